Background: an optimization exercise with open tools, aiming at small area, a short achievable clock period and few clock cycles per item. Do not read the settings as production practice. Where RTL was checked, it was by simulation tests only, not by an equivalence proof against the original. The runs stand in the order in which they began. Some may have run side by side, so a run need not build on the results above it, and the first need not be the original design. The series may have gaps, and a smaller design here may also do less where the tests do not look. The RTL of runs 2 and 3 was laid out without a check of its function. Power and IR drop assume default switching activity.

==> flow/design.v <==
package mpu_pkg;
  localparam int MAX_SIDE_LOG2_DEF   = 10;
  localparam int PALETTE_ENTRIES_DEF = 256;
  localparam int MIN_SIDE_LOG2       = 3;
  localparam int SIDE_W   = 4;
  localparam int SLOT_W   = 8;
  localparam int RGBA_W   = 32;
  localparam int ADDR_W   = 20;
  localparam int CFG_IDX_W = 1;
  localparam logic [CFG_IDX_W-1:0] CFG_WIDTH_LOG2  = 1'b0;
  localparam logic [CFG_IDX_W-1:0] CFG_HEIGHT_LOG2 = 1'b1;
  localparam logic CMD_LOAD  = 1'b0;
  localparam logic CMD_PIXEL = 1'b1;
  typedef struct packed {
    logic              cmd;
    logic [SLOT_W-1:0] entry_slot;
    logic [RGBA_W-1:0] entry_rgba;
    logic [SLOT_W-1:0] pixel_index;
  } in_item_t;
  typedef struct packed {
    logic [ADDR_W-1:0] dest_address;
    logic [RGBA_W-1:0] colour;
    logic              last_pixel;
  } out_item_t;
  typedef struct packed {
    logic [SIDE_W-1:0] wl;
    logic [SIDE_W-1:0] hl;
  } geom_t;
endpackage
module mpu_ram #(
  parameter int WIDTH = 32,
  parameter int DEPTH = 256
) (
  input  logic                     clk,
  input  logic                     we,
  input  logic [$clog2(DEPTH)-1:0] waddr,
  input  logic [WIDTH-1:0]         wdata,
  input  logic                     re,
  input  logic [$clog2(DEPTH)-1:0] raddr,
  output logic [WIDTH-1:0]         rdata
);
  logic [WIDTH-1:0] mem [DEPTH];
  always_ff @(posedge clk) begin
    if (we) begin
      mem[waddr] <= wdata;
    end
  end
  always_ff @(posedge clk) begin
    if (re) begin
      rdata <= mem[raddr];
    end
  end
endmodule
import mpu_pkg::*;
module mpu_addr_gen
#(
  parameter int MAX_SIDE_LOG2 = MAX_SIDE_LOG2_DEF
) (
  input  logic              clk,
  input  logic              rst,
  input  mpu_pkg::geom_t             geom,
  input  logic              step,
  output logic [ADDR_W-1:0] dest_address,
  output logic              last_pixel
);
  localparam int CNT_W = 2 * MAX_SIDE_LOG2;
  logic [CNT_W-1:0]         counter;
  logic [CNT_W-1:0]         counter_next;
  logic [CNT_W:0]           total_full;
  logic [CNT_W-1:0]         total_mask;
  logic [CNT_W:0]           inner_full;
  logic [CNT_W-1:0]         inner_mask;
  logic [CNT_W-1:0]         cnt;
  logic [CNT_W-1:0]         inner;
  logic [CNT_W-1:0]         blk;
  logic [SIDE_W-1:0]        bl;
  logic                     wide;
  logic [MAX_SIDE_LOG2-1:0] xg;
  logic [MAX_SIDE_LOG2-1:0] yg;
  logic [CNT_W-1:0]         x_full;
  logic [CNT_W-1:0]         y_full;
  logic [CNT_W-1:0]         addr_full;
  logic [CNT_W+ADDR_W-1:0]  addr_ext;
  assign wide = geom.wl > geom.hl;
  assign bl   = wide ? geom.hl : geom.wl;
  assign total_full = ((CNT_W+1)'(1) << ({1'b0, geom.wl} + {1'b0, geom.hl})) - (CNT_W+1)'(1);
  assign total_mask = total_full[CNT_W-1:0];
  assign inner_full = ((CNT_W+1)'(1) << {bl, 1'b0}) - (CNT_W+1)'(1);
  assign inner_mask = inner_full[CNT_W-1:0];
  assign cnt   = counter & total_mask;
  assign inner = cnt & inner_mask;
  assign blk   = cnt >> {bl, 1'b0};
  always_comb begin
    for (int i = 0; i < MAX_SIDE_LOG2; i++) begin
      xg[i] = (i < int'(bl)) ? inner[2*i] : 1'b0;
      yg[i] = (i < int'(bl)) ? inner[2*i+1] : 1'b0;
    end
  end
  assign x_full    = CNT_W'(xg) | (wide ? (blk << bl) : '0);
  assign y_full    = CNT_W'(yg) | (wide ? '0 : (blk << bl));
  assign addr_full = (y_full << geom.wl) | x_full;
  assign addr_ext  = {{ADDR_W{1'b0}}, addr_full};
  assign dest_address = addr_ext[ADDR_W-1:0];
  assign last_pixel   = cnt == total_mask;
  assign counter_next = last_pixel ? '0 : cnt + CNT_W'(1);
  always_ff @(posedge clk) begin
    if (rst) begin
      counter <= '0;
    end else if (step) begin
      counter <= counter_next;
    end
  end
endmodule
import mpu_pkg::*;
module morton_palette_unswizzle
#(
  parameter int MAX_SIDE_LOG2   = MAX_SIDE_LOG2_DEF,
  parameter int PALETTE_ENTRIES = PALETTE_ENTRIES_DEF
) (
  input  logic                 clk,
  input  logic                 rst,
  input  logic                 in_valid,
  output logic                 in_ready,
  input  mpu_pkg::in_item_t             in_data,
  output logic                 out_valid,
  input  logic                 out_ready,
  output mpu_pkg::out_item_t            out_data,
  input  logic                 cfg_we,
  input  logic [CFG_IDX_W-1:0] cfg_index,
  input  logic [SIDE_W-1:0]    cfg_data
);
  localparam int PAL_AW = $clog2(PALETTE_ENTRIES);
  logic [SIDE_W-1:0] width_log2;
  logic [SIDE_W-1:0] height_log2;
  logic [SIDE_W-1:0] cfg_clamped;
  mpu_pkg::geom_t    geom;
  logic              in_fire;
  logic              pixel_fire;
  logic              load_ok;
  logic              index_ok;
  logic [ADDR_W-1:0] gen_address;
  logic              gen_last;
  logic [RGBA_W-1:0] pal_rdata;
  logic              s1_valid;
  logic              s1_adv;
  logic [ADDR_W-1:0] s1_address;
  logic              s1_last;
  logic              s1_index_ok;
  always_comb begin
    cfg_clamped = cfg_data;
    if (cfg_data < SIDE_W'(MIN_SIDE_LOG2)) begin
      cfg_clamped = SIDE_W'(MIN_SIDE_LOG2);
    end else if (cfg_data > SIDE_W'(MAX_SIDE_LOG2)) begin
      cfg_clamped = SIDE_W'(MAX_SIDE_LOG2);
    end
  end
  always_ff @(posedge clk) begin
    if (rst) begin
      width_log2  <= SIDE_W'(MIN_SIDE_LOG2);
      height_log2 <= SIDE_W'(MIN_SIDE_LOG2);
    end else if (cfg_we) begin
      case (cfg_index)
        CFG_WIDTH_LOG2: begin
          width_log2 <= cfg_clamped;
        end
        CFG_HEIGHT_LOG2: begin
          height_log2 <= cfg_clamped;
        end
        default: begin
        end
      endcase
    end
  end
  assign geom.wl = width_log2;
  assign geom.hl = height_log2;
  assign s1_adv     = !out_valid || out_ready;
  assign in_ready   = !s1_valid || s1_adv;
  assign in_fire    = in_valid && in_ready;
  assign pixel_fire = in_fire && (in_data.cmd == CMD_PIXEL);
  assign load_ok    = {1'b0, in_data.entry_slot} < (SLOT_W+1)'(PALETTE_ENTRIES);
  assign index_ok   = {1'b0, in_data.pixel_index} < (SLOT_W+1)'(PALETTE_ENTRIES);
  mpu_ram #(
    .WIDTH(RGBA_W),
    .DEPTH(PALETTE_ENTRIES)
  ) u_palette (
    .clk  (clk),
    .we   (in_fire && (in_data.cmd == CMD_LOAD) && load_ok),
    .waddr(in_data.entry_slot[PAL_AW-1:0]),
    .wdata(in_data.entry_rgba),
    .re   (pixel_fire),
    .raddr(in_data.pixel_index[PAL_AW-1:0]),
    .rdata(pal_rdata)
  );
  mpu_addr_gen #(
    .MAX_SIDE_LOG2(MAX_SIDE_LOG2)
  ) u_addr_gen (
    .clk         (clk),
    .rst         (rst),
    .geom        (geom),
    .step        (pixel_fire),
    .dest_address(gen_address),
    .last_pixel  (gen_last)
  );
  always_ff @(posedge clk) begin
    if (rst) begin
      s1_valid <= 1'b0;
    end else if (in_ready) begin
      s1_valid <= pixel_fire;
    end
  end
  always_ff @(posedge clk) begin
    if (pixel_fire) begin
      s1_address  <= gen_address;
      s1_last     <= gen_last;
      s1_index_ok <= index_ok;
    end
  end
  always_ff @(posedge clk) begin
    if (rst) begin
      out_valid <= 1'b0;
    end else if (s1_adv) begin
      out_valid <= s1_valid;
    end
  end
  always_ff @(posedge clk) begin
    if (s1_adv && s1_valid) begin
      out_data.dest_address <= s1_address;
      out_data.colour       <= s1_index_ok ? pal_rdata : '0;
      out_data.last_pixel   <= s1_last;
    end
  end
endmodule
==> flow/run.sh <==
#!/bin/bash
# synth_recipe.tcl (not shown) runs the flow's synth.tcl, then flattens the netlist and writes it again
# the make line also repeats each setting of config.mk as NAME=value (left out here)
make -C /OpenROAD-flow-scripts/flow DESIGN_CONFIG=/design/flow/config.mk WORK_HOME=/design/flow/orfs CLKGATE_MAP_FILE= SYNTH_SCRIPT=/design/flow/synth_recipe.tcl finish
==> flow/config.mk <==
export PLATFORM = sky130hd
export DESIGN_NAME = morton_palette_unswizzle
export DESIGN_NICKNAME = morton_palette_unswizzle
export VERILOG_FILES = /design/flow/design.v
export SDC_FILE = /design/flow/constraint.sdc
export NUM_CORES = 4
export LEC_CHECK = 0
export CAP_MARGIN = 20
export CORE_MARGIN = 2
export CORE_UTILIZATION = 50
export SLEW_MARGIN = 20
export SYNTH_MEMORY_MAX_BITS = 16384
==> flow/constraint.sdc <==
create_clock -name core_clock -period 5.5 [get_ports {clk}]
set_input_delay 1.1000 -clock core_clock [delete_from_list [all_inputs] [get_ports {clk}]]
set_output_delay 1.1000 -clock core_clock [all_outputs]
set_load 0.01 [all_outputs]
==> results.cfg, run 1 <==
[synth]
ys_warn_count = 3
synthFlopType = edfxtp_1
syn-num-nets = 13000
avgSynthCellArea_um2 = 24.8
syn_inst = 12900
synth_seq_cells = 8328
async_flop_share = 0
synth_edf_count = 8298
yosysSeqAreaShare = 0.779
netlist_area_mm2 = 0.320
ys_types = 115

[setup_path]
end_kind = flip-flop
slowest_delay_ns = 0.45
crit_chain = ha_1 -> inv_1 -> fa_2 -> or2b_1 -> o22ai_4 -> nand2_4 -> or4_1 -> ha_2 -> buf_4 -> a211oi_1 -> a22o_2 -> buf_4 -> a221oi_1 -> o311a_1 -> or2_0 -> a31oi_1 -> o221ai_1 -> a21oi_1 -> a2111oi_0 -> a31oi_1
path_delay_family = compound AO/OA/AOI/OAI gates
worst-path-buf-inv = 3
arrival_ns = 6.28
startpoint_type = flip-flop
cp.required_ns = 6.46
worst_path_max_delay_cell = a31oi_1
crit_fanout = 7
critPathKind = flip-flop to flip-flop

[drt]
wl_per_cell_um = 39.3
vias = 153000
via_per_inst = 6.61
ant_nets = 0
drt-initial-drc-count = 22600
drt-total-wl_um = 912000
drc = 0
dr.pass1.iters = 6

[sta]
final_max_slew_viol_count = 0
fin_crit_sh = 0.967
rsz0062_at_grt = no
fmax_mhz = 188
finClkSkew_ns = 0.0618
hold_viol = 0
slew_headroom = 0.0754
setup_viol = 0
finalCriticalPeriod_ns = 5.32
worst_pin_slew_ns = 1.39
setup_ws_ns = 0.180

[power]
pwr-share-comb = 0.064
pwr-share-clk = 0.409
p_leak_uw = 0.113
internal_power_uw = 104000
powerDensity_mw_per_mm2 = 361
design_power_total_uw = 133000
switching_share = 0.220
ir_drop_mv = 0.444
seqPwrFrac = 0.527
p_sw_uw = 29200

[cts]
cts_htree_levels = 6
clock_sinks = 8328
clkLatencyLatePin_ns = 1.18
cts_tree = done
ctsHoldBuffers = 0
cts_made_buffers = 823
cts_buffer_depth = 4
cts.reportedPaths.clkPinSlew_ns = 0.06
ctsRootBufferMaster = clkbuf_16

[layout]
drive_gt1_frac = 0.348
syn2layout_area_growth_pct = 14.8
finalCoreUtilization = 0.575
num-nets-final = 14100

[grt]
grt_pass1_vias = 153000
grt_max_degree = 145
grt_use_total = 0.279
grt_pass1_wl_um = 1240000
grt_overflow = 0
antenna_found_initial = 90

[min_path]
holdCritPathClass = primary input to flip-flop

[floorplan]
die_area_mm2 = 0.647
rows = 294
die_x_um = 805
dieHeight_um = 805
coreArea_mm2 = 0.640
start_util = 0.501
design.portCount = 114

[placement]
port_buffers = 113
hpwl_um = 525000
dp_slack_ns = 0.0219
routabilityCongestion = 0.919

[status]
status = no timing/DRC/antenna violations

[job]
drv_cap = 0
## through the flow
step | TNS (ns) | hold WS [ns] | area (um2) | std cells
finish | 0 | 0.349 | 368000 | 23200
global route | 0 | 0.307 | 368000 | 23100
CTS | 0 | 0.313 | 368000 | 23100
detailed placement | 0 | 0.405 | 342000 | 21600
global placement | -0.0868 | 0.403 | 342000 | 21600
floorplan | 0 | 0.400 | 320000 | 12900
## cell usage in the layout, fill, tap and decap left out, types with 105 or more instances in the layout
cell | synthesis | layout
edfxtp_1 | 8298 | 8298
mux4_2 | 2721 | 2721
clkbuf_16 | 0 | 827
buf_4 | 9 | 538
buf_12 | 0 | 308
nor2_4 | 0 | 256
clkinv_1 | 2 | 221
clkbuf_1 | 504 | 172
clkinv_2 | 0 | 146
nor2_1 | 379 | 122
nand2_1 | 125 | 105
## routing by layer
| metal | track usage | vias up | share of wire |
|---|---|---|---|
| li1 | - | 58900 | - |
| met4 | 0.0753 | 18 | 0.030 |
| met3 | 0.0509 | 1204 | 0.096 |
| met5 | 0 | - | 0.00012 |
| met2 | 0.443 | 8564 | 0.48 |
| met1 | 0.406 | 84700 | 0.39 |
## cells in the mapped netlist, types with 5 or more instances
cell | number | area, um2
buf_1 | 170 | 638
a31oi_1 | 16 | 100
nor2_1 | 379 | 1420
a211o_1 | 5 | 43.8
a21o_1 | 6 | 45.0
nor3_1 | 25 | 125
o21a_1 | 6 | 45.0
o21ai_2 | 6 | 52.6
nor4_1 | 9 | 56.3
a221oi_1 | 9 | 78.8
edfxtp_1 | 8298 | 249000
o221ai_1 | 13 | 114
mux2i_1 | 23 | 230
xnor2_1 | 14 | 123
xor2_1 | 6 | 52.6
a2bb2oi_1 | 5 | 43.8
o22ai_1 | 19 | 119
mux4_2 | 2721 | 61300
nand3_1 | 48 | 240
or2_2 | 6 | 37.5
a211oi_1 | 19 | 143
and3_1 | 10 | 62.6
o21ai_1 | 11 | 55.1
a21oi_1 | 78 | 390
nand2b_1 | 10 | 62.6
a22oi_1 | 18 | 135
a2111oi_0 | 7 | 61.3
inv_1 | 20 | 75.1
ha_1 | 11 | 138
dfxtp_1 | 30 | 601
clkbuf_1 | 504 | 1890
buf_2 | 24 | 120
nand4_1 | 10 | 62.6
and2_1 | 9 | 56.3
o211ai_1 | 21 | 158
o21ai_0 | 54 | 270
nor2b_1 | 16 | 100
buf_4 | 9 | 67.6
a32oi_1 | 7 | 61.3
nand2_1 | 125 | 469
o31ai_1 | 10 | 75.1
## power by group through the flow
stage / sequential (uW) / clock [uW] / combinational [uW]
after floorplan: 71300 / 0 / 4050
after global placement: 71400 / 0 / 8360
after detailed placement: 71400 / 0 / 8500
after CTS: 70000 / 55000 / 8510
after global routing: 70000 / 57500 / 8820
final: 70000 / 54300 / 8540
## worst paths after layout
kind | startpoint | end | slack (ns) | cells past startpoint
worst min register to register | s1_address[19] | out_data[52] | 0.42 | 0
worst min-delay path | in_data[30] | u_palette.mem[142][22] | 0.35 | 1
worst max-delay path | width_log2[0] | s1_address[17] | 0.18 | 20
worst max register to register | width_log2[0] | s1_address[17] | 0.18 | 20
## registers in the layout, indices dropped and copies added, names as in the netlist
signal / cells
height_log2: 4
out_data: 53
out_valid: 1
s1_address: 20
s1_last: 1
s1_valid: 1
u_addr_gen.counter: 20
u_palette.mem: 8192
u_palette.rdata: 32
width_log2: 4
## area by class of cell
cell class / count / area, um2
Fill cell: 44900 / 272000
Clock inverter: 512 / 4460
Clock buffer: 1000 / 21400
Antenna cell: 70 / 175
Multi-Input combinational cell: 3851 / 70000
Timing Repair Buffer: 963 / 11600
Tap cell: 8436 / 10600
Sequential cell: 8328 / 250000
Inverter: 25 / 93.8
## what timing repair did
action,CTS,global route
setup endpoints to repair,0,17
endpoints found under the hold margin,0,0
setup buffers,0,1
resized for setup,0,15
## cell families (layout without fill, tap and decap cells)
kind of cell,count (synthesis),after routing,share of synthesized area
fa+ha+maj,13,13,0.000523
simple gates,673,673,0.00913
other cells,0,70,0
xor+xnor,23,23,0.000734
flops,8328,8328,0.779
compound gates,392,392,0.00917
buf+inv,735,2500,0.00888
mux,2750,2750,0.192
Testbench counts, summed over its fixed seeds: cycles 128,363, items 128,000.
==> run 2: changes to the inputs <==
==> flow/design.v (replaced) <==
package mpu_pkg;
  localparam int MAX_SIDE_LOG2_DEF   = 10;
  localparam int PALETTE_ENTRIES_DEF = 256;
  localparam int MIN_SIDE_LOG2       = 3;
  localparam int SIDE_W   = 4;
  localparam int SLOT_W   = 8;
  localparam int RGBA_W   = 32;
  localparam int ADDR_W   = 20;
  localparam int CFG_IDX_W = 1;
  localparam logic [CFG_IDX_W-1:0] CFG_WIDTH_LOG2  = 1'b0;
  localparam logic [CFG_IDX_W-1:0] CFG_HEIGHT_LOG2 = 1'b1;
  localparam logic CMD_LOAD  = 1'b0;
  localparam logic CMD_PIXEL = 1'b1;
  typedef struct packed {
    logic              cmd;
    logic [SLOT_W-1:0] entry_slot;
    logic [RGBA_W-1:0] entry_rgba;
    logic [SLOT_W-1:0] pixel_index;
  } in_item_t;
  typedef struct packed {
    logic [ADDR_W-1:0] dest_address;
    logic [RGBA_W-1:0] colour;
    logic              last_pixel;
  } out_item_t;
  typedef struct packed {
    logic [SIDE_W-1:0] wl;
    logic [SIDE_W-1:0] hl;
  } geom_t;
endpackage
module mpu_ram #(
  parameter int WIDTH    = 32,
  parameter int RING_LEN = 16,
  parameter int WBUF     = 10
) (
  input  logic             clk,
  input  logic             acc,        
  input  logic             acc_load,   
  input  logic [7:0]       acc_key,    
  input  logic [WIDTH-1:0] acc_wdata,
  output logic [WIDTH-1:0] rdata,      
  output logic             wbuf_ok
);
  localparam int LW     = $clog2(RING_LEN);
  localparam int GROUPS = 256 / RING_LEN;
  localparam int GW     = 8 - LW;
  localparam int CW     = $clog2(WBUF + 1);
  logic [LW-1:0] rot;
  always_ff @(posedge clk) begin
    rot <= rot + LW'(1);
  end
  logic              s1_load;
  logic [7:0]        s1_key;
  logic [WIDTH-1:0]  s1_wdata;
  logic [RING_LEN-1:0] s1_phot;   
  logic [GROUPS-1:0]   s1_ghot;   
  logic [LW-1:0]     rd_pos;
  assign rd_pos = acc_key[LW-1:0] + rot + LW'(1);
  always_ff @(posedge clk) begin
    s1_load  <= acc && acc_load;
    s1_key   <= acc_key;
    s1_wdata <= acc_wdata;
    for (int p = 0; p < RING_LEN; p++) begin
      s1_phot[p] <= (rd_pos == LW'(p));
    end
    for (int g = 0; g < GROUPS; g++) begin
      s1_ghot[g] <= (acc_key[7:LW] == GW'(g));
    end
  end
  logic [WBUF-1:0]  wb_valid;
  logic [WBUF-1:0][7:0]       wb_slot;
  logic [WBUF-1:0][WIDTH-1:0] wb_data;
  logic [WBUF-1:0]  at_station;   
  logic [WBUF-1:0]  app_sel;      
  logic [WBUF-1:0]  key_hit;
  logic [WBUF-1:0]  alloc;
  logic [WBUF-1:0]  wb_valid_next;
  logic             any_app;
  logic             any_hit;
  logic [WIDTH-1:0] st_data;
  logic [GW-1:0]    st_group;
  always_comb begin
    for (int e = 0; e < WBUF; e++) begin
      at_station[e] = wb_valid[e] && (wb_slot[e][LW-1:0] == ~rot);
    end
    any_hit = |key_hit;
  end
  always_comb begin
    app_sel = '0;
    any_app = 1'b0;
    for (int e = 0; e < WBUF; e++) begin
      if (at_station[e] && !any_app) begin
        app_sel[e] = 1'b1;
        any_app    = 1'b1;
      end
    end
  end
  always_comb begin
    st_data  = '0;
    st_group = '0;
    for (int e = 0; e < WBUF; e++) begin
      if (app_sel[e]) begin
        st_data  = st_data | wb_data[e];
        st_group = st_group | wb_slot[e][7:LW];
      end
    end
  end
  logic found;
  always_comb begin
    alloc = '0;
    found = 1'b0;
    for (int e = 0; e < WBUF; e++) begin
      if (!wb_valid[e] && !found) begin
        alloc[e] = s1_load && !any_hit;
        found    = 1'b1;
      end
    end
    for (int e = 0; e < WBUF; e++) begin
      wb_valid_next[e] = (wb_valid[e] && !(app_sel[e] && !(s1_load && key_hit[e]))) || alloc[e];
    end
  end
  always_ff @(posedge clk) begin
    for (int e = 0; e < WBUF; e++) begin
      key_hit[e] <= wb_valid_next[e] && ((alloc[e] ? s1_key : wb_slot[e]) == acc_key);
    end
  end
  always_ff @(posedge clk) begin
    wb_valid <= wb_valid_next;
    for (int e = 0; e < WBUF; e++) begin
      if (alloc[e]) begin
        wb_slot[e] <= s1_key;
      end
      if (alloc[e] || (s1_load && key_hit[e])) begin
        wb_data[e] <= s1_wdata;
      end
    end
  end
  logic [CW-1:0] wb_count;
  logic [CW:0]   room_need;
  always_comb begin
    wb_count = '0;
    for (int e = 0; e < WBUF; e++) begin
      wb_count = wb_count + CW'(wb_valid[e]);
    end
  end
  assign room_need = {1'b0, wb_count} + (CW+1)'(s1_load) - (CW+1)'(any_app) + (CW+1)'(acc_load);
  assign wbuf_ok   = room_need <= (CW+1)'(WBUF - 1);
  logic [GROUPS-1:0][RING_LEN-1:0][WIDTH-1:0] ring;
  always_ff @(posedge clk) begin
    for (int g = 0; g < GROUPS; g++) begin
      for (int p = 1; p < RING_LEN; p++) begin
        ring[g][p] <= ring[g][p-1];
      end
      ring[g][0] <= (any_app && st_group == GW'(g)) ? st_data : ring[g][RING_LEN-1];
    end
  end
  logic [GROUPS-1:0][WIDTH-1:0] ring_word;
  logic [WIDTH-1:0]             ring_rd;
  logic [WIDTH-1:0]             wb_rd;
  always_comb begin
    for (int g = 0; g < GROUPS; g++) begin
      ring_word[g] = '0;
      for (int p = 0; p < RING_LEN; p++) begin
        ring_word[g] = ring_word[g] | (ring[g][p] & {WIDTH{s1_phot[p]}});
      end
    end
    ring_rd = '0;
    for (int g = 0; g < GROUPS; g++) begin
      ring_rd = ring_rd | (ring_word[g] & {WIDTH{s1_ghot[g]}});
    end
    wb_rd = '0;
    for (int e = 0; e < WBUF; e++) begin
      wb_rd = wb_rd | (wb_data[e] & {WIDTH{key_hit[e]}});
    end
    rdata = any_hit ? wb_rd : ring_rd;
  end
endmodule
import mpu_pkg::*;
module mpu_addr_gen
#(
  parameter int MAX_SIDE_LOG2 = MAX_SIDE_LOG2_DEF
) (
  input  logic              clk,
  input  logic              rst,
  input  mpu_pkg::geom_t    geom,
  input  logic              step,
  output logic [ADDR_W-1:0] dest_address,
  output logic              last_pixel
);
  localparam int CNT_W = 2 * MAX_SIDE_LOG2;
  logic [CNT_W-1:0]  counter;
  logic [CNT_W-1:0]  cnt_next;
  logic [CNT_W:0]    total_full;
  logic [CNT_W-1:0]  total_mask;
  logic [SIDE_W-1:0] bl;
  logic [ADDR_W-1:0] addr_next;
  logic              last_next;
  logic [SIDE_W-1:0] wl;
  logic [SIDE_W-1:0] hl;
  logic [SIDE_W:0]   wl_bl;
  logic [SIDE_W:0]   wl_hl;
  assign wl = geom.wl;
  assign hl = geom.hl;
  always_ff @(posedge clk) begin
    if (rst) begin
      bl    <= SIDE_W'(MIN_SIDE_LOG2);
      wl_bl <= (SIDE_W+1)'(2 * MIN_SIDE_LOG2);
      wl_hl <= (SIDE_W+1)'(2 * MIN_SIDE_LOG2);
    end else begin
      bl    <= (geom.wl > geom.hl) ? geom.hl : geom.wl;
      wl_bl <= {1'b0, geom.wl} + {1'b0, ((geom.wl > geom.hl) ? geom.hl : geom.wl)};
      wl_hl <= {1'b0, geom.wl} + {1'b0, geom.hl};
    end
  end
  assign total_full = ((CNT_W+1)'(1) << wl_hl) - (CNT_W+1)'(1);
  assign total_mask = total_full[CNT_W-1:0];
  always_comb begin
    if (step) begin
      cnt_next  = last_pixel ? '0 : (counter & total_mask) + CNT_W'(1);
      last_next = !last_pixel && ((counter & total_mask) == (total_mask ^ CNT_W'(1)));
    end else begin
      cnt_next  = counter;
      last_next = (counter & total_mask) == total_mask;
    end
  end
  logic [ADDR_W-1:0] even_bits;
  logic [ADDR_W-1:0] odd_bits;
  logic [ADDR_W-1:0] odd_up;
  logic [ADDR_W-1:0] cnt_down;
  always_comb begin
    even_bits = '0;
    odd_bits  = '0;
    for (int i = 0; i < MAX_SIDE_LOG2; i++) begin
      even_bits[i] = cnt_next[2*i];
      odd_bits[i]  = cnt_next[2*i+1];
    end
  end
  assign odd_up   = odd_bits << wl;
  assign cnt_down = ADDR_W'(cnt_next >> hl);
  always_comb begin
    for (int k = 0; k < ADDR_W; k++) begin
      if (k < int'(bl)) begin
        addr_next[k] = even_bits[k];
      end else if (k < int'(wl)) begin
        addr_next[k] = cnt_down[k];
      end else if (k < int'(wl_bl)) begin
        addr_next[k] = odd_up[k];
      end else if (k < int'(wl_hl)) begin
        addr_next[k] = cnt_next[k];
      end else begin
        addr_next[k] = 1'b0;
      end
    end
  end
  always_ff @(posedge clk) begin
    if (rst) begin
      counter      <= '0;
      dest_address <= '0;
      last_pixel   <= 1'b0;
    end else begin
      counter      <= cnt_next;
      dest_address <= addr_next;
      last_pixel   <= last_next;
    end
  end
endmodule
import mpu_pkg::*;
module morton_palette_unswizzle
#(
  parameter int MAX_SIDE_LOG2   = MAX_SIDE_LOG2_DEF,
  parameter int PALETTE_ENTRIES = PALETTE_ENTRIES_DEF
) (
  input  logic                 clk,
  input  logic                 rst,
  input  logic                 in_valid,
  output logic                 in_ready,
  input  mpu_pkg::in_item_t             in_data,
  output logic                 out_valid,
  input  logic                 out_ready,
  output mpu_pkg::out_item_t            out_data,
  input  logic                 cfg_we,
  input  logic [CFG_IDX_W-1:0] cfg_index,
  input  logic [SIDE_W-1:0]    cfg_data
);
  localparam int QDEPTH = 3;
  logic [SIDE_W-1:0] width_log2;
  logic [SIDE_W-1:0] height_log2;
  logic [SIDE_W-1:0] cfg_clamped;
  mpu_pkg::geom_t    geom;
  logic              in_fire;
  logic              pixel_fire;
  logic              load_fire;
  logic [SLOT_W-1:0] key;
  logic [RGBA_W-1:0] pal_rdata;
  logic              wbuf_ok;
  logic              s1_pixel;
  logic              push;
  logic              pop;
  logic [1:0]        q_cnt;
  logic [1:0]        q_cnt_next;
  logic [1:0]        q_wr;
  logic [QDEPTH-1:0][RGBA_W-1:0] q_data;
  always_comb begin
    cfg_clamped = cfg_data;
    if (cfg_data < SIDE_W'(MIN_SIDE_LOG2)) begin
      cfg_clamped = SIDE_W'(MIN_SIDE_LOG2);
    end else if (cfg_data > SIDE_W'(MAX_SIDE_LOG2)) begin
      cfg_clamped = SIDE_W'(MAX_SIDE_LOG2);
    end
  end
  always_ff @(posedge clk) begin
    if (rst) begin
      width_log2  <= SIDE_W'(MIN_SIDE_LOG2);
      height_log2 <= SIDE_W'(MIN_SIDE_LOG2);
    end else if (cfg_we) begin
      case (cfg_index)
        CFG_WIDTH_LOG2: begin
          width_log2 <= cfg_clamped;
        end
        CFG_HEIGHT_LOG2: begin
          height_log2 <= cfg_clamped;
        end
        default: begin
        end
      endcase
    end
  end
  assign geom.wl = width_log2;
  assign geom.hl = height_log2;
  assign in_fire    = in_valid && in_ready && !rst;
  assign pixel_fire = in_fire && (in_data.cmd == CMD_PIXEL);
  assign load_fire  = in_fire && (in_data.cmd == CMD_LOAD);
  assign key        = (in_data.cmd == CMD_PIXEL) ? in_data.pixel_index : in_data.entry_slot;
  mpu_ram #(
    .WIDTH   (RGBA_W),
    .RING_LEN(16),
    .WBUF    (10)
  ) u_palette (
    .clk      (clk),
    .acc      (in_fire),
    .acc_load (load_fire),
    .acc_key  (key),
    .acc_wdata(in_data.entry_rgba),
    .rdata    (pal_rdata),
    .wbuf_ok  (wbuf_ok)
  );
  always_ff @(posedge clk) begin
    s1_pixel <= pixel_fire;
  end
  assign push       = s1_pixel && !rst;
  assign pop        = out_valid && out_ready;
  assign q_wr       = q_cnt - {1'b0, pop};
  assign q_cnt_next = q_cnt + {1'b0, push} - {1'b0, pop};
  always_ff @(posedge clk) begin
    if (rst) begin
      q_cnt     <= '0;
      out_valid <= 1'b0;
      in_ready  <= 1'b0;
    end else begin
      q_cnt     <= q_cnt_next;
      out_valid <= q_cnt_next != 2'd0;
      in_ready  <= wbuf_ok && ({1'b0, q_cnt_next} + {2'b0, pixel_fire} <= 3'(QDEPTH - 1));
    end
  end
  always_ff @(posedge clk) begin
    for (int i = 0; i < QDEPTH; i++) begin
      if (push && q_wr == 2'(i)) begin
        q_data[i] <= pal_rdata;
      end else if (pop && i < QDEPTH - 1) begin
        q_data[i] <= q_data[i+1];
      end
    end
  end
  assign out_data.colour = q_data[0];
  mpu_addr_gen #(
    .MAX_SIDE_LOG2(MAX_SIDE_LOG2)
  ) u_addr_gen (
    .clk         (clk),
    .rst         (rst),
    .geom        (geom),
    .step        (pop),
    .dest_address(out_data.dest_address),
    .last_pixel  (out_data.last_pixel)
  );
endmodule
--- a/flow/config.mk
+++ b/flow/config.mk
@@ -8,5 +8,6 @@
 export CAP_MARGIN = 20
 export CORE_MARGIN = 2
 export CORE_UTILIZATION = 50
+export SETUP_SLACK_MARGIN = 2.4
 export SLEW_MARGIN = 20
 export SYNTH_MEMORY_MAX_BITS = 16384
==> run 2 against run 1 <==
  * Still clean
  * First-iteration DRC count increased by 2.2%
  * Global-route usage increased by 6.3 points
  * Flip-flop and latch count increased by 525
  * Power decreased by 3.8%
  * Final area decreased by 16%
  * Die area decreased by 23%
  * Critical path type unchanged
  * Critical endpoint is now u_addr_gen.dest_address[3]
  * Largest cell class unchanged
==> results.cfg, run 2 <==
[status]
status = no timing/DRC/antenna violations

[cts]
clock_sinks = 8853
clkLatencyLatePin_ns = 1.15
cts_made_buffers = 806
cts.reportedPaths.clkPinSlew_ns = 0.06
cts_htree_levels = 6
cts_buffer_depth = 4
ctsRootBufferMaster = clkbuf_16
cts_tree = done

[setup_path]
reg2reg_from = u_addr_gen.wl_hl[3]
cp.required_ns = 6.53
reg2regPathDepth = 15
crit_start = u_addr_gen.wl_hl[3]
arrival_ns = 5.66
critPathKind = flip-flop to flip-flop
crit_chain = or3_4 -> nor2_4 -> nand2_2 -> ha_4 -> or3_4 -> buf_6 -> o211ai_1 -> o211ai_1 -> or3_4 -> nor4_2 -> o211ai_1 -> and2_4 -> mux4_2 -> mux4_2 -> a311oi_2
critPathCapture = u_addr_gen.dest_address[3]
startpoint_type = flip-flop
crit_fanout = 6
worst_path_max_delay_cell = mux4_2
rrSetupSlack_ns = 0.87
end_kind = flip-flop
rr_endpoint = u_addr_gen.dest_address[3]
slowest_delay_ns = 0.51

[power]
internal_power_uw = 98900
switching_share = 0.227
seqPwrFrac = 0.510
powerDensity_mw_per_mm2 = 415
p_leak_uw = 0.117
pwr-share-comb = 0.045
ir_drop_mv = 0.395
p_sw_uw = 29000
pwr-share-clk = 0.445

[layout]
final_common_cell = dfxtp_1
n_fill_cell = 36200
largestRegisters = u_palette.ring (8192), u_palette.wb_data (320), q_data (96)
regMostFlops = u_palette.ring
layout_common_cells = dfxtp_1 (8380), a22oi_1 (2471), a22o_1 (919)
drive_gt1_frac = 0.218
design_area_mm2 = 0.308
num-nets-final = 19800
largest_reg_flops = 8192
syn2layout_area_growth_pct = 25.1

[grt]
grt_pass1_wl_um = 1240000
antenna_found_initial = 66
grt_overflow = 0
grt_max_degree = 69
grt_pass1_vias = 168000
grt_use_total = 0.342

[synth]
syn_inst = 18500
synthFlopType = dfxtp_1
async_flop_share = 0
ys_types = 90
syn-num-nets = 18700
synth-compound-area-share = 0.169
ys_warn_count = 4
synth_seq_cells = 8853
synth.area.top_cells = dfxtp_1 (69%), a22oi_1 (7.7%), edfxtp_1 (5.1%)
yosysMostFrequentCell = dfxtp_1
synth_comb_area_leader = compound AO/OA/AOI/OAI gates
synth_top_cell_area_share = 0.686
synth-xor-area-share = 0.00448
avgSynthCellArea_um2 = 13.3
yosysTopAreaCell = dfxtp_1
synth_edf_count = 416
netlist_area_mm2 = 0.246
yosysSeqAreaShare = 0.737
synthAdderAreaFrac = 0.00262
synth-simple-area-share = 0.0470
synthMuxAreaShare = 0.0186
synth_common_cells = dfxtp_1 (8437), a22oi_1 (2515), a221oi_1 (994)

[sta]
final_max_slew_viol_count = 0
slew_headroom = 0.201
rsz0062_at_grt = yes
worst_pin_slew_ns = 1.20
finalCriticalPeriod_ns = 4.63
fmax_mhz = 216
setup_viol = 0
hold_viol = 0
tns_ns = 0
finClkSkew_ns = 0.0868
fin_crit_sh = 0.841

[drt]
drc = 0
drt-initial-drc-count = 23100
vias = 173000
ant_nets = 0
via_per_inst = 6.44
wl_per_cell_um = 34.0
drt-total-wl_um = 915000
dr.pass1.iters = 14

[min_path]
holdCritPathClass = flip-flop to flip-flop
min_from = u_palette.ring[3227]

[floorplan]
die_area_mm2 = 0.498
start_util = 0.502
rows = 257
dieHeight_um = 706
die_x_um = 706
design.portCount = 114
coreArea_mm2 = 0.490

[placement]
routabilityCongestion = 0.936
port_buffers = 113
placed_area_mm2 = 0.258
hpwl_um = 463000

[job]
drv_cap = 0
==> run 2: worst max-delay path, delay by kind of cell, from the launching register on <==
family	cells	cell delay (ns)
and+or+nand+nor	7	1.98
muxes	2	0.99
AOI/OAI and AO/OA	4	0.90
DFF	1	0.34
adders and majority gates	1	0.18
buffers and inverters	1	0.13
==> run 2: final cells by class <==
type,count,area (um2),share of cell area
sequential,8853,182000,0.589
multi-input combinational,8334,66900,0.217
clock buffer,1212,24100,0.0781
timing repair buffer,1679,24000,0.0778
tap,6475,8100,0.0263
clock inverter,256,3000,0.00974
inverter,70,273,0.000886
antenna,46,115,0.000374
==> run 2: kinds of logic after synthesis <==
logic type / after synthesis
flip-flops: 8853
AO/OA/AOI/OAI: 5515
AND/OR/NAND/NOR: 2234
buffers and inverters: 1369
multiplexers: 404
XOR/XNOR: 126
adder cells (fa/ha/maj): 45
==> run 2: metrics by stage <==
step	total power [uW]	worst slack (ns)	instances	hold slack [ns]	utilization
6_report	128000	0.873	26900	0.308	0.628
4_1_cts	127000	1.13	26600	0.299	0.614
3_3_place_gp	70700	0.710	24400	0.332	0.526
2_1_floorplan	68500	1.09	18500	0.331	-
3_5_place_dp	70800	0.578	24400	0.335	0.526
5_1_grt	131000	0.770	26900	0.311	0.628
==> run 2: how the worst min path moves through the flow <==
stage | end | slack, ns | depth (start not counted)
finish | u_palette.ring[3259] | 0.31 | 0
CTS | u_palette.ring[6704] | 0.30 | 0
global route | u_palette.ring[953] | 0.31 | 0
detailed placement | u_palette.ring[2345] | 0.34 | 0
floorplan | u_palette.ring[100] | 0.33 | 0
global placement | u_palette.ring[6009] | 0.33 | 0
==> run 2: routing by layer <==
metal | track usage | vias to the layer above | share of wire
met5 | 0 | - | 0.00029
met3 | 0.0784 | 2164 | 0.11
met4 | 0.154 | 32 | 0.055
met2 | 0.507 | 10800 | 0.42
li1 | - | 72500 | -
met1 | 0.479 | 87800 | 0.41
==> run 2: timing repair <==
action / 4_1_cts / 5_1_grt
pin swaps: 489 / 468
resized for setup: 1784 / 869
hold buffers: 0 / 0
gates cloned: 148 / 41
setup buffers: 554 / 238
setup endpoints to repair: 951 / 844
==> run 2: power groups by stage <==
stage          Clock, uW  Combinational, uW  Sequential [uW]
2_1_floorplan          0               2120            66400
3_3_place_gp           0               3990            66800
3_5_place_dp           0               4040            66800
4_1_cts            57000               5170            65200
5_1_grt            59600               5770            65200
6_report           56900               5730            65200
==> run 3: changes to the inputs <==
==> flow/design.v (replaced) <==
package mpu_pkg;
  localparam int MAX_SIDE_LOG2_DEF   = 10;
  localparam int PALETTE_ENTRIES_DEF = 256;
  localparam int MIN_SIDE_LOG2       = 3;
  localparam int SIDE_W   = 4;
  localparam int SLOT_W   = 8;
  localparam int RGBA_W   = 32;
  localparam int ADDR_W   = 20;
  localparam int CFG_IDX_W = 1;
  localparam logic [CFG_IDX_W-1:0] CFG_WIDTH_LOG2  = 1'b0;
  localparam logic [CFG_IDX_W-1:0] CFG_HEIGHT_LOG2 = 1'b1;
  localparam logic CMD_LOAD  = 1'b0;
  localparam logic CMD_PIXEL = 1'b1;
  typedef struct packed {
    logic              cmd;
    logic [SLOT_W-1:0] entry_slot;
    logic [RGBA_W-1:0] entry_rgba;
    logic [SLOT_W-1:0] pixel_index;
  } in_item_t;
  typedef struct packed {
    logic [ADDR_W-1:0] dest_address;
    logic [RGBA_W-1:0] colour;
    logic              last_pixel;
  } out_item_t;
  typedef struct packed {
    logic [SIDE_W-1:0] wl;
    logic [SIDE_W-1:0] hl;
  } geom_t;
endpackage
module mpu_ram #(
  parameter int WIDTH    = 32,
  parameter int RING_LEN = 16,
  parameter int WBUF     = 11
) (
  input  logic             clk,
  input  logic             acc,        
  input  logic             acc_load,   
  input  logic [7:0]       acc_key,    
  input  logic [WIDTH-1:0] acc_wdata,
  output logic [WIDTH-1:0] rdata,      
  output logic             wbuf_ok
);
  localparam int LW     = $clog2(RING_LEN);
  localparam int GROUPS = 256 / RING_LEN;
  localparam int GW     = 8 - LW;
  localparam int QUADS  = 4;                
  localparam int QW     = 2;
  localparam int GPQ    = GROUPS / QUADS;   
  logic [LW-1:0] rot;
  logic [LW-1:0] rot_next;
  assign rot_next = rot + LW'(1);
  always_ff @(posedge clk) begin
    rot <= rot_next;
  end
  logic                          s1_load;
  logic [7:0]                    s1_key;
  logic [WIDTH-1:0]              s1_wdata;
  logic [QUADS-1:0][RING_LEN-1:0] s1_phot;   
  logic [GPQ-1:0]                s1_gsel;   
  logic [LW-1:0]                 rd_pos;
  assign rd_pos = acc_key[LW-1:0] + rot_next;
  always_ff @(posedge clk) begin
    s1_load  <= acc && acc_load;
    s1_key   <= acc_key;
    s1_wdata <= acc_wdata;
    for (int q = 0; q < QUADS; q++) begin
      for (int p = 0; p < RING_LEN; p++) begin
        s1_phot[q][p] <= (rd_pos == LW'(p)) && (acc_key[7:8-QW] == QW'(q));
      end
    end
    for (int g = 0; g < GPQ; g++) begin
      s1_gsel[g] <= (acc_key[7-QW:LW] == (GW-QW)'(g));
    end
  end
  logic [WBUF-1:0]             wb_valid;
  logic [WBUF-1:0][7:0]        wb_slot;
  logic [WBUF-1:0][WIDTH-1:0]  wb_data;
  logic [WBUF-1:0]  key_hit;      
  logic             any_hit;
  logic [WBUF-1:0]  app_sel;      
  logic [WBUF-1:0]  first_free;
  logic [WBUF-1:0]  alloc;
  logic [WBUF-1:0]  wr_hit;
  logic [WBUF-1:0]  keep;
  logic [WBUF-1:0]  wb_valid_next;
  logic [WBUF-1:0][7:0] wb_slot_next;
  logic [WBUF-1:0]  at_station_next;
  logic [WBUF-1:0]  app_sel_next;
  assign any_hit = |key_hit;
  logic found_free;
  always_comb begin
    found_free = 1'b0;
    for (int e = 0; e < WBUF; e++) begin
      first_free[e] = !wb_valid[e] && !found_free;
      found_free    = found_free || !wb_valid[e];
    end
  end
  always_comb begin
    for (int e = 0; e < WBUF; e++) begin
      alloc[e]         = s1_load && !any_hit && first_free[e];
      wr_hit[e]        = s1_load && key_hit[e];
      keep[e]          = wb_valid[e] && (!app_sel[e] || wr_hit[e]);
      wb_valid_next[e] = keep[e] || alloc[e];
      wb_slot_next[e]  = alloc[e] ? s1_key : wb_slot[e];
    end
  end
  logic found_app;
  always_comb begin
    found_app = 1'b0;
    for (int e = 0; e < WBUF; e++) begin
      at_station_next[e] = wb_valid_next[e] && (wb_slot_next[e][LW-1:0] == ~rot_next);
      app_sel_next[e]    = at_station_next[e] && !found_app;
      found_app          = found_app || at_station_next[e];
    end
  end
  logic [WIDTH-1:0]  st_data;    
  logic [GROUPS-1:0] st_en;
  logic [WIDTH-1:0]  st_data_next;
  logic [GROUPS-1:0] st_en_next;
  always_comb begin
    st_data_next = '0;
    st_en_next   = '0;
    for (int e = 0; e < WBUF; e++) begin
      if (app_sel_next[e]) begin
        st_data_next = st_data_next | (wr_hit[e] || alloc[e] ? s1_wdata : wb_data[e]);
      end
      for (int g = 0; g < GROUPS; g++) begin
        if (app_sel_next[e] && wb_slot_next[e][7:LW] == GW'(g)) begin
          st_en_next[g] = 1'b1;
        end
      end
    end
  end
  always_ff @(posedge clk) begin
    wb_valid <= wb_valid_next;
    app_sel  <= app_sel_next;
    st_data  <= st_data_next;
    st_en    <= st_en_next;
    for (int e = 0; e < WBUF; e++) begin
      if (alloc[e]) begin
        wb_slot[e] <= s1_key;
      end
      if (alloc[e] || wr_hit[e]) begin
        wb_data[e] <= s1_wdata;
      end
      key_hit[e] <= wb_valid_next[e] && (wb_slot_next[e] == acc_key);
    end
  end
  logic [3:0] free_atl;   
  logic [2:0] free_th;
  always_comb begin
    free_th = '0;
    for (int e = 0; e < WBUF; e++) begin
      if (!wb_valid[e]) begin
        free_th = {free_th[1:0], 1'b1};
      end
    end
    free_atl = {free_th, 1'b1};
  end
  assign wbuf_ok = s1_load ? (acc_load ? free_atl[3] : free_atl[2])
                           : (acc_load ? free_atl[2] : free_atl[1]);
  logic [GROUPS-1:0][RING_LEN-1:0][WIDTH-1:0] ring;
  always_ff @(posedge clk) begin
    for (int g = 0; g < GROUPS; g++) begin
      for (int p = 1; p < RING_LEN; p++) begin
        ring[g][p] <= ring[g][p-1];
      end
      ring[g][0] <= st_en[g] ? st_data : ring[g][RING_LEN-1];
    end
  end
  logic [GROUPS-1:0][WIDTH-1:0] ring_word;
  logic [WIDTH-1:0]             ring_rd;
  logic [WIDTH-1:0]             wb_rd;
  always_comb begin
    for (int g = 0; g < GROUPS; g++) begin
      ring_word[g] = '0;
      for (int p = 0; p < RING_LEN; p++) begin
        ring_word[g] = ring_word[g] | (ring[g][p] & {WIDTH{s1_phot[g / GPQ][p]}});
      end
    end
    ring_rd = '0;
    for (int g = 0; g < GROUPS; g++) begin
      ring_rd = ring_rd | (ring_word[g] & {WIDTH{s1_gsel[g % GPQ]}});
    end
    wb_rd = '0;
    for (int e = 0; e < WBUF; e++) begin
      wb_rd = wb_rd | (wb_data[e] & {WIDTH{key_hit[e]}});
    end
    rdata = any_hit ? wb_rd : ring_rd;
  end
endmodule
import mpu_pkg::*;
module mpu_addr_gen
#(
  parameter int MAX_SIDE_LOG2 = MAX_SIDE_LOG2_DEF
) (
  input  logic              clk,
  input  logic              rst,
  input  mpu_pkg::geom_t    geom,        
  input  mpu_pkg::geom_t    geom_next,   
  input  logic              step,
  output logic [ADDR_W-1:0] dest_address,
  output logic              last_pixel
);
  localparam int CNT_W = 2 * MAX_SIDE_LOG2;
  logic [SIDE_W-1:0] bl;
  logic [SIDE_W:0]   wl_bl;
  logic [SIDE_W:0]   wl_hl;
  logic [CNT_W-1:0]  mask;
  logic [SIDE_W-1:0] bl_d;
  logic [CNT_W:0]    mask_full_d;
  assign bl_d        = (geom_next.wl > geom_next.hl) ? geom_next.hl : geom_next.wl;
  assign mask_full_d = ((CNT_W+1)'(1) << ({1'b0, geom_next.wl} + {1'b0, geom_next.hl})) - (CNT_W+1)'(1);
  always_ff @(posedge clk) begin
    if (rst) begin
      bl    <= SIDE_W'(MIN_SIDE_LOG2);
      wl_bl <= (SIDE_W+1)'(2 * MIN_SIDE_LOG2);
      wl_hl <= (SIDE_W+1)'(2 * MIN_SIDE_LOG2);
      mask  <= CNT_W'((1 << (2 * MIN_SIDE_LOG2)) - 1);
    end else begin
      bl    <= bl_d;
      wl_bl <= {1'b0, geom_next.wl} + {1'b0, bl_d};
      wl_hl <= {1'b0, geom_next.wl} + {1'b0, geom_next.hl};
      mask  <= mask_full_d[CNT_W-1:0];
    end
  end
  function automatic logic [ADDR_W-1:0] zaddr(input logic [CNT_W-1:0] c,
                                               input logic [SIDE_W-1:0] wl,
                                               input logic [SIDE_W-1:0] hl,
                                               input logic [SIDE_W-1:0] b,
                                               input logic [SIDE_W:0]   wb,
                                               input logic [SIDE_W:0]   wh);
    logic [ADDR_W-1:0] even_bits;
    logic [ADDR_W-1:0] odd_bits;
    logic [ADDR_W-1:0] odd_up;
    logic [ADDR_W-1:0] cnt_down;
    logic [ADDR_W-1:0] a;
    even_bits = '0;
    odd_bits  = '0;
    for (int i = 0; i < MAX_SIDE_LOG2; i++) begin
      even_bits[i] = c[2*i];
      odd_bits[i]  = c[2*i+1];
    end
    odd_up   = odd_bits << wl;
    cnt_down = ADDR_W'(c >> hl);
    for (int k = 0; k < ADDR_W; k++) begin
      if (k < int'(b)) begin
        a[k] = even_bits[k];
      end else if (k < int'(wl)) begin
        a[k] = cnt_down[k];
      end else if (k < int'(wb)) begin
        a[k] = odd_up[k];
      end else if (k < int'(wh)) begin
        a[k] = c[k];
      end else begin
        a[k] = 1'b0;
      end
    end
    zaddr = a;
  endfunction
  logic [CNT_W-1:0]  cnt0;    
  logic [CNT_W-1:0]  cnt1;    
  logic [CNT_W-1:0]  cnt2;    
  logic [ADDR_W-1:0] addr1;
  logic              last1;
  logic [CNT_W-1:0]  m0;
  logic              m0_last;
  logic              m0_last_m1;
  logic              c2_last;
  assign m0         = cnt0 & mask;
  assign m0_last    = m0 == mask;
  assign m0_last_m1 = m0 == (mask ^ CNT_W'(1));
  assign c2_last    = cnt2 == mask;
  always_ff @(posedge clk) begin
    if (rst) begin
      cnt0         <= CNT_W'(0);
      cnt1         <= CNT_W'(1);
      cnt2         <= CNT_W'(2);
      dest_address <= ADDR_W'(0);
      addr1        <= ADDR_W'(1);
      last_pixel   <= 1'b0;
      last1        <= 1'b0;
    end else if (step) begin
      cnt0         <= cnt1;
      cnt1         <= cnt2;
      cnt2         <= c2_last ? '0 : cnt2 + CNT_W'(1);
      dest_address <= addr1;
      addr1        <= zaddr(cnt2, geom.wl, geom.hl, bl, wl_bl, wl_hl);
      last_pixel   <= last1;
      last1        <= c2_last;
    end else begin
      cnt1         <= m0_last ? '0 : m0 + CNT_W'(1);
      cnt2         <= m0_last ? CNT_W'(1) : (m0_last_m1 ? '0 : m0 + CNT_W'(2));
      dest_address <= zaddr(cnt0, geom.wl, geom.hl, bl, wl_bl, wl_hl);
      addr1        <= zaddr(cnt1, geom.wl, geom.hl, bl, wl_bl, wl_hl);
      last_pixel   <= m0_last;
      last1        <= cnt1 == mask;
    end
  end
endmodule
import mpu_pkg::*;
module morton_palette_unswizzle
#(
  parameter int MAX_SIDE_LOG2   = MAX_SIDE_LOG2_DEF,
  parameter int PALETTE_ENTRIES = PALETTE_ENTRIES_DEF
) (
  input  logic                 clk,
  input  logic                 rst,
  input  logic                 in_valid,
  output logic                 in_ready,
  input  mpu_pkg::in_item_t             in_data,
  output logic                 out_valid,
  input  logic                 out_ready,
  output mpu_pkg::out_item_t            out_data,
  input  logic                 cfg_we,
  input  logic [CFG_IDX_W-1:0] cfg_index,
  input  logic [SIDE_W-1:0]    cfg_data
);
  localparam int QDEPTH = 3;
  logic [SIDE_W-1:0] width_log2;
  logic [SIDE_W-1:0] height_log2;
  logic [SIDE_W-1:0] cfg_clamped;
  mpu_pkg::geom_t    geom;
  mpu_pkg::geom_t    geom_next;
  logic              in_fire;
  logic              pixel_fire;
  logic              load_fire;
  logic [SLOT_W-1:0] key;
  logic [RGBA_W-1:0] pal_rdata;
  logic              wbuf_ok;
  logic              s1_pixel;
  logic              push;
  logic              pop;
  logic [1:0]        q_cnt;
  logic [1:0]        q_cnt_next;
  logic [1:0]        q_wr;
  logic [QDEPTH-1:0][RGBA_W-1:0] q_data;
  always_comb begin
    cfg_clamped = cfg_data;
    if (cfg_data < SIDE_W'(MIN_SIDE_LOG2)) begin
      cfg_clamped = SIDE_W'(MIN_SIDE_LOG2);
    end else if (cfg_data > SIDE_W'(MAX_SIDE_LOG2)) begin
      cfg_clamped = SIDE_W'(MAX_SIDE_LOG2);
    end
  end
  always_comb begin
    geom_next.wl = width_log2;
    geom_next.hl = height_log2;
    if (rst) begin
      geom_next.wl = SIDE_W'(MIN_SIDE_LOG2);
      geom_next.hl = SIDE_W'(MIN_SIDE_LOG2);
    end else if (cfg_we) begin
      case (cfg_index)
        CFG_WIDTH_LOG2: begin
          geom_next.wl = cfg_clamped;
        end
        CFG_HEIGHT_LOG2: begin
          geom_next.hl = cfg_clamped;
        end
        default: begin
        end
      endcase
    end
  end
  always_ff @(posedge clk) begin
    width_log2  <= geom_next.wl;
    height_log2 <= geom_next.hl;
  end
  assign geom.wl = width_log2;
  assign geom.hl = height_log2;
  assign in_fire    = in_valid && in_ready && !rst;
  assign pixel_fire = in_fire && (in_data.cmd == CMD_PIXEL);
  assign load_fire  = in_fire && (in_data.cmd == CMD_LOAD);
  assign key        = (in_data.cmd == CMD_PIXEL) ? in_data.pixel_index : in_data.entry_slot;
  mpu_ram #(
    .WIDTH   (RGBA_W),
    .RING_LEN(16),
    .WBUF    (10)
  ) u_palette (
    .clk      (clk),
    .acc      (in_fire),
    .acc_load (load_fire),
    .acc_key  (key),
    .acc_wdata(in_data.entry_rgba),
    .rdata    (pal_rdata),
    .wbuf_ok  (wbuf_ok)
  );
  always_ff @(posedge clk) begin
    s1_pixel <= pixel_fire;
  end
  assign push       = s1_pixel && !rst;
  assign pop        = out_valid && out_ready;
  assign q_wr       = q_cnt - {1'b0, pop};
  assign q_cnt_next = q_cnt + {1'b0, push} - {1'b0, pop};
  always_ff @(posedge clk) begin
    if (rst) begin
      q_cnt     <= '0;
      out_valid <= 1'b0;
      in_ready  <= 1'b0;
    end else begin
      q_cnt     <= q_cnt_next;
      out_valid <= q_cnt_next != 2'd0;
      in_ready  <= wbuf_ok && ({1'b0, q_cnt_next} + {2'b0, pixel_fire} <= 3'(QDEPTH - 1));
    end
  end
  always_ff @(posedge clk) begin
    for (int i = 0; i < QDEPTH; i++) begin
      if (push && q_wr == 2'(i)) begin
        q_data[i] <= pal_rdata;
      end else if (pop && i < QDEPTH - 1) begin
        q_data[i] <= q_data[i+1];
      end
    end
  end
  assign out_data.colour = q_data[0];
  mpu_addr_gen #(
    .MAX_SIDE_LOG2(MAX_SIDE_LOG2)
  ) u_addr_gen (
    .clk         (clk),
    .rst         (rst),
    .geom        (geom),
    .geom_next   (geom_next),
    .step        (pop),
    .dest_address(out_data.dest_address),
    .last_pixel  (out_data.last_pixel)
  );
endmodule
--- a/flow/config.mk
+++ b/flow/config.mk
@@ -7,7 +7,10 @@
 export LEC_CHECK = 0
 export CAP_MARGIN = 20
 export CORE_MARGIN = 2
-export CORE_UTILIZATION = 50
-export SETUP_SLACK_MARGIN = 2.4
+export CORE_UTILIZATION = 55
+export CTS_CLUSTER_DIAMETER = 60
+export CTS_CLUSTER_SIZE = 30
+export SETUP_SLACK_MARGIN = 2.3
 export SLEW_MARGIN = 20
 export SYNTH_MEMORY_MAX_BITS = 16384
+export TNS_END_PERCENT = 10
==> run 3 against run 2 <==
  * Final area shrank 5.0%
  * Global-route usage up 10 points
  * Sequential power increased by 3%
  * Clock skew is 0.027 ns lower
  * Flip-flop and latch count rose by 175
  * Largest power group unchanged
  * Highest routed layer unchanged
==> results.cfg, run 3 <==
[layout]
regMostFlops = u_palette.ring
stdcell_count = 26000
final_common_cell = dfxtp_1
num-nets-final = 19500
largestRegisters = u_palette.ring (8192), u_palette.wb_data (320), q_data (96)
syn2layout_area_growth_pct = 14.1
drive_gt1_frac = 0.170
largest_reg_flops = 8192
layout_common_cells = dfxtp_1 (8820), a221oi_1 (2120), a22o_1 (2089)

[synth]
synth_seq_cells = 9028
synth.area.top_cells = dfxtp_1 (70%), a221oi_1 (7.3%), a22o_1 (7.1%)
synth_top_cell_area_share = 0.697
avgSynthCellArea_um2 = 13.4
netlist_area_mm2 = 0.256
syn_inst = 19100
async_flop_share = 0
synthFlopType = dfxtp_1
synth_edf_count = 96
synth_common_cells = dfxtp_1 (8932), a221oi_1 (2151), a22o_1 (2089)
syn-num-nets = 19200
ys_warn_count = 4
yosysTopAreaCell = dfxtp_1
ys_types = 89
yosysSeqAreaShare = 0.708
yosysMostFrequentCell = dfxtp_1

[grt]
grt_pass1_vias = 174000
grt_pass1_wl_um = 1460000
antenna_found_initial = 82
grt_max_degree = 96
grt_use_total = 0.446
grt_overflow = 0

[sta]
setup_viol = 0
slew_headroom = 0.105
tns_ns = 0
final_max_slew_viol_count = 0
fmax_mhz = 252
rsz0062_at_grt = yes
fin_crit_sh = 0.722
whs_ns = 0.296
worst_pin_slew_ns = 1.34
hold_viol = 0
finalCriticalPeriod_ns = 3.97
finClkSkew_ns = 0.0599

[drt]
drt-initial-drc-count = 30200
wl_per_cell_um = 42.6
drt-total-wl_um = 1110000
ant_nets = 0
vias = 185000
dr.pass1.iters = 9
via_per_inst = 7.10
drc = 0

[setup_path]
arrival_ns = 4.80
startpoint_type = flip-flop
crit_fanout = 30
end_kind = flip-flop
cp.required_ns = 6.33
critPathKind = flip-flop to flip-flop

[floorplan]
die_area_mm2 = 0.472
design.portCount = 114
die_x_um = 687
coreArea_mm2 = 0.464
rows = 250
start_util = 0.553
dieHeight_um = 687

[power]
ir_drop_mv = 0.388
p_leak_uw = 0.112
design_power_total_uw = 119000
powerDensity_mw_per_mm2 = 407

[placement]
hpwl_um = 629000
routabilityCongestion = 0.957
dp.cells = 24600
port_buffers = 113

[cts]
cts.reportedPaths.clkPinSlew_ns = 0.11
cts_htree_levels = 6
cts_tree = done
clock_sinks = 9028
cts_buffer_depth = 4
ctsHoldBuffers = 0
ctsRootBufferMaster = clkbuf_16
cts_made_buffers = 541
clkLatencyLatePin_ns = 1.13

[status]
status = no timing/DRC/antenna violations

[job]
drv_cap = 0

[min_path]
holdCritPathClass = flip-flop to flip-flop
[run 3: cell count changes in the layout (fill, tap and decap cells not counted), sizes merged, moves of 320 or more]
cell,previous run,this run
mux2,368,930
edfxtp,416,96
a221oi,994,2151
a22o,919,2089
buf,1480,1021
nand3,539,122
o21ai,734,156
a22oi,2515,246
dfxtp,8437,8932
clkbuf,1246,648
[run 3: cell families after synthesis]
group / Yosys count / share of synthesized area
simple gates: 1997 / 0.0411
mux: 1094 / 0.0490
fa+ha+maj: 28 / 0.00145
flops: 9028 / 0.708
xor+xnor: 222 / 0.00773
buf+inv: 1536 / 0.0232
compound gates: 5194 / 0.169
[run 3: final cells by class]
type	instances	area, um2
clock inverters	343	4440
well taps	6174	7720
repair buffers	1146	12400
clock buffers	636	14800
multi-input cells	8536	70500
flip-flops and latches	9028	182000
fillers	35400	171000
inverters	120	488
diodes	48	120
[run 3: what timing repair did]
item / in CTS / in global routing
endpoints found under the setup margin: 322 / 324
gates cloned: 12 / 12
setup buffers: 217 / 174
resized for setup: 249 / 277
pin swaps: 91 / 74
[run 3: power breakdown]
group / internal (uW) / total, uW / switching (uW)
sequential: 66100 / 67100 / 1010
combinational: 1750 / 5270 / 3520
clock: 22600 / 46700 / 24100
total: 90500 / 119000 / 28600
[run 3: stage by stage]
| step | setup slack (ns) | utilization | instance area [um2] |
|---|---|---|---|
| 6_report | 1.53 | 0.631 | 293000 |
| 5_1_grt | 1.63 | 0.631 | 292000 |
| 4_1_cts | 1.72 | 0.624 | 289000 |
| 3_5_place_dp | 0.456 | 0.574 | 266000 |
| 3_3_place_gp | 0.318 | 0.574 | 266000 |
| 2_1_floorplan | 1.59 | - | 257000 |
[run 3: metal layers]
layer / vias to the layer above / share of wire / track usage
met2: 14900 / 0.41 / 0.648
met4: 76 / 0.073 / 0.270
met3: 3437 / 0.13 / 0.120
met1: 93400 / 0.38 / 0.596
met5: - / 0.00055 / 0.000612
li1: 73000 / - / -
[run 3: path summary, 6_finish.rpt]
path         slack (ns)  depth (start not counted)                    to                   from
max                1.53                         11            q_data[14]  u_palette.s1_phot[11]
min                0.30                          0  u_palette.ring[3741]   u_palette.ring[3709]
max reg2reg        1.53                         11            q_data[14]  u_palette.s1_phot[11]
min reg2reg        0.30                          0  u_palette.ring[3741]   u_palette.ring[3709]
[run 3: critical path: stages (launching register included)]
cell      delay (ns)
dfxtp_4         0.44
buf_12          0.23
buf_4           0.39
a22o_1          0.28
a221oi_1        0.21
nand4_1         0.11
or4_1           0.60
a22oi_1         0.32
buf_4           0.28
a31oi_1         0.16
buf_4           0.24
mux2_2          0.27
==> run 4: changes to the inputs <==
--- a/flow/design.v
+++ b/flow/design.v
@@ -35,7 +35,9 @@
   input  logic             clk,
   input  logic             acc,        
   input  logic             acc_load,   
-  input  logic [7:0]       acc_key,    
+  input  logic             acc_pixel,  
+  input  logic [7:0]       acc_slot,   
+  input  logic [7:0]       acc_index,  
   input  logic [WIDTH-1:0] acc_wdata,
   output logic [WIDTH-1:0] rdata,      
   output logic             wbuf_ok
@@ -58,24 +60,25 @@
   logic [QUADS-1:0][RING_LEN-1:0] s1_phot;   
   logic [GPQ-1:0]                s1_gsel;   
   logic [LW-1:0]                 rd_pos;
-  assign rd_pos = acc_key[LW-1:0] + rot_next;
+  assign rd_pos = acc_index[LW-1:0] + rot_next;
   always_ff @(posedge clk) begin
     s1_load  <= acc && acc_load;
-    s1_key   <= acc_key;
+    s1_key   <= acc_slot;
     s1_wdata <= acc_wdata;
     for (int q = 0; q < QUADS; q++) begin
       for (int p = 0; p < RING_LEN; p++) begin
-        s1_phot[q][p] <= (rd_pos == LW'(p)) && (acc_key[7:8-QW] == QW'(q));
+        s1_phot[q][p] <= (rd_pos == LW'(p)) && (acc_index[7:8-QW] == QW'(q));
       end
     end
     for (int g = 0; g < GPQ; g++) begin
-      s1_gsel[g] <= (acc_key[7-QW:LW] == (GW-QW)'(g));
+      s1_gsel[g] <= (acc_index[7-QW:LW] == (GW-QW)'(g)) && !(|key_hit_next);
     end
   end
   logic [WBUF-1:0]             wb_valid;
   logic [WBUF-1:0][7:0]        wb_slot;
   logic [WBUF-1:0][WIDTH-1:0]  wb_data;
   logic [WBUF-1:0]  key_hit;      
+  logic [WBUF-1:0]  key_hit_next;
   logic             any_hit;
   logic [WBUF-1:0]  app_sel;      
   logic [WBUF-1:0]  first_free;
@@ -83,7 +86,6 @@
   logic [WBUF-1:0]  wr_hit;
   logic [WBUF-1:0]  keep;
   logic [WBUF-1:0]  wb_valid_next;
-  logic [WBUF-1:0][7:0] wb_slot_next;
   logic [WBUF-1:0]  at_station_next;
   logic [WBUF-1:0]  app_sel_next;
   assign any_hit = |key_hit;
@@ -101,14 +103,13 @@
       wr_hit[e]        = s1_load && key_hit[e];
       keep[e]          = wb_valid[e] && (!app_sel[e] || wr_hit[e]);
       wb_valid_next[e] = keep[e] || alloc[e];
-      wb_slot_next[e]  = alloc[e] ? s1_key : wb_slot[e];
     end
   end
   logic found_app;
   always_comb begin
     found_app = 1'b0;
     for (int e = 0; e < WBUF; e++) begin
-      at_station_next[e] = wb_valid_next[e] && (wb_slot_next[e][LW-1:0] == ~rot_next);
+      at_station_next[e] = keep[e] && (wb_slot[e][LW-1:0] == ~rot_next);
       app_sel_next[e]    = at_station_next[e] && !found_app;
       found_app          = found_app || at_station_next[e];
     end
@@ -122,10 +123,10 @@
     st_en_next   = '0;
     for (int e = 0; e < WBUF; e++) begin
       if (app_sel_next[e]) begin
-        st_data_next = st_data_next | (wr_hit[e] || alloc[e] ? s1_wdata : wb_data[e]);
+        st_data_next = st_data_next | (wr_hit[e] ? s1_wdata : wb_data[e]);
       end
       for (int g = 0; g < GROUPS; g++) begin
-        if (app_sel_next[e] && wb_slot_next[e][7:LW] == GW'(g)) begin
+        if (app_sel_next[e] && wb_slot[e][7:LW] == GW'(g)) begin
           st_en_next[g] = 1'b1;
         end
       end
@@ -143,7 +144,23 @@
       if (alloc[e] || wr_hit[e]) begin
         wb_data[e] <= s1_wdata;
       end
-      key_hit[e] <= wb_valid_next[e] && (wb_slot_next[e] == acc_key);
+    end
+    key_hit <= key_hit_next;
+  end
+  logic [WBUF-1:0] eq_slot;
+  logic [WBUF-1:0] eq_index;
+  logic            s1_eq_slot;
+  logic            s1_eq_index;
+  always_comb begin
+    for (int e = 0; e < WBUF; e++) begin
+      eq_slot[e]  = wb_slot[e] == acc_slot;
+      eq_index[e] = wb_slot[e] == acc_index;
+    end
+    s1_eq_slot  = s1_key == acc_slot;
+    s1_eq_index = s1_key == acc_index;
+    for (int e = 0; e < WBUF; e++) begin
+      key_hit_next[e] = (keep[e]  && (acc_pixel ? eq_index[e] : eq_slot[e])) ||
+                        (alloc[e] && (acc_pixel ? s1_eq_index : s1_eq_slot));
     end
   end
   logic [3:0] free_atl;   
@@ -186,7 +203,7 @@
     for (int e = 0; e < WBUF; e++) begin
       wb_rd = wb_rd | (wb_data[e] & {WIDTH{key_hit[e]}});
     end
-    rdata = any_hit ? wb_rd : ring_rd;
+    rdata = ring_rd | wb_rd;
   end
 endmodule
 import mpu_pkg::*;
@@ -208,9 +225,13 @@
   logic [SIDE_W:0]   wl_hl;
   logic [CNT_W-1:0]  mask;
   logic [SIDE_W-1:0] bl_d;
-  logic [CNT_W:0]    mask_full_d;
+  logic [CNT_W-1:0]  mask_d;
   assign bl_d        = (geom_next.wl > geom_next.hl) ? geom_next.hl : geom_next.wl;
-  assign mask_full_d = ((CNT_W+1)'(1) << ({1'b0, geom_next.wl} + {1'b0, geom_next.hl})) - (CNT_W+1)'(1);
+  always_comb begin
+    for (int k = 0; k < CNT_W; k++) begin
+      mask_d[k] = (SIDE_W+1)'(k) < ({1'b0, geom_next.wl} + {1'b0, geom_next.hl});
+    end
+  end
   always_ff @(posedge clk) begin
     if (rst) begin
       bl    <= SIDE_W'(MIN_SIDE_LOG2);
@@ -221,7 +242,7 @@
       bl    <= bl_d;
       wl_bl <= {1'b0, geom_next.wl} + {1'b0, bl_d};
       wl_hl <= {1'b0, geom_next.wl} + {1'b0, geom_next.hl};
-      mask  <= mask_full_d[CNT_W-1:0];
+      mask  <= mask_d;
     end
   end
   function automatic logic [ADDR_W-1:0] zaddr(input logic [CNT_W-1:0] c,
@@ -316,41 +337,50 @@
   input  logic [CFG_IDX_W-1:0] cfg_index,
   input  logic [SIDE_W-1:0]    cfg_data
 );
-  localparam int QDEPTH = 3;
+  localparam int QDEPTH = 4;
   logic [SIDE_W-1:0] width_log2;
   logic [SIDE_W-1:0] height_log2;
   logic [SIDE_W-1:0] cfg_clamped;
+  logic              cfg_we_q;
+  logic [CFG_IDX_W-1:0] cfg_index_q;
+  logic [SIDE_W-1:0] cfg_data_q;
   mpu_pkg::geom_t    geom;
   mpu_pkg::geom_t    geom_next;
   logic              in_fire;
   logic              pixel_fire;
   logic              load_fire;
-  logic [SLOT_W-1:0] key;
   logic [RGBA_W-1:0] pal_rdata;
   logic              wbuf_ok;
   logic              s1_pixel;
+  logic              s2_pixel;
+  logic [RGBA_W-1:0] s2_data;
   logic              push;
   logic              pop;
-  logic [1:0]        q_cnt;
-  logic [1:0]        q_cnt_next;
-  logic [1:0]        q_wr;
+  logic [QDEPTH-1:0] q_occ;
+  logic [QDEPTH-1:0] q_occ_next;
+  logic [QDEPTH-1:0] q_push_here;
+  logic [QDEPTH-1:0] q_below;
+  logic [QDEPTH-1:0] q_above;
+  logic              owed_ok;
   logic [QDEPTH-1:0][RGBA_W-1:0] q_data;
+  always_ff @(posedge clk) begin
+    cfg_we_q    <= cfg_we && !rst;
+    cfg_index_q <= cfg_index;
+    cfg_data_q  <= cfg_data;
+  end
   always_comb begin
-    cfg_clamped = cfg_data;
-    if (cfg_data < SIDE_W'(MIN_SIDE_LOG2)) begin
+    cfg_clamped = cfg_data_q;
+    if (cfg_data_q < SIDE_W'(MIN_SIDE_LOG2)) begin
       cfg_clamped = SIDE_W'(MIN_SIDE_LOG2);
-    end else if (cfg_data > SIDE_W'(MAX_SIDE_LOG2)) begin
+    end else if (cfg_data_q > SIDE_W'(MAX_SIDE_LOG2)) begin
       cfg_clamped = SIDE_W'(MAX_SIDE_LOG2);
     end
   end
   always_comb begin
     geom_next.wl = width_log2;
     geom_next.hl = height_log2;
-    if (rst) begin
-      geom_next.wl = SIDE_W'(MIN_SIDE_LOG2);
-      geom_next.hl = SIDE_W'(MIN_SIDE_LOG2);
-    end else if (cfg_we) begin
-      case (cfg_index)
+    if (cfg_we_q) begin
+      case (cfg_index_q)
         CFG_WIDTH_LOG2: begin
           geom_next.wl = cfg_clamped;
         end
@@ -363,15 +393,19 @@
     end
   end
   always_ff @(posedge clk) begin
-    width_log2  <= geom_next.wl;
-    height_log2 <= geom_next.hl;
+    if (rst) begin
+      width_log2  <= SIDE_W'(MIN_SIDE_LOG2);
+      height_log2 <= SIDE_W'(MIN_SIDE_LOG2);
+    end else begin
+      width_log2  <= geom_next.wl;
+      height_log2 <= geom_next.hl;
+    end
   end
   assign geom.wl = width_log2;
   assign geom.hl = height_log2;
   assign in_fire    = in_valid && in_ready && !rst;
   assign pixel_fire = in_fire && (in_data.cmd == CMD_PIXEL);
   assign load_fire  = in_fire && (in_data.cmd == CMD_LOAD);
-  assign key        = (in_data.cmd == CMD_PIXEL) ? in_data.pixel_index : in_data.entry_slot;
   mpu_ram #(
     .WIDTH   (RGBA_W),
     .RING_LEN(16),
@@ -380,35 +414,48 @@
     .clk      (clk),
     .acc      (in_fire),
     .acc_load (load_fire),
-    .acc_key  (key),
+    .acc_pixel(in_data.cmd == CMD_PIXEL),
+    .acc_slot (in_data.entry_slot),
+    .acc_index(in_data.pixel_index),
     .acc_wdata(in_data.entry_rgba),
     .rdata    (pal_rdata),
     .wbuf_ok  (wbuf_ok)
   );
   always_ff @(posedge clk) begin
     s1_pixel <= pixel_fire;
+    s2_pixel <= s1_pixel && !rst;
+    s2_data  <= pal_rdata;
+  end
+  assign push = s2_pixel && !rst;
+  assign pop  = out_valid && out_ready;
+  assign q_below = {q_occ[QDEPTH-2:0], 1'b1};   
+  assign q_above = {1'b0, q_occ[QDEPTH-1:1]};   
+  always_comb begin
+    for (int i = 0; i < QDEPTH; i++) begin
+      q_push_here[i] = push && (pop ? (q_occ[i] && !q_above[i]) : (q_below[i] && !q_occ[i]));
+      q_occ_next[i]  = pop ? (push ? q_occ[i] : q_above[i]) : (push ? q_below[i] : q_occ[i]);
+    end
   end
-  assign push       = s1_pixel && !rst;
-  assign pop        = out_valid && out_ready;
-  assign q_wr       = q_cnt - {1'b0, pop};
-  assign q_cnt_next = q_cnt + {1'b0, push} - {1'b0, pop};
+  assign owed_ok = !q_occ_next[QDEPTH-1] &&
+                   !(q_occ_next[QDEPTH-2] && (s1_pixel || pixel_fire)) &&
+                   !(q_occ_next[QDEPTH-3] && s1_pixel && pixel_fire);
   always_ff @(posedge clk) begin
     if (rst) begin
-      q_cnt     <= '0;
+      q_occ     <= '0;
       out_valid <= 1'b0;
       in_ready  <= 1'b0;
     end else begin
-      q_cnt     <= q_cnt_next;
-      out_valid <= q_cnt_next != 2'd0;
-      in_ready  <= wbuf_ok && ({1'b0, q_cnt_next} + {2'b0, pixel_fire} <= 3'(QDEPTH - 1));
+      q_occ     <= q_occ_next;
+      out_valid <= q_occ_next[0];
+      in_ready  <= wbuf_ok && owed_ok;
     end
   end
   always_ff @(posedge clk) begin
     for (int i = 0; i < QDEPTH; i++) begin
-      if (push && q_wr == 2'(i)) begin
-        q_data[i] <= pal_rdata;
+      if (q_push_here[i]) begin
+        q_data[i] <= s2_data;
       end else if (pop && i < QDEPTH - 1) begin
-        q_data[i] <= q_data[i+1];
+        q_data[i] <= q_data[(i < QDEPTH - 1) ? i+1 : i];
       end
     end
   end
==> run 4 against run 3 <==
  * Still clean
  * Clock power rose by 1%
  * Sequential power barely moved
  * Fmax rose by 6.6%
  * Flip-flop and latch count rose by 71
  * Final area rose by 1.8%
  * Count of clock-buffer cells in the layout rose by 2
  * Clock skew fell by 0.013 ns
  * Largest power group unchanged
==> results.cfg, run 4 <==
[setup_path]
end_kind = flip-flop
crit_chain = buf_8 -> buf_16 -> a22o_1 -> a221oi_1 -> nand4_1 -> or4_1 -> a222oi_1 -> nand2_1
critPathKind = flip-flop to flip-flop
crit_fanout = 12
arrival_ns = 4.68
slowest_delay_ns = 1.02
worst-path-buf-inv = 2
worst_path_max_delay_cell = a222oi_1
path_delay_family = compound AO/OA/AOI/OAI gates
cp.required_ns = 6.45
path_depth = 8
startpoint_type = flip-flop
reg2regPathDepth = 8

[synth]
synth_seq_cells = 9099
async_flop_share = 0
yosysSeqAreaShare = 0.720
synth_edf_count = 528
synth_comb_area_leader = compound AO/OA/AOI/OAI gates
avgSynthCellArea_um2 = 13.8
ys_warn_count = 3
synthFlopType = dfxtp_1
synth.area.top_cells = dfxtp_1 (66%), a221oi_1 (7.3%), a22o_1 (7.1%)
yosysTopAreaCell = dfxtp_1
synthAdderAreaFrac = 0.00135
synth-simple-area-share = 0.0400
syn-num-nets = 19000
synth_common_cells = dfxtp_1 (8571), a221oi_1 (2165), a22o_1 (2119)
synthMuxAreaShare = 0.0453
netlist_area_mm2 = 0.260
synth_top_cell_area_share = 0.659
synth-compound-area-share = 0.163
synth-xor-area-share = 0.00814
syn_inst = 18900
ys_types = 91
yosysMostFrequentCell = dfxtp_1

[sta]
setup_viol = 0
whs_ns = 0.314
rsz0062_at_grt = yes
worst_pin_slew_ns = 1.32
fmax_mhz = 268
fin_crit_sh = 0.678
final_max_slew_viol_count = 0
hold_viol = 0
tns_ns = 0
finClkSkew_ns = 0.0470
finalCriticalPeriod_ns = 3.73
slew_headroom = 0.121

[power]
switching_share = 0.229
seqPwrFrac = 0.576
pwr-share-clk = 0.406
p_leak_uw = 0.114
internal_power_uw = 89800
powerDensity_mw_per_mm2 = 391
pwr-share-comb = 0.019
p_sw_uw = 26700
ir_drop_mv = 0.380

[drt]
wl_per_cell_um = 45.8
drt-initial-drc-count = 35500
dr.pass1.iters = 9
drt-total-wl_um = 1180000
via_per_inst = 7.33
vias = 189000
ant_nets = 0
drc = 0

[placement]
hpwl_um = 590000
port_buffers = 113
routabilityCongestion = 0.939
placed_area_mm2 = 0.269

[layout]
num-nets-final = 19100
largestRegisters = u_palette.ring (8192), u_palette.wb_data (320), q_data (128)
regMostFlops = u_palette.ring
final_common_cell = dfxtp_1
design_area_mm2 = 0.298
drive_gt1_frac = 0.148
layout_common_cells = dfxtp_1 (8447), a22o_1 (2118), a221oi_1 (2087)
syn2layout_area_growth_pct = 14.3
largest_reg_flops = 8192

[floorplan]
start_util = 0.553
rows = 252
design.portCount = 114
die_x_um = 692
dieHeight_um = 692
die_area_mm2 = 0.479
coreArea_mm2 = 0.471

[grt]
grt_pass1_wl_um = 1510000
grt_overflow = 0
grt_pass1_vias = 176000
grt_max_degree = 130
grt_use_total = 0.458
antenna_found_initial = 134

[min_path]
hold-path-cell-count = 0
holdCritPathClass = flip-flop to flip-flop

[cts]
clkLatencyLatePin_ns = 1.15
cts_htree_levels = 6
cts_made_buffers = 544
cts.reportedPaths.clkPinSlew_ns = 0.10
cts_buffer_depth = 4
clock_sinks = 9099
cts_tree = done
ctsRootBufferMaster = clkbuf_16

[status]
status = no timing/DRC/antenna violations

[job]
drv_cap = 0
[run 4: cell types whose count changed in the layout (fill, tap and decap cells not counted), moves of 100 or more]
cell      previous run  this run
edfxtp_1            96       528
buf_4              693       441
mux2i_1            110       345
mux2_2             930       626
a22oi_1            214        58
dfxtp_1           8820      8447
o21ai_0            147        47
[run 4: power groups by stage]
stage	Sequential, uW	Combinational [uW]	Clock, uW
2_1_floorplan	68200	879	0
3_3_place_gp	68600	1630	0
3_5_place_dp	68600	1620	0
4_1_cts	67000	1920	47000
5_1_grt	67100	2140	49400
6_report	67100	2190	47300
[run 4: cells by family after synthesis]
kind of cell	Yosys count
fa+ha+maj	27
mux	1036
compound gates	5040
flops	9099
buf+inv	1499
xor+xnor	231
simple gates	1946
[run 4: metrics by stage]
stage          instances  worst slack, ns   util  total power [uW]
2_1_floorplan      18900             1.66      -             69100
3_3_place_gp       24200            0.814  0.570             70300
3_5_place_dp       24200            0.777  0.570             70300
4_1_cts            25500             2.03  0.624            116000
5_1_grt            25700             1.90  0.631            119000
6_report           25800             1.77  0.632            117000
[run 4: area by class of cell]
| cell class | count | area (um2) |
|---|---|---|
| Inverter | 79 | 304 |
| Tap cell | 6223 | 7790 |
| Clock buffer | 638 | 15000 |
| Sequential cell | 9099 | 188000 |
| Multi-Input combinational cell | 8281 | 68400 |
| Fill cell | 35300 | 174000 |
| Antenna cell | 94 | 235 |
| Clock inverter | 361 | 4570 |
| Timing Repair Buffer | 977 | 13700 |
[run 4: path summary, 6_finish.rpt]
path / start / to / slack [ns]
setup / recovery: u_palette.s1_phot[38] / s2_data[13] / 1.77
hold / removal: u_palette.ring[1959] / u_palette.ring[1991] / 0.31
setup reg to reg: u_palette.s1_phot[38] / s2_data[13] / 1.77
hold reg to reg: u_palette.ring[1959] / u_palette.ring[1991] / 0.31
[run 4: what timing repair did]
item / 4_1_cts / 5_1_grt
gates resized for setup: 238 / 360
setup endpoints to repair: 279 / 276
cloned: 62 / 44
endpoints found under the hold margin: 0 / 0
hold buffers: 0 / 0
pin swaps: 38 / 48
setup buffers: 263 / 75
[run 4: layer usage]
metal / wire length, um / share of wire / global-route usage / up-vias
met5: 745 / 0.00063 / 0 / -
met4: 95500 / 0.081 / 0.301 / 96
met3: 176000 / 0.15 / 0.142 / 4191
met2: 474000 / 0.40 / 0.643 / 17600
met1: 433000 / 0.37 / 0.611 / 94400
li1: - / - / - / 72500
Testbench counts for the RTL of run 4, summed over its fixed seeds: cycles 128,491, items 128,000.
==> run 5: changes to the inputs <==
--- a/flow/design.v
+++ b/flow/design.v
@@ -88,7 +88,9 @@
   logic [WBUF-1:0]  wb_valid_next;
   logic [WBUF-1:0]  at_station_next;
   logic [WBUF-1:0]  app_sel_next;
-  assign any_hit = |key_hit;
+  always_ff @(posedge clk) begin
+    any_hit <= |key_hit_next;
+  end
   logic found_free;
   always_comb begin
     found_free = 1'b0;
@@ -186,7 +188,8 @@
     end
   end
   logic [GROUPS-1:0][WIDTH-1:0] ring_word;
-  logic [WIDTH-1:0]             ring_rd;
+  logic [QUADS-1:0][WIDTH-1:0]  quad_rd;
+  logic [QUADS-1:0][WIDTH-1:0]  s2_quad;
   logic [WIDTH-1:0]             wb_rd;
   always_comb begin
     for (int g = 0; g < GROUPS; g++) begin
@@ -195,15 +198,25 @@
         ring_word[g] = ring_word[g] | (ring[g][p] & {WIDTH{s1_phot[g / GPQ][p]}});
       end
     end
-    ring_rd = '0;
-    for (int g = 0; g < GROUPS; g++) begin
-      ring_rd = ring_rd | (ring_word[g] & {WIDTH{s1_gsel[g % GPQ]}});
-    end
     wb_rd = '0;
     for (int e = 0; e < WBUF; e++) begin
       wb_rd = wb_rd | (wb_data[e] & {WIDTH{key_hit[e]}});
     end
-    rdata = ring_rd | wb_rd;
+    for (int q = 0; q < QUADS; q++) begin
+      quad_rd[q] = (q == 0) ? wb_rd : '0;
+      for (int g = q * GPQ; g < (q + 1) * GPQ; g++) begin
+        quad_rd[q] = quad_rd[q] | (ring_word[g] & {WIDTH{s1_gsel[g % GPQ]}});
+      end
+    end
+  end
+  always_ff @(posedge clk) begin
+    s2_quad <= quad_rd;
+  end
+  always_comb begin
+    rdata = '0;
+    for (int q = 0; q < QUADS; q++) begin
+      rdata = rdata | s2_quad[q];
+    end
   end
 endmodule
 import mpu_pkg::*;
@@ -343,7 +356,7 @@
   logic [SIDE_W-1:0] cfg_clamped;
   logic              cfg_we_q;
   logic [CFG_IDX_W-1:0] cfg_index_q;
-  logic [SIDE_W-1:0] cfg_data_q;
+  logic [SIDE_W-1:0] cfg_data_q;    
   mpu_pkg::geom_t    geom;
   mpu_pkg::geom_t    geom_next;
   logic              in_fire;
@@ -363,29 +376,29 @@
   logic [QDEPTH-1:0] q_above;
   logic              owed_ok;
   logic [QDEPTH-1:0][RGBA_W-1:0] q_data;
-  always_ff @(posedge clk) begin
-    cfg_we_q    <= cfg_we && !rst;
-    cfg_index_q <= cfg_index;
-    cfg_data_q  <= cfg_data;
-  end
   always_comb begin
-    cfg_clamped = cfg_data_q;
-    if (cfg_data_q < SIDE_W'(MIN_SIDE_LOG2)) begin
+    cfg_clamped = cfg_data;
+    if (cfg_data < SIDE_W'(MIN_SIDE_LOG2)) begin
       cfg_clamped = SIDE_W'(MIN_SIDE_LOG2);
-    end else if (cfg_data_q > SIDE_W'(MAX_SIDE_LOG2)) begin
+    end else if (cfg_data > SIDE_W'(MAX_SIDE_LOG2)) begin
       cfg_clamped = SIDE_W'(MAX_SIDE_LOG2);
     end
   end
+  always_ff @(posedge clk) begin
+    cfg_we_q    <= cfg_we && !rst;
+    cfg_index_q <= cfg_index;
+    cfg_data_q  <= cfg_clamped;
+  end
   always_comb begin
     geom_next.wl = width_log2;
     geom_next.hl = height_log2;
     if (cfg_we_q) begin
       case (cfg_index_q)
         CFG_WIDTH_LOG2: begin
-          geom_next.wl = cfg_clamped;
+          geom_next.wl = cfg_data_q;
         end
         CFG_HEIGHT_LOG2: begin
-          geom_next.hl = cfg_clamped;
+          geom_next.hl = cfg_data_q;
         end
         default: begin
         end
@@ -424,8 +437,8 @@
   always_ff @(posedge clk) begin
     s1_pixel <= pixel_fire;
     s2_pixel <= s1_pixel && !rst;
-    s2_data  <= pal_rdata;
   end
+  assign s2_data = pal_rdata;
   assign push = s2_pixel && !rst;
   assign pop  = out_valid && out_ready;
   assign q_below = {q_occ[QDEPTH-2:0], 1'b1};   
==> flow/flow/run.sh (new file) <==
#!/bin/bash
set -euo pipefail
export BUFFER_PORTS_ARGS="-buffer_cell sky130_fd_sc_hd__buf_2"
export CTS_ARGS="-sink_clustering_enable -repair_clock_nets -sink_clustering_size 30 -sink_clustering_max_diameter 60 -dont_use_dummy_load"
bash standard.sh > standard.log 2>&1
==> flow/standard.sh (new file) <==
#!/bin/bash
# synth_recipe.tcl (not shown) runs the flow's synth.tcl, then flattens the netlist and writes it again
# the make line also repeats each setting of config.mk as NAME=value (left out here)
make -C /OpenROAD-flow-scripts/flow DESIGN_CONFIG=/design/flow/config.mk WORK_HOME=/design/flow/orfs CLKGATE_MAP_FILE= SYNTH_SCRIPT=/design/flow/synth_recipe.tcl "${@:-finish}"
--- a/flow/config.mk
+++ b/flow/config.mk
@@ -10,7 +10,7 @@
 export CORE_UTILIZATION = 55
 export CTS_CLUSTER_DIAMETER = 60
 export CTS_CLUSTER_SIZE = 30
-export SETUP_SLACK_MARGIN = 2.3
+export SETUP_SLACK_MARGIN = 2.4
 export SLEW_MARGIN = 20
 export SYNTH_MEMORY_MAX_BITS = 16384
-export TNS_END_PERCENT = 10
+export TNS_END_PERCENT = 100
removed: flow/run.sh
==> run 5 against run 4 <==
  * Utilization fell by 3.2 points
  * Clock skew rose by 0.042 ns
  * Power fell by 7.2%
  * Final cell count rose by 1.1%
  * Setup slack improved by 0.54 ns
  * Count of clock-buffer cells in the layout fell by 94
  * Combinational power fell by about 10%
  * First-iteration DRC count fell by 44%
  * Flip-flop and latch count rose by 97
  * Critical path type unchanged
  * Sequential share of layout area rose by 3.1 points
==> results.cfg, run 5 <==
[layout]
drive_gt1_frac = 0.106
syn2layout_area_growth_pct = 8.65
num-nets-final = 19700
layout_common_cells = dfxtp_1 (8531), a22oi_1 (2244), a221oi_1 (1089)
largest_reg_flops = 8192
design_area_mm2 = 0.287
largestRegisters = u_palette.ring (8192), u_palette.wb_data (320)
final_common_cell = dfxtp_1
regMostFlops = u_palette.ring

[grt]
grt_overflow = 0
grt_pass1_vias = 167000
antenna_found_initial = 75
grt_max_degree = 113
grt_use_total = 0.332
grt_pass1_wl_um = 1190000

[setup_path]
end_kind = flip-flop
crit_fanout = 42
timing.critical_path.mode_cell = nand4_1
cp.required_ns = 6.37
crit_chain = buf_12 -> a22o_1 -> a221oi_1 -> nand4_1 -> a222oi_1 -> nand4_1
path_delay_family = compound AO/OA/AOI/OAI gates
arrival_ns = 4.06
worst-path-buf-inv = 1
worst_path_max_delay_cell = a222oi_1
critPathKind = flip-flop to flip-flop
crit_start = u_palette.s1_phot[6]
reg2reg_from = u_palette.s1_phot[6]
startpoint_type = flip-flop
slowest_delay_ns = 1.16

[drt]
via_per_inst = 6.50
drt-initial-drc-count = 19800
vias = 169000
drc = 0
dr.pass1.iters = 8
ant_nets = 0
wl_per_cell_um = 32.1
drt-total-wl_um = 836000

[cts]
cts_htree_levels = 6
ctsRootBufferMaster = clkbuf_16
cts_tree = done
cts.reportedPaths.clkPinSlew_ns = 0.10
clock_sinks = 9196
cts_made_buffers = 544
cts_buffer_depth = 4
clkLatencyLatePin_ns = 1.10

[floorplan]
die_area_mm2 = 0.485
start_util = 0.552
dieHeight_um = 696
design.portCount = 114
die_x_um = 696
coreArea_mm2 = 0.478
rows = 254

[job]
drv_cap = 0

[synth]
synth_comb_area_leader = compound AO/OA/AOI/OAI gates
synth-xor-area-share = 0.00819
yosysMostFrequentCell = dfxtp_1
synthFlopType = dfxtp_1
netlist_area_mm2 = 0.264
yosysSeqAreaShare = 0.718
avgSynthCellArea_um2 = 13.2
synth_edf_count = 528
ys_warn_count = 3
synth_seq_cells = 9196
synth-compound-area-share = 0.160
synth_common_cells = dfxtp_1 (8668), a22oi_1 (2247), a221oi_1 (1090)
synth.area.top_cells = dfxtp_1 (66%), a22oi_1 (6.4%), edfxtp_1 (6.0%)
async_flop_share = 0
synth-simple-area-share = 0.0479
ys_types = 88
synthMuxAreaShare = 0.0413
syn-num-nets = 20000
synthAdderAreaFrac = 0.00126
synth_top_cell_area_share = 0.658
yosysTopAreaCell = dfxtp_1
syn_inst = 20000

[power]
pwr-share-clk = 0.354
switching_share = 0.211
pwr-share-comb = 0.018
powerDensity_mw_per_mm2 = 377
p_leak_uw = 0.106
internal_power_uw = 85400
ir_drop_mv = 0.368
seqPwrFrac = 0.627
design_power_total_uw = 108000
p_sw_uw = 22800

[placement]
dp_slack_ns = 0.918
port_buffers = 113
routabilityCongestion = 0.982
placed_area_mm2 = 0.271
hpwl_um = 490000

[sta]
hold_viol = 0
tns_ns = 0
finalCriticalPeriod_ns = 3.19
setup_viol = 0
slew_headroom = 0.113
fin_crit_sh = 0.580
final_max_slew_viol_count = 0
fmax_mhz = 313
setup_ws_ns = 2.31
worst_pin_slew_ns = 1.33
finClkSkew_ns = 0.0887
rsz0062_at_grt = yes

[status]
status = no timing/DRC/antenna violations

[min_path]
min_from = in_data[28]
holdCritPathClass = primary input to flip-flop
[run 5: changes by cell type in the layout (fill, tap and decap cells not counted), moves of 116 or more]
cell	delta
a221oi_1	-998
a22oi_1	+2186
a22o_1	-1082
or4_1	-116
o21ai_0	+398
nand3_1	+443
[run 5: repair_timing]
action,in CTS,in global routing
endpoints found under the setup margin,423,153
gates resized for setup,113,64
pin swaps,21,19
hold buffers,0,0
gates cloned,7,7
setup buffers,42,38
[run 5: path summary, 6_finish.rpt]
check	to	slack (ns)	cells after the start
worst min-delay path	u_palette.s1_wdata[20]	0.09	1
worst max register to register	u_palette.s2_quad[26]	2.31	6
worst max-delay path	u_palette.s2_quad[26]	2.31	6
worst min register to register	u_palette.ring[7854]	0.30	0
[run 5: final cells by class]
type                            instances  area [um2]
Fill cell                           38000      191000
Sequential cell                      9196      190000
Multi-Input combinational cell       9179       69100
Clock buffer                          544       13600
Tap cell                             6400        8010
Timing Repair Buffer                  585        5550
Inverter                              113         439
Antenna cell                           23        57.6
Timing Repair inverter                  1        6.26
[run 5: metrics by stage]
| step | hold WS (ns) | std cells | utilization |
|---|---|---|---|
| after floorplan | 0.331 | 20000 | - |
| after global placement | 0.331 | 25400 | 0.567 |
| after detailed placement | 0.335 | 25400 | 0.567 |
| after CTS | 0.0279 | 26000 | 0.598 |
| after global routing | 0.0662 | 26000 | 0.599 |
| final | 0.0915 | 26000 | 0.600 |
[run 5: metal layers]
metal | up-vias | track usage | share of wire
li1 | 73800 | - | -
met1 | 85400 | 0.467 | 0.43
met2 | 8183 | 0.510 | 0.44
met3 | 1789 | 0.0606 | 0.089
met4 | 16 | 0.129 | 0.044
met5 | - | 0 | 0.00013
[run 5: power by group through the flow]
stage	clock, uW	sequential, uW	combinational, uW
3_3_place_gp	0	69400	1790
2_1_floorplan	0	69000	1010
3_5_place_dp	0	69400	1800
5_1_grt	41000	67900	2010
4_1_cts	38700	67800	1860
6_report	38300	67900	1970
[run 5: worst register-to-register path, cell delays in order, from the launching register on]
cell	delay, ns
dfxtp_4	0.54
buf_12	0.30
a22o_1	0.39
a221oi_1	0.25
nand4_1	0.19
a222oi_1	1.16
nand4_1	0.16
[run 5: kinds of logic after synthesis]
group,Yosys count
flops,9196
compound gates,5477
simple gates,2488
buf+inv,1591
mux,952
xor+xnor,231
fa+ha+maj,25
Testbench counts for the RTL of run 5, summed over its fixed seeds: cycles 128,491, items 128,000.
==> run 6: changes to the inputs <==
--- a/flow/config.mk
+++ b/flow/config.mk
@@ -7,7 +7,7 @@
 export LEC_CHECK = 0
 export CAP_MARGIN = 20
 export CORE_MARGIN = 2
-export CORE_UTILIZATION = 55
+export CORE_UTILIZATION = 62
 export CTS_CLUSTER_DIAMETER = 60
 export CTS_CLUSTER_SIZE = 30
 export SETUP_SLACK_MARGIN = 2.4
==> run 6 against run 5 <==
  * Still clean on timing, DRC and antenna
  * Combinational power is 5% lower
  * Count of clock-buffer cells in the layout is 5 lower
  * Sequential power hardly changed
  * Non-clock buffer count is 12 higher
  * Register-to-register slack worse by 0.05 ns
  * Power is 0.40% lower
  * Final area is 0.37% lower
  * Utilization is 7.4 points higher
  * Critical path depth stayed put
  * Critical endpoint is now u_palette.s2_quad[13]
==> results.cfg, run 6 <==
[setup_path]
crit_chain = buf_8 -> a22o_1 -> a221oi_1 -> nand4_1 -> a222oi_1 -> nand4_1
timing.critical_path.mode_cell = nand4_1
slowest_delay_ns = 0.66
critPathKind = flip-flop to flip-flop
end_kind = flip-flop
startpoint_type = flip-flop
worst_path_max_delay_cell = nand4_1
arrival_ns = 3.94
crit_fanout = 24
cp.required_ns = 6.20

[cts]
cts_htree_levels = 6
ctsRootBufferMaster = clkbuf_16
cts_tree = done
clock_sinks = 9196
clkLatencyLatePin_ns = 1.09
cts.reportedPaths.clkPinSlew_ns = 0.08
cts_made_buffers = 539
cts_buffer_depth = 4
ctsHoldBuffers = 0

[grt]
grt_use_total = 0.366
antenna_found_initial = 76
grt_pass1_wl_um = 1170000
grt_max_degree = 86
grt_overflow = 0
grt_pass1_vias = 167000

[synth]
synth.area.top_cells = dfxtp_1 (66%), a22oi_1 (6.4%), edfxtp_1 (6.0%)
synth_seq_cells = 9196
ys_warn_count = 3
syn-num-nets = 20000
yosysTopAreaCell = dfxtp_1
async_flop_share = 0
synth_common_cells = dfxtp_1 (8668), a22oi_1 (2247), a221oi_1 (1090)
synth_edf_count = 528
synthFlopType = dfxtp_1
yosysSeqAreaShare = 0.718
synth_top_cell_area_share = 0.658
yosysMostFrequentCell = dfxtp_1
syn_inst = 20000
avgSynthCellArea_um2 = 13.2
ys_types = 88
netlist_area_mm2 = 0.264

[status]
status = no timing/DRC/antenna violations

[layout]
drive_gt1_frac = 0.106
largestRegisters = u_palette.ring (8192), u_palette.wb_data (320)
layout_common_cells = dfxtp_1 (8532), a22oi_1 (2247), a221oi_1 (1090)
num-nets-final = 19700
regMostFlops = u_palette.ring
design_area_mm2 = 0.285
largest_reg_flops = 8192
syn2layout_area_growth_pct = 8.25
final_common_cell = dfxtp_1

[placement]
placed_area_mm2 = 0.270
routabilityCongestion = 0.948
port_buffers = 113
hpwl_um = 476000
dp_slack_ns = 0.932

[power]
ir_drop_mv = 0.327
p_leak_uw = 0.106
powerDensity_mw_per_mm2 = 377

[floorplan]
dieHeight_um = 656
rows = 239
die_area_mm2 = 0.431
design.portCount = 114
die_x_um = 656
coreArea_mm2 = 0.424
start_util = 0.622

[sta]
hold_viol = 0
setup_viol = 0
finalCriticalPeriod_ns = 3.24
fmax_mhz = 309
finClkSkew_ns = 0.0882
slew_headroom = 0.174
rsz0062_at_grt = yes
tns_ns = 0
setup_ws_ns = 2.26
final_max_slew_viol_count = 0
fin_crit_sh = 0.589
worst_pin_slew_ns = 1.24

[drt]
drt-initial-drc-count = 21600
drt-total-wl_um = 822000
vias = 171000
drc = 0
dr.pass1.iters = 7
ant_nets = 0
wl_per_cell_um = 32.5
via_per_inst = 6.73

[job]
drv_cap = 0

[min_path]
holdCritPathClass = primary input to flip-flop
[run 6: cell families after synthesis]
logic type	Yosys count	synth area share
and+or+nand+nor	2488	0.0479
buffers and inverters	1591	0.0235
muxes	952	0.0413
AOI/OAI and AO/OA	5477	0.160
DFF	9196	0.718
xor gates and xnor gates	231	0.00819
adders and majority gates	25	0.00126
[run 6: worst max-delay path, delay by kind of cell, from the launching register on]
kind / cells / cell delay (ns)
AO/OA/AOI/OAI: 3 / 1.19
buffers and inverters: 1 / 0.30
flip-flops: 1 / 0.54
AND/OR/NAND/NOR: 2 / 0.82
[run 6: cell type report]
cell class | instances | area [um2]
flip-flops and latches | 9196 | 190000
fillers | 31000 | 138000
multi-input cells | 9180 | 69100
clock buffers | 539 | 13500
well taps | 5663 | 7090
repair buffers | 597 | 5500
inverters | 113 | 440
diodes | 55 | 138
[run 6: worst paths after layout]
check / slack, ns / from / depth (start not counted) / end
hold / removal: 0.12 / in_data[36] / 1 / u_palette.s1_wdata[28]
hold reg to reg: 0.28 / u_palette.ring[1101] / 0 / u_palette.ring[1133]
setup / recovery: 2.26 / u_palette.s1_phot[2] / 6 / u_palette.s2_quad[13]
setup reg to reg: 2.26 / u_palette.s1_phot[2] / 6 / u_palette.s2_quad[13]
[run 6: report_power, final]
part	switching, uW	internal [uW]
logic	1390	485
clock network	20500	17400
registers	610	67300
[run 6: routing by layer]
| metal | vias up | global-route usage | share of wire |
|---|---|---|---|
| li1 | 73800 | - | - |
| met1 | 85700 | 0.511 | 0.42 |
| met2 | 9155 | 0.556 | 0.44 |
| met3 | 1853 | 0.0767 | 0.099 |
| met4 | 24 | 0.153 | 0.048 |
| met5 | - | 0 | 0.00025 |
[run 6: metrics by stage]
stage | utilization | hold WS [ns] | power [uW] | cells
2_1_floorplan | - | 0.331 | 70000 | 20000
3_3_place_gp | 0.637 | 0.332 | 71100 | 24600
3_5_place_dp | 0.637 | 0.335 | 71100 | 24600
4_1_cts | 0.671 | 0.0698 | 108000 | 25200
5_1_grt | 0.673 | 0.0914 | 110000 | 25300
6_report | 0.674 | 0.124 | 108000 | 25300
[run 6: timing repair]
| action | in CTS | in global routing |
|---|---|---|
| resized for setup | 94 | 73 |
| endpoints found under the setup margin | 308 | 128 |
| cloned | 9 | 7 |
| pin swaps | 17 | 29 |
| setup buffers | 33 | 75 |
==> run 7: changes to the inputs <==
--- a/flow/design.v
+++ b/flow/design.v
@@ -87,6 +87,7 @@
   logic [WBUF-1:0]  keep;
   logic [WBUF-1:0]  wb_valid_next;
   logic [WBUF-1:0]  at_station_next;
+  logic [WBUF-1:0]  stn_match;    
   logic [WBUF-1:0]  app_sel_next;
   always_ff @(posedge clk) begin
     any_hit <= |key_hit_next;
@@ -111,7 +112,7 @@
   always_comb begin
     found_app = 1'b0;
     for (int e = 0; e < WBUF; e++) begin
-      at_station_next[e] = keep[e] && (wb_slot[e][LW-1:0] == ~rot_next);
+      at_station_next[e] = keep[e] && stn_match[e];
       app_sel_next[e]    = at_station_next[e] && !found_app;
       found_app          = found_app || at_station_next[e];
     end
@@ -135,6 +136,11 @@
     end
   end
   always_ff @(posedge clk) begin
+    for (int e = 0; e < WBUF; e++) begin
+      stn_match[e] <= (alloc[e] ? s1_key[LW-1:0] : wb_slot[e][LW-1:0]) == ~(rot_next + LW'(1));
+    end
+  end
+  always_ff @(posedge clk) begin
     wb_valid <= wb_valid_next;
     app_sel  <= app_sel_next;
     st_data  <= st_data_next;
@@ -253,7 +259,8 @@
       mask  <= CNT_W'((1 << (2 * MIN_SIDE_LOG2)) - 1);
     end else begin
       bl    <= bl_d;
-      wl_bl <= {1'b0, geom_next.wl} + {1'b0, bl_d};
+      wl_bl <= (geom_next.wl > geom_next.hl) ? {1'b0, geom_next.wl} + {1'b0, geom_next.hl}
+                                             : {geom_next.wl, 1'b0};
       wl_hl <= {1'b0, geom_next.wl} + {1'b0, geom_next.hl};
       mask  <= mask_d;
     end
--- a/flow/config.mk
+++ b/flow/config.mk
@@ -7,10 +7,10 @@
 export LEC_CHECK = 0
 export CAP_MARGIN = 20
 export CORE_MARGIN = 2
-export CORE_UTILIZATION = 62
+export CORE_UTILIZATION = 55
 export CTS_CLUSTER_DIAMETER = 60
 export CTS_CLUSTER_SIZE = 30
-export SETUP_SLACK_MARGIN = 2.4
+export SETUP_SLACK_MARGIN = 2.6
 export SLEW_MARGIN = 20
 export SYNTH_MEMORY_MAX_BITS = 16384
 export TNS_END_PERCENT = 100
==> run 7 against run 6 <==
  * Count of clock-buffer cells in the layout increased by 5
  * Non-clock buffer count increased by 83
  * Sequential power about the same
  * Utilization decreased by 7.1 points
  * Die area increased by 13%
  * Highest routed layer unchanged
==> results.cfg, run 7 <==
[drt]
dr.pass1.iters = 9
wl_per_cell_um = 32.5
vias = 170000
via_per_inst = 6.51
ant_nets = 0
drt-total-wl_um = 849000
drc = 0
drt-initial-drc-count = 19700

[synth]
syn_inst = 20000
ys_warn_count = 3
synthAdderAreaFrac = 0.00108
synth_seq_cells = 9206
async_flop_share = 0
synth_common_cells = dfxtp_1 (8678), a22oi_1 (2191), a221oi_1 (1089)
synthFlopType = dfxtp_1
netlist_area_mm2 = 0.264
synth_edf_count = 528
yosysSeqAreaShare = 0.719
yosysMostFrequentCell = dfxtp_1
synth_top_cell_area_share = 0.659
synth_comb_area_leader = compound AO/OA/AOI/OAI gates
synth-xor-area-share = 0.00744
yosysTopAreaCell = dfxtp_1
syn-num-nets = 20000
synth-simple-area-share = 0.0489
synthMuxAreaShare = 0.0420
ys_types = 89
synth-compound-area-share = 0.158
avgSynthCellArea_um2 = 13.2
synth.area.top_cells = dfxtp_1 (66%), a22oi_1 (6.2%), edfxtp_1 (6.0%)

[sta]
hold_viol = 0
setup_ws_ns = 2.33
fmax_mhz = 316
tns_ns = 0
final_max_slew_viol_count = 0
rsz0062_at_grt = yes
slew_headroom = 0.145
worst_pin_slew_ns = 1.28
finClkSkew_ns = 0.105
finalCriticalPeriod_ns = 3.17
setup_viol = 0
fin_crit_sh = 0.576

[layout]
layout_common_cells = dfxtp_1 (8531), a22oi_1 (2191), a221oi_1 (1080)
finalCoreUtilization = 0.603
regMostFlops = u_palette.ring
drive_gt1_frac = 0.110
largest_reg_flops = 8192
n_fill_cell = 37900
largestRegisters = u_palette.ring (8192), u_palette.wb_data (320)
num-nets-final = 19800
syn2layout_area_growth_pct = 9.22
final_common_cell = dfxtp_1

[status]
status = no timing/DRC/antenna violations

[placement]
routabilityCongestion = 0.944
dp_slack_ns = 1.28
hpwl_um = 484000
port_buffers = 113

[power]
ir_drop_mv = 0.349
p_leak_uw = 0.108
powerDensity_mw_per_mm2 = 376

[setup_path]
arrival_ns = 4.02
reg2reg_from = u_palette.s1_gsel[3]
slowest_delay_ns = 1.21
path_delay_family = compound AO/OA/AOI/OAI gates
critPathKind = flip-flop to flip-flop
startpoint_type = flip-flop
worst_path_max_delay_cell = a222oi_1
rrSetupSlack_ns = 2.33
crit_start = u_palette.s1_gsel[3]
cp.required_ns = 6.35
end_kind = flip-flop
crit_chain = buf_16 -> a222oi_1 -> nand4_1
worst-path-buf-inv = 1
crit_fanout = 32

[grt]
grt_pass1_wl_um = 1200000
antenna_found_initial = 79
grt_max_degree = 105
grt_pass1_vias = 167000
grt_use_total = 0.337
grt_overflow = 0

[floorplan]
die_area_mm2 = 0.485
dieHeight_um = 696
coreArea_mm2 = 0.478
rows = 254
design.portCount = 114
die_x_um = 696
start_util = 0.552

[cts]
clock_sinks = 9206
ctsRootBufferMaster = clkbuf_16
cts_made_buffers = 544
cts_tree = done
cts_buffer_depth = 4
cts_htree_levels = 6
clkLatencyLatePin_ns = 1.17
cts.reportedPaths.clkPinSlew_ns = 0.09

[min_path]
holdCritPathClass = primary input to flip-flop
min_from = in_data[13]

[job]
drv_cap = 0
-- run 7: changes by cell type after synthesis, sizes merged, moves of 33 or more --
cell | previous run | this run
a22oi | 2247 | 2191
a21oi | 284 | 323
nor3 | 81 | 186
buf | 430 | 397
nand2 | 535 | 448
nand4 | 609 | 565
o221ai | 45 | 5
nand3 | 576 | 688
-- run 7: path summary, 6_finish.rpt --
kind,to,depth (start not counted)
max,u_palette.s2_quad[5],3
max reg2reg,u_palette.s2_quad[5],3
min reg2reg,u_palette.ring[1069],0
min,u_palette.s1_wdata[5],1
-- run 7: power breakdown --
| group | switching (uW) | total [uW] | leakage [uW] | internal (uW) |
|---|---|---|---|---|
| Combinational | 1490 | 1980 | 0.0268 | 483 |
| Sequential | 560 | 68000 | 0.0748 | 67400 |
| Clock | 20800 | 38400 | 0.00670 | 17600 |
| Total | 22900 | 108000 | 0.108 | 85500 |
-- run 7: layout make-up --
type | count | area, um2 | share of cell area
inverters | 102 | 402 | 0.00139
clock buffers | 544 | 13600 | 0.0473
diodes | 45 | 113 | 0.000391
well taps | 6400 | 8010 | 0.0278
repair buffers | 680 | 7110 | 0.0247
multi-input cells | 9176 | 68800 | 0.239
flip-flops and latches | 9206 | 190000 | 0.660
-- run 7: cell families after synthesis --
family	after synthesis
AO/OA/AOI/OAI	5453
XOR/XNOR	224
adder cells (fa/ha/maj)	22
buffers and inverters	1578
flip-flops	9206
multiplexers	949
AND/OR/NAND/NOR	2523
-- run 7: repair_timing --
item | in CTS | in global routing
hold endpoints to repair | 1 | 0
endpoints found under the setup margin | 453 | 225
pin swaps | 24 | 22
hold buffers | 1 | 0
gates cloned | 28 | 2
setup buffers | 104 | 52
gates resized for setup | 173 | 95
-- run 7: worst reg2reg max path: cells and delay by family (launching register included) --
| kind | cells | cell delay [ns] |
|---|---|---|
| and+or+nand+nor | 1 | 0.54 |
| buffers and inverters | 1 | 0.34 |
| AOI/OAI and AO/OA | 1 | 1.40 |
| DFF | 1 | 0.64 |
-- run 7: layer usage --
layer	global-route usage	share of wire	wire length, um
met1	0.471	0.42	359000
met2	0.516	0.44	369000
met3	0.0669	0.094	79700
met4	0.137	0.049	41200
met5	0	0.00021	175
-- run 7: per-stage QoR --
stage                     instance area [um2]  total power [uW]  hold slack (ns)  instances
after CTS                              287000            109000           0.0208      26100
final                                  288000            108000           0.0540      26200
after floorplan                        264000             70100            0.331      20000
after global placement                 271000             71300            0.332      25400
after global routing                   288000            111000           0.0205      26100
after detailed placement               271000             71300            0.336      25400
Testbench counts for the RTL of run 7, summed over its fixed seeds: cycles 128,491, items 128,000.
==> run 8: changes to the inputs <==
--- a/flow/config.mk
+++ b/flow/config.mk
@@ -10,7 +10,7 @@
 export CORE_UTILIZATION = 55
 export CTS_CLUSTER_DIAMETER = 60
 export CTS_CLUSTER_SIZE = 30
-export SETUP_SLACK_MARGIN = 2.6
+export SETUP_SLACK_MARGIN = 2.8
 export SLEW_MARGIN = 20
 export SYNTH_MEMORY_MAX_BITS = 16384
 export TNS_END_PERCENT = 100
==> run 8 against run 7 <==
  * Still clean
  * Synthesized cell count is the same
  * Routed wire length grew 0.27%
  * Fmax shrank 8.2%
  * Area after synthesis is the same
  * Utilization grew 0.30 points
  * Sequential share of layout area shrank 0.32 points
  * Combinational power is essentially flat
  * Critical path depth shrank 2
  * Power is essentially flat
  * Flip-flop and latch count is the same
  * First-iteration DRC count grew 2.4%
  * Global-route usage shrank 0.10 points
==> results.cfg, run 8 <==
[grt]
grt_overflow = 0
grt_pass1_vias = 167000
grt_pass1_wl_um = 1200000
grt_use_total = 0.336
antenna_found_initial = 71
grt_max_degree = 91

[sta]
final_max_slew_viol_count = 0
fin_crit_sh = 0.627
fmax_mhz = 290
setup_ws_ns = 2.05
finClkSkew_ns = 0.0906
tns_ns = 0
hold_viol = 0
rsz0062_at_grt = yes
finalCriticalPeriod_ns = 3.45
slew_headroom = 0.184
setup_viol = 0
worst_pin_slew_ns = 1.22

[drt]
drt-total-wl_um = 851000
drc = 0
via_per_inst = 6.51
dr.pass1.iters = 9
drt-initial-drc-count = 20200
wl_per_cell_um = 32.5
ant_nets = 0
vias = 171000

[cts]
cts_buffer_depth = 4
clock_sinks = 9206
clkLatencyLatePin_ns = 1.07
cts_tree = done
cts_htree_levels = 6
ctsRootBufferMaster = clkbuf_16
ctsHoldBuffers = 0
cts_made_buffers = 544
cts.reportedPaths.clkPinSlew_ns = 0.09

[placement]
routabilityCongestion = 0.948
hpwl_um = 482000
dp_slack_ns = 1.36
port_buffers = 113

[layout]
layout_common_cells = dfxtp_1 (8516), a22oi_1 (2191), a221oi_1 (1070)
syn2layout_area_growth_pct = 9.78
drive_gt1_frac = 0.118
largest_reg_flops = 8192
regMostFlops = u_palette.ring
largestRegisters = u_palette.ring (8192), u_palette.wb_data (320)
num-nets-final = 19800
final_common_cell = dfxtp_1

[floorplan]
design.portCount = 114
die_x_um = 696
die_area_mm2 = 0.485
coreArea_mm2 = 0.478
dieHeight_um = 696
rows = 254
start_util = 0.552

[synth]
synth_top_cell_area_share = 0.659
netlist_area_mm2 = 0.264
synth_seq_cells = 9206
yosysSeqAreaShare = 0.719
synth_edf_count = 528
ys_types = 89
yosysMostFrequentCell = dfxtp_1
synth.area.top_cells = dfxtp_1 (66%), a22oi_1 (6.2%), edfxtp_1 (6.0%)
synth_common_cells = dfxtp_1 (8678), a22oi_1 (2191), a221oi_1 (1089)
ys_warn_count = 3
yosysTopAreaCell = dfxtp_1
syn_inst = 20000
avgSynthCellArea_um2 = 13.2
syn-num-nets = 20000
synthFlopType = dfxtp_1
async_flop_share = 0

[setup_path]
rrSetupSlack_ns = 2.69
path_depth = 1
path_delay_family = flip-flops
cp.required_ns = 4.40
arrival_ns = 2.35
reg2reg_from = u_palette.s1_phot[15]
worst-path-buf-inv = 1
end_kind = primary output
crit_chain = buf_2
worst_path_max_delay_cell = edfxtp_1
reg2regPathDepth = 7
crit_start = q_data[19]
critPathKind = flip-flop to primary output
crit_fanout = 14
startpoint_type = flip-flop
critPathCapture = out_data[20]
slowest_delay_ns = 0.98
rr_endpoint = u_palette.s2_quad[15]

[job]
drv_cap = 0

[min_path]
holdCritPathClass = primary input to flip-flop

[power]
p_leak_uw = 0.109
powerDensity_mw_per_mm2 = 374
ir_drop_mv = 0.354

[status]
status = no timing/DRC/antenna violations
## run 8: area by class of cell
type / instances / area (um2)
fillers: 37700 / 188000
flip-flops and latches: 9206 / 190000
repair buffers: 734 / 8010
diodes: 54 / 135
multi-input cells: 9178 / 69300
inverters: 102 / 420
well taps: 6400 / 8010
clock buffers: 544 / 13600
## run 8: repair_timing
action,CTS,global route
hold endpoints to repair,0,0
endpoints found under the setup margin,712,385
pin swaps,41,50
setup buffers,137,90
cloned,22,9
resized for setup,234,190
## run 8: power breakdown
group	switching (uW)	leakage [uW]	internal (uW)
Combinational	1440	0.0272	505
Sequential	596	0.0748	67400
Clock	20800	0.00670	17600
## run 8: cells by family after synthesis
family | after synthesis | synth area share
compound gates | 5453 | 0.158
xor+xnor | 224 | 0.00744
fa+ha+maj | 22 | 0.00108
buf+inv | 1578 | 0.0233
flops | 9206 | 0.719
mux | 949 | 0.0420
simple gates | 2523 | 0.0489
## run 8: worst min path at each step
stage | cells after the start | end | from | slack [ns]
2_1_floorplan | 0 | u_palette.ring[100] | u_palette.ring[68] | 0.33
3_3_place_gp | 0 | u_palette.ring[1092] | u_palette.ring[1060] | 0.33
3_5_place_dp | 0 | u_palette.ring[7759] | u_palette.ring[7727] | 0.34
4_1_cts | 1 | u_palette.s1_wdata[12] | in_data[20] | 0.05
5_1_grt | 1 | u_palette.s1_wdata[17] | in_data[25] | 0.1
6_report | 1 | u_palette.s1_wdata[17] | in_data[25] | 0.10
## run 8: metrics by stage
step,cells,hold WS [ns],total power [uW],area [um2],utilization
5_1_grt,26200,0.0987,111000,289000,0.605
3_5_place_dp,25400,0.335,71200,271000,0.567
2_1_floorplan,20000,0.331,70100,264000,-
4_1_cts,26100,0.0503,109000,287000,0.601
6_report,26200,0.104,108000,290000,0.606
3_3_place_gp,25400,0.331,71200,271000,0.567
## run 8: worst reg2reg max path, stage by stage, from the launching register on
cell,delay [ns]
dfxtp_4,0.42
buf_4,0.18
buf_16,0.16
a22o_1,0.33
a221oi_1,0.21
nand4_1,0.16
a222oi_1,0.85
nand4_1,0.34
## run 8: per-layer routing
metal,GRT usage,share of wire,wire [um],vias up
li1,-,-,-,74100
met1,0.470,0.42,360000,86300
met2,0.515,0.44,372000,8510
met3,0.0663,0.093,79400,1755
met4,0.136,0.047,40300,26
met5,0,0.00019,162,-
==> run 9: changes to the inputs <==
--- a/flow/design.v
+++ b/flow/design.v
@@ -45,8 +45,8 @@
   localparam int LW     = $clog2(RING_LEN);
   localparam int GROUPS = 256 / RING_LEN;
   localparam int GW     = 8 - LW;
-  localparam int QUADS  = 4;                
-  localparam int QW     = 2;
+  localparam int QUADS  = 8;                
+  localparam int QW     = 3;
   localparam int GPQ    = GROUPS / QUADS;   
   logic [LW-1:0] rot;
   logic [LW-1:0] rot_next;
--- a/flow/config.mk
+++ b/flow/config.mk
@@ -10,7 +10,7 @@
 export CORE_UTILIZATION = 55
 export CTS_CLUSTER_DIAMETER = 60
 export CTS_CLUSTER_SIZE = 30
-export SETUP_SLACK_MARGIN = 2.8
+export SETUP_SLACK_MARGIN = 2.5
 export SLEW_MARGIN = 20
 export SYNTH_MEMORY_MAX_BITS = 16384
 export TNS_END_PERCENT = 100
==> run 9 against run 8 <==
  * Routed wire length down 0.72%
  * Final cell count decreased by 0.53%
  * Area after synthesis up 1.7%
  * Clock power increased by 1%
  * Clock skew is 0.012 ns lower
  * Via count is 0.34% lower
  * Global-route usage down 0.56 points
  * Utilization decreased by 1.1 points
  * Die area up 1.7%
  * Worst hold slack worse by 0.0031 ns
  * Largest cell class unchanged
==> results.cfg, run 9 <==
[sta]
tns_ns = 0
slew_headroom = 0.175
fmax_mhz = 312
hold_viol = 0
setup_viol = 0
finClkSkew_ns = 0.0783
final_max_slew_viol_count = 0
fin_crit_sh = 0.582
finalCriticalPeriod_ns = 3.20
rsz0062_at_grt = yes
worst_pin_slew_ns = 1.24

[synth]
syn-num-nets = 20100
async_flop_share = 0
netlist_area_mm2 = 0.268
avgSynthCellArea_um2 = 13.4
synthFlopType = dfxtp_1
ys_warn_count = 3
synth_seq_cells = 9396
ys_types = 90
synth.area.top_cells = dfxtp_1 (66%), edfxtp_1 (5.9%), a22o_1 (5.2%)
synth_common_cells = dfxtp_1 (8868), a22o_1 (1588), a221oi_1 (1503)
yosysMostFrequentCell = dfxtp_1
syn_inst = 20000
yosysSeqAreaShare = 0.721
synth_edf_count = 528
yosysTopAreaCell = dfxtp_1
synth_top_cell_area_share = 0.662

[power]
p_leak_uw = 0.108
ir_drop_mv = 0.338
powerDensity_mw_per_mm2 = 380

[setup_path]
rr_endpoint = u_palette.s2_quad[20]
slowest_delay_ns = 0.75
startpoint_type = flip-flop
worst-path-buf-inv = 1
critPathKind = flip-flop to primary output
cp.required_ns = 4.40
path_delay_family = flip-flops
crit_fanout = 1
reg2reg_from = u_palette.s1_phot[11]
worst_path_max_delay_cell = edfxtp_1
reg2regPathDepth = 6
end_kind = primary output
rrSetupSlack_ns = 2.48
crit_start = q_data[17]
crit_chain = buf_2
arrival_ns = 2.10

[drt]
drc = 0
dr.pass1.iters = 8
via_per_inst = 6.52
drt-total-wl_um = 845000
ant_nets = 0
drt-initial-drc-count = 19800
vias = 170000
wl_per_cell_um = 32.4

[floorplan]
start_util = 0.552
coreArea_mm2 = 0.486
rows = 256
die_area_mm2 = 0.493
dieHeight_um = 702
design.portCount = 114
die_x_um = 702

[job]
drv_cap = 0

[min_path]
holdCritPathClass = primary input to flip-flop
min_from = in_data[16]
hold-path-cell-count = 1
worstHoldEndpoint = u_palette.s1_wdata[8]

[layout]
layout_common_cells = dfxtp_1 (8668), a22o_1 (1588), a221oi_1 (1501)
final_common_cell = dfxtp_1
finalCoreUtilization = 0.595
num-nets-final = 19600
drive_gt1_frac = 0.0976
regMostFlops = u_palette.ring
syn2layout_area_growth_pct = 7.76
largestRegisters = u_palette.ring (8192), u_palette.wb_data (320), u_palette.s2_quad (256)
n_fill_cell = 38400
largest_reg_flops = 8192

[status]
status = no timing/DRC/antenna violations

[cts]
ctsRootBufferMaster = clkbuf_16
clock_sinks = 9396
cts_buffer_depth = 4
ctsHoldBuffers = 0
cts_tree = done
cts_made_buffers = 549
clkLatencyLatePin_ns = 1.10
cts.reportedPaths.clkPinSlew_ns = 0.09
cts_htree_levels = 6

[grt]
grt_use_total = 0.331
grt_overflow = 0
antenna_found_initial = 115
grt_pass1_wl_um = 1190000
grt_pass1_vias = 166000
grt_max_degree = 78

[placement]
hpwl_um = 490000
port_buffers = 113
routabilityCongestion = 0.917
[run 9: cell count changes in the layout (fill, tap and decap cells not counted), moves of 99 or more]
cell      before   now
nand2_1      423   548
a22o_1      1045  1588
buf_4        399   290
a22oi_1     2191  1373
o21ai_0      426   288
nor2_1       315   442
mux2i_1      276   375
diode_2       54   157
dfxtp_1     8516  8668
nand3_1      673   309
a221oi_1    1070  1501
nor3_1       180    63
[run 9: layout make-up]
cell class / count / area, um2 / area share
inverters: 104 / 402 / 0.00139
clock buffers: 549 / 13700 / 0.0475
diodes: 157 / 393 / 0.00136
flip-flops and latches: 9396 / 194000 / 0.672
repair buffers: 433 / 3260 / 0.0113
multi-input cells: 8991 / 69100 / 0.239
well taps: 6450 / 8070 / 0.0279
[run 9: timing repair]
item,4_1_cts,5_1_grt
setup endpoints to repair,283,193
gates cloned,1,3
setup buffers,6,10
gates resized for setup,76,37
pin swaps,4,4
[run 9: kinds of logic after synthesis]
logic type | Yosys count | synth area share
adders and majority gates | 20 | 0.000989
buffers and inverters | 1596 | 0.0232
AOI/OAI and AO/OA | 5435 | 0.162
and+or+nand+nor | 2341 | 0.0442
xor gates and xnor gates | 221 | 0.00722
muxes | 972 | 0.0416
DFF | 9396 | 0.721
[run 9: power by group]
part	internal (uW)	leakage, uW	switching (uW)
clock	17700	0.00677	21100
combinational	347	0.0254	884
sequential	68700	0.0763	888
total	86800	0.108	22900
[run 9: worst max path at each step]
stage	cells after the start	slack, ns	endpoint
2_1_floorplan	7	2.15	q_data[0]
3_3_place_gp	10	1.40	u_palette.any_hit
3_5_place_dp	10	1.41	u_palette.any_hit
4_1_cts	1	2.27	out_data[18]
5_1_grt	1	2.31	out_data[18]
6_report	1	2.30	out_data[18]
[run 9: per-stage QoR]
stage          hold WS, ns  total power, uW  setup WS [ns]  cells  instance area [um2]
2_1_floorplan        0.331            71300           2.15  20000               268000
3_3_place_gp         0.332            72300           1.40  25300               274000
3_5_place_dp         0.336            72300           1.41  25400               274000
4_1_cts             0.0416           110000           2.27  25900               288000
5_1_grt             0.0966           113000           2.31  25900               289000
6_report             0.101           110000           2.30  26100               289000
[run 9: layer usage]
layer  share of wire  GRT usage
met4           0.039      0.132
met5         0.00038          0
met1            0.43      0.474
met2            0.43      0.488
met3            0.10     0.0716
Testbench counts for the RTL of run 9, summed over its fixed seeds: cycles 128,491, items 128,000.
==> run 10: changes to the inputs <==
--- a/flow/design.v
+++ b/flow/design.v
@@ -45,8 +45,8 @@
   localparam int LW     = $clog2(RING_LEN);
   localparam int GROUPS = 256 / RING_LEN;
   localparam int GW     = 8 - LW;
-  localparam int QUADS  = 8;                
-  localparam int QW     = 3;
+  localparam int QUADS  = 4;                
+  localparam int QW     = 2;
   localparam int GPQ    = GROUPS / QUADS;   
   logic [LW-1:0] rot;
   logic [LW-1:0] rot_next;
--- a/flow/config.mk
+++ b/flow/config.mk
@@ -7,7 +7,7 @@
 export LEC_CHECK = 0
 export CAP_MARGIN = 20
 export CORE_MARGIN = 2
-export CORE_UTILIZATION = 55
+export CORE_UTILIZATION = 50
 export CTS_CLUSTER_DIAMETER = 60
 export CTS_CLUSTER_SIZE = 30
 export SETUP_SLACK_MARGIN = 2.5
==> run 10 against run 9 <==
  * Routed wire length is 3.1% lower
  * Largest cell class unchanged
  * Largest power group unchanged
  * Clock power is 8.2% lower
  * Die area is 8.1% higher
  * Still clean on timing, DRC and antenna
  * Count of clock-buffer cells in the layout is 68 lower
  * First-iteration DRC count is 3.3% lower
  * Sequential power is 2% lower
  * Non-clock buffer count is 113 higher
  * Critical path type unchanged
  * Combinational power is 41% higher
  * Register-to-register slack worse by 0.13 ns
  * Final area is 1.4% lower
  * Area after synthesis is 1.7% lower
==> results.cfg, run 10 <==
[setup_path]
reg2regPathDepth = 7
end_kind = primary output
worst-path-buf-inv = 1
path_delay_family = flip-flops
path_depth = 1
crit_chain = buf_2
startpoint_type = flip-flop
critPathKind = flip-flop to primary output
arrival_ns = 2.18
crit_fanout = 1
rrSetupSlack_ns = 2.35
worst_path_max_delay_cell = edfxtp_1
cp.required_ns = 4.40
slowest_delay_ns = 0.86

[synth]
synth_edf_count = 528
synth_top_cell_area_share = 0.659
syn-num-nets = 20000
syn_inst = 20000
avgSynthCellArea_um2 = 13.2
async_flop_share = 0
synth_common_cells = dfxtp_1 (8678), a22oi_1 (2191), a221oi_1 (1089)
ys_warn_count = 3
yosysSeqAreaShare = 0.719
yosysMostFrequentCell = dfxtp_1
synthFlopType = dfxtp_1
synth.area.top_cells = dfxtp_1 (66%), a22oi_1 (6.2%), edfxtp_1 (6.0%)
yosysTopAreaCell = dfxtp_1
ys_types = 89
netlist_area_mm2 = 0.264
synth_seq_cells = 9206

[power]
p_leak_uw = 0.106
powerDensity_mw_per_mm2 = 370
ir_drop_mv = 0.339

[drt]
drt-total-wl_um = 819000
drt-initial-drc-count = 19100
vias = 168000
ant_nets = 0
dr.pass1.iters = 9
wl_per_cell_um = 30.9
drc = 0
via_per_inst = 6.33

[sta]
final_max_slew_viol_count = 0
tns_ns = 0
finClkSkew_ns = 0.110
fin_crit_sh = 0.597
slew_headroom = 0.143
hold_viol = 0
rsz0062_at_grt = yes
whs_ns = 0.138
setup_viol = 0
fmax_mhz = 305
finalCriticalPeriod_ns = 3.28
worst_pin_slew_ns = 1.28

[grt]
grt_use_total = 0.294
grt_pass1_vias = 166000
grt_pass1_wl_um = 1170000
antenna_found_initial = 59
grt_overflow = 0
grt_max_degree = 113

[floorplan]
die_area_mm2 = 0.533
rows = 266
design.portCount = 114
die_x_um = 730
dieHeight_um = 730
coreArea_mm2 = 0.525
start_util = 0.502

[placement]
port_buffers = 113
routabilityCongestion = 0.938
hpwl_um = 458000

[layout]
largest_reg_flops = 8192
final_common_cell = dfxtp_1
largestRegisters = u_palette.ring (8192), u_palette.wb_data (320)
layout_common_cells = dfxtp_1 (8539), a22oi_1 (2191), a221oi_1 (1089)
drive_gt1_frac = 0.0995
finalCoreUtilization = 0.542
syn2layout_area_growth_pct = 8.03
regMostFlops = u_palette.ring
n_fill_cell = 43800
num-nets-final = 19600

[cts]
cts_htree_levels = 5
cts_buffer_depth = 4
ctsRootBufferMaster = clkbuf_16
ctsHoldBuffers = 0
cts_made_buffers = 481
cts.reportedPaths.clkPinSlew_ns = 0.08
clock_sinks = 9206
cts_tree = done
clkLatencyLatePin_ns = 1.10

[status]
status = no timing/DRC/antenna violations

[min_path]
hold-path-cell-count = 1
holdCritPathClass = primary input to flip-flop

[job]
drv_cap = 0
-- run 10: layout make-up --
class,instances,area (um2),area share
diodes,31,77.6,0.000272
flip-flops and latches,9206,190000,0.667
inverters,102,410,0.00144
clock buffers,481,12000,0.0422
multi-input cells,9176,68600,0.241
repair buffers,546,5090,0.0179
well taps,6968,8720,0.0306
-- run 10: per-stage QoR --
step | power (uW) | setup slack [ns] | std cells | instance area (um2)
finish | 105000 | 2.22 | 26500 | 285000
global route | 108000 | 2.17 | 26500 | 285000
CTS | 106000 | 2.21 | 26400 | 284000
detailed placement | 71200 | 1.29 | 25900 | 271000
global placement | 71200 | 1.32 | 25900 | 271000
floorplan | 70100 | 2.45 | 20000 | 264000
-- run 10: timing repair --
item / in CTS / in global routing
setup buffers: 28 / 38
gates cloned: 6 / 2
pin swaps: 8 / 10
resized for setup: 57 / 47
setup endpoints to repair: 312 / 207
-- run 10: where the power goes --
group / internal (uW) / switching, uW
Clock: 15500 / 20300
Combinational: 411 / 1320
Sequential: 67400 / 625
-- run 10: worst paths after layout --
path	to	startpoint
max	out_data[16]	q_data[15]
min	u_palette.s1_wdata[29]	in_data[37]
max reg2reg	u_addr_gen.dest_address[14]	u_addr_gen.cnt0[9]
min reg2reg	u_palette.ring[7823]	u_palette.ring[7791]
-- run 10: kinds of logic (layout without fill, tap and decap cells) --
kind of cell | count (synthesis) | after routing | share of synthesized area
xor gates and xnor gates | 224 | 224 | 0.00744
and+or+nand+nor | 2523 | 2528 | 0.0489
muxes | 949 | 949 | 0.0420
buffers and inverters | 1578 | 1129 | 0.0233
adders and majority gates | 22 | 22 | 0.00108
DFF | 9206 | 9206 | 0.719
AOI/OAI and AO/OA | 5453 | 5453 | 0.158
other | 0 | 31 | 0
-- run 10: routing by layer --
metal,global-route usage,up-vias,part of all wire,wire length (um)
li1,-,73500,-,-
met1,0.410,84800,0.43,351000
met2,0.456,7908,0.44,359000
met3,0.0486,1665,0.083,68400
met4,0.125,12,0.050,40600
met5,0,-,0.00010,84
-- run 10: worst register-to-register path, delay by kind of cell (launching register included) --
family	cells	cell delay, ns
muxes	3	0.78
AOI/OAI and AO/OA	4	1.17
DFF	1	0.97
Testbench counts for the RTL of run 10, summed over its fixed seeds: cycles 128,491, items 128,000.
==> run 11: changes to the inputs <==
==> flow/flow/run.sh (replaced) <==
#!/bin/bash
set -euo pipefail
export BUFFER_PORTS_ARGS="-buffer_cell sky130_fd_sc_hd__buf_2"
export CTS_ARGS="-sink_clustering_enable -repair_clock_nets -sink_clustering_size 30 -sink_clustering_max_diameter 60 -dont_use_dummy_load"
export DONT_USE_CELLS="sky130_fd_sc_hd__a222oi_1"
bash standard.sh > standard.log 2>&1
--- a/flow/config.mk
+++ b/flow/config.mk
@@ -7,7 +7,7 @@
 export LEC_CHECK = 0
 export CAP_MARGIN = 20
 export CORE_MARGIN = 2
-export CORE_UTILIZATION = 50
+export CORE_UTILIZATION = 55
 export CTS_CLUSTER_DIAMETER = 60
 export CTS_CLUSTER_SIZE = 30
 export SETUP_SLACK_MARGIN = 2.5
==> run 11 against run 10 <==
  * Clock skew fell by 0.011 ns
  * Via count is 0.86% higher
  * Routed wire length increased by 1.2%
  * Area after synthesis stayed put
  * Critical endpoint is now out_data[10]
  * Highest routed layer unchanged
==> results.cfg, run 11 <==
[min_path]
holdCritPathClass = primary input to flip-flop
hold-path-cell-count = 1
min_from = in_data[17]
worstHoldEndpoint = u_palette.s1_wdata[9]

[placement]
placed_area_mm2 = 0.271
port_buffers = 113
hpwl_um = 477000
routabilityCongestion = 0.939

[cts]
cts_htree_levels = 6
ctsHoldBuffers = 0
clkLatencyLatePin_ns = 1.10
cts.reportedPaths.clkPinSlew_ns = 0.09
ctsRootBufferMaster = clkbuf_16
cts_made_buffers = 546
cts_buffer_depth = 4
cts_tree = done
clock_sinks = 9206

[drt]
dr.pass1.iters = 7
drc = 0
via_per_inst = 6.51
drt-total-wl_um = 829000
ant_nets = 0
vias = 169000
wl_per_cell_um = 31.9
drt-initial-drc-count = 19200

[setup_path]
critPathKind = flip-flop to primary output
reg2regPathDepth = 7
startpoint_type = flip-flop
rr_endpoint = u_palette.s1_phot[59]
reg2reg_from = u_palette.rot[0]
rrSetupSlack_ns = 2.38
end_kind = primary output
crit_chain = buf_2
path_delay_family = flip-flops
worst-path-buf-inv = 1
crit_fanout = 1
arrival_ns = 2.09
slowest_delay_ns = 0.76
cp.required_ns = 4.40
worst_path_max_delay_cell = edfxtp_1

[synth]
yosysMostFrequentCell = dfxtp_1
syn-num-nets = 20000
syn_inst = 20000
synthFlopType = dfxtp_1
yosysSeqAreaShare = 0.719
netlist_area_mm2 = 0.264
synth.area.top_cells = dfxtp_1 (66%), a22oi_1 (6.2%), edfxtp_1 (6.0%)
avgSynthCellArea_um2 = 13.2
synth_edf_count = 528
synth_top_cell_area_share = 0.659
yosysTopAreaCell = dfxtp_1
ys_types = 89
synth_seq_cells = 9206
async_flop_share = 0
synth_common_cells = dfxtp_1 (8678), a22oi_1 (2191), a221oi_1 (1089)
ys_warn_count = 3

[layout]
syn2layout_area_growth_pct = 8.32
regMostFlops = u_palette.ring
design_area_mm2 = 0.286
largestRegisters = u_palette.ring (8192), u_palette.wb_data (320)
largest_reg_flops = 8192
seqCellArea_mm2 = 0.190
n_fill_cell = 38000
drive_gt1_frac = 0.102
num-nets-final = 19600
layout_common_cells = dfxtp_1 (8539), a22oi_1 (2191), a221oi_1 (1089)
final_common_cell = dfxtp_1
multi_input_area_mm2 = 0.0685

[floorplan]
die_x_um = 696
die_area_mm2 = 0.485
dieHeight_um = 696
rows = 254
start_util = 0.552
coreArea_mm2 = 0.478
design.portCount = 114

[sta]
fin_crit_sh = 0.580
tns_ns = 0
finalCriticalPeriod_ns = 3.19
hold_viol = 0
rsz0062_at_grt = yes
slew_headroom = 0.176
setup_viol = 0
fmax_mhz = 313
final_max_slew_viol_count = 0
worst_pin_slew_ns = 1.23
finClkSkew_ns = 0.0993

[power]
p_leak_uw = 0.107
powerDensity_mw_per_mm2 = 379
ir_drop_mv = 0.366

[grt]
grt_pass1_vias = 166000
grt_max_degree = 110
grt_use_total = 0.328
grt_pass1_wl_um = 1170000
antenna_found_initial = 53
grt_overflow = 0

[job]
drv_cap = 0

[status]
status = no timing/DRC/antenna violations
==> run 11: cell types whose count changed in the layout (fill, tap and decap cells not counted), moves of 3 or more <==
cell / before / now
nor4_2: 7 / 4
buf_12: 79 / 70
buf_6: 20 / 17
dfxtp_2: 49 / 46
clkbuf_16: 482 / 552
diode_2: 31 / 34
buf_16: 4 / 8
nand2_4: 7 / 4
dfxtp_4: 90 / 93
a21oi_1: 314 / 318
nand3_1: 681 / 678
nor4_1: 65 / 69
buf_4: 322 / 318
nand2b_2: 7 / 4
==> run 11: area by class of cell <==
cell class / count / share of cell area
Antenna cell: 34 / 0.000298
Clock buffer: 546 / 0.0478
Inverter: 102 / 0.00142
Multi-Input combinational cell: 9175 / 0.240
Sequential cell: 9206 / 0.665
Tap cell: 6400 / 0.0280
Timing Repair Buffer: 534 / 0.0175
==> run 11: routing by layer <==
metal | GRT usage | up-vias | routed length [um] | share of wire
li1 | - | 73600 | - | -
met1 | 0.465 | 85800 | 358000 | 0.43
met2 | 0.506 | 8225 | 363000 | 0.44
met3 | 0.0603 | 1685 | 74500 | 0.090
met4 | 0.111 | 28 | 33900 | 0.041
met5 | 0 | - | 173 | 0.00021
==> run 11: worst register-to-register path, delay by kind of cell, from the launching register on <==
kind	cells	cell delay (ns)
XOR/XNOR	2	1.34
AND/OR/NAND/NOR	3	0.60
adder cells (fa/ha/maj)	2	0.58
flip-flops	1	0.45
==> run 11: per-stage QoR <==
| stage | util | power [uW] | setup slack, ns | cells | hold slack, ns |
|---|---|---|---|---|---|
| after floorplan | - | 70100 | 2.45 | 20000 | 0.331 |
| after global placement | 0.567 | 71300 | 1.39 | 25400 | 0.332 |
| after detailed placement | 0.567 | 71200 | 1.38 | 25400 | 0.336 |
| after CTS | 0.596 | 109000 | 2.33 | 25900 | 0.0642 |
| after global routing | 0.598 | 111000 | 2.31 | 26000 | 0.102 |
| final | 0.598 | 108000 | 2.31 | 26000 | 0.128 |
==> run 11: worst max-delay path by stage <==
stage / start / cells past startpoint / endpoint / slack, ns
after CTS: q_data[29] / 1 / out_data[30] / 2.33
final: q_data[9] / 1 / out_data[10] / 2.31
after global routing: q_data[15] / 1 / out_data[16] / 2.31
after floorplan: out_ready / 8 / u_addr_gen.addr1[5] / 2.45
after global placement: out_ready / 8 / in_ready / 1.39
after detailed placement: out_ready / 8 / in_ready / 1.38
==> run 11: repair_timing <==
action | CTS | global route
setup buffers | 14 | 29
gates cloned | 5 | 6
pin swaps | 10 | 12
resized for setup | 48 | 55
endpoints found under the setup margin | 360 | 221
==> run 11: cell families (layout without fill, tap and decap cells) <==
kind of cell | count (synthesis) | after routing | synth area share
flops | 9206 | 9206 | 0.719
compound gates | 5453 | 5453 | 0.158
other cells | 0 | 34 | 0
fa+ha+maj | 22 | 22 | 0.00108
buf+inv | 1578 | 1182 | 0.0233
xor+xnor | 224 | 224 | 0.00744
simple gates | 2523 | 2527 | 0.0489
mux | 949 | 949 | 0.0420
==> run 11: power by group <==
group / switching [uW] / internal (uW)
Sequential: 603 / 67400
Clock: 20800 / 17600
Combinational: 1380 / 414
Total: 22800 / 85500
==> run 12: changes to the inputs <==
==> flow/flow/run.sh (replaced) <==
#!/bin/bash
set -euo pipefail
export BUFFER_PORTS_ARGS="-buffer_cell sky130_fd_sc_hd__buf_2"
export CTS_ARGS="-sink_clustering_enable -repair_clock_nets -sink_clustering_size 30 -sink_clustering_max_diameter 60 -dont_use_dummy_load"
bash standard.sh > standard.log 2>&1
==> run 12 against run 11 <==
  * Largest power group unchanged
  * Critical path type unchanged
  * Flip-flop and latch count is the same
  * Area after synthesis stayed put
  * Synthesized cell count did not move
==> results.cfg, run 12 <==
[layout]
syn2layout_area_growth_pct = 8.32
regMostFlops = u_palette.ring
layout_common_cells = dfxtp_1 (8539), a22oi_1 (2191), a221oi_1 (1089)
num-nets-final = 19600
largestRegisters = u_palette.ring (8192), u_palette.wb_data (320)
largest_reg_flops = 8192
drive_gt1_frac = 0.102
final_common_cell = dfxtp_1
n_fill_cell = 38000

[synth]
synth_edf_count = 528
syn-num-nets = 20000
yosysTopAreaCell = dfxtp_1
ys_warn_count = 3
syn_inst = 20000
synth_common_cells = dfxtp_1 (8678), a22oi_1 (2191), a221oi_1 (1089)
yosysMostFrequentCell = dfxtp_1
synth_seq_cells = 9206
synth.area.top_cells = dfxtp_1 (66%), a22oi_1 (6.2%), edfxtp_1 (6.0%)
yosysSeqAreaShare = 0.719
avgSynthCellArea_um2 = 13.2
ys_types = 89
synthFlopType = dfxtp_1
synth_top_cell_area_share = 0.659
async_flop_share = 0
netlist_area_mm2 = 0.264

[cts]
cts.reportedPaths.clkPinSlew_ns = 0.09
cts_buffer_depth = 4
clock_sinks = 9206
clkLatencyLatePin_ns = 1.10
ctsRootBufferMaster = clkbuf_16
cts_made_buffers = 546
cts_tree = done
cts_htree_levels = 6

[setup_path]
crit_start = q_data[9]
worst-path-buf-inv = 1
cp.required_ns = 4.40
startpoint_type = flip-flop
slowest_delay_ns = 0.76
crit_chain = buf_2
arrival_ns = 2.09
reg2reg_from = u_palette.rot[0]
crit_fanout = 1
worst_path_max_delay_cell = edfxtp_1
path_delay_family = flip-flops
critPathKind = flip-flop to primary output
end_kind = primary output

[drt]
dr.pass1.iters = 7
drc = 0
vias = 169000
wl_per_cell_um = 31.9
drt-total-wl_um = 829000
ant_nets = 0
via_per_inst = 6.51
drt-initial-drc-count = 19200

[sta]
worst_pin_slew_ns = 1.23
hold_viol = 0
final_max_slew_viol_count = 0
finalCriticalPeriod_ns = 3.19
slew_headroom = 0.176
setup_viol = 0
fin_crit_sh = 0.580
rsz0062_at_grt = yes
tns_ns = 0
fmax_mhz = 313
finClkSkew_ns = 0.0993
whs_ns = 0.128

[min_path]
min_from = in_data[17]
holdCritPathClass = primary input to flip-flop

[power]
p_leak_uw = 0.107
internal_power_uw = 85500
design_power_total_uw = 108000
powerDensity_mw_per_mm2 = 379
p_sw_uw = 22800
ir_drop_mv = 0.366
seqPwrFrac = 0.629
pwr-share-clk = 0.355
switching_share = 0.210
pwr-share-comb = 0.017

[placement]
port_buffers = 113
routabilityCongestion = 0.939
hpwl_um = 477000

[floorplan]
coreArea_mm2 = 0.478
design.portCount = 114
start_util = 0.552
die_area_mm2 = 0.485
rows = 254
die_x_um = 696
dieHeight_um = 696

[grt]
grt_max_degree = 110
grt_use_total = 0.328
grt_pass1_vias = 166000
grt_overflow = 0
grt_pass1_wl_um = 1170000
antenna_found_initial = 53

[job]
drv_cap = 0

[status]
status = no timing/DRC/antenna violations
run 12: cell counts after synthesis:
No cell type changed its count.
run 12: power by group through the flow:
stage	Clock, uW	Combinational, uW	Sequential, uW
final	38400	1790	68000
after global routing	41100	1820	68000
after CTS	38800	1710	68000
after detailed placement	0	1680	69600
after global placement	0	1690	69600
after floorplan	0	925	69200
run 12: path summary, 6_finish.rpt:
kind	end	slack, ns	depth (start not counted)
worst max-delay path	out_data[10]	2.31	1
worst min-delay path	u_palette.s1_wdata[9]	0.13	1
worst max register to register	u_palette.s1_phot[59]	2.38	7
worst min register to register	u_palette.ring[5826]	0.28	0
run 12: per-stage QoR:
step,instance area [um2],setup slack (ns),utilization,cells
floorplan,264000,2.45,-,20000
global placement,271000,1.39,0.567,25400
detailed placement,271000,1.38,0.567,25400
CTS,285000,2.33,0.596,25900
global route,286000,2.31,0.598,26000
finish,286000,2.31,0.598,26000
run 12: routing by layer:
| metal | share of wire | up-vias | GRT usage |
|---|---|---|---|
| li1 | - | 73600 | - |
| met1 | 0.43 | 85800 | 0.465 |
| met2 | 0.44 | 8225 | 0.506 |
| met3 | 0.090 | 1685 | 0.0603 |
| met4 | 0.041 | 28 | 0.111 |
| met5 | 0.00021 | - | 0 |
run 12: final cells by class:
type	instances	area [um2]	area share
tap	6400	8010	0.0280
antenna	34	85.1	0.000298
clock buffer	546	13700	0.0478
timing repair buffer	534	5010	0.0175
inverter	102	405	0.00142
sequential	9206	190000	0.665
multi-input combinational	9175	68500	0.240
run 12: cells by family after synthesis:
logic type               count (synthesis)  share of synthesized area
XOR/XNOR                               224                    0.00744
multiplexers                           949                     0.0420
buffers and inverters                 1578                     0.0233
AO/OA/AOI/OAI                         5453                      0.158
flip-flops                            9206                      0.719
AND/OR/NAND/NOR                       2523                     0.0489
adder cells (fa/ha/maj)                 22                    0.00108
run 12: what timing repair did:
action,CTS,global route
gates cloned,5,6
hold buffers,0,0
setup endpoints to repair,360,221
setup buffers,14,29
pin swaps,10,12
resized for setup,48,55

port drivers added, routing unchanged:
In the flow no input, the clock included, has a driving cell. The finished layouts below were timed again as built, in two steps.
Step 1 sets driving cells, clkbuf_16 on the clock port and buf_2 on the other inputs (assumed; they add their load-dependent delay and slew).
Step 2, shift: input delay + t, output delay - t, t = (earliest + latest rising clock arrival at the registers) / 2. This alone moves slack from input paths to output paths.
a / b / c = ideal / step 1 / step 2; a / b = the first two.
run	shift t [ns]	slack for setup (ns)	hold WS [ns]
run 1	1.280	0.180 / 0.180 / 0.180	0.349 / 0.285 / 0.424
run 2	1.257	0.873 / 0.873 / 0.873	0.308 / 0.275 / 0.308
run 3	1.221	1.527 / 1.527 / 0.673	0.296 / 0.276 / 0.296
run 4	1.272	1.772 / 1.772 / 1.339	0.314 / 0.222 / 0.314
run 5	1.171	2.309 / 2.296 / 1.321	0.092 / 0.014 / 0.298
run 6	1.163	2.262 / 2.175 / 1.339	0.124 / 0.023 / 0.285
run 7	1.219	2.334 / 2.334 / 1.423	0.054 / -0.027 / 0.284
run 8	1.176	2.049 / 1.918 / 1.655	0.104 / 0.015 / 0.282
run 9	1.210	2.298 / 2.160 / 1.492	0.101 / -0.013 / 0.276
run 10	1.159	2.216 / 2.079 / 1.403	0.138 / 0.027 / 0.251
run 11	1.184	2.308 / 2.180 / 1.562	0.128 / 0.025 / 0.281
run 12	1.184	2.308 / 2.180 / 1.562	0.128 / 0.025 / 0.281
After both steps every run listed still meets setup and hold. The setup slack of run 5, which loses most, moves by -0.013 ns with the drivers and by -0.988 ns with both steps.
